What follows belongs to an exercise in optimizing a design on an open flow for small area, a short achievable clock period and few clock cycles per item; a production flow would make more cautious choices.
RTL that was checked went through simulation tests only; none was proved equivalent to the original.
Order is by start time. A run may have started before the one above it ended, and the first run may already hold edits.
Some runs may be left out. An edit can pass the tests and still lose a function that they never use.
For runs 2 to 5 and 15, only the layout was checked, not whether the RTL still works.
Power is estimated from default activity; no workload was simulated.

===== flow/constraint.sdc =====
create_clock -name core_clock -period 9.0 [get_ports {clk}]
set_input_delay 1.8000 -clock core_clock [delete_from_list [all_inputs] [get_ports {clk}]]
set_output_delay 1.8000 -clock core_clock [all_outputs]
set_load 0.01 [all_outputs]

===== flow/design.v =====
module alu_scalar_seq_module #(
    parameter int DATA_W = 8,
    parameter int DIM    = 5,
    localparam int NELEM = DIM * DIM,
    localparam int MAT_W = NELEM * DATA_W
) (
    input  logic              clk,
    input  logic              rst,
    input  logic              start,
    input  logic [MAT_W-1:0]  A_flat,
    input  logic [DATA_W-1:0] scalar,
    output logic [MAT_W-1:0]  C_flat,
    output logic              overflow_flag,
    output logic              busy,
    output logic              done
);
    localparam int N0 = (NELEM + 1) / 2;   
    localparam int N1 = NELEM - N0;        
    function automatic logic [15:0] ovf_thr(input logic [7:0] s);
        logic [15:0] thr;
        case (s)
            8'h00: thr = 16'h7f80;
            8'h01: thr = 16'h7f80;
            8'h02: thr = 16'h3fc0;
            8'h03: thr = 16'h2ad6;
            8'h04: thr = 16'h1fe0;
            8'h05: thr = 16'h19e7;
            8'h06: thr = 16'h15eb;
            8'h07: thr = 16'h12ee;
            8'h08: thr = 16'h0ff0;
            8'h09: thr = 16'h0ef2;
            8'h0a: thr = 16'h0cf4;
            8'h0b: thr = 16'h0bf5;
            8'h0c: thr = 16'h0af6;
            8'h0d: thr = 16'h09f7;
            8'h0e: thr = 16'h09f7;
            8'h0f: thr = 16'h08f8;
            8'h10: thr = 16'h07f8;
            8'h11: thr = 16'h07f9;
            8'h12: thr = 16'h07f9;
            8'h13: thr = 16'h06fa;
            8'h14: thr = 16'h06fa;
            8'h15: thr = 16'h06fa;
            8'h16: thr = 16'h05fb;
            8'h17: thr = 16'h05fb;
            8'h18: thr = 16'h05fb;
            8'h19: thr = 16'h05fb;
            8'h1a: thr = 16'h04fc;
            8'h1b: thr = 16'h04fc;
            8'h1c: thr = 16'h04fc;
            8'h1d: thr = 16'h04fc;
            8'h1e: thr = 16'h04fc;
            8'h1f: thr = 16'h04fc;
            8'h20: thr = 16'h03fc;
            8'h21: thr = 16'h03fd;
            8'h22: thr = 16'h03fd;
            8'h23: thr = 16'h03fd;
            8'h24: thr = 16'h03fd;
            8'h25: thr = 16'h03fd;
            8'h26: thr = 16'h03fd;
            8'h27: thr = 16'h03fd;
            8'h28: thr = 16'h03fd;
            8'h29: thr = 16'h03fd;
            8'h2a: thr = 16'h03fd;
            8'h2b: thr = 16'h02fe;
            8'h2c: thr = 16'h02fe;
            8'h2d: thr = 16'h02fe;
            8'h2e: thr = 16'h02fe;
            8'h2f: thr = 16'h02fe;
            8'h30: thr = 16'h02fe;
            8'h31: thr = 16'h02fe;
            8'h32: thr = 16'h02fe;
            8'h33: thr = 16'h02fe;
            8'h34: thr = 16'h02fe;
            8'h35: thr = 16'h02fe;
            8'h36: thr = 16'h02fe;
            8'h37: thr = 16'h02fe;
            8'h38: thr = 16'h02fe;
            8'h39: thr = 16'h02fe;
            8'h3a: thr = 16'h02fe;
            8'h3b: thr = 16'h02fe;
            8'h3c: thr = 16'h02fe;
            8'h3d: thr = 16'h02fe;
            8'h3e: thr = 16'h02fe;
            8'h3f: thr = 16'h02fe;
            8'h40: thr = 16'h01fe;
            8'h41: thr = 16'h01ff;
            8'h42: thr = 16'h01ff;
            8'h43: thr = 16'h01ff;
            8'h44: thr = 16'h01ff;
            8'h45: thr = 16'h01ff;
            8'h46: thr = 16'h01ff;
            8'h47: thr = 16'h01ff;
            8'h48: thr = 16'h01ff;
            8'h49: thr = 16'h01ff;
            8'h4a: thr = 16'h01ff;
            8'h4b: thr = 16'h01ff;
            8'h4c: thr = 16'h01ff;
            8'h4d: thr = 16'h01ff;
            8'h4e: thr = 16'h01ff;
            8'h4f: thr = 16'h01ff;
            8'h50: thr = 16'h01ff;
            8'h51: thr = 16'h01ff;
            8'h52: thr = 16'h01ff;
            8'h53: thr = 16'h01ff;
            8'h54: thr = 16'h01ff;
            8'h55: thr = 16'h01ff;
            8'h56: thr = 16'h01ff;
            8'h57: thr = 16'h01ff;
            8'h58: thr = 16'h01ff;
            8'h59: thr = 16'h01ff;
            8'h5a: thr = 16'h01ff;
            8'h5b: thr = 16'h01ff;
            8'h5c: thr = 16'h01ff;
            8'h5d: thr = 16'h01ff;
            8'h5e: thr = 16'h01ff;
            8'h5f: thr = 16'h01ff;
            8'h60: thr = 16'h01ff;
            8'h61: thr = 16'h01ff;
            8'h62: thr = 16'h01ff;
            8'h63: thr = 16'h01ff;
            8'h64: thr = 16'h01ff;
            8'h65: thr = 16'h01ff;
            8'h66: thr = 16'h01ff;
            8'h67: thr = 16'h01ff;
            8'h68: thr = 16'h01ff;
            8'h69: thr = 16'h01ff;
            8'h6a: thr = 16'h01ff;
            8'h6b: thr = 16'h01ff;
            8'h6c: thr = 16'h01ff;
            8'h6d: thr = 16'h01ff;
            8'h6e: thr = 16'h01ff;
            8'h6f: thr = 16'h01ff;
            8'h70: thr = 16'h01ff;
            8'h71: thr = 16'h01ff;
            8'h72: thr = 16'h01ff;
            8'h73: thr = 16'h01ff;
            8'h74: thr = 16'h01ff;
            8'h75: thr = 16'h01ff;
            8'h76: thr = 16'h01ff;
            8'h77: thr = 16'h01ff;
            8'h78: thr = 16'h01ff;
            8'h79: thr = 16'h01ff;
            8'h7a: thr = 16'h01ff;
            8'h7b: thr = 16'h01ff;
            8'h7c: thr = 16'h01ff;
            8'h7d: thr = 16'h01ff;
            8'h7e: thr = 16'h01ff;
            8'h7f: thr = 16'h01ff;
            8'h80: thr = 16'h0100;
            8'h81: thr = 16'h01ff;
            8'h82: thr = 16'h01ff;
            8'h83: thr = 16'h01ff;
            8'h84: thr = 16'h01ff;
            8'h85: thr = 16'h01ff;
            8'h86: thr = 16'h01ff;
            8'h87: thr = 16'h01ff;
            8'h88: thr = 16'h01ff;
            8'h89: thr = 16'h01ff;
            8'h8a: thr = 16'h01ff;
            8'h8b: thr = 16'h01ff;
            8'h8c: thr = 16'h01ff;
            8'h8d: thr = 16'h01ff;
            8'h8e: thr = 16'h01ff;
            8'h8f: thr = 16'h01ff;
            8'h90: thr = 16'h01ff;
            8'h91: thr = 16'h01ff;
            8'h92: thr = 16'h01ff;
            8'h93: thr = 16'h01ff;
            8'h94: thr = 16'h01ff;
            8'h95: thr = 16'h01ff;
            8'h96: thr = 16'h01ff;
            8'h97: thr = 16'h01ff;
            8'h98: thr = 16'h01ff;
            8'h99: thr = 16'h01ff;
            8'h9a: thr = 16'h01ff;
            8'h9b: thr = 16'h01ff;
            8'h9c: thr = 16'h01ff;
            8'h9d: thr = 16'h01ff;
            8'h9e: thr = 16'h01ff;
            8'h9f: thr = 16'h01ff;
            8'ha0: thr = 16'h01ff;
            8'ha1: thr = 16'h01ff;
            8'ha2: thr = 16'h01ff;
            8'ha3: thr = 16'h01ff;
            8'ha4: thr = 16'h01ff;
            8'ha5: thr = 16'h01ff;
            8'ha6: thr = 16'h01ff;
            8'ha7: thr = 16'h01ff;
            8'ha8: thr = 16'h01ff;
            8'ha9: thr = 16'h01ff;
            8'haa: thr = 16'h01ff;
            8'hab: thr = 16'h01ff;
            8'hac: thr = 16'h01ff;
            8'had: thr = 16'h01ff;
            8'hae: thr = 16'h01ff;
            8'haf: thr = 16'h01ff;
            8'hb0: thr = 16'h01ff;
            8'hb1: thr = 16'h01ff;
            8'hb2: thr = 16'h01ff;
            8'hb3: thr = 16'h01ff;
            8'hb4: thr = 16'h01ff;
            8'hb5: thr = 16'h01ff;
            8'hb6: thr = 16'h01ff;
            8'hb7: thr = 16'h01ff;
            8'hb8: thr = 16'h01ff;
            8'hb9: thr = 16'h01ff;
            8'hba: thr = 16'h01ff;
            8'hbb: thr = 16'h01ff;
            8'hbc: thr = 16'h01ff;
            8'hbd: thr = 16'h01ff;
            8'hbe: thr = 16'h01ff;
            8'hbf: thr = 16'h01ff;
            8'hc0: thr = 16'h02ff;
            8'hc1: thr = 16'h02fe;
            8'hc2: thr = 16'h02fe;
            8'hc3: thr = 16'h02fe;
            8'hc4: thr = 16'h02fe;
            8'hc5: thr = 16'h02fe;
            8'hc6: thr = 16'h02fe;
            8'hc7: thr = 16'h02fe;
            8'hc8: thr = 16'h02fe;
            8'hc9: thr = 16'h02fe;
            8'hca: thr = 16'h02fe;
            8'hcb: thr = 16'h02fe;
            8'hcc: thr = 16'h02fe;
            8'hcd: thr = 16'h02fe;
            8'hce: thr = 16'h02fe;
            8'hcf: thr = 16'h02fe;
            8'hd0: thr = 16'h02fe;
            8'hd1: thr = 16'h02fe;
            8'hd2: thr = 16'h02fe;
            8'hd3: thr = 16'h02fe;
            8'hd4: thr = 16'h02fe;
            8'hd5: thr = 16'h02fe;
            8'hd6: thr = 16'h03fd;
            8'hd7: thr = 16'h03fd;
            8'hd8: thr = 16'h03fd;
            8'hd9: thr = 16'h03fd;
            8'hda: thr = 16'h03fd;
            8'hdb: thr = 16'h03fd;
            8'hdc: thr = 16'h03fd;
            8'hdd: thr = 16'h03fd;
            8'hde: thr = 16'h03fd;
            8'hdf: thr = 16'h03fd;
            8'he0: thr = 16'h04fd;
            8'he1: thr = 16'h04fc;
            8'he2: thr = 16'h04fc;
            8'he3: thr = 16'h04fc;
            8'he4: thr = 16'h04fc;
            8'he5: thr = 16'h04fc;
            8'he6: thr = 16'h04fc;
            8'he7: thr = 16'h05fb;
            8'he8: thr = 16'h05fb;
            8'he9: thr = 16'h05fb;
            8'hea: thr = 16'h05fb;
            8'heb: thr = 16'h06fa;
            8'hec: thr = 16'h06fa;
            8'hed: thr = 16'h06fa;
            8'hee: thr = 16'h07f9;
            8'hef: thr = 16'h07f9;
            8'hf0: thr = 16'h08f9;
            8'hf1: thr = 16'h08f8;
            8'hf2: thr = 16'h09f7;
            8'hf3: thr = 16'h09f7;
            8'hf4: thr = 16'h0af6;
            8'hf5: thr = 16'h0bf5;
            8'hf6: thr = 16'h0cf4;
            8'hf7: thr = 16'h0ef2;
            8'hf8: thr = 16'h10f1;
            8'hf9: thr = 16'h12ee;
            8'hfa: thr = 16'h15eb;
            8'hfb: thr = 16'h19e7;
            8'hfc: thr = 16'h20e1;
            8'hfd: thr = 16'h2ad6;
            8'hfe: thr = 16'h40c1;
            8'hff: thr = 16'h7f81;
            default: thr = 16'h7f80;
        endcase
        ovf_thr = thr;
    endfunction
    logic                 busy_q, done_q, ovf_q;
    logic [N1*DATA_W-1:0] a_q;    
    logic [DATA_W-1:0]    s_q;    
    logic [MAT_W-1:0]     c_q;
    logic                 accept;
    logic [DATA_W-1:0]    m_s;
    logic signed [7:0]    m_hi, m_lo;
    logic [N0*DATA_W-1:0] m_a, m_c;
    logic [N0-1:0]        m_v;
    assign accept = start & ~busy_q;
    always_comb begin
        logic signed [DATA_W-1:0] e;
        m_s = busy_q ? s_q : scalar;
        {m_hi, m_lo} = ovf_thr(m_s);
        m_a = A_flat[N0*DATA_W-1:0];
        if (busy_q) m_a[N1*DATA_W-1:0] = a_q;
        for (int l = 0; l < N0; l++) begin
            e = m_a[l*DATA_W +: DATA_W];
            m_c[l*DATA_W +: DATA_W] = e * m_s;
            m_v[l] = (e > m_hi) || (e < m_lo);
        end
    end
    always_ff @(posedge clk) begin
        a_q <= A_flat[MAT_W-1:N0*DATA_W];
        s_q <= scalar;
        if (accept) c_q[N0*DATA_W-1:0] <= m_c;
        if (busy_q) c_q[MAT_W-1:N0*DATA_W] <= m_c[N1*DATA_W-1:0];
    end
    always_ff @(posedge clk or posedge rst) begin
        if (rst) begin
            busy_q <= 1'b0;
            done_q <= 1'b0;
            ovf_q  <= 1'b0;
        end else begin
            busy_q <= accept;
            done_q <= busy_q;
            if (accept) ovf_q <= |m_v;
            else if (busy_q) ovf_q <= ovf_q | (|m_v[N1-1:0]);
        end
    end
    assign C_flat        = c_q;
    assign overflow_flag = ovf_q;
    assign busy          = busy_q;
    assign done          = done_q;
endmodule

===== flow/run.sh =====
#!/bin/bash
# synth_recipe.tcl (not shown) runs the flow's synth.tcl, then flattens the netlist and writes it again
# the make line also repeats each setting of config.mk as NAME=value (left out here)
make -C /OpenROAD-flow-scripts/flow DESIGN_CONFIG=/design/flow/config.mk WORK_HOME=/design/flow/orfs CLKGATE_MAP_FILE= SYNTH_SCRIPT=/design/flow/synth_recipe.tcl finish

===== flow/config.mk =====
export PLATFORM = sky130hd
export DESIGN_NAME = alu_scalar_seq_module
export DESIGN_NICKNAME = alu_scalar_seq_module
export VERILOG_FILES = /design/flow/design.v
export SDC_FILE = /design/flow/constraint.sdc
export NUM_CORES = 4
export LEC_CHECK = 0
export CAP_MARGIN = 20
export CORE_MARGIN = 2
export CORE_UTILIZATION = 40
export SLEW_MARGIN = 20

==> results of run 1 <==
[final cells by class]
class / count / area (um^2) / area share (%)
multi-input cells: 1828 / 16000 / 49.5
inverters: 379 / 1420 / 4.39
clock buffers: 45 / 1050 / 3.24
flip-flops and latches: 307 / 8170 / 25.2
repair buffers: 451 / 4430 / 13.7
clock inverters: 21 / 225 / 0.696
well taps: 855 / 1070 / 3.30
[kinds of logic after synthesis]
logic type,Yosys count,share of synthesized area (%)
mux,112,4.62
buf+inv,456,6.78
flops,307,31.6
fa+ha+maj,552,31.3
xor+xnor,209,7.09
compound gates,284,7.36
simple gates,671,11.2
[placed cells by master (no fill, tap or decap), types with 9 or more instances in the layout]
master | Yosys | routed
o22ai_1 | 12 | 12
ha_1 | 396 | 396
dfxtp_1 | 104 | 104
nor3_1 | 25 | 25
nand3_1 | 26 | 26
clkbuf_16 | 0 | 40
nor2b_1 | 16 | 15
and2_1 | 34 | 33
buf_4 | 3 | 37
a21oi_1 | 69 | 69
xor2_1 | 33 | 33
nor3b_1 | 10 | 10
nand4_1 | 15 | 15
o211ai_1 | 22 | 22
edfxtp_1 | 200 | 200
a31oi_1 | 11 | 9
mux2i_1 | 72 | 65
fa_1 | 156 | 156
o21a_1 | 11 | 11
nor2_1 | 382 | 382
inv_1 | 377 | 376
clkdlybuf4s50_1 | 0 | 413
o21ai_0 | 53 | 53
a21o_1 | 40 | 40
mux2_2 | 32 | 32
xnor2_1 | 176 | 176
nand2_1 | 132 | 132
a211oi_1 | 9 | 9
[through the flow]
stage	util [%]	power, W
global route	50.5	0.00762
finish	50.5	0.00710
CTS	50.5	0.00720
global placement	48.5	0.00550
detailed placement	48.5	0.00559
floorplan	-	0.00430
[power by group through the flow]
stage               Clock [W]  Sequential (W)  Combinational, W
CTS                   0.00160         0.00212           0.00348
floorplan                   0         0.00229           0.00201
detailed placement          0         0.00215           0.00344
global route          0.00166         0.00215           0.00382
finish                0.00156         0.00212           0.00343
global placement            0         0.00214           0.00336
[sequential cells by signal (all words and copies together), names as in the netlist]
signal	count
s_q	8
ovf_q	1
done_q	1
a_q	96
busy_q	1
c_q	200
[per-layer routing]
metal / share of wire [%] / wire length, um / GRT usage, %
met5: 0 / 0 / 0
met2: 50 / 37900 / 40.5
met4: 2.0 / 1470 / 5.35
met3: 5.1 / 3810 / 3.11
met1: 43 / 32000 / 28.7
[critical path, cell delays in order]
cell and delay, ps:
clkdlybuf4s50_1 690, mux2_2 910, nor2_1 210, nand3_1 220, nor2_1 80, a21oi_1 150
nand2_1 480, ha_1 530, inv_1 50, o211ai_1 230, o22ai_1 150, or4_1 530
a2111o_1 360, a2111oi_2 350, nand4_1 190, o41ai_2 260, a21oi_1 60
[worst min-delay path by stage]
stage | startpoint | slack (ps) | cells after the start | endpoint
4_1_cts | ovf_q | 750 | 2 | ovf_q
3_5_place_dp | ovf_q | 730 | 2 | ovf_q
6_report | ovf_q | 760 | 2 | ovf_q
5_1_grt | ovf_q | 790 | 2 | ovf_q
2_1_floorplan | ovf_q | 620 | 2 | ovf_q
3_3_place_gp | ovf_q | 720 | 2 | ovf_q
==> results.toml, run 1 <==
[run_status]
outcome = "no timing/DRC/antenna violations"

[routing]
drt_iter0_markers = 1170
drc = 0
drtPass1Iterations = 5
wire_per_inst_um = 19.3
vias = 19878
routed_wl_um = 75100
vias_per_cell = 5.12
ant_nets = 0

[finish]
fin_nets = 3766
final_cells = 3886
drive_above_1_share_pct = 5.48
num_antenna_cells = 0
fillers = 5759
fin_area_mm2 = 0.0324
syn2layout_area_growth_pct = 25.5

[worst_setup_path]
critPathCaptureType = "register"
crit_end = "ovf_q"
required_ps = 9440
crit_path_start_kind = "primary input"
r2r_slack_ps = 2900
crit_start = "scalar[3]"
timing.rr.start = "busy_q"
crit_type = "in -> reg"
worstReg2RegEnd = "ovf_q"
path_max_fanout = 44
arrival_ps = 7280
reg2regPathDepth = 17

[pwr]
swShare_pct = 35.2
powerDensity_mw_per_mm2 = 219
p_sw_w = 0.00250
p_clk_share_pct = 21.9
p_int_w = 0.00460
p_seq_share_pct = 29.8
ir_drop_uv = 119
p_leak_nw = 14.5
comb_power_share_pct = 48.3

[sta]
tightest_slew_ps = 1060
setup_viol = 0
clock.fmax_mhz = 146
finalCritPeriodShare_pct = 76.0
fin_ws_ps = 2160
finClkSkew_ps = 25.3
slew_violations = 0
hold_viol = 0
hold_slack_ps = 756
tns_ps = 0
max_slew_margin_pct = 27.4
rsz0062_at_grt = "false"
period_minus_slack_ps = 6840

[floorplan]
start_util_pct = 40.2
die-area_mm2 = 0.0666
die_y_um = 258
num_rows = 93
core_area_mm2 = 0.0641
io_pins = 414
dieWidth_um = 258

[clock_tree]
cts_setup_buffers = 0
cts.sinks = 307
ctsHoldBuffers = 0
htree_levels = 2
cts_resized = 0
clockBufferDepth = 3
clk_pin_slew_ps = 70
cts_root_buf = "clkbuf_16"
cts_tree = "built"
cts_buffers = 36
insertion_delay_ps = 560

[global_route]
antenna_found_initial = 0
grt_pass1_wl_um = 118000
grt_max_degree = 88
grt_pass1_vias = 21240
grt_remaining_overflow = 0
globalRouteTotalUtil_pct = 22.6

[yosys]
seq_area_frac_synth_pct = 31.6
synthTopCellsByCount = "ha_1, nor2_1, inv_1"
synth.most_common_cell = "ha_1"
syn_inst = 2591
async_flop_share_pct = 0.977
yosysWarnings = 1
synth_edf_count = 200
synth_seq_cells = 307
avgSynthCellArea_um2 = 9.96
synthFlopType = "edfxtp_1"
syn_area_mm2 = 0.0258
syn_nets = 3354
synth_area_leaders = "edfxtp_1, ha_1, fa_1, dfxtp_1, xnor2_1"
yosysTopAreaCell = "edfxtp_1"
synth.distinct_cells = 77
yosys.area.top_type_share_pct = 23.3

[placed_design]
port_buffers = 413
place_area_mm2 = 0.0311
dp_hpwl_um = 57000
gp_congestion = 0.915
post-place-ws_ps = 1550
dpl.cell_count = 3820

[worst_hold_path]
hold_path.class = "reg -> reg"

[flow_run]
drv_cap = 0
Testbench counts, summed over its fixed seeds: cycles 1,920, items 960.
==> run 2, diff against run 1 <==
--- a/flow/design.v
+++ b/flow/design.v
@@ -281,9 +281,62 @@
     endfunction
+    function automatic logic [1:0] fa(input logic x, input logic y, input logic z);
+        fa = {(x & y) | (x & z) | (y & z), x ^ y ^ z};
+    endfunction
+    function automatic logic [1:0] ha(input logic x, input logic y);
+        ha = {x & y, x ^ y};
+    endfunction
+    function automatic logic [7:0] lane_mul(input logic [7:0] e, input logic [3:0] one,
+                                            input logic [3:0] two, input logic [3:0] neg);
+        logic [7:0] r0, r1, r2, r3;    
+        logic [8:0] ex;
+        logic [3:0] p, q;              
+        logic [1:0] k1, k3, k4, k5, k6, k2b, k5b, k6b;
+        logic [4:0] x, y;
+        ex = {e, 1'b0};
+        for (int k = 0; k < 4; k++) begin
+            p[k] = one[k] & e[0];
+            q[k] = neg[k] & !p[k];
+            for (int j = 0; j < 8; j++) begin
+                logic b;
+                b = ((one[k] & e[j]) | (two[k] & ex[j])) ^ neg[k];
+                case (k)
+                    0: r0[j] = b;
+                    1: r1[j] = b;
+                    2: r2[j] = b;
+                    default: r3[j] = b;
+                endcase
+            end
+        end
+        k1  = ha(r0[1], q[0]);
+        k3  = fa(r0[3], r1[1], q[1]);
+        k4  = fa(r0[4], r1[2], p[2]);
+        k5  = fa(r0[5], r1[3], r2[1]);
+        k6  = fa(r0[6], r1[4], r2[2]);
+        k2b = fa(r0[2], p[1], k1[1]);
+        k5b = fa(k5[0], q[2], k4[1]);
+        k6b = fa(k6[0], p[3], k5[1]);
+        x = {r0[7] ^ r1[5] ^ r2[3] ^ r3[1] ^ q[3] ^ k6[1] ^ k6b[1], k6b[0], k5b[0], k4[0], k3[0]};
+        y = {k5b[1], 1'b0, k3[1], k2b[1]};
+        lane_mul = {x + y, k2b[0], k1[0], p[0]};
+    endfunction
+    function automatic logic lane_ovf(input logic [7:0] e, input logic [6:0] hi,
+                                      input logic [7:0] l);
+        logic gt, lt;
+        gt = 1'b0;
+        lt = 1'b0;
+        for (int i = 0; i < 7; i++) begin
+            gt = (e[i] & !hi[i]) | (!(e[i] ^ hi[i]) & gt);
+            lt = (!e[i] & l[i]) | (!(e[i] ^ l[i]) & lt);
+        end
+        lane_ovf = e[7] ? (lt | l[7]) : gt;
+    endfunction
     logic                 busy_q, done_q, ovf_q;
-    logic [N1*DATA_W-1:0] a_q;    
     logic [DATA_W-1:0]    s_q;    
-    logic [MAT_W-1:0]     c_q;
+    logic [N0-1:0]        v_q;    
+    logic [N0*DATA_W-1:0] c_q;    
+    logic [N1*DATA_W-1:0] h_q;    
     logic                 accept;
     logic [DATA_W-1:0]    m_s;
-    logic signed [7:0]    m_hi, m_lo;
+    logic [3:0]           m_one, m_two, m_neg;
+    logic [7:0]           m_hi, m_lo, m_l;
     logic [N0*DATA_W-1:0] m_a, m_c;
@@ -292,11 +345,17 @@
     always_comb begin
-        logic signed [DATA_W-1:0] e;
         m_s = busy_q ? s_q : scalar;
+        for (int k = 0; k < 4; k++) begin
+            logic b0;
+            b0 = (k == 0) ? 1'b0 : m_s[2*k-1];
+            m_one[k] = m_s[2*k] ^ b0;
+            m_two[k] = (m_s[2*k+1] & !m_s[2*k] & !b0) | (!m_s[2*k+1] & m_s[2*k] & b0);
+            m_neg[k] = m_s[2*k+1];
+        end
         {m_hi, m_lo} = ovf_thr(m_s);
+        m_l = m_lo ^ 8'h80;
         m_a = A_flat[N0*DATA_W-1:0];
-        if (busy_q) m_a[N1*DATA_W-1:0] = a_q;
+        if (busy_q) m_a[N1*DATA_W-1:0] = h_q;
         for (int l = 0; l < N0; l++) begin
-            e = m_a[l*DATA_W +: DATA_W];
-            m_c[l*DATA_W +: DATA_W] = e * m_s;
-            m_v[l] = (e > m_hi) || (e < m_lo);
+            m_c[l*DATA_W +: DATA_W] = lane_mul(m_a[l*DATA_W +: DATA_W], m_one, m_two, m_neg);
+            m_v[l] = lane_ovf(m_a[l*DATA_W +: DATA_W], m_hi[6:0], m_l);
         end
@@ -304,6 +363,7 @@
     always_ff @(posedge clk) begin
-        a_q <= A_flat[MAT_W-1:N0*DATA_W];
         s_q <= scalar;
-        if (accept) c_q[N0*DATA_W-1:0] <= m_c;
-        if (busy_q) c_q[MAT_W-1:N0*DATA_W] <= m_c[N1*DATA_W-1:0];
+        v_q <= m_v;
+        if (accept) c_q <= m_c;
+        if (accept) h_q <= A_flat[MAT_W-1:N0*DATA_W];
+        else if (busy_q) h_q <= m_c[N1*DATA_W-1:0];
     end
@@ -317,7 +377,6 @@
             done_q <= busy_q;
-            if (accept) ovf_q <= |m_v;
-            else if (busy_q) ovf_q <= ovf_q | (|m_v[N1-1:0]);
+            if (busy_q) ovf_q <= (|v_q) | (|m_v[N1-1:0]);
         end
     end
-    assign C_flat        = c_q;
+    assign C_flat        = {h_q, c_q};
     assign overflow_flag = ovf_q;
==> flow/flow/run.sh (new file) <==
#!/bin/bash
# The standard layout, with the port buffers made of the smallest plain buffer instead of
# the delay cell buffer_ports picks by default.
set -euo pipefail
export BUFFER_PORTS_ARGS="-buffer_cell sky130_fd_sc_hd__buf_1"
bash standard.sh > standard_flow.log 2>&1
==> flow/standard.sh (new file) <==
#!/bin/bash
# synth_recipe.tcl (not shown) runs the flow's synth.tcl, then flattens the netlist and writes it again
# the make line also repeats each setting of config.mk as NAME=value (left out here)
make -C /OpenROAD-flow-scripts/flow DESIGN_CONFIG=/design/flow/config.mk WORK_HOME=/design/flow/orfs CLKGATE_MAP_FILE= SYNTH_SCRIPT=/design/flow/synth_recipe.tcl "${@:-finish}"
removed: flow/run.sh
==> results.toml, run 2 <==
[run_status]
outcome = "no timing/DRC/antenna violations"

[clock_tree]
cts_buffers = 28
cts_root_buf = "clkbuf_16"
clk_pin_slew_ps = 70
ctsHoldBuffers = 0
cts_resized = 0
htree_levels = 1
cts_setup_buffers = 0
clockBufferDepth = 3
insertion_delay_ps = 600
cts.sinks = 224
cts_tree = "built"

[yosys]
synthAdderAreaFrac_pct = 21.1
synth-compound-area-share_pct = 18.1
avgSynthCellArea_um2 = 9.46
seq_area_frac_synth_pct = 28.6
synth_edf_count = 200
synth-xor-area-share_pct = 9.93
syn_area_mm2 = 0.0228
synth.most_common_cell = "xnor2_1"
synthMuxAreaShare_pct = 7.27
synthFlopType = "edfxtp_1"
syn_nets = 2937
synth_comb_area_leader = "adder cells"
yosysTopAreaCell = "edfxtp_1"
synthTopCellsByCount = "xnor2_1, inv_1, ha_1"
yosys.area.top_type_share_pct = 26.4
synth.distinct_cells = 74
synth-simple-area-share_pct = 8.59
yosysWarnings = 1
syn_inst = 2405
synth_area_leaders = "edfxtp_1, ha_1, fa_1, xnor2_1, a22oi_1"
synth_seq_cells = 224
async_flop_share_pct = 1.34

[sta]
period_minus_slack_ps = 7080
clock.fmax_mhz = 141
tightest_slew_ps = 1260
tns_ps = 0
hold_slack_ps = 524
slew_violations = 0
finalCritPeriodShare_pct = 78.7
rsz0062_at_grt = "false"
finClkSkew_ps = 34.6
hold_viol = 0
max_slew_margin_pct = 15.7
setup_viol = 0

[pwr]
swShare_pct = 43.8
p_int_w = 0.00467
p_seq_share_pct = 24.4
p_clk_share_pct = 13.2
p_sw_w = 0.00364
p_leak_nw = 10.2
ir_drop_uv = 165
powerDensity_mw_per_mm2 = 318
comb_power_share_pct = 62.3

[worst_setup_path]
crit_path_start_kind = "primary input"
max_stage_delay_ps = 740
worst_path_most_repeated_cell = "a21oi_1"
crit_chain = "buf_1 > mux2i_4 > clkinv_2 > ha_1 > a21oi_1 > nor2_1 > a21oi_1 > nor2_1 > a2111oi_0 > nor3_2 > buf_4 > ha_1 > a211oi_1 > a21oi_1 > a2111oi_0 > a32oi_1 > or4_1 > or4_1 > o32a_1"
required_ps = 9490
cp_slowest_cell = "clkinv_2"
crit_type = "in -> reg"
critPathCaptureType = "register"
arrival_ps = 7570
path_max_fanout = 46

[routing]
vias = 20635
drc = 0
drt_iter0_markers = 1871
ant_nets = 0
vias_per_cell = 5.84
wire_per_inst_um = 23.6
drtPass1Iterations = 7
routed_wl_um = 83400

[global_route]
grt_remaining_overflow = 0
grt_max_degree = 84
globalRouteTotalUtil_pct = 27.5
antenna_found_initial = 2
grt_pass1_vias = 20826
grt_pass1_wl_um = 126000

[finish]
syn2layout_area_growth_pct = 14.9
fin_area_mm2 = 0.0262
final_cell_mix = "buf_1, xnor2_1, inv_1"
fin_nets = 3286
regMostFlops = "c_q"
largest_reg_flops = 104
drive_above_1_share_pct = 8.08
layout_commonest_cell = "buf_1"
top_regs = "c_q: 104 flops, h_q: 96 flops, v_q: 13 flops"

[placed_design]
place_area_mm2 = 0.0253
port_buffers = 413
dp_hpwl_um = 59700
gp_congestion = 0.947

[flow_run]
drv_cap = 0

[floorplan]
num_rows = 87
core_area_mm2 = 0.0563
start_util_pct = 40.4
dieWidth_um = 243
die_y_um = 243
io_pins = 414
die-area_mm2 = 0.0588

[worst_hold_path]
hold_path.class = "reg -> reg"
-- run 2: critical path, delay by kind of cell --
kind,cells,cell delay [ps]
adder cells (fa/ha/maj),2,720
buffers and inverters,3,1100
AND/OR/NAND/NOR,5,1270
AO/OA/AOI/OAI,8,2200
multiplexers,1,490
-- run 2: area by class of cell --
type	instances	area (um^2)
Inverter	235	890
Antenna cell	2	5.00
Multi-Input combinational cell	1806	15000
Timing Repair Buffer	459	1900
Clock buffer	36	731
Fill cell	5479	30100
Sequential cell	224	6500
Clock inverter	13	133
Tap cell	756	946
-- run 2: power by group through the flow --
stage                     sequential [W]  clock (W)  combinational (W)
after CTS                        0.00203    0.00113            0.00519
after detailed placement         0.00205          0            0.00515
after global routing             0.00207    0.00117            0.00575
after floorplan                  0.00218          0            0.00357
final                            0.00203    0.00110            0.00518
after global placement           0.00204          0            0.00501
-- run 2: final timing paths --
kind / slack [ps] / start / cells past startpoint / endpoint
setup reg to reg: 2410 / busy_q / 17 / ovf_q
max in group asynchronous: 7630 / rst / 2 / busy_q
min in group asynchronous: 1090 / rst / 2 / ovf_q
hold / removal: 520 / ovf_q / 1 / ovf_q
setup / recovery: 1920 / scalar[0] / 19 / ovf_q
hold reg to reg: 520 / ovf_q / 1 / ovf_q
-- run 2: metal layers --
metal / vias up / part of all wire (%) / track usage, %
met5: - / 0 / 0
met4: 0 / 4.1 / 10.9
met3: 223 / 8.1 / 4.49
met2: 1021 / 47 / 46.0
met1: 10045 / 41 / 35.5
li1: 9346 / - / -
-- run 2: kinds of logic after synthesis --
family | Yosys count
DFF | 224
AOI/OAI and AO/OA | 616
buffers and inverters | 375
and+or+nand+nor | 461
xor gates and xnor gates | 258
muxes | 150
adders and majority gates | 321
-- run 2: metrics by stage --
stage                     cells  worst slack, ps  total power (W)  util, %
after CTS                  3529             2160          0.00835     46.4
final                      3531             1920          0.00832     46.5
after global routing       3530             1700          0.00899     46.5
after detailed placement   3480             1490          0.00720     44.9
after floorplan            2405             1850          0.00576        -
after global placement     3480             1640          0.00704     44.9
==> run 3, diff against run 2 <==
--- a/flow/design.v
+++ b/flow/design.v
@@ -287,16 +287,20 @@
     endfunction
-    function automatic logic [7:0] lane_mul(input logic [7:0] e, input logic [3:0] one,
-                                            input logic [3:0] two, input logic [3:0] neg);
+    function automatic logic maj(input logic x, input logic y, input logic z);
+        maj = (x & y) | (x & z) | (y & z);
+    endfunction
+    function automatic logic [7:0] lane_mul(input logic [7:0] e, input logic [7:0] s,
+                                            input logic [7:0] t);
         logic [7:0] r0, r1, r2, r3;    
-        logic [8:0] ex;
-        logic [3:0] p, q;              
-        logic [1:0] k1, k3, k4, k5, k6, k2b, k5b, k6b;
-        logic [4:0] x, y;
-        ex = {e, 1'b0};
+        logic [8:0] sx;
+        logic       d1, d2, d3;
+        logic [1:0] k2, k3, k4, k5a, k5b, k6a, k6b, k7a, k7b, k7c;
+        logic [7:0] c;
+        sx = {s, 1'b0};
         for (int k = 0; k < 4; k++) begin
-            p[k] = one[k] & e[0];
-            q[k] = neg[k] & !p[k];
+            d1 = !e[2*k+1] &  e[2*k];
+            d2 =  e[2*k+1] & !e[2*k];
+            d3 =  e[2*k+1] &  e[2*k];
             for (int j = 0; j < 8; j++) begin
                 logic b;
-                b = ((one[k] & e[j]) | (two[k] & ex[j])) ^ neg[k];
+                b = (d1 & s[j]) | (d2 & sx[j]) | (d3 & t[j]);
                 case (k)
@@ -309,24 +313,31 @@
         end
-        k1  = ha(r0[1], q[0]);
-        k3  = fa(r0[3], r1[1], q[1]);
-        k4  = fa(r0[4], r1[2], p[2]);
-        k5  = fa(r0[5], r1[3], r2[1]);
-        k6  = fa(r0[6], r1[4], r2[2]);
-        k2b = fa(r0[2], p[1], k1[1]);
-        k5b = fa(k5[0], q[2], k4[1]);
-        k6b = fa(k6[0], p[3], k5[1]);
-        x = {r0[7] ^ r1[5] ^ r2[3] ^ r3[1] ^ q[3] ^ k6[1] ^ k6b[1], k6b[0], k5b[0], k4[0], k3[0]};
-        y = {k5b[1], 1'b0, k3[1], k2b[1]};
-        lane_mul = {x + y, k2b[0], k1[0], p[0]};
+        c[0] = r0[0];
+        c[1] = r0[1];
+        k2   = ha(r0[2], r1[0]);
+        c[2] = k2[0];
+        k3   = fa(r0[3], r1[1], k2[1]);
+        c[3] = k3[0];
+        k4   = fa(r0[4], r1[2], r2[0]);
+        k5a  = ha(k4[0], k3[1]);
+        c[4] = k5a[0];
+        k5b  = fa(r0[5], r1[3], r2[1]);
+        k6a  = fa(k5b[0], k4[1], k5a[1]);
+        c[5] = k6a[0];
+        k6b  = fa(r0[6], r1[4], r2[2]);
+        k7a  = fa(k6b[0], r3[0], k5b[1]);
+        k7b  = ha(k7a[0], k6a[1]);
+        c[6] = k7b[0];
+        c[7] = r0[7] ^ r1[5] ^ r2[3] ^ r3[1] ^ k6b[1] ^ k7a[1] ^ k7b[1];
+        lane_mul = c;
     endfunction
-    function automatic logic lane_ovf(input logic [7:0] e, input logic [6:0] hi,
-                                      input logic [7:0] l);
-        logic gt, lt;
-        gt = 1'b0;
-        lt = 1'b0;
+    function automatic logic lane_ovf(input logic [7:0] e, input logic [6:0] nhi,
+                                      input logic [6:0] nl, input logic m0);
+        logic g, m;
+        g = 1'b0;    
+        m = m0;      
         for (int i = 0; i < 7; i++) begin
-            gt = (e[i] & !hi[i]) | (!(e[i] ^ hi[i]) & gt);
-            lt = (!e[i] & l[i]) | (!(e[i] ^ l[i]) & lt);
+            g = maj(e[i], nhi[i], g);
+            m = maj(e[i], nl[i], m);
         end
-        lane_ovf = e[7] ? (lt | l[7]) : gt;
+        lane_ovf = e[7] ? !m : g;
     endfunction
@@ -334,3 +345,2 @@
     logic [DATA_W-1:0]    s_q;    
-    logic [N0-1:0]        v_q;    
     logic [N0*DATA_W-1:0] c_q;    
@@ -338,5 +348,6 @@
     logic                 accept;
-    logic [DATA_W-1:0]    m_s;
-    logic [3:0]           m_one, m_two, m_neg;
+    logic [DATA_W-1:0]    m_s, m_t;
     logic [7:0]           m_hi, m_lo, m_l;
+    logic [6:0]           m_nhi, m_nl;
+    logic                 m_m0;
     logic [N0*DATA_W-1:0] m_a, m_c;
@@ -346,11 +357,8 @@
         m_s = busy_q ? s_q : scalar;
-        for (int k = 0; k < 4; k++) begin
-            logic b0;
-            b0 = (k == 0) ? 1'b0 : m_s[2*k-1];
-            m_one[k] = m_s[2*k] ^ b0;
-            m_two[k] = (m_s[2*k+1] & !m_s[2*k] & !b0) | (!m_s[2*k+1] & m_s[2*k] & b0);
-            m_neg[k] = m_s[2*k+1];
-        end
+        m_t = m_s + {m_s[6:0], 1'b0};
         {m_hi, m_lo} = ovf_thr(m_s);
-        m_l = m_lo ^ 8'h80;
+        m_l   = m_lo ^ 8'h80;
+        m_nhi = ~m_hi[6:0];
+        m_nl  = m_l[7] ? 7'd0 : ~m_l[6:0];
+        m_m0  = !m_l[7];
         m_a = A_flat[N0*DATA_W-1:0];
@@ -358,4 +366,4 @@
         for (int l = 0; l < N0; l++) begin
-            m_c[l*DATA_W +: DATA_W] = lane_mul(m_a[l*DATA_W +: DATA_W], m_one, m_two, m_neg);
-            m_v[l] = lane_ovf(m_a[l*DATA_W +: DATA_W], m_hi[6:0], m_l);
+            m_c[l*DATA_W +: DATA_W] = lane_mul(m_a[l*DATA_W +: DATA_W], m_s, m_t);
+            m_v[l] = lane_ovf(m_a[l*DATA_W +: DATA_W], m_nhi, m_nl, m_m0);
         end
@@ -364,3 +372,2 @@
         s_q <= scalar;
-        v_q <= m_v;
         if (accept) c_q <= m_c;
@@ -377,3 +384,4 @@
             done_q <= busy_q;
-            if (busy_q) ovf_q <= (|v_q) | (|m_v[N1-1:0]);
+            if (accept) ovf_q <= |m_v;
+            else if (busy_q) ovf_q <= ovf_q | (|m_v[N1-1:0]);
         end
==> results.toml, run 3 <==
[yosys]
yosysWarnings = 1
yosysTopAreaCell = "edfxtp_1"
syn_nets = 2757
syn_area_mm2 = 0.0206
synth_area_leaders = "edfxtp_1, fa_1, nand2_1, a21oi_1, nor2_1"
synthTopCellsByCount = "nand2_1, nor2_1, a21oi_1"
yosys.area.top_type_share_pct = 29.1
synth.distinct_cells = 93
seq_area_frac_synth_pct = 30.2
async_flop_share_pct = 1.42
synth.most_common_cell = "nand2_1"
syn_inst = 2415
synth_edf_count = 200
synth_seq_cells = 211
synthFlopType = "edfxtp_1"
avgSynthCellArea_um2 = 8.55

[clock_tree]
cts.sinks = 211
cts_tree = "built"
cts_root_buf = "clkbuf_16"
cts_buffers = 27
clk_pin_slew_ps = 70
ctsHoldBuffers = 0
cts_resized = 0
cts_setup_buffers = 0
insertion_delay_ps = 570
htree_levels = 1
clockBufferDepth = 3

[worst_setup_path]
crit_family = "adder cells"
path_max_fanout = 47
worst_path_most_repeated_cell = "xnor2_1"
arrival_ps = 7270
crit_type = "in -> reg"
required_ps = 9300
cp_slowest_cell = "buf_4"
critPathCaptureType = "register"
crit_path_start_kind = "primary input"
max_stage_delay_ps = 600
crit_chain = "buf_1 > mux2i_4 > clkinv_1 > buf_4 > ha_1 > inv_1 > nand2_1 > a21oi_1 > xnor2_2 > buf_4 > nor2_1 > a21oi_1 > o22ai_1 > fa_1 > ha_1 > fa_1 > ha_1 > xor2_1 > xnor2_1 > xnor2_1 > xnor2_1 > xnor2_1 > xnor2_1 > mux2_2"
path_buf_inv = 5

[placed_design]
gp_congestion = 0.973
dp_hpwl_um = 63000
port_buffers = 413
place_area_mm2 = 0.0230
dpl.cell_count = 3395

[routing]
drt_iter0_markers = 2626
drc = 0
drtPass1Iterations = 9
vias = 21442
ant_nets = 0
vias_per_cell = 6.22
wire_per_inst_um = 25.7
routed_wl_um = 88600

[run_status]
outcome = "no timing/DRC/antenna violations"

[global_route]
grt_pass1_vias = 20753
antenna_found_initial = 3
grt_max_degree = 86
globalRouteTotalUtil_pct = 32.1
grt_remaining_overflow = 0
grt_pass1_wl_um = 130000

[sta]
finalCritPeriodShare_pct = 77.5
period_minus_slack_ps = 6970
setup_viol = 0
clock.fmax_mhz = 143
rsz0062_at_grt = "false"
hold_slack_ps = 618
max_slew_margin_pct = 25.8
hold_viol = 0
tightest_slew_ps = 1080
slew_violations = 0
tns_ps = 0
finClkSkew_ps = 20.2

[pwr]
power_w = 0.00633
powerDensity_mw_per_mm2 = 265
ir_drop_uv = 185
p_leak_nw = 8.75

[finish]
fin_area_mm2 = 0.0238
fin_nets = 3087
layout_commonest_cell = "buf_1"
top_regs = "c_q: 104 flops, h_q: 96 flops, s_q: 8 flops"
regMostFlops = "c_q"
final_cell_mix = "buf_1, nand2_1, nor2_1"
largest_reg_flops = 104
fillers = 5089
syn2layout_area_growth_pct = 15.5
final_cells = 3447
drive_above_1_share_pct = 9.33

[floorplan]
core_area_mm2 = 0.0512
num_rows = 83
io_pins = 414
die_y_um = 231
die-area_mm2 = 0.0535
start_util_pct = 40.3
dieWidth_um = 231

[flow_run]
drv_cap = 0

[worst_hold_path]
hold_path.class = "reg -> reg"
run 3: cell types whose count changed after synthesis, sizes merged, moves of 29 or more:
| cell | change |
|---|---|
| xnor2 | -169 |
| a21o | -29 |
| clkbuf | +45 |
| inv | -157 |
| nand2 | +136 |
| a21oi | +111 |
| o22a | +29 |
| o22ai | +115 |
| nor2 | +112 |
| a22oi | -133 |
| mux2i | +55 |
| ha | -165 |
run 3: worst min-delay path, stage by stage (launching register included):
cell and delay (ps):
dfrtp_1 420, nor2_1 110, a31oi_1 50
run 3: kinds of logic after synthesis:
| kind of cell | count (synthesis) | synth area share [%] |
|---|---|---|
| AOI/OAI and AO/OA | 779 | 24.3 |
| xor gates and xnor gates | 84 | 3.56 |
| adders and majority gates | 151 | 11.8 |
| buffers and inverters | 274 | 5.67 |
| DFF | 211 | 30.2 |
| muxes | 181 | 9.42 |
| and+or+nand+nor | 735 | 15.0 |
run 3: layer usage:
| metal | global-route usage [%] | part of all wire [%] | up-vias |
|---|---|---|---|
| li1 | - | - | 9566 |
| met1 | 42.3 | 39 | 10303 |
| met5 | 0 | 0 | - |
| met3 | 6.02 | 10 | 229 |
| met2 | 51.1 | 46 | 1344 |
| met4 | 15.1 | 5.0 | 0 |
run 3: report_power, final:
group          total, W  switching [W]  internal, W
Sequential      0.00176       0.000187      0.00157
Combinational   0.00352        0.00217      0.00136
Clock           0.00105       0.000467     0.000583
run 3: per-stage QoR:
step                      utilization, %  setup slack, ps
after CTS                           46.5             2180
after detailed placement            44.9             1630
after global routing                46.6             1770
after floorplan                        -             1170
after global placement              44.9             1730
final                               46.6             2030
run 3: layout make-up:
cell class	instances	area, um^2	area share [%]
inverter	69	264	1.11
clock inverter	15	116	0.488
timing repair buffer	506	2260	9.46
sequential	211	6240	26.2
clock buffer	34	702	2.94
tap	680	851	3.57
antenna	2	5.00	0.0210
multi-input combinational	1930	13400	56.2
run 3: worst paths after layout:
path,to,cells after the start,from,slack (ps)
worst max-delay path,h_q[23],24,scalar[1],2030
worst min-delay path,ovf_q,2,ovf_q,620
worst max register to register,h_q[23],26,busy_q,2370
worst min register to register,ovf_q,2,ovf_q,620
max in group asynchronous,busy_q,2,rst,7650
min in group asynchronous,ovf_q,2,rst,1120
==> run 4, diff against run 3 <==
==> flow/design.v: back to that of run 2 <==
--- a/flow/config.mk
+++ b/flow/config.mk
@@ -10,2 +10,3 @@
 export CORE_UTILIZATION = 40
+export SETUP_SLACK_MARGIN = 3
 export SLEW_MARGIN = 20
==> results.toml, run 4 <==
[pwr]
swShare_pct = 43.6
comb_power_share_pct = 62.1
p_sw_w = 0.00377
p_clk_share_pct = 14.4
p_seq_share_pct = 23.5
p_int_w = 0.00488
p_leak_nw = 10.7
powerDensity_mw_per_mm2 = 317
ir_drop_uv = 235

[clock_tree]
insertion_delay_ps = 600
clockBufferDepth = 3
cts_root_buf = "clkbuf_16"
cts.sinks = 224
cts_buffers = 29
ctsHoldBuffers = 0
htree_levels = 1
clk_pin_slew_ps = 60
cts_tree = "built"

[worst_hold_path]
hold_path.class = "reg -> reg"

[worst_setup_path]
crit_type = "in -> reg"
crit_chain = "buf_2 > mux2_8 > buf_12 > nand2_1 > buf_6 > o22ai_1 > o21ai_0 > o221ai_1 > fa_1 > inv_1 > fa_1 > ha_1 > a31oi_1 > xnor2_1 > xnor2_1 > xnor2_1 > xnor2_1 > xnor2_1 > mux2_4"
path_buf_inv = 4
critPathCaptureType = "register"
arrival_ps = 6270
worst_path_most_repeated_cell = "xnor2_1"
crit_family = "adder cells"
required_ps = 9320
max_stage_delay_ps = 510
crit_path_start_kind = "primary input"
path_max_fanout = 51
cp_slowest_cell = "fa_1"

[sta]
hold_viol = 0
rsz0062_at_grt = "false"
finalCritPeriodShare_pct = 66.0
tns_ps = 0
clock.fmax_mhz = 168
setup_viol = 0
finClkSkew_ps = 20.5
hold_slack_ps = 499
slew_violations = 0
period_minus_slack_ps = 5940
tightest_slew_ps = 1200
max_slew_margin_pct = 19.8

[routing]
drt_iter0_markers = 2028
vias_per_cell = 5.92
met1Wirelength_um = 34600
routed_wl_um = 88000
drc = 0
top_layer = "met4"
vias = 21212
drtPass1Iterations = 6
ant_nets = 0
wire_per_inst_um = 24.6
wl_met3_um = 7220
met2_length_um = 42400

[global_route]
grt_pass1_vias = 21096
globalRouteTotalUtil_pct = 28.6
antenna_found_initial = 0
grt_pass1_wl_um = 130000
grt_max_degree = 87
grt_remaining_overflow = 0

[finish]
final_cells = 3585
layout_commonest_cell = "buf_1"
fillers = 5427
largest_reg_flops = 104
top_regs = "c_q: 104 flops, h_q: 96 flops, v_q: 13 flops"
final_cell_mix = "buf_1, xnor2_1, inv_1"
syn2layout_area_growth_pct = 19.8
drive_above_1_share_pct = 11.7
fin_nets = 3338
regMostFlops = "c_q"

[placed_design]
port_buffers = 413
dpl.cell_count = 3479
gp_congestion = 0.894
dp_hpwl_um = 60400

[yosys]
yosys.area.top_type_share_pct = 26.4
seq_area_frac_synth_pct = 28.6
synth_edf_count = 200
syn_inst = 2405
yosysTopAreaCell = "edfxtp_1"
synth.distinct_cells = 74
synth_seq_cells = 224
yosysWarnings = 1
async_flop_share_pct = 1.34
synthTopCellsByCount = "xnor2_1, inv_1, ha_1"
avgSynthCellArea_um2 = 9.46
syn_area_mm2 = 0.0228
synthFlopType = "edfxtp_1"
syn_nets = 2937
synth_area_leaders = "edfxtp_1, ha_1, fa_1, xnor2_1, a22oi_1"
synth.most_common_cell = "xnor2_1"

[floorplan]
die_y_um = 243
io_pins = 414
dieWidth_um = 243
num_rows = 87
die-area_mm2 = 0.0588
start_util_pct = 40.4
core_area_mm2 = 0.0563

[flow_run]
drv_cap = 0

[run_status]
outcome = "no timing/DRC/antenna violations"
## run 4: cell types whose count changed after synthesis, moves of 25 or more
cell	change
mux2i_1	-54
xnor2_1	+169
clkbuf_1	-45
a21oi_1	-111
a21o_1	+29
nor2_1	-111
o22a_1	-28
inv_1	+156
a22oi_1	+135
nand2_1	-136
fa_1	+25
ha_1	+165
o22ai_1	-115
## run 4: path summary, 6_finish.rpt
check | startpoint | end | slack [ps] | cells past startpoint
worst min register to register | ovf_q | ovf_q | 500 | 1
min in group asynchronous | rst | done_q | 1100 | 2
worst min-delay path | ovf_q | ovf_q | 500 | 1
max in group asynchronous | rst | busy_q | 7680 | 2
worst max register to register | busy_q | h_q[47] | 3150 | 17
worst max-delay path | scalar[3] | h_q[63] | 3060 | 19
## run 4: timing repair
action | CTS | global route
setup endpoints to repair | 27 | 17
pin swaps | 5 | 6
cloned | 2 | 4
setup buffers | 29 | 17
resized for setup | 22 | 40
## run 4: cell families after synthesis
group	after synthesis	synth area share, %
mux	150	7.27
flops	224	28.6
buf+inv	375	6.43
compound gates	616	18.1
xor+xnor	258	9.93
fa+ha+maj	321	21.1
simple gates	461	8.59
## run 4: final cells by class
| cell class | count | area, um^2 | area share [%] |
|---|---|---|---|
| Clock buffer | 31 | 733 | 2.69 |
| Clock inverter | 22 | 283 | 1.04 |
| Antenna cell | 1 | 2.50 | 0.00918 |
| Inverter | 235 | 898 | 3.30 |
| Tap cell | 756 | 946 | 3.47 |
| Multi-Input combinational cell | 1810 | 15400 | 56.5 |
| Timing Repair Buffer | 506 | 2480 | 9.10 |
| Sequential cell | 224 | 6500 | 23.9 |
## run 4: layer usage
layer	vias to the layer above	track usage [%]
met5	-	0
met4	0	11.8
met3	249	4.63
met2	1063	48.7
met1	10441	36.1
li1	9459	-
## run 4: per-stage QoR
stage,total power [W],instance area (um^2),util [%],setup WS [ps]
3_3_place_gp,0.00713,25400,45.1,1690
3_5_place_dp,0.00726,25400,45.2,1530
2_1_floorplan,0.00581,23300,-,2970
4_1_cts,0.00861,26900,47.7,2950
5_1_grt,0.00933,27300,48.4,2990
6_report,0.00865,27300,48.4,3060
## run 4: power by group through the flow
stage                     registers (W)  logic (W)  clock network, W
after global placement          0.00204    0.00509                 0
final                           0.00203    0.00537           0.00125
after global routing            0.00207    0.00594           0.00131
after CTS                       0.00203    0.00530           0.00127
after detailed placement        0.00205    0.00521                 0
after floorplan                 0.00218    0.00363                 0
## run 4: worst register-to-register path, stage by stage, from the launching register on
cell	delay [ps]
dfrtp_4	720
buf_12	360
mux2i_2	970
clkinv_1	470
o22ai_1	260
o21ai_0	110
o221ai_1	130
fa_1	450
inv_1	90
fa_1	440
ha_1	320
a31oi_1	210
xnor2_1	230
xnor2_1	180
xnor2_1	160
xnor2_1	160
xnor2_1	100
mux2_2	270
==> run 5, diff against run 4 <==
==> flow/flow/run.sh (replaced) <==
#!/bin/bash
# The standard layout (standard.sh) with two changes:
# - ABC maps the logic with flow/abc_delay.script, a delay-oriented mapping, instead of ORFS's
#   abc_speed.script; the rest of the synthesis is synth_recipe.tcl unchanged;
# - the port buffers are the smallest plain buffer instead of the delay cell buffer_ports picks.
set -euo pipefail
here=$(pwd)
export BUFFER_PORTS_ARGS="-buffer_cell sky130_fd_sc_hd__buf_1"
export MY_ABC_SCRIPT=$here/flow/abc_delay.script
{ head -n 1 synth_recipe.tcl; cat flow/abc_proc.tcl; tail -n +2 synth_recipe.tcl; } > flow_synth.tcl
sed "s|SYNTH_SCRIPT=[^ ]*|SYNTH_SCRIPT=$here/flow_synth.tcl|" standard.sh > flow_standard.sh
bash flow_standard.sh synth > synth.log 2>&1
bash standard.sh > layout.log 2>&1
==> flow/flow/abc_delay.script (new file) <==
strash
&get -n
&fraig -x
&put
scorr
dc2
strash
&get -n
&dch -f
&nf {D}
&put
buffer -p
upsize {D}
dnsize {D}
stime -p
==> flow/flow/abc_proc.tcl (new file) <==
# ABC maps the logic with the script MY_ABC_SCRIPT names instead of ORFS's.
proc abc {args} {
  set i [lsearch -exact $args -script]
  if { $i >= 0 } { lset args [expr {$i + 1}] $::env(MY_ABC_SCRIPT) }
  yosys abc {*}$args
}
--- a/flow/config.mk
+++ b/flow/config.mk
@@ -10,3 +10,3 @@
 export CORE_UTILIZATION = 40
-export SETUP_SLACK_MARGIN = 3
+export SETUP_SLACK_MARGIN = 4
 export SLEW_MARGIN = 20
==> results.toml, run 5 <==
[floorplan]
num_rows = 85
die_y_um = 238
dieWidth_um = 238
io_pins = 414
core_area_mm2 = 0.0540
die-area_mm2 = 0.0568
start_util_pct = 40.7

[sta]
tightest_slew_ps = 1010
max_slew_margin_pct = 33.0
fin_ws_ps = 3470
hold_viol = 0
period_minus_slack_ps = 5530
finClkSkew_ps = 29.4
finalCritPeriodShare_pct = 61.5
slew_violations = 0
rsz0062_at_grt = "true"
clock.fmax_mhz = 181
setup_viol = 0
tns_ps = 0

[worst_setup_path]
path_max_fanout = 12
critPathCaptureType = "register"
crit_type = "in -> reg"
worstReg2RegEnd = "ovf_q"
crit_end = "ovf_q"
reg2regPathDepth = 21
crit_start = "scalar[4]"
crit_path_start_kind = "primary input"
timing.rr.start = "busy_q"
arrival_ps = 5980
required_ps = 9450
r2r_slack_ps = 3900

[yosys]
synth.distinct_cells = 67
async_flop_share_pct = 1.34
synth_area_leaders = "edfxtp_1, ha_1, xnor2_1, fa_1, mux2_2"
synthAdderAreaFrac_pct = 21.8
synthFlopType = "edfxtp_1"
synthMuxAreaShare_pct = 9.87
yosysTopAreaCell = "edfxtp_1"
avgSynthCellArea_um2 = 10.3
synthTopCellsByCount = "xnor2_1, inv_1, ha_1"
yosys.area.top_type_share_pct = 27.3
synth.most_common_cell = "xnor2_1"
syn_inst = 2136
seq_area_frac_synth_pct = 29.6
synth-compound-area-share_pct = 15.5
synth_edf_count = 200
yosysWarnings = 1
synth-xor-area-share_pct = 12.0
syn_nets = 2668
synth_comb_area_leader = "adder cells"
syn_area_mm2 = 0.0220
synth-simple-area-share_pct = 4.82
synth_seq_cells = 224

[pwr]
p_leak_nw = 11.3
p_int_w = 0.00555
comb_power_share_pct = 66.2
powerDensity_mw_per_mm2 = 327
p_clk_share_pct = 11.7
p_seq_share_pct = 22.1
ir_drop_uv = 200
swShare_pct = 40.7
p_sw_w = 0.00381

[routing]
wl_met3_um = 6200
vias_per_cell = 5.67
drtPass1Iterations = 7
routed_wl_um = 79800
ant_nets = 0
top_layer = "met4"
vias = 19104
drt_iter0_markers = 1524
drc = 0
met2_length_um = 36800
wire_per_inst_um = 23.7
met1Wirelength_um = 33800

[finish]
regMostFlops = "c_q"
final_cell_mix = "buf_1, xnor2_1, inv_1"
num_antenna_cells = 0
fin_area_mm2 = 0.0286
top_regs = "c_q: 104 flops, h_q: 96 flops, v_q: 13 flops"
drive_above_1_share_pct = 22.5
postLayoutCoreUtil_pct = 53.0
layout_commonest_cell = "buf_1"
multi_input_area_mm2 = 0.0156
fin_nets = 3185
fillers = 4887
syn2layout_area_growth_pct = 30.2
largest_reg_flops = 104
final_cells = 3371
regArea_mm2 = 0.00650

[global_route]
grt_pass1_wl_um = 119000
antenna_found_initial = 0
globalRouteTotalUtil_pct = 27.6
grt_max_degree = 125
grt_remaining_overflow = 0
grt_pass1_vias = 19523

[worst_hold_path]
worstHoldPathCells = 1
hold_path.class = "reg -> reg"

[run_status]
outcome = "no timing/DRC/antenna violations"

[flow_run]
drv_cap = 0

[placed_design]
place_area_mm2 = 0.0248
gp_congestion = 0.862
post-place-ws_ps = 1570
dpl.cell_count = 3162
port_buffers = 413
dp_hpwl_um = 50900

[clock_tree]
clockBufferDepth = 3
insertion_delay_ps = 590
cts.sinks = 224
htree_levels = 1
cts_buffers = 28
cts_root_buf = "clkbuf_16"
cts_tree = "built"
clk_pin_slew_ps = 60
==> run 5: critical path: stages <==
cell and delay (ps):
buf_1 100, mux2i_1 150, buf_4 280, nand2_1 250
o221ai_2 300, o221ai_2 160, a32oi_4 250, buf_12 170
ha_4 190, a31o_4 210, a21o_1 150, a21o_1 150
a21o_1 150, a21o_1 150, a2111o_1 470, a222oi_1 400
or4b_1 470, o22a_1 170
==> run 5: cells by family after synthesis <==
| logic type | Yosys count |
|---|---|
| buffers and inverters | 357 |
| muxes | 196 |
| adders and majority gates | 321 |
| DFF | 224 |
| AOI/OAI and AO/OA | 492 |
| and+or+nand+nor | 244 |
| xor gates and xnor gates | 302 |
==> run 5: routing by layer <==
layer | vias up | GRT usage, %
met2 | 829 | 45.2
met3 | 180 | 4.36
li1 | 8640 | -
met1 | 9455 | 37.2
met5 | - | 0
met4 | 0 | 9.20
==> run 5: layout make-up <==
type	instances	share of cell area (%)
timing repair inverter	1	0.0568
inverter	241	3.40
tap	696	3.04
sequential	224	22.7
multi-input combinational	1558	54.4
timing repair buffer	599	13.3
clock inverter	18	0.542
clock buffer	34	2.53
==> run 5: how the worst min path moves through the flow <==
stage	slack [ps]	endpoint	start
3_3_place_gp	640	ovf_q	v_q[3]
4_1_cts	650	ovf_q	ovf_q
5_1_grt	670	ovf_q	ovf_q
3_5_place_dp	630	ovf_q	ovf_q
2_1_floorplan	450	done_q	busy_q
6_report	660	ovf_q	ovf_q
==> run 5: what timing repair did <==
action	in CTS	in global routing
hold buffers	0	0
gates cloned	18	1
endpoints found under the setup margin	132	31
setup buffers	117	21
pin swaps	113	53
hold endpoints to repair	0	0
resized for setup	185	56
==> run 5: power by group through the flow <==
stage                     registers (W)  logic [W]  clock network [W]
after floorplan                 0.00222    0.00363                  0
after global placement          0.00207    0.00497                  0
after detailed placement        0.00209    0.00509                  0
after CTS                       0.00207    0.00588            0.00113
after global routing            0.00210    0.00681            0.00116
final                           0.00207    0.00620            0.00110
==> run 5: through the flow <==
step                      hold slack [ps]  total power (W)
after floorplan                       454          0.00585
after global placement                639          0.00704
after detailed placement              630          0.00718
after CTS                             653          0.00908
after global routing                  674           0.0101
final                                 662          0.00936
==> run 6, diff against run 5 <==
--- a/flow/design.v
+++ b/flow/design.v
@@ -287,16 +287,20 @@
     endfunction
-    function automatic logic [7:0] lane_mul(input logic [7:0] e, input logic [3:0] one,
-                                            input logic [3:0] two, input logic [3:0] neg);
+    function automatic logic maj(input logic x, input logic y, input logic z);
+        maj = (x & y) | (x & z) | (y & z);
+    endfunction
+    function automatic logic [7:0] lane_mul(input logic [7:0] e, input logic [7:0] s,
+                                            input logic [7:0] t);
         logic [7:0] r0, r1, r2, r3;    
-        logic [8:0] ex;
-        logic [3:0] p, q;              
-        logic [1:0] k1, k3, k4, k5, k6, k2b, k5b, k6b;
-        logic [4:0] x, y;
-        ex = {e, 1'b0};
+        logic [8:0] sx;
+        logic       d1, d2, d3;
+        logic [1:0] k2, k3, k4, k5a, k5b, k6a, k6b, k7a, k7b, k7c;
+        logic [7:0] c;
+        sx = {s, 1'b0};
         for (int k = 0; k < 4; k++) begin
-            p[k] = one[k] & e[0];
-            q[k] = neg[k] & !p[k];
+            d1 = !e[2*k+1] &  e[2*k];
+            d2 =  e[2*k+1] & !e[2*k];
+            d3 =  e[2*k+1] &  e[2*k];
             for (int j = 0; j < 8; j++) begin
                 logic b;
-                b = ((one[k] & e[j]) | (two[k] & ex[j])) ^ neg[k];
+                b = (d1 & s[j]) | (d2 & sx[j]) | (d3 & t[j]);
                 case (k)
@@ -309,24 +313,31 @@
         end
-        k1  = ha(r0[1], q[0]);
-        k3  = fa(r0[3], r1[1], q[1]);
-        k4  = fa(r0[4], r1[2], p[2]);
-        k5  = fa(r0[5], r1[3], r2[1]);
-        k6  = fa(r0[6], r1[4], r2[2]);
-        k2b = fa(r0[2], p[1], k1[1]);
-        k5b = fa(k5[0], q[2], k4[1]);
-        k6b = fa(k6[0], p[3], k5[1]);
-        x = {r0[7] ^ r1[5] ^ r2[3] ^ r3[1] ^ q[3] ^ k6[1] ^ k6b[1], k6b[0], k5b[0], k4[0], k3[0]};
-        y = {k5b[1], 1'b0, k3[1], k2b[1]};
-        lane_mul = {x + y, k2b[0], k1[0], p[0]};
+        c[0] = r0[0];
+        c[1] = r0[1];
+        k2   = ha(r0[2], r1[0]);
+        c[2] = k2[0];
+        k3   = fa(r0[3], r1[1], k2[1]);
+        c[3] = k3[0];
+        k4   = fa(r0[4], r1[2], r2[0]);
+        k5a  = ha(k4[0], k3[1]);
+        c[4] = k5a[0];
+        k5b  = fa(r0[5], r1[3], r2[1]);
+        k6a  = fa(k5b[0], k4[1], k5a[1]);
+        c[5] = k6a[0];
+        k6b  = fa(r0[6], r1[4], r2[2]);
+        k7a  = fa(k6b[0], r3[0], k5b[1]);
+        k7b  = ha(k7a[0], k6a[1]);
+        c[6] = k7b[0];
+        c[7] = r0[7] ^ r1[5] ^ r2[3] ^ r3[1] ^ k6b[1] ^ k7a[1] ^ k7b[1];
+        lane_mul = c;
     endfunction
-    function automatic logic lane_ovf(input logic [7:0] e, input logic [6:0] hi,
-                                      input logic [7:0] l);
-        logic gt, lt;
-        gt = 1'b0;
-        lt = 1'b0;
+    function automatic logic lane_ovf(input logic [7:0] e, input logic [6:0] nhi,
+                                      input logic [6:0] nl, input logic m0);
+        logic g, m;
+        g = 1'b0;    
+        m = m0;      
         for (int i = 0; i < 7; i++) begin
-            gt = (e[i] & !hi[i]) | (!(e[i] ^ hi[i]) & gt);
-            lt = (!e[i] & l[i]) | (!(e[i] ^ l[i]) & lt);
+            g = maj(e[i], nhi[i], g);
+            m = maj(e[i], nl[i], m);
         end
-        lane_ovf = e[7] ? (lt | l[7]) : gt;
+        lane_ovf = e[7] ? !m : g;
     endfunction
@@ -338,5 +349,6 @@
     logic                 accept;
-    logic [DATA_W-1:0]    m_s;
-    logic [3:0]           m_one, m_two, m_neg;
+    logic [DATA_W-1:0]    m_s, m_t;
     logic [7:0]           m_hi, m_lo, m_l;
+    logic [6:0]           m_nhi, m_nl;
+    logic                 m_m0;
     logic [N0*DATA_W-1:0] m_a, m_c;
@@ -346,11 +358,8 @@
         m_s = busy_q ? s_q : scalar;
-        for (int k = 0; k < 4; k++) begin
-            logic b0;
-            b0 = (k == 0) ? 1'b0 : m_s[2*k-1];
-            m_one[k] = m_s[2*k] ^ b0;
-            m_two[k] = (m_s[2*k+1] & !m_s[2*k] & !b0) | (!m_s[2*k+1] & m_s[2*k] & b0);
-            m_neg[k] = m_s[2*k+1];
-        end
+        m_t = m_s + {m_s[6:0], 1'b0};
         {m_hi, m_lo} = ovf_thr(m_s);
-        m_l = m_lo ^ 8'h80;
+        m_l   = m_lo ^ 8'h80;
+        m_nhi = ~m_hi[6:0];
+        m_nl  = m_l[7] ? 7'd0 : ~m_l[6:0];
+        m_m0  = !m_l[7];
         m_a = A_flat[N0*DATA_W-1:0];
@@ -358,4 +367,4 @@
         for (int l = 0; l < N0; l++) begin
-            m_c[l*DATA_W +: DATA_W] = lane_mul(m_a[l*DATA_W +: DATA_W], m_one, m_two, m_neg);
-            m_v[l] = lane_ovf(m_a[l*DATA_W +: DATA_W], m_hi[6:0], m_l);
+            m_c[l*DATA_W +: DATA_W] = lane_mul(m_a[l*DATA_W +: DATA_W], m_s, m_t);
+            m_v[l] = lane_ovf(m_a[l*DATA_W +: DATA_W], m_nhi, m_nl, m_m0);
         end
--- a/flow/flow/run.sh
+++ b/flow/flow/run.sh
@@ -1,3 +1,5 @@
 #!/bin/bash
-# The standard layout (standard.sh) with two changes:
+# The standard layout (standard.sh) with three changes:
+# - no full-adder extraction before ABC (ADDER_MAP_FILE empty), so that ABC sees whole logic
+#   cones and can time them;
 # - ABC maps the logic with flow/abc_delay.script, a delay-oriented mapping, instead of ORFS's
@@ -7,2 +9,3 @@
 here=$(pwd)
+export ADDER_MAP_FILE=
 export BUFFER_PORTS_ARGS="-buffer_cell sky130_fd_sc_hd__buf_1"
--- a/flow/config.mk
+++ b/flow/config.mk
@@ -10,3 +10,2 @@
 export CORE_UTILIZATION = 40
-export SETUP_SLACK_MARGIN = 4
 export SLEW_MARGIN = 20
==> results.toml, run 6 <==
[sta]
clock.fmax_mhz = 156
tightest_slew_ps = 1180
period_minus_slack_ps = 6400
max_slew_margin_pct = 18.8
tns_ps = 0
slew_violations = 0
setup_viol = 0
rsz0062_at_grt = "false"
hold_viol = 0
finClkSkew_ps = 43.6
finalCritPeriodShare_pct = 71.1

[worst_setup_path]
crit_chain = "buf_4 > mux2_2 > buf_4 > nor4_4 > nand3_1 > nor2_1 > a21o_1 > o221ai_1 > a21oi_1 > a21oi_1 > o21ai_0 > o221ai_1 > a32oi_1 > nor3_1 > a21oi_1"
crit_path_start_kind = "register"
r2r_slack_ps = 2600
required_ps = 9510
worst_path_most_repeated_cell = "a21oi_1"
timing.rr.start = "busy_q"
reg2regPathDepth = 15
cp_slowest_cell = "dfrtp_4"
arrival_ps = 6900
path_max_fanout = 45
critPathCaptureType = "register"
max_stage_delay_ps = 960
worstReg2RegEnd = "ovf_q"
crit_type = "reg -> reg"

[clock_tree]
cts_resized = 0
htree_levels = 1
insertion_delay_ps = 590
clockBufferDepth = 3
cts_setup_buffers = 0
clk_pin_slew_ps = 60
cts_buffers = 27
cts_tree = "built"
cts.sinks = 224
ctsHoldBuffers = 0
cts_root_buf = "clkbuf_16"

[routing]
drtPass1Iterations = 8
vias_per_cell = 5.97
wire_per_inst_um = 22.7
drt_iter0_markers = 1790
drc = 0
ant_nets = 0
routed_wl_um = 78100
vias = 20535

[global_route]
grt_max_degree = 107
grt_remaining_overflow = 0
grt_pass1_wl_um = 116000
globalRouteTotalUtil_pct = 29.5
grt_pass1_vias = 19857
antenna_found_initial = 3

[flow_run]
drv_cap = 0

[pwr]
powerDensity_mw_per_mm2 = 262
power_w = 0.00598
p_leak_nw = 8.00
ir_drop_uv = 137

[finish]
syn2layout_area_growth_pct = 16.0
regArea_mm2 = 0.00650
multi_input_area_mm2 = 0.0127
final_cell_mix = "nand2_1, buf_1, nor2_1"
layout_commonest_cell = "nand2_1"
top_regs = "c_q: 104 flops, h_q: 96 flops, v_q: 13 flops"
largest_reg_flops = 104
fillers = 4944
regMostFlops = "c_q"
drive_above_1_share_pct = 6.84
fin_nets = 2969

[floorplan]
die-area_mm2 = 0.0511
io_pins = 414
core_area_mm2 = 0.0488
start_util_pct = 40.4
dieWidth_um = 226
num_rows = 81
die_y_um = 226

[worst_hold_path]
worst_hold_path.endpoint = "ovf_q"
hold_path.class = "reg -> reg"
worstHoldPathCells = 2
holdCritStartpoint = "ovf_q"

[yosys]
async_flop_share_pct = 1.34
yosys.area.top_type_share_pct = 30.5
yosysTopAreaCell = "edfxtp_1"
synth.most_common_cell = "nand2_1"
syn_inst = 2421
synthFlopType = "edfxtp_1"
synth.distinct_cells = 74
synth_area_leaders = "edfxtp_1, xnor2_1, nand2_1, nor2_1, mux2i_1"
syn_area_mm2 = 0.0197
synth_edf_count = 200
synth_seq_cells = 224
syn_nets = 2632
synthTopCellsByCount = "nand2_1, nor2_1, xnor2_1"
yosysWarnings = 1
avgSynthCellArea_um2 = 8.15
seq_area_frac_synth_pct = 33.0

[placed_design]
port_buffers = 413
dp_hpwl_um = 55500
gp_congestion = 0.931

[run_status]
outcome = "no timing/DRC/antenna violations"
## run 6: changes by cell type in the layout (fill, tap and decap cells not counted), sizes merged, moves of 66 or more
| cell | delta |
|---|---|
| buf | -134 |
| fa | -104 |
| nor2 | +192 |
| ha | -217 |
| a22oi | -92 |
| a21o | -66 |
| mux2 | -74 |
| inv | -207 |
| nand2 | +355 |
| xnor2 | -74 |
## run 6: worst max-delay path: cells and delay by family, from the launching register on
| family | cells | cell delay [ps] |
|---|---|---|
| AOI/OAI and AO/OA | 8 | 2260 |
| and+or+nand+nor | 4 | 1520 |
| DFF | 1 | 960 |
| buffers and inverters | 2 | 920 |
| muxes | 1 | 650 |
## run 6: logic make-up after synthesis
family | after synthesis | synth area share, %
simple gates | 951 | 20.6
compound gates | 615 | 20.6
xor+xnor | 260 | 11.8
flops | 224 | 33.0
buf+inv | 178 | 3.86
mux | 166 | 8.89
fa+ha+maj | 27 | 1.37
## run 6: how the worst max path moves through the flow
| stage | slack (ps) | depth (start not counted) | endpoint | startpoint |
|---|---|---|---|---|
| global placement | 2490 | 14 | ovf_q | scalar[1] |
| global route | 2330 | 15 | ovf_q | busy_q |
| detailed placement | 2360 | 14 | ovf_q | scalar[1] |
| floorplan | 3230 | 12 | c_q[0] | busy_q |
| CTS | 2710 | 15 | ovf_q | busy_q |
| finish | 2600 | 15 | ovf_q | busy_q |
## run 6: where the power goes
group | internal (W) | switching (W) | total, W
combinational | 0.00124 | 0.00197 | 0.00321
clock | 0.000575 | 0.000461 | 0.00104
sequential | 0.00159 | 0.000145 | 0.00174
## run 6: final cells by class
cell class                      count  share of cell area (%)
Inverter                           30                   0.525
Timing Repair Buffer              456                    8.24
Tap cell                          664                    3.63
Antenna cell                        2                  0.0219
Clock buffer                       31                    3.02
Multi-Input combinational cell   2019                    55.6
Sequential cell                   224                    28.4
Clock inverter                     16                   0.487
## run 6: through the flow
step	setup slack, ps	hold slack (ps)	util [%]	instance area [um^2]	cells
6_report	2600	556	46.8	22900	3442
5_1_grt	2330	624	46.8	22900	3441
4_1_cts	2710	564	46.7	22800	3438
3_5_place_dp	2360	546	45.1	22000	3391
3_3_place_gp	2490	516	45.1	22000	3391
2_1_floorplan	3230	454	-	19700	2421
## run 6: routing by layer
metal / wire [um] / up-vias / part of all wire [%] / track usage (%)
li1: - / 9508 / - / -
met1: 32000 / 9673 / 41 / 38.3
met2: 35600 / 1154 / 46 / 48.5
met3: 7280 / 200 / 9.3 / 5.17
met4: 3290 / 0 / 4.2 / 12.1
met5: 0 / - / 0 / 0
Testbench counts for the RTL of run 6, summed over its fixed seeds: cycles 1,920, items 960.
==> run 7, diff against run 6 <==
--- a/flow/config.mk
+++ b/flow/config.mk
@@ -10,2 +10,3 @@
 export CORE_UTILIZATION = 40
+export SETUP_SLACK_MARGIN = 4
 export SLEW_MARGIN = 20
==> results.toml, run 7 <==
[run_status]
outcome = "no timing/DRC/antenna violations"

[routing]
ant_nets = 0
drt_iter0_markers = 2318
wire_per_inst_um = 24.7
routed_wl_um = 86700
vias = 21426
vias_per_cell = 6.12
drtPass1Iterations = 8
drc = 0

[sta]
slew_violations = 0
rsz0062_at_grt = "true"
tns_ps = 0
tightest_slew_ps = 1130
finalCritPeriodShare_pct = 57.1
clock.fmax_mhz = 195
hold_viol = 0
period_minus_slack_ps = 5140
finClkSkew_ps = 21.0
setup_viol = 0
max_slew_margin_pct = 22.3
hold_slack_ps = 574

[clock_tree]
cts.sinks = 224
cts_buffers = 27
clk_pin_slew_ps = 60
cts_root_buf = "clkbuf_16"
ctsHoldBuffers = 0
htree_levels = 1
cts_tree = "built"
clockBufferDepth = 3
insertion_delay_ps = 580

[finish]
multi_input_area_mm2 = 0.0132
syn2layout_area_growth_pct = 22.0
final_cell_mix = "nand2_1, buf_1, nor2_1"
regMostFlops = "c_q"
drive_above_1_share_pct = 10.9
fin_area_mm2 = 0.0241
top_regs = "c_q: 104 flops, h_q: 96 flops, v_q: 13 flops"
regArea_mm2 = 0.00650
largest_reg_flops = 104
final_cells = 3503
layout_commonest_cell = "nand2_1"
fin_nets = 3027
fillers = 4815

[floorplan]
die_y_um = 226
dieWidth_um = 226
io_pins = 414
core_area_mm2 = 0.0488
num_rows = 81
die-area_mm2 = 0.0511
start_util_pct = 40.4

[pwr]
ir_drop_uv = 161
p_leak_nw = 8.50
powerDensity_mw_per_mm2 = 257
power_w = 0.00619

[global_route]
grt_max_degree = 108
grt_pass1_wl_um = 122000
top_usage_layer = "met2"
antenna_found_initial = 3
use_met3_pct = 6.40
globalRouteTotalUtil_pct = 31.2
grt_remaining_overflow = 0
grt_util_met1_pct = 40.0
use_met2_pct = 50.6
grt_pass1_vias = 20332

[yosys]
synth_area_leaders = "edfxtp_1, xnor2_1, nand2_1, nor2_1, mux2i_1"
seq_area_frac_synth_pct = 33.0
yosysWarnings = 1
yosys.area.top_type_share_pct = 30.5
syn_nets = 2632
syn_area_mm2 = 0.0197
avgSynthCellArea_um2 = 8.15
synthFlopType = "edfxtp_1"
synth_seq_cells = 224
async_flop_share_pct = 1.34
synth.most_common_cell = "nand2_1"
yosysTopAreaCell = "edfxtp_1"
synth.distinct_cells = 74
synthTopCellsByCount = "nand2_1, nor2_1, xnor2_1"
synth_edf_count = 200
syn_inst = 2421

[flow_run]
drv_cap = 0

[worst_setup_path]
crit_type = "in -> reg"
crit_path_start_kind = "primary input"
path_max_fanout = 18
required_ps = 9440
timing.rr.start = "busy_q"
crit_start = "scalar[1]"
arrival_ps = 5580
critPathCaptureType = "register"

[worst_hold_path]
hold_path.class = "reg -> reg"
holdCritStartpoint = "ovf_q"

[placed_design]
port_buffers = 413
place_area_mm2 = 0.0220
dpl.cell_count = 3393
dp_hpwl_um = 55000
gp_congestion = 0.951
run 7: cell counts after synthesis:
No cell type changed its count.
run 7: path summary, 6_finish.rpt:
path                                to  slack (ps)  cells past startpoint
worst min register to register   ovf_q         570                      2
worst max register to register   ovf_q        4120                     18
max in group asynchronous       busy_q        7550                      2
min in group asynchronous       done_q        1160                      2
worst min-delay path             ovf_q         570                      2
worst max-delay path             ovf_q        3860                     18
run 7: final cells by class:
type,instances,area share (%)
multi-input combinational,2032,55.1
sequential,224,27.0
timing repair buffer,501,10.4
tap,664,3.45
clock buffer,28,2.82
clock inverter,22,0.681
inverter,30,0.489
antenna,2,0.0208
run 7: logic make-up (layout without fill, tap and decap cells):
family	Yosys count	after routing	share of synthesized area, %
adders and majority gates	27	27	1.37
muxes	166	173	8.89
DFF	224	224	33.0
and+or+nand+nor	951	951	20.6
xor gates and xnor gates	260	260	11.8
AOI/OAI and AO/OA	615	621	20.6
other	0	2	0
buffers and inverters	178	581	3.86
run 7: timing repair:
| item | CTS | global route |
|---|---|---|
| setup buffers | 18 | 21 |
| endpoints found under the setup margin | 96 | 34 |
| pin swaps | 8 | 13 |
| gates resized for setup | 65 | 66 |
| gates cloned | 7 | 11 |
run 7: through the flow:
stage	util [%]	worst slack [ps]
after floorplan	-	4060
final	49.2	3860
after global routing	49.2	3730
after CTS	47.8	3980
after global placement	45.0	2590
after detailed placement	45.0	2470
run 7: power by group:
group	total [W]	internal (W)	leakage, nW	switching, W
sequential	0.00175	0.00160	2.19	0.000154
clock	0.00105	0.000582	0.402	0.000473
combinational	0.00338	0.00132	5.91	0.00206
run 7: worst max-delay path, cell delays in order:
cell      delay, ps
buf_2           190
mux2i_4         300
buf_12          220
nor2_1          140
o21ai_2         260
nand3_1         160
a211oi_4        250
buf_4           200
a21oi_4          50
buf_12          160
a22oi_1         160
o21ai_0         120
a222oi_1        340
a221oi_1         90
o31a_1          370
nor4_1          340
nor4b_2         290
a21oi_1         110
run 7: per-layer routing:
layer | vias to the layer above | part of all wire [%]
met5 | - | 0
met4 | 0 | 5.3
met3 | 308 | 11
met2 | 1379 | 44
met1 | 10080 | 39
li1 | 9659 | -
==> run 8, diff against run 7 <==
--- a/flow/config.mk
+++ b/flow/config.mk
@@ -10,3 +10,3 @@
 export CORE_UTILIZATION = 40
-export SETUP_SLACK_MARGIN = 4
+export SETUP_SLACK_MARGIN = 5
 export SLEW_MARGIN = 20
==> results.toml, run 8 <==
[sta]
setup_viol = 0
rsz0062_at_grt = "true"
tightest_slew_ps = 1120
finClkSkew_ps = 35.5
tns_ps = 0
clock.fmax_mhz = 208
period_minus_slack_ps = 4810
max_slew_margin_pct = 23.2
finalCritPeriodShare_pct = 53.5
slew_violations = 0
hold_viol = 0

[yosys]
avgSynthCellArea_um2 = 8.15
synth.most_common_cell = "nand2_1"
yosysWarnings = 1
yosys.area.top_type_share_pct = 30.5
syn_area_mm2 = 0.0197
seq_area_frac_synth_pct = 33.0
synthFlopType = "edfxtp_1"
synth.distinct_cells = 74
syn_nets = 2632
yosysTopAreaCell = "edfxtp_1"
synth_seq_cells = 224
synth_edf_count = 200
async_flop_share_pct = 1.34
synthTopCellsByCount = "nand2_1, nor2_1, xnor2_1"
synth_area_leaders = "edfxtp_1, xnor2_1, nand2_1, nor2_1, mux2i_1"
syn_inst = 2421

[finish]
largest_reg_flops = 104
drive_above_1_share_pct = 26.6
layout_commonest_cell = "nand2_1"
regMostFlops = "c_q"
fillers = 4270
regArea_mm2 = 0.00650
syn2layout_area_growth_pct = 46.0
top_regs = "c_q: 104 flops, h_q: 96 flops, v_q: 13 flops"
multi_input_area_mm2 = 0.0155
fin_nets = 3262
final_cell_mix = "nand2_1, buf_1, nor2_1"
fin_area_mm2 = 0.0288

[global_route]
grt_remaining_overflow = 0
grt_pass1_vias = 22228
antenna_found_initial = 2
grt_pass1_wl_um = 140000
grt_max_degree = 113
globalRouteTotalUtil_pct = 37.0

[floorplan]
die-area_mm2 = 0.0511
start_util_pct = 40.4
die_y_um = 226
dieWidth_um = 226
io_pins = 414
num_rows = 81
core_area_mm2 = 0.0488

[worst_setup_path]
timing.rr.start = "busy_q"
path_max_fanout = 11
crit_end = "ovf_q"
crit_type = "in -> reg"
arrival_ps = 5250
critPathCaptureType = "register"
crit_path_start_kind = "primary input"
reg2regPathDepth = 12
r2r_slack_ps = 4570
crit_start = "scalar[3]"
worstReg2RegEnd = "h_q[79]"
required_ps = 9430

[pwr]
swShare_pct = 42.7
p_leak_nw = 10.7
powerDensity_mw_per_mm2 = 260
ir_drop_uv = 195
p_seq_share_pct = 23.4
p_clk_share_pct = 15.2
p_sw_w = 0.00319
comb_power_share_pct = 61.3
p_int_w = 0.00429

[clock_tree]
htree_levels = 1
cts_buffers = 27
insertion_delay_ps = 590
cts_root_buf = "clkbuf_16"
cts_tree = "built"
clk_pin_slew_ps = 60
clockBufferDepth = 3
cts.sinks = 224
ctsHoldBuffers = 0

[routing]
ant_nets = 0
routed_wl_um = 101000
drt_iter0_markers = 3123
wire_per_inst_um = 27.1
vias = 23735
drc = 0
drtPass1Iterations = 9
vias_per_cell = 6.35

[flow_run]
drv_cap = 0

[run_status]
outcome = "no timing/DRC/antenna violations"

[worst_hold_path]
worstHoldPathCells = 2
hold_path.class = "reg -> reg"

[placed_design]
port_buffers = 413
gp_congestion = 0.966
dp_hpwl_um = 57600
place_area_mm2 = 0.0224
-- run 8: worst max-delay path, stage by stage --
cell and delay, ps:
buf_6 130, mux2i_4 270, buf_12 190, o21ai_4 110, nor3_2 510, a2111oi_4 100, o21ai_2 150, buf_6 160
a211oi_2 90, a21oi_2 120, o21ai_1 100, a222oi_1 330, o211ai_1 130, o31a_1 140, or4_4 560, nor4b_4 220
a21oi_1 100
-- run 8: logic make-up (layout without fill, tap and decap cells) --
logic type / Yosys count / after routing / synth area share (%)
AO/OA/AOI/OAI: 615 / 623 / 20.6
XOR/XNOR: 260 / 260 / 11.8
adder cells (fa/ha/maj): 27 / 27 / 1.37
buffers and inverters: 178 / 806 / 3.86
flip-flops: 224 / 224 / 33.0
multiplexers: 166 / 178 / 8.89
other: 0 / 4 / 0
AND/OR/NAND/NOR: 951 / 953 / 20.6
-- run 8: area by class of cell --
class,count,share of cell area (%)
clock inverters,5,0.104
clock buffers,44,3.08
multi-input cells,2041,53.9
well taps,664,2.89
diodes,4,0.0348
inverters,30,0.417
flip-flops and latches,224,22.6
repair buffers,727,17.0
-- run 8: worst min-delay path by stage --
stage            from  endpoint  slack, ps
5_1_grt         ovf_q     ovf_q        620
3_3_place_gp    ovf_q     ovf_q        520
2_1_floorplan  busy_q    done_q        450
6_report        ovf_q     ovf_q        620
4_1_cts         ovf_q     ovf_q        540
3_5_place_dp    ovf_q     ovf_q        530
-- run 8: routing by layer --
| metal | vias up | GRT usage [%] | routed length, um |
|---|---|---|---|
| li1 | 10139 | - | - |
| met3 | 527 | 11.1 | 12300 |
| met4 | 2 | 26.5 | 8450 |
| met5 | - | 1.08 | 59 |
| met2 | 1809 | 56.0 | 43500 |
| met1 | 11258 | 44.9 | 36900 |
-- run 8: stage by stage --
step | hold WS (ps) | utilization (%) | setup WS [ps] | cells | total power, W
2_1_floorplan | 454 | - | 4310 | 2421 | 0.00408
3_3_place_gp | 516 | 45.7 | 2520 | 3403 | 0.00493
3_5_place_dp | 529 | 45.8 | 2350 | 3403 | 0.00498
4_1_cts | 542 | 55.4 | 4390 | 3658 | 0.00680
5_1_grt | 622 | 58.9 | 4140 | 3735 | 0.00782
6_report | 623 | 58.9 | 4190 | 3739 | 0.00748
-- run 8: power by group through the flow --
stage	Combinational [W]	Clock (W)	Sequential, W
2_1_floorplan	0.00223	0	0.00185
3_3_place_gp	0.00317	0	0.00175
3_5_place_dp	0.00322	0	0.00176
4_1_cts	0.00390	0.00115	0.00175
5_1_grt	0.00485	0.00119	0.00178
6_report	0.00459	0.00114	0.00175
-- run 8: timing repair --
action                                  4_1_cts  5_1_grt
cloned                                       31        0
gates resized for setup                     362      223
endpoints found under the setup margin      207       90
setup buffers                               175       77
pin swaps                                   158      209
==> run 9, diff against run 8 <==
--- a/flow/design.v
+++ b/flow/design.v
@@ -373,3 +373,3 @@
         s_q <= scalar;
-        v_q <= m_v;
+        if (accept || busy_q) v_q <= m_v;
         if (accept) c_q <= m_c;
@@ -386,3 +386,3 @@
             done_q <= busy_q;
-            if (busy_q) ovf_q <= (|v_q) | (|m_v[N1-1:0]);
+            if (busy_q) ovf_q <= |v_q;
         end
@@ -390,3 +390,3 @@
     assign C_flat        = {h_q, c_q};
-    assign overflow_flag = ovf_q;
+    assign overflow_flag = ovf_q | (|v_q[N1-1:0]);
     assign busy          = busy_q;
--- a/flow/config.mk
+++ b/flow/config.mk
@@ -10,3 +10,3 @@
 export CORE_UTILIZATION = 40
-export SETUP_SLACK_MARGIN = 5
+export SETUP_SLACK_MARGIN = 4
 export SLEW_MARGIN = 20
==> results.toml, run 9 <==
[yosys]
yosysWarnings = 1
synth-compound-area-share_pct = 18.8
synth_comb_area_leader = "simple AND/OR/NAND/NOR gates"
synth_area_leaders = "edfxtp_1, xnor2_1, nand2_1, nor2_1, mux2_2"
synth.distinct_cells = 77
avgSynthCellArea_um2 = 8.48
yosys.area.top_type_share_pct = 31.7
synth_edf_count = 213
synthTopCellsByCount = "nand2_1, nor2_1, xnor2_1"
syn_area_mm2 = 0.0202
seq_area_frac_synth_pct = 32.8
synthFlopType = "edfxtp_1"
synthAdderAreaFrac_pct = 2.24
synth_seq_cells = 224
synthMuxAreaShare_pct = 9.92
syn_nets = 2594
synth.most_common_cell = "nand2_1"
yosysTopAreaCell = "edfxtp_1"
syn_inst = 2383
synth-simple-area-share_pct = 19.2
async_flop_share_pct = 1.34
synth-xor-area-share_pct = 13.1

[run_status]
outcome = "no timing/DRC/antenna violations"

[placed_design]
post-place-ws_ps = 2390
dp_hpwl_um = 55300
port_buffers = 413
gp_congestion = 0.947
place_area_mm2 = 0.0224
dpl.cell_count = 3353

[sta]
slew_violations = 0
rsz0062_at_grt = "false"
finalCritPeriodShare_pct = 56.9
tns_ps = 0
period_minus_slack_ps = 5120
hold_viol = 0
setup_viol = 0
fin_ws_ps = 3880
clock.fmax_mhz = 195
tightest_slew_ps = 1160
finClkSkew_ps = 24.5
max_slew_margin_pct = 22.4

[clock_tree]
clk_pin_slew_ps = 60
htree_levels = 1
insertion_delay_ps = 580
ctsHoldBuffers = 0
cts_root_buf = "clkbuf_16"
cts.sinks = 224
clockBufferDepth = 3
cts_buffers = 27
cts_tree = "built"

[routing]
routed_wl_um = 86200
wire_per_inst_um = 25.0
drc = 0
vias_per_cell = 6.04
drtPass1Iterations = 8
vias = 20806
drt_iter0_markers = 2275
ant_nets = 0

[floorplan]
num_rows = 82
dieWidth_um = 229
io_pins = 414
die_y_um = 229
die-area_mm2 = 0.0523
start_util_pct = 40.4
core_area_mm2 = 0.0500

[worst_setup_path]
cp_slowest_cell = "mux2_2"
path_buf_inv = 1
crit_family = "compound AO/OA/AOI/OAI gates"
required_ps = 9290
arrival_ps = 5420
critPathCaptureType = "register"
r2r_slack_ps = 4380
crit_path_start_kind = "primary input"
crit_chain = "buf_1 > mux2_2 > nand2_1 > a21oi_1 > nand2_1 > a32oi_1 > nor3_1 > a221o_1 > a222oi_1 > a2bb2oi_1 > o31ai_1"
path_max_fanout = 20
max_stage_delay_ps = 790
crit_type = "in -> reg"
worst_path_most_repeated_cell = "nand2_1"

[pwr]
powerDensity_mw_per_mm2 = 264
p_leak_nw = 8.48
ir_drop_uv = 174
power_w = 0.00636

[finish]
regMostFlops = "c_q"
top_regs = "c_q: 104 flops, h_q: 96 flops, v_q: 13 flops"
fin_nets = 2962
final_cells = 3446
fin_area_mm2 = 0.0241
syn2layout_area_growth_pct = 19.4
largest_reg_flops = 104
fillers = 4965
final_cell_mix = "nand2_1, buf_1, nor2_1"
regArea_mm2 = 0.00664
drive_above_1_share_pct = 11.1
layout_commonest_cell = "nand2_1"
multi_input_area_mm2 = 0.0134

[flow_run]
drv_cap = 0

[global_route]
grt_pass1_wl_um = 126000
antenna_found_initial = 2
grt_remaining_overflow = 0
grt_max_degree = 99
globalRouteTotalUtil_pct = 31.4
grt_pass1_vias = 20112

[worst_hold_path]
hold_path.class = "reg -> reg"
==> run 9: cell types whose count changed in the layout (fill, tap and decap cells not counted), sizes merged, moves of 21 or more <==
cell,before,now
a21oi,122,88
a22oi,61,40
buf,720,476
nand2,441,479
nor3,61,37
o221ai,24,52
o22ai,115,89
==> run 9: worst reg2reg max path, cell delays in order, from the launching register on <==
cell,delay (ps)
dfrtp_4,540
buf_16,380
mux2_2,850
nand2_1,340
a21oi_1,200
nand2_1,600
a32oi_1,470
nor3_1,70
a221o_1,260
a222oi_1,320
a2bb2oi_1,190
o31ai_1,120
==> run 9: area by class of cell <==
type                    instances  area share (%)
multi-input cells            1991            55.6
clock buffers                  33            2.90
repair buffers                478            9.44
well taps                     672            3.49
clock inverters                17           0.597
diodes                          2          0.0208
flip-flops and latches        224            27.5
inverters                      29           0.472
==> run 9: path summary, 6_finish.rpt <==
kind,end,from,cells past startpoint
worst min-delay path,ovf_q,v_q[12],2
max in group asynchronous,busy_q,rst,2
worst max-delay path,v_q[9],scalar[7],11
min in group asynchronous,done_q,rst,2
worst max register to register,v_q[9],busy_q,11
worst min register to register,ovf_q,v_q[12],2
==> run 9: what timing repair did <==
action,in CTS,in global routing
setup buffers,22,11
endpoints found under the setup margin,91,26
cloned,6,2
resized for setup,49,37
pin swaps,9,5
==> run 9: cells by family (layout without fill, tap and decap cells) <==
family                     count (synthesis)  after routing
and+or+nand+nor                          934            934
AOI/OAI and AO/OA                        543            544
xor gates and xnor gates                 281            281
DFF                                      224            224
muxes                                    183            188
buffers and inverters                    174            557
adders and majority gates                 44             44
other                                      0              2
==> run 9: report_power, final <==
| group | leakage (nW) | switching (W) | internal [W] | total, W |
|---|---|---|---|---|
| registers | 2.20 | 0.000158 | 0.00162 | 0.00178 |
| logic | 5.87 | 0.00206 | 0.00144 | 0.00350 |
| clock network | 0.409 | 0.000474 | 0.000610 | 0.00108 |
==> run 9: per-layer routing <==
layer / GRT usage (%) / wire [um]
met5: 0 / 10
met2: 50.3 / 38600
met1: 41.1 / 35100
met3: 6.01 / 8060
met4: 14.3 / 4490
==> run 9: through the flow <==
stage	util, %	hold slack (ps)
after global routing	48.3	571
after CTS	47.6	553
after floorplan	-	452
after detailed placement	44.8	543
final	48.3	549
after global placement	44.8	495
Testbench counts for the RTL of run 9, summed over its fixed seeds: cycles 1,920, items 960.
==> run 10, diff against run 9 <==
--- a/flow/config.mk
+++ b/flow/config.mk
@@ -10,2 +10,3 @@
 export CORE_UTILIZATION = 40
+export CTS_BUF_LIST = sky130_fd_sc_hd__clkbuf_8
 export SETUP_SLACK_MARGIN = 4
==> results.toml, run 10 <==
[run_status]
outcome = "no timing/DRC/antenna violations"

[global_route]
grt_remaining_overflow = 0
grt_max_degree = 99
grt_pass1_wl_um = 125000
antenna_found_initial = 1
grt_pass1_vias = 20170
globalRouteTotalUtil_pct = 31.5

[clock_tree]
ctsHoldBuffers = 0
clockBufferDepth = 3
cts_tree = "built"
clk_pin_slew_ps = 70
insertion_delay_ps = 640
cts_root_buf = "clkbuf_8"
htree_levels = 2
cts.sinks = 224
cts_buffers = 43

[finish]
final_cell_mix = "nand2_1, buf_1, nor2_1"
postLayoutCoreUtil_pct = 48.1
fin_nets = 2975
layout_commonest_cell = "nand2_1"
largest_reg_flops = 104
drive_above_1_share_pct = 11.3
top_regs = "c_q: 104 flops, h_q: 96 flops, v_q: 13 flops"
fin_area_mm2 = 0.0240
syn2layout_area_growth_pct = 18.9
regMostFlops = "c_q"

[yosys]
yosys.area.top_type_share_pct = 31.7
avgSynthCellArea_um2 = 8.48
synth.most_common_cell = "nand2_1"
synth_comb_area_leader = "simple AND/OR/NAND/NOR gates"
synth_seq_cells = 224
syn_area_mm2 = 0.0202
synth-simple-area-share_pct = 19.2
synth_area_leaders = "edfxtp_1, xnor2_1, nand2_1, nor2_1, mux2_2"
synthFlopType = "edfxtp_1"
synthAdderAreaFrac_pct = 2.24
syn_inst = 2383
seq_area_frac_synth_pct = 32.8
synthTopCellsByCount = "nand2_1, nor2_1, xnor2_1"
synth-compound-area-share_pct = 18.8
yosysTopAreaCell = "edfxtp_1"
async_flop_share_pct = 1.34
synth_edf_count = 213
synth-xor-area-share_pct = 13.1
syn_nets = 2594
synth.distinct_cells = 77
yosysWarnings = 1
synthMuxAreaShare_pct = 9.92

[sta]
clock.fmax_mhz = 200
hold_slack_ps = 549
finalCritPeriodShare_pct = 55.5
tns_ps = 0
setup_viol = 0
finClkSkew_ps = 33.6
max_slew_margin_pct = 23.1
slew_violations = 0
tightest_slew_ps = 1150
hold_viol = 0
period_minus_slack_ps = 5000
rsz0062_at_grt = "true"

[worst_setup_path]
path_max_fanout = 20
required_ps = 9370
crit_chain = "buf_1 > mux2i_4 > buf_4 > nor2_1 > nand2_1 > o21ai_2 > o22ai_1 > a31oi_1 > o22ai_1 > maj3_1 > maj3_1 > a2bb2oi_1"
timing.rr.start = "busy_q"
crit_type = "in -> reg"
max_stage_delay_ps = 830
cp_slowest_cell = "o21ai_2"
arrival_ps = 5370
critPathCaptureType = "register"
crit_path_start_kind = "primary input"
crit_start = "scalar[6]"

[routing]
drt_iter0_markers = 2185
vias_per_cell = 6.03
wire_per_inst_um = 25.0
drtPass1Iterations = 6
vias = 20913
routed_wl_um = 86600
drc = 0
ant_nets = 0

[floorplan]
io_pins = 414
die_y_um = 229
start_util_pct = 40.4
dieWidth_um = 229
die-area_mm2 = 0.0523
core_area_mm2 = 0.0500
num_rows = 82

[pwr]
powerDensity_mw_per_mm2 = 264
power_w = 0.00635
ir_drop_uv = 138
p_leak_nw = 8.52

[placed_design]
port_buffers = 413
place_area_mm2 = 0.0224
dp_hpwl_um = 55300
gp_congestion = 0.947

[worst_hold_path]
holdCritStartpoint = "ovf_q"
hold_path.class = "reg -> reg"

[flow_run]
drv_cap = 0
## run 10: changes by cell type in the layout (fill, tap and decap cells not counted), sizes merged
cell      change
clkbuf       +14
mux2          -1
buf           -4
diode         -1
bufinv        +3
clkinvlp      -1
inv          +12
## run 10: what timing repair did
| item | 4_1_cts | 5_1_grt |
|---|---|---|
| setup buffers | 22 | 9 |
| endpoints found under the hold margin | 0 | 0 |
| cloned | 4 | 3 |
| gates resized for setup | 44 | 33 |
| pin swaps | 8 | 5 |
| setup endpoints to repair | 91 | 25 |
## run 10: metal layers
| layer | vias to the layer above | wire [um] | global-route usage [%] |
|---|---|---|---|
| met5 | - | 0 | 0 |
| met4 | 0 | 4070 | 13.7 |
| met3 | 267 | 8650 | 6.92 |
| met2 | 1255 | 38800 | 50.4 |
| met1 | 9932 | 35100 | 40.8 |
| li1 | 9459 | - | - |
## run 10: path summary, 6_finish.rpt
check,slack [ps],depth (start not counted),to
max,4000,12,v_q[1]
min,550,2,ovf_q
max reg2reg,4310,12,v_q[1]
min reg2reg,550,2,ovf_q
max in group asynchronous,7810,2,busy_q
min in group asynchronous,1020,2,ovf_q
## run 10: kinds of logic after synthesis
kind of cell	count (synthesis)
multiplexers	183
buffers and inverters	174
XOR/XNOR	281
flip-flops	224
adder cells (fa/ha/maj)	44
AND/OR/NAND/NOR	934
AO/OA/AOI/OAI	543
## run 10: area by class of cell
type | count | area, um^2
antenna | 1 | 2.50
clock buffer | 45 | 619
clock inverter | 31 | 253
fill | 4978 | 25900
inverter | 29 | 114
multi-input combinational | 1990 | 13300
sequential | 224 | 6640
tap | 672 | 841
timing repair buffer | 476 | 2210
## run 10: power breakdown
group | switching [W] | internal (W) | leakage [nW]
clock network | 0.000480 | 0.000604 | 0.504
logic | 0.00206 | 0.00143 | 5.82
registers | 0.000158 | 0.00162 | 2.20
## run 10: stage by stage
step                      setup slack [ps]  cells
after floorplan                       4210   2383
after global placement                2260   3353
after detailed placement              2390   3353
after CTS                             4000   3455
after global routing                  3970   3468
final                                 4000   3468
## run 10: critical path, delay by kind of cell
family | cells | cell delay, ps
compound gates | 5 | 1460
fa+ha+maj | 2 | 750
buf+inv | 2 | 450
mux | 1 | 80
simple gates | 2 | 810
==> run 11, diff against run 10 <==
--- a/flow/config.mk
+++ b/flow/config.mk
@@ -10,4 +10,3 @@
 export CORE_UTILIZATION = 40
-export CTS_BUF_LIST = sky130_fd_sc_hd__clkbuf_8
-export SETUP_SLACK_MARGIN = 4
+export SETUP_SLACK_MARGIN = 3.5
 export SLEW_MARGIN = 20
==> results.toml, run 11 <==
[run_status]
outcome = "no timing/DRC/antenna violations"

[finish]
largest_reg_flops = 104
fin_area_mm2 = 0.0235
syn2layout_area_growth_pct = 16.5
final_cell_mix = "nand2_1, buf_1, nor2_1"
fillers = 5018
regMostFlops = "c_q"
drive_above_1_share_pct = 9.65
top_regs = "c_q: 104 flops, h_q: 96 flops, v_q: 13 flops"
fin_nets = 2936
multi_input_area_mm2 = 0.0131
layout_commonest_cell = "nand2_1"
regArea_mm2 = 0.00664

[clock_tree]
cts.sinks = 224
insertion_delay_ps = 580
htree_levels = 1
cts_buffers = 27
clk_pin_slew_ps = 60
clockBufferDepth = 3
cts_tree = "built"
cts_root_buf = "clkbuf_16"

[yosys]
syn_inst = 2383
synth_comb_area_leader = "simple AND/OR/NAND/NOR gates"
yosysTopAreaCell = "edfxtp_1"
synth_area_leaders = "edfxtp_1, xnor2_1, nand2_1, nor2_1, mux2_2"
synthAdderAreaFrac_pct = 2.24
syn_area_mm2 = 0.0202
avgSynthCellArea_um2 = 8.48
synth_edf_count = 213
synth_seq_cells = 224
async_flop_share_pct = 1.34
synthFlopType = "edfxtp_1"
synth-xor-area-share_pct = 13.1
seq_area_frac_synth_pct = 32.8
yosys.area.top_type_share_pct = 31.7
synthTopCellsByCount = "nand2_1, nor2_1, xnor2_1"
synth.distinct_cells = 77
synth.most_common_cell = "nand2_1"
synth-simple-area-share_pct = 19.2
syn_nets = 2594
synthMuxAreaShare_pct = 9.92
yosysWarnings = 1
synth-compound-area-share_pct = 18.8

[worst_setup_path]
reg2regPathDepth = 12
crit_end = "v_q[1]"
path_max_fanout = 25
crit_start = "scalar[4]"
crit_path_start_kind = "primary input"
worstReg2RegEnd = "v_q[1]"
critPathCaptureType = "register"
timing.rr.start = "busy_q"
required_ps = 9410
r2r_slack_ps = 3760
arrival_ps = 5810
crit_type = "in -> reg"

[routing]
met1Wirelength_um = 34500
met2_length_um = 37500
drtPass1Iterations = 6
drc = 0
top_layer = "met4"
vias_per_cell = 6.01
wire_per_inst_um = 24.3
routed_wl_um = 83100
vias = 20547
ant_nets = 0
wl_met3_um = 7500
drt_iter0_markers = 2004

[pwr]
swShare_pct = 42.2
comb_power_share_pct = 54.3
p_seq_share_pct = 28.4
ir_drop_uv = 174
powerDensity_mw_per_mm2 = 267
p_int_w = 0.00362
p_leak_nw = 8.23
p_sw_w = 0.00265
p_clk_share_pct = 17.3

[sta]
slew_violations = 0
hold_viol = 0
setup_viol = 0
max_slew_margin_pct = 23.2
period_minus_slack_ps = 5400
finClkSkew_ps = 21.1
finalCritPeriodShare_pct = 60.0
tightest_slew_ps = 1150
clock.fmax_mhz = 185
tns_ps = 0
rsz0062_at_grt = "false"
fin_ws_ps = 3600

[floorplan]
dieWidth_um = 229
die-area_mm2 = 0.0523
io_pins = 414
die_y_um = 229
core_area_mm2 = 0.0500
num_rows = 82
start_util_pct = 40.4

[global_route]
grt_max_degree = 99
grt_pass1_wl_um = 122000
antenna_found_initial = 1
grt_remaining_overflow = 0
globalRouteTotalUtil_pct = 30.3
grt_pass1_vias = 19879

[worst_hold_path]
hold_path.class = "reg -> reg"

[placed_design]
place_area_mm2 = 0.0224
gp_congestion = 0.947
dp_hpwl_um = 55300
port_buffers = 413
post-place-ws_ps = 2390

[flow_run]
drv_cap = 0
run 11: cell counts after synthesis:
Identical to the previous run, type by type.
run 11: cells by family (layout without fill, tap and decap cells):
group / after synthesis / count (layout)
buf+inv: 174 / 537
mux: 183 / 183
fa+ha+maj: 44 / 44
other cells: 0 / 3
flops: 224 / 224
simple gates: 934 / 934
xor+xnor: 281 / 281
compound gates: 543 / 543
run 11: repair_timing:
| action | 4_1_cts | 5_1_grt |
|---|---|---|
| hold buffers | 0 | 0 |
| gates resized for setup | 11 | 13 |
| gates cloned | 0 | 1 |
| setup buffers | 10 | 4 |
| pin swaps | 5 | 1 |
| setup endpoints to repair | 58 | 19 |
run 11: through the flow:
stage                     cells  util (%)  hold slack [ps]  total power (W)
after CTS                  3413      46.8              553          0.00624
after global placement     3353      44.8              495          0.00505
after floorplan            2383         -              452          0.00420
after detailed placement   3353      44.8              543          0.00511
final                      3421      47.1              549          0.00627
after global routing       3419      47.1              571          0.00664
run 11: final cells by class:
type / count / share of cell area (%)
Multi-Input combinational cell: 1985 / 55.8
Sequential cell: 224 / 28.2
Timing Repair Buffer: 458 / 8.33
Tap cell: 672 / 3.57
Clock buffer: 33 / 2.97
Clock inverter: 17 / 0.611
Inverter: 29 / 0.484
Antenna cell: 3 / 0.0319
run 11: power by group through the flow:
stage               clock network (W)  logic (W)  registers, W
floorplan                           0    0.00231       0.00189
global placement                    0    0.00326       0.00179
detailed placement                  0    0.00331       0.00180
CTS                           0.00110    0.00336       0.00178
global route                  0.00114    0.00369       0.00181
finish                        0.00108    0.00341       0.00178
run 11: worst min path at each step:
stage	from	to	slack, ps	depth (start not counted)
after floorplan	v_q[12]	ovf_q	450	2
after global placement	v_q[12]	ovf_q	490	2
after detailed placement	v_q[12]	ovf_q	540	2
after CTS	ovf_q	ovf_q	550	2
after global routing	ovf_q	ovf_q	570	2
final	v_q[12]	ovf_q	550	2
run 11: metal layers:
layer  vias up  global-route usage, %
met5         -                      0
met1      9811                   39.9
met4         0                   13.2
met2      1118                   49.0
met3       232                   5.06
li1       9386                      -
run 11: worst max-delay path, stage by stage:
cell and delay [ps]:
buf_1 170, mux2_2 480, buf_4 460, nor2_2 180, a31o_2 260, o21ai_0 150
a2bb2oi_4 590, or2_2 560, a32oi_1 130, o32ai_1 300, a21oi_1 70, a221oi_1 290
o221ai_1 180, a2bb2oi_1 170
==> run 12, diff against run 11 <==
--- a/flow/config.mk
+++ b/flow/config.mk
@@ -9,4 +9,4 @@
 export CORE_MARGIN = 2
-export CORE_UTILIZATION = 40
-export SETUP_SLACK_MARGIN = 3.5
+export CORE_UTILIZATION = 55
+export SETUP_SLACK_MARGIN = 4
 export SLEW_MARGIN = 20
==> results.toml, run 12 <==
[clock_tree]
ctsHoldBuffers = 0
cts_tree = "built"
cts.sinks = 224
cts_buffers = 25
insertion_delay_ps = 570
clk_pin_slew_ps = 60
cts_root_buf = "clkbuf_16"
clockBufferDepth = 3
htree_levels = 1

[pwr]
powerDensity_mw_per_mm2 = 266
p_clk_share_pct = 17.1
p_seq_share_pct = 27.9
p_sw_w = 0.00265
p_leak_nw = 8.45
swShare_pct = 41.8
p_int_w = 0.00369
ir_drop_uv = 227
comb_power_share_pct = 55.0

[worst_setup_path]
path_max_fanout = 36
worstReg2RegEnd = "h_q[47]"
crit_path_start_kind = "primary input"
required_ps = 9320
crit_type = "in -> reg"
r2r_slack_ps = 4100
timing.rr.start = "busy_q"
cp_slowest_cell = "xnor3_1"
path_buf_inv = 2
arrival_ps = 5400
crit_family = "XOR/XNOR gates"
crit_chain = "clkbuf_2 > mux2_2 > buf_8 > nand2_1 > o41ai_4 > a21oi_4 > xor2_4 > a221o_1 > xor2_1 > xor2_1 > xnor3_1 > nand2b_1 > xnor2_1 > mux2_2"
reg2regPathDepth = 14
max_stage_delay_ps = 420
critPathCaptureType = "register"

[floorplan]
core_area_mm2 = 0.0363
start_util_pct = 55.6
io_pins = 414
die-area_mm2 = 0.0383
dieWidth_um = 196
num_rows = 70
die_y_um = 196

[yosys]
synth_edf_count = 213
yosys.area.top_type_share_pct = 31.7
seq_area_frac_synth_pct = 32.8
synth.most_common_cell = "nand2_1"
synthTopCellsByCount = "nand2_1, nor2_1, xnor2_1"
synthFlopType = "edfxtp_1"
yosysWarnings = 1
synth_area_leaders = "edfxtp_1, xnor2_1, nand2_1, nor2_1, mux2_2"
synth_seq_cells = 224
avgSynthCellArea_um2 = 8.48
syn_area_mm2 = 0.0202
syn_inst = 2383
syn_nets = 2594
async_flop_share_pct = 1.34
yosysTopAreaCell = "edfxtp_1"
synth.distinct_cells = 77

[sta]
tns_ps = 0
finalCritPeriodShare_pct = 56.5
finClkSkew_ps = 20.4
clock.fmax_mhz = 197
slew_violations = 0
fin_ws_ps = 3920
setup_viol = 0
tightest_slew_ps = 1160
rsz0062_at_grt = "true"
period_minus_slack_ps = 5080
hold_viol = 0
max_slew_margin_pct = 22.2

[global_route]
antenna_found_initial = 0
grt_max_degree = 98
grt_pass1_wl_um = 116000
grt_remaining_overflow = 0
globalRouteTotalUtil_pct = 39.6
grt_pass1_vias = 20005

[finish]
layout_commonest_cell = "nand2_1"
regMostFlops = "c_q"
largest_reg_flops = 104
top_regs = "c_q: 104 flops, h_q: 96 flops, v_q: 13 flops"
drive_above_1_share_pct = 11.6
num_antenna_cells = 0
final_cell_mix = "nand2_1, buf_1, nor2_1"
fin_nets = 2970
postLayoutCoreUtil_pct = 65.4
syn2layout_area_growth_pct = 17.7

[placed_design]
port_buffers = 413
post-place-ws_ps = 2520
dp_hpwl_um = 52800
gp_congestion = 1.01

[routing]
routed_wl_um = 78800
drtPass1Iterations = 12
vias_per_cell = 6.52
wire_per_inst_um = 24.3
ant_nets = 0
drt_iter0_markers = 2678
vias = 21156
drc = 0

[flow_run]
drv_cap = 0

[worst_hold_path]
worstHoldPathCells = 2
worst_hold_path.endpoint = "ovf_q"
holdCritStartpoint = "v_q[12]"
hold_path.class = "reg -> reg"

[run_status]
outcome = "no timing/DRC/antenna violations"
## run 12: what timing repair did
action                                  4_1_cts  5_1_grt
setup buffers                                21       10
gates cloned                                  3        1
pin swaps                                     9        4
resized for setup                            42       48
endpoints found under the setup margin       95       42
## run 12: worst max path at each step
stage / slack, ps / startpoint / depth (start not counted) / endpoint
floorplan: 4210 / scalar[1] / 12 / h_q[31]
global placement: 2410 / scalar[4] / 14 / h_q[63]
detailed placement: 2520 / scalar[4] / 14 / h_q[7]
CTS: 3920 / scalar[4] / 14 / h_q[7]
global route: 3850 / scalar[4] / 14 / h_q[7]
finish: 3920 / scalar[4] / 14 / h_q[7]
## run 12: stage by stage
| step | instance area, um^2 | hold WS, ps | std cells | total power (W) |
|---|---|---|---|---|
| 5_1_grt | 23800 | 551 | 3246 | 0.00667 |
| 3_3_place_gp | 22200 | 462 | 3165 | 0.00499 |
| 2_1_floorplan | 20200 | 452 | 2383 | 0.00420 |
| 3_5_place_dp | 22200 | 512 | 3165 | 0.00507 |
| 6_report | 23800 | 524 | 3246 | 0.00633 |
| 4_1_cts | 23500 | 532 | 3235 | 0.00624 |
## run 12: kinds of logic after synthesis
group           share of synthesized area [%]
simple gates                             19.2
xor+xnor                                 13.1
mux                                      9.92
fa+ha+maj                                2.24
compound gates                           18.8
buf+inv                                  3.91
flops                                    32.8
## run 12: metal layers
metal / vias up / wire length, um / GRT usage (%) / share of wire (%)
met5: - / 0 / 0 / 0
met4: 0 / 4220 / 18.8 / 5.4
met3: 317 / 8960 / 6.98 / 11
met2: 1501 / 35300 / 63.7 / 45
met1: 9885 / 30300 / 52.0 / 38
li1: 9453 / - / - / -
## run 12: cell type report
type	instances	area (um^2)
Fill cell	3089	12600
Tap cell	468	586
Clock buffer	28	647
Multi-Input combinational cell	1989	13300
Timing Repair Buffer	490	2260
Inverter	29	114
Sequential cell	224	6640
Clock inverter	18	196
## run 12: worst register-to-register path, stage by stage, from the launching register on
cell and delay, ps:
dfrtp_4 730, buf_6 540, mux2i_4 360, buf_8 280, a21oi_1 200, a21oi_4 370
xor2_4 130, buf_4 180, a221oi_1 480, xnor2_1 180, xnor2_1 190, maj3_1 390
nor2b_1 150, xnor2_1 170, mux2_2 300
## run 12: power groups by stage
stage | clock network, W | logic [W] | registers, W
after floorplan | 0 | 0.00231 | 0.00189
after global placement | 0 | 0.00322 | 0.00177
after detailed placement | 0 | 0.00330 | 0.00178
after CTS | 0.00109 | 0.00339 | 0.00176
after global routing | 0.00112 | 0.00375 | 0.00179
final | 0.00108 | 0.00348 | 0.00177
==> run 13, diff against run 12 <==
==> flow/flow/abc_delay.script (replaced) <==
strash
&get -n
&fraig -x
&put
scorr
dc2
strash
&get -n
&dch -f
&nf
&put
stime -p
--- a/flow/config.mk
+++ b/flow/config.mk
@@ -9,3 +9,3 @@
 export CORE_MARGIN = 2
-export CORE_UTILIZATION = 55
+export CORE_UTILIZATION = 40
 export SETUP_SLACK_MARGIN = 4
==> results.toml, run 13 <==
[run_status]
outcome = "no timing/DRC/antenna violations"

[pwr]
powerDensity_mw_per_mm2 = 266
p_sw_w = 0.00267
p_clk_share_pct = 18.4
p_int_w = 0.00374
p_seq_share_pct = 27.6
swShare_pct = 41.6
comb_power_share_pct = 54.0
p_leak_nw = 8.45
ir_drop_uv = 164

[yosys]
yosysWarnings = 1
syn_area_mm2 = 0.0194
synthFlopType = "edfxtp_1"
seq_area_frac_synth_pct = 34.2
async_flop_share_pct = 1.34
avgSynthCellArea_um2 = 8.65
synth_seq_cells = 224
synthTopCellsByCount = "nand2_1, nor2_1, xnor2_1"
synth_edf_count = 213
syn_nets = 2449
yosysTopAreaCell = "edfxtp_1"
syn_inst = 2238
synth_area_leaders = "edfxtp_1, xnor2_1, nand2_1, nor2_1, mux2_1"
synth.most_common_cell = "nand2_1"
synth.distinct_cells = 56
yosys.area.top_type_share_pct = 33.0

[sta]
tightest_slew_ps = 1230
fin_ws_ps = 3990
max_slew_margin_pct = 18.2
finalCritPeriodShare_pct = 55.6
hold_slack_ps = 515
slew_violations = 0
tns_ps = 0
setup_viol = 0
finClkSkew_ps = 24.1
hold_viol = 0
rsz0062_at_grt = "true"
period_minus_slack_ps = 5010
clock.fmax_mhz = 200

[routing]
drt_iter0_markers = 2452
drtPass1Iterations = 6
vias_per_cell = 6.21
wire_per_inst_um = 24.8
routed_wl_um = 84300
vias = 21148
drc = 0
ant_nets = 0

[clock_tree]
clk_pin_slew_ps = 70
htree_levels = 1
cts_root_buf = "clkbuf_16"
cts_buffers = 26
insertion_delay_ps = 570
cts.sinks = 224
ctsHoldBuffers = 0
clockBufferDepth = 3
cts_tree = "built"

[finish]
fillers = 4631
regMostFlops = "c_q"
top_regs = "c_q: 104 flops, h_q: 96 flops, v_q: 13 flops"
final_cell_mix = "nand2_1, buf_1, nor2_1"
layout_commonest_cell = "nand2_1"
syn2layout_area_growth_pct = 24.6
fin_nets = 2980
drive_above_1_share_pct = 8.43
largest_reg_flops = 104
fin_area_mm2 = 0.0241

[worst_setup_path]
crit_path_start_kind = "primary input"
crit_start = "scalar[4]"
crit_type = "in -> reg"
worstReg2RegEnd = "h_q[63]"
r2r_slack_ps = 4300
critPathCaptureType = "register"
arrival_ps = 5310
timing.rr.start = "busy_q"
reg2regPathDepth = 13
path_max_fanout = 36
required_ps = 9300
crit_end = "h_q[55]"

[placed_design]
dp_hpwl_um = 54700
post-place-ws_ps = 2480
place_area_mm2 = 0.0224
gp_congestion = 0.934
port_buffers = 413

[floorplan]
die-area_mm2 = 0.0502
start_util_pct = 40.6
io_pins = 414
die_y_um = 224
num_rows = 80
core_area_mm2 = 0.0477
dieWidth_um = 224

[global_route]
grt_max_degree = 115
grt_pass1_wl_um = 124000
globalRouteTotalUtil_pct = 32.1
grt_remaining_overflow = 0
antenna_found_initial = 4
grt_pass1_vias = 20228

[worst_hold_path]
hold_path.class = "reg -> reg"

[flow_run]
drv_cap = 0
[run 13: worst min path at each step]
stage / startpoint / to / cells past startpoint
2_1_floorplan: v_q[12] / ovf_q / 2
3_3_place_gp: v_q[12] / ovf_q / 2
3_5_place_dp: v_q[12] / ovf_q / 2
4_1_cts: v_q[12] / ovf_q / 2
5_1_grt: v_q[12] / ovf_q / 2
6_report: v_q[12] / ovf_q / 2
[run 13: timing repair]
item	in CTS	in global routing
setup endpoints to repair	85	25
pin swaps	14	1
gates cloned	5	2
setup buffers	40	9
endpoints found under the hold margin	0	0
gates resized for setup	36	24
[run 13: cells by family (layout without fill, tap and decap cells)]
logic type                 count (synthesis)  after routing  share of synthesized area [%]
muxes                                    183            187                           10.0
adders and majority gates                 44             44                           2.27
DFF                                      224            224                           34.2
xor gates and xnor gates                 281            281                           13.6
other                                      0              2                              0
AOI/OAI and AO/OA                        543            545                           19.3
and+or+nand+nor                          934            935                           19.9
buffers and inverters                     29            573                          0.562
[run 13: final cells by class]
type | count | area [um^2] | area share (%)
multi-input combinational | 1992 | 13400 | 55.4
sequential | 224 | 6640 | 27.5
timing repair buffer | 496 | 2310 | 9.58
tap | 615 | 769 | 3.19
clock buffer | 38 | 757 | 3.14
clock inverter | 10 | 179 | 0.741
inverter | 29 | 118 | 0.487
antenna | 2 | 5.00 | 0.0207
[run 13: worst max-delay path, cell delays in order]
cell,delay (ps)
buf_2,210
mux2_2,200
buf_6,360
nand2_1,300
o41ai_2,130
a21oi_2,50
buf_4,190
xor2_4,240
a222oi_1,370
buf_4,180
clkinv_1,50
maj3_1,360
xnor2_1,270
xnor2_1,170
xnor2_1,100
mux2_1,290
[run 13: stage by stage]
step / utilization (%) / total power [W] / std cells
after floorplan: - / 0.00415 / 2238
after global placement: 47.0 / 0.00501 / 3300
after detailed placement: 47.0 / 0.00508 / 3300
after CTS: 50.1 / 0.00636 / 3393
after global routing: 50.6 / 0.00678 / 3404
final: 50.6 / 0.00641 / 3406
[run 13: per-layer routing]
| layer | part of all wire [%] | track usage, % | up-vias |
|---|---|---|---|
| li1 | - | - | 9491 |
| met1 | 40 | 43.0 | 10064 |
| met2 | 44 | 50.3 | 1325 |
| met3 | 11 | 6.79 | 266 |
| met4 | 4.9 | 13.4 | 2 |
| met5 | 0.0095 | 0 | - |
[run 13: power by group through the flow]
stage               registers (W)  clock network [W]  logic, W
finish                    0.00177            0.00118   0.00346
floorplan                 0.00191                  0   0.00225
global route              0.00180            0.00124   0.00374
CTS                       0.00177            0.00120   0.00339
detailed placement        0.00179                  0   0.00328
global placement          0.00178                  0   0.00323
==> run 14, diff against run 13 <==
==> flow/flow/abc_delay.script (replaced) <==
strash
&get -n
&fraig -x
&put
scorr
dc2
strash
&get -n
&dch -f
&nf -p
&put
buffer -p
upsize
dnsize
stime -p
==> results.toml, run 14 <==
[run_status]
outcome = "no timing/DRC/antenna violations"

[sta]
tightest_slew_ps = 1240
slew_violations = 0
finClkSkew_ps = 17.8
max_slew_margin_pct = 16.9
finalCritPeriodShare_pct = 55.4
hold_slack_ps = 525
setup_viol = 0
tns_ps = 0
clock.fmax_mhz = 200
hold_viol = 0
rsz0062_at_grt = "true"
period_minus_slack_ps = 4990

[floorplan]
die-area_mm2 = 0.0524
start_util_pct = 40.4
io_pins = 414
num_rows = 82
core_area_mm2 = 0.0501
die_y_um = 229
dieWidth_um = 229

[yosys]
seq_area_frac_synth_pct = 32.8
avgSynthCellArea_um2 = 8.47
synthAdderAreaFrac_pct = 1.83
synth_seq_cells = 224
synth-compound-area-share_pct = 19.3
syn_area_mm2 = 0.0202
synth-simple-area-share_pct = 19.5
synth_edf_count = 213
synthFlopType = "edfxtp_1"
synthMuxAreaShare_pct = 9.88
yosysTopAreaCell = "edfxtp_1"
synth.distinct_cells = 82
synth_area_leaders = "edfxtp_1, xnor2_1, nand2_1, nor2_1, mux2_2"
synth-xor-area-share_pct = 12.8
yosysWarnings = 1
synth_comb_area_leader = "simple AND/OR/NAND/NOR gates"
yosys.area.top_type_share_pct = 31.6
syn_inst = 2388
syn_nets = 2599
synth.most_common_cell = "nand2_1"
async_flop_share_pct = 1.34
synthTopCellsByCount = "nand2_1, nor2_1, edfxtp_1, xnor2_1, clkbuf_1"

[clock_tree]
clockBufferDepth = 3
cts_tree = "built"
cts.sinks = 224
clk_pin_slew_ps = 60
htree_levels = 1
cts_root_buf = "clkbuf_16"
cts_buffers = 29
ctsHoldBuffers = 0
insertion_delay_ps = 580

[finish]
drive_above_1_share_pct = 10.5
top_regs = "c_q: 104 flops, h_q: 96 flops, v_q: 13 flops"
layout_commonest_cell = "nand2_1"
syn2layout_area_growth_pct = 19.6
fin_nets = 2980
largest_reg_flops = 104
final_cell_mix = "nand2_1, buf_1, nor2_1"
regMostFlops = "c_q"

[pwr]
p_seq_share_pct = 27.9
ir_drop_uv = 189
comb_power_share_pct = 55.0
swShare_pct = 42.5
p_sw_w = 0.00270
p_int_w = 0.00365
p_clk_share_pct = 17.1
powerDensity_mw_per_mm2 = 263
p_leak_nw = 8.47

[placed_design]
gp_congestion = 0.953
port_buffers = 413
dp_hpwl_um = 56700

[routing]
vias_per_cell = 6.08
ant_nets = 0
vias = 21066
drc = 0
wire_per_inst_um = 25.0
drtPass1Iterations = 9
drt_iter0_markers = 2383
routed_wl_um = 86500

[global_route]
globalRouteTotalUtil_pct = 30.6
use_met2_pct = 50.6
grt_util_met1_pct = 38.4
use_met3_pct = 5.64
grt_pass1_vias = 20184
grt_remaining_overflow = 0
antenna_found_initial = 0
grt_pass1_wl_um = 123000
top_usage_layer = "met2"
grt_max_degree = 116

[worst_setup_path]
critPathCaptureType = "register"
arrival_ps = 5310
path_max_fanout = 15
crit_path_start_kind = "primary input"
required_ps = 9320
crit_type = "in -> reg"

[worst_hold_path]
hold_path.class = "reg -> reg"

[flow_run]
drv_cap = 0
run 14: worst paths after layout:
| path | from | cells after the start | end | slack (ps) |
|---|---|---|---|---|
| max | scalar[4] | 13 | h_q[7] | 4010 |
| min | v_q[12] | 2 | ovf_q | 520 |
| max reg2reg | busy_q | 12 | v_q[5] | 4140 |
| min reg2reg | v_q[12] | 2 | ovf_q | 520 |
| max in group asynchronous | rst | 2 | busy_q | 7730 |
| min in group asynchronous | rst | 2 | ovf_q | 1070 |
run 14: repair_timing:
action,CTS,global route
gates resized for setup,35,49
gates cloned,0,8
endpoints found under the setup margin,85,34
pin swaps,4,7
setup buffers,20,17
run 14: logic make-up (layout without fill, tap and decap cells):
family / after synthesis / count (layout)
and+or+nand+nor: 933 / 933
AOI/OAI and AO/OA: 566 / 568
xor gates and xnor gates: 274 / 274
DFF: 224 / 224
muxes: 184 / 186
buffers and inverters: 171 / 570
adders and majority gates: 36 / 36
other: 0 / 1
run 14: power by group through the flow:
stage | registers (W) | clock network, W | logic (W)
global placement | 0.00178 | 0 | 0.00323
detailed placement | 0.00178 | 0 | 0.00329
finish | 0.00177 | 0.00108 | 0.00349
global route | 0.00180 | 0.00113 | 0.00376
CTS | 0.00177 | 0.00111 | 0.00337
floorplan | 0.00188 | 0 | 0.00228
run 14: stage by stage:
| stage | std cells | total power [W] | worst slack (ps) | util, % | cell area [um^2] |
|---|---|---|---|---|---|
| 3_5_place_dp | 3365 | 0.00507 | 2270 | 44.9 | 22500 |
| 3_3_place_gp | 3365 | 0.00501 | 2440 | 44.9 | 22500 |
| 2_1_floorplan | 2388 | 0.00416 | 4130 | - | 20200 |
| 4_1_cts | 3438 | 0.00625 | 3980 | 47.3 | 23700 |
| 5_1_grt | 3463 | 0.00670 | 3940 | 48.3 | 24200 |
| 6_report | 3464 | 0.00635 | 4010 | 48.3 | 24200 |
run 14: cell type report:
cell class                 instances  area (um^2)
antenna                            1         2.50
clock inverter                    14         83.8
multi-input combinational       1997        13300
fill                            5031        25900
inverter                          21         86.3
tap                              672          841
timing repair buffer             496         2450
clock buffer                      39          763
sequential                       224         6640
run 14: critical path, cell delays in order:
cell,delay (ps)
buf_1,150
mux2_2,500
nand2_1,330
o41ai_2,160
a21oi_4,270
xor2_4,350
a221o_1,290
xor2_1,200
xor2_1,260
xnor3_1,390
nand2b_1,180
xnor2_1,160
mux2_2,270
run 14: metal layers:
| metal | wire length, um | vias up | share of wire (%) |
|---|---|---|---|
| met2 | 39400 | 1234 | 46 |
| li1 | - | 9522 | - |
| met4 | 4910 | 0 | 5.7 |
| met1 | 33800 | 10065 | 39 |
| met5 | 0 | - | 0 |
| met3 | 8370 | 245 | 9.7 |
==> run 15, diff against run 14 <==
--- a/flow/design.v
+++ b/flow/design.v
@@ -344,2 +344,3 @@
     logic                 busy_q, done_q, ovf_q;
+    logic                 sel_s_q, sel_a_q;   
     logic [DATA_W-1:0]    s_q;    
@@ -357,3 +358,3 @@
     always_comb begin
-        m_s = busy_q ? s_q : scalar;
+        m_s = sel_s_q ? s_q : scalar;
         m_t = m_s + {m_s[6:0], 1'b0};
@@ -365,3 +366,3 @@
         m_a = A_flat[N0*DATA_W-1:0];
-        if (busy_q) m_a[N1*DATA_W-1:0] = h_q;
+        if (sel_a_q) m_a[N1*DATA_W-1:0] = h_q;
         for (int l = 0; l < N0; l++) begin
@@ -380,7 +381,11 @@
         if (rst) begin
-            busy_q <= 1'b0;
-            done_q <= 1'b0;
-            ovf_q  <= 1'b0;
+            busy_q  <= 1'b0;
+            sel_s_q <= 1'b0;
+            sel_a_q <= 1'b0;
+            done_q  <= 1'b0;
+            ovf_q   <= 1'b0;
         end else begin
-            busy_q <= accept;
+            busy_q  <= accept;
+            sel_s_q <= start & ~sel_s_q;
+            sel_a_q <= start & ~sel_a_q;
             done_q <= busy_q;
--- a/flow/flow/run.sh
+++ b/flow/flow/run.sh
@@ -1,8 +1,10 @@
 #!/bin/bash
-# The standard layout (standard.sh) with three changes:
+# The standard layout (standard.sh) with three changes to how it is made:
 # - no full-adder extraction before ABC (ADDER_MAP_FILE empty), so that ABC sees whole logic
 #   cones and can time them;
-# - ABC maps the logic with flow/abc_delay.script, a delay-oriented mapping, instead of ORFS's
-#   abc_speed.script; the rest of the synthesis is synth_recipe.tcl unchanged;
+# - ABC maps the logic with flow/abc_delay.script (best-delay mapping with area recovery, then
+#   ABC's own buffering and sizing) instead of ORFS's abc_speed.script; the rest of the
+#   synthesis is synth_recipe.tcl unchanged, so the registers are the standard synthesis's;
 # - the port buffers are the smallest plain buffer instead of the delay cell buffer_ports picks.
+# Each step's output goes to synth.log and layout.log here, and ORFS's own logs under orfs/logs.
 set -euo pipefail
==> results.toml, run 15 <==
[run_status]
outcome = "no timing/DRC/antenna violations"

[routing]
drc = 0
vias = 23054
vias_per_cell = 6.41
drt_iter0_markers = 2710
drtPass1Iterations = 8
ant_nets = 0
routed_wl_um = 93500
wire_per_inst_um = 26.0

[finish]
final_cell_mix = "nor2_1, buf_1, nand2_1"
fillers = 5030
multi_input_area_mm2 = 0.0142
layout_commonest_cell = "nor2_1"
fin_nets = 3105
largest_reg_flops = 104
regMostFlops = "c_q"
syn2layout_area_growth_pct = 19.7
drive_above_1_share_pct = 10.7
regArea_mm2 = 0.00669
top_regs = "c_q: 104 flops, h_q: 96 flops, v_q: 13 flops"
final_cells = 3596

[placed_design]
dp_hpwl_um = 63600
dpl.cell_count = 3494
port_buffers = 413
gp_congestion = 0.991

[global_route]
use_met3_pct = 8.31
use_met2_pct = 50.6
top_usage_layer = "met2"
antenna_found_initial = 2
grt_remaining_overflow = 0
grt_pass1_vias = 21282
grt_util_met1_pct = 43.5
globalRouteTotalUtil_pct = 32.4
grt_max_degree = 130
grt_pass1_wl_um = 132000

[sta]
max_slew_margin_pct = 19.3
period_minus_slack_ps = 5010
finalCritPeriodShare_pct = 55.6
rsz0062_at_grt = "true"
setup_viol = 0
slew_violations = 0
hold_viol = 0
clock.fmax_mhz = 200
finClkSkew_ps = 30.7
hold_slack_ps = 502
tns_ps = 0
tightest_slew_ps = 1200

[worst_hold_path]
holdCritStartpoint = "busy_q"
hold_path.class = "reg -> reg"

[worst_setup_path]
arrival_ps = 5380
crit_start = "scalar[0]"
r2r_slack_ps = 4240
timing.rr.start = "sel_a_q"
critPathCaptureType = "register"
path_max_fanout = 7
crit_path_start_kind = "primary input"
required_ps = 9370
crit_type = "in -> reg"

[clock_tree]
htree_levels = 1
ctsHoldBuffers = 0
clockBufferDepth = 3
clk_pin_slew_ps = 60
cts.sinks = 226
cts_root_buf = "clkbuf_16"
cts_tree = "built"
cts_buffers = 28
insertion_delay_ps = 600

[pwr]
ir_drop_uv = 152
p_leak_nw = 9.07
powerDensity_mw_per_mm2 = 245
power_w = 0.00616

[floorplan]
num_rows = 83
io_pins = 414
core_area_mm2 = 0.0516
dieWidth_um = 233
start_util_pct = 40.6
die-area_mm2 = 0.0543
die_y_um = 233

[yosys]
syn_nets = 2706
synth.distinct_cells = 92
yosysTopAreaCell = "edfxtp_1"
synthTopCellsByCount = "nor2_1, nand2_1, edfxtp_1"
yosysWarnings = 1
synth_seq_cells = 226
synth.most_common_cell = "nor2_1"
syn_inst = 2495
async_flop_share_pct = 2.21
avgSynthCellArea_um2 = 8.40
synth_edf_count = 213
synthFlopType = "edfxtp_1"
seq_area_frac_synth_pct = 31.9
synth_area_leaders = "edfxtp_1, nor2_1, nand2_1, mux2i_1, xnor2_1"
syn_area_mm2 = 0.0210
yosys.area.top_type_share_pct = 30.5

[flow_run]
drv_cap = 0
[run 15: cell count changes after synthesis, sizes merged, moves of 21 or more]
cell    previous run  this run
mux2              90        69
nor2             282       424
o22ai             91        70
a211oi             1        22
xnor2            215       105
nand2b            56        33
nand2            453       340
o21ai            104       129
[run 15: area by class of cell]
type / instances / area share [%]
diodes: 1 / 0.00997
multi-input cells: 2113 / 56.6
well taps: 680 / 3.39
clock inverters: 11 / 0.444
repair buffers: 503 / 9.48
inverters: 22 / 0.359
clock buffers: 40 / 3.05
flip-flops and latches: 226 / 26.6
[run 15: metrics by stage]
step                setup slack (ps)  instance area [um^2]  util (%)
global placement                2180                 23200      45.0
floorplan                       4170                 21000         -
detailed placement              2460                 23200      45.0
CTS                             3950                 24600      47.6
finish                          3990                 25100      48.6
global route                    3930                 25100      48.6
[run 15: path summary, 6_finish.rpt]
check / endpoint / cells after the start
setup / recovery: v_q[8] / 14
max in group asynchronous: sel_a_q / 2
min in group asynchronous: sel_a_q / 2
setup reg to reg: h_q[7] / 11
hold / removal: done_q / 0
hold reg to reg: done_q / 0
[run 15: power breakdown]
group          leakage [nW]  internal, W  switching [W]  total (W)
clock network         0.420     0.000622       0.000491    0.00111
registers              2.23      0.00159       0.000149    0.00174
logic                  6.42      0.00130        0.00201    0.00331
[run 15: routing by layer]
metal	vias to the layer above	part of all wire (%)
li1	10188	-
met1	11087	40
met2	1517	44
met3	260	12
met4	2	3.7
met5	-	0.020
[run 15: cell families (layout without fill, tap and decap cells)]
kind of cell | count (synthesis) | after routing | synth area share (%)
muxes | 168 | 175 | 8.70
and+or+nand+nor | 1010 | 1011 | 20.9
adders and majority gates | 38 | 38 | 1.84
AOI/OAI and AO/OA | 716 | 717 | 24.1
buffers and inverters | 165 | 576 | 3.31
other | 0 | 1 | 0
xor gates and xnor gates | 172 | 172 | 9.31
DFF | 226 | 226 | 31.9
[run 15: worst max-delay path: stages]
cell      delay (ps)
clkbuf_2         230
mux2i_4          180
buf_4            200
o21ai_4          290
a21oi_2          220
a211o_1          270
a311oi_1         840
nor2_1           270
buf_4            290
a211oi_1         230
o21ai_0          120
o221ai_1         100
a21oi_1          110
o32ai_1          210
[run 15: timing repair]
item,4_1_cts,5_1_grt
endpoints found under the setup margin,96,46
cloned,4,5
endpoints found under the hold margin,0,0
pin swaps,6,10
setup buffers,16,24
resized for setup,51,64
==> run 16, diff against run 15 <==
--- a/flow/design.v
+++ b/flow/design.v
@@ -344,3 +344,2 @@
     logic                 busy_q, done_q, ovf_q;
-    logic                 sel_s_q, sel_a_q;   
     logic [DATA_W-1:0]    s_q;    
@@ -358,3 +357,3 @@
     always_comb begin
-        m_s = sel_s_q ? s_q : scalar;
+        m_s = busy_q ? s_q : scalar;
         m_t = m_s + {m_s[6:0], 1'b0};
@@ -366,3 +365,3 @@
         m_a = A_flat[N0*DATA_W-1:0];
-        if (sel_a_q) m_a[N1*DATA_W-1:0] = h_q;
+        if (busy_q) m_a[N1*DATA_W-1:0] = h_q;
         for (int l = 0; l < N0; l++) begin
@@ -381,11 +380,7 @@
         if (rst) begin
-            busy_q  <= 1'b0;
-            sel_s_q <= 1'b0;
-            sel_a_q <= 1'b0;
-            done_q  <= 1'b0;
-            ovf_q   <= 1'b0;
+            busy_q <= 1'b0;
+            done_q <= 1'b0;
+            ovf_q  <= 1'b0;
         end else begin
-            busy_q  <= accept;
-            sel_s_q <= start & ~sel_s_q;
-            sel_a_q <= start & ~sel_a_q;
+            busy_q <= accept;
             done_q <= busy_q;
--- a/flow/config.mk
+++ b/flow/config.mk
@@ -10,3 +10,3 @@
 export CORE_UTILIZATION = 40
-export SETUP_SLACK_MARGIN = 4
+export SETUP_SLACK_MARGIN = 4.3
 export SLEW_MARGIN = 20
==> results.toml, run 16 <==
[floorplan]
num_rows = 82
core_area_mm2 = 0.0501
dieWidth_um = 229
die-area_mm2 = 0.0524
start_util_pct = 40.4
io_pins = 414
die_y_um = 229

[finish]
syn2layout_area_growth_pct = 27.1
top_regs = "c_q: 104 flops, h_q: 96 flops, v_q: 13 flops"
regMostFlops = "c_q"
fin_nets = 3056
largest_reg_flops = 104
layout_commonest_cell = "nand2_1"
postLayoutCoreUtil_pct = 51.3
drive_above_1_share_pct = 15.7
final_cell_mix = "nand2_1, buf_1, nor2_1"

[yosys]
async_flop_share_pct = 1.34
yosysWarnings = 1
syn_inst = 2388
synth.most_common_cell = "nand2_1"
seq_area_frac_synth_pct = 32.8
synthTopCellsByCount = "nand2_1, nor2_1, edfxtp_1, xnor2_1, clkbuf_1"
yosysTopAreaCell = "edfxtp_1"
syn_nets = 2599
syn_area_mm2 = 0.0202
synth_edf_count = 213
synth.distinct_cells = 82
yosys.area.top_type_share_pct = 31.6
synthFlopType = "edfxtp_1"
synth_area_leaders = "edfxtp_1, xnor2_1, nand2_1, nor2_1, mux2_2"
avgSynthCellArea_um2 = 8.47
synth_seq_cells = 224

[routing]
routed_wl_um = 92900
ant_nets = 0
drc = 0
vias_per_cell = 6.23
drt_iter0_markers = 2683
wire_per_inst_um = 26.3
drtPass1Iterations = 7
vias = 22032

[global_route]
grt_util_met1_pct = 42.5
grt_remaining_overflow = 0
antenna_found_initial = 6
grt_pass1_wl_um = 129000
grt_max_degree = 112
globalRouteTotalUtil_pct = 32.5
use_met2_pct = 51.7
use_met3_pct = 6.80
grt_pass1_vias = 20531
top_usage_layer = "met2"

[sta]
hold_viol = 0
hold_slack_ps = 514
rsz0062_at_grt = "true"
clock.fmax_mhz = 210
tightest_slew_ps = 1140
fin_ws_ps = 4240
tns_ps = 0
finalCritPeriodShare_pct = 52.8
setup_viol = 0
period_minus_slack_ps = 4760
max_slew_margin_pct = 23.8
finClkSkew_ps = 11.7
slew_violations = 0

[worst_setup_path]
path_max_fanout = 19
crit_chain = "buf_1 > mux2i_4 > buf_4 > nor2_2 > nand2_1 > o21ai_2 > a22oi_1 > a21oi_1 > a221o_1 > o221ai_1 > a21oi_1 > a21oi_1"
crit_type = "in -> reg"
required_ps = 9320
arrival_ps = 5070
crit_family = "compound AO/OA/AOI/OAI gates"
crit_path_start_kind = "primary input"
critPathCaptureType = "register"
max_stage_delay_ps = 930
cp_slowest_cell = "o21ai_2"
worst_path_most_repeated_cell = "a21oi_1"
path_buf_inv = 2

[clock_tree]
ctsHoldBuffers = 0
cts.sinks = 224
insertion_delay_ps = 570
cts_tree = "built"
htree_levels = 1
clk_pin_slew_ps = 70
cts_buffers = 27
clockBufferDepth = 3
cts_root_buf = "clkbuf_16"

[worst_hold_path]
hold_path.class = "reg -> reg"

[pwr]
power_w = 0.00662
powerDensity_mw_per_mm2 = 258
ir_drop_uv = 166
p_leak_nw = 9.16

[placed_design]
post-place-ws_ps = 2500
gp_congestion = 0.971
dp_hpwl_um = 56400
port_buffers = 413

[run_status]
outcome = "no timing/DRC/antenna violations"

[flow_run]
drv_cap = 0
run 16: cell types whose count changed after synthesis, sizes merged, moves of 16 or more:
| cell | before | now |
|---|---|---|
| a211oi | 22 | 1 |
| mux2 | 69 | 90 |
| nand2 | 340 | 453 |
| nand2b | 33 | 56 |
| nand3 | 40 | 23 |
| nor2 | 424 | 282 |
| o21a | 29 | 13 |
| o21ai | 129 | 104 |
| o221ai | 32 | 52 |
| o22ai | 70 | 91 |
| o31ai | 28 | 10 |
| or3 | 21 | 5 |
| xnor2 | 105 | 215 |
run 16: final cells by class:
| type | instances | area [um^2] |
|---|---|---|
| Fill cell | 4855 | 24400 |
| Antenna cell | 3 | 7.51 |
| Timing Repair Buffer | 565 | 3400 |
| Multi-Input combinational cell | 2006 | 13900 |
| Clock buffer | 33 | 698 |
| Tap cell | 672 | 841 |
| Sequential cell | 224 | 6640 |
| Inverter | 21 | 86.3 |
| Clock inverter | 12 | 113 |
run 16: cells by family (layout without fill, tap and decap cells):
kind of cell               after synthesis  in the layout  share of synthesized area, %
muxes                                  184            192                          9.88
and+or+nand+nor                        933            934                          19.5
AOI/OAI and AO/OA                      566            570                          19.3
buffers and inverters                  171            631                          3.87
other                                    0              3                             0
adders and majority gates               36             36                          1.83
xor gates and xnor gates               274            274                          12.8
DFF                                    224            224                          32.8
run 16: timing repair:
action                     4_1_cts  5_1_grt
pin swaps                       16       38
hold endpoints to repair         0        0
setup endpoints to repair      114       42
cloned                          14       13
resized for setup               91      127
setup buffers                   46       52
run 16: final timing paths:
kind                            startpoint       to  slack [ps]  cells past startpoint
worst max-delay path             scalar[6]   v_q[3]        4240                     12
max in group asynchronous              rst   busy_q        7720                      2
worst min-delay path               v_q[12]    ovf_q         510                      2
worst min register to register     v_q[12]    ovf_q         510                      2
min in group asynchronous              rst   busy_q        1080                      2
worst max register to register      busy_q  h_q[31]        4560                     12
run 16: per-stage QoR:
| step | std cells | cell area (um^2) |
|---|---|---|
| global placement | 3363 | 22500 |
| CTS | 3468 | 24500 |
| finish | 3536 | 25700 |
| detailed placement | 3363 | 22500 |
| global route | 3534 | 25700 |
| floorplan | 2388 | 20300 |
run 16: tightest hold or removal path, cell delays in order (launching register included):
cell and delay (ps):
edfxtp_1 320, o21ai_0 80, o21ai_0 70
run 16: report_power, final:
part	switching [W]	total, W	internal, W	leakage [nW]
sequential	0.000149	0.00177	0.00162	2.20
clock	0.000459	0.00106	0.000602	0.390
combinational	0.00220	0.00379	0.00159	6.57
total	0.00281	0.00662	0.00381	9.16
run 16: metal layers:
layer | vias up | share of wire [%]
met1 | 10494 | 38
met5 | - | 0.012
met3 | 315 | 12
met2 | 1533 | 44
li1 | 9688 | -
met4 | 2 | 5.5
Testbench counts for the RTL of run 16, summed over its fixed seeds: cycles 1,920, items 960.
==> run 17, diff against run 16 <==
--- a/flow/flow/run.sh
+++ b/flow/flow/run.sh
@@ -4,3 +4,3 @@
 #   cones and can time them;
-# - ABC maps the logic with flow/abc_delay.script (best-delay mapping with area recovery, then
+# - ABC maps the logic with flow/abc_delay.script (best-delay mapping with area and edge recovery, then
 #   ABC's own buffering and sizing) instead of ORFS's abc_speed.script; the rest of the
==> flow/flow/abc_delay.script (replaced) <==
strash
&get -n
&fraig -x
&put
scorr
dc2
strash
&get -n
&dch -f
&nf -p -E 100
&put
buffer -p
upsize
dnsize
stime -p
--- a/flow/config.mk
+++ b/flow/config.mk
@@ -10,3 +10,3 @@
 export CORE_UTILIZATION = 40
-export SETUP_SLACK_MARGIN = 4.3
+export SETUP_SLACK_MARGIN = 3.8
 export SLEW_MARGIN = 20
==> results.toml, run 17 <==
[sta]
tns_ps = 0
finalCritPeriodShare_pct = 57.3
slew_violations = 0
finClkSkew_ps = 21.7
clock.fmax_mhz = 194
max_slew_margin_pct = 24.7
tightest_slew_ps = 1120
setup_viol = 0
period_minus_slack_ps = 5160
rsz0062_at_grt = "false"
hold_viol = 0

[yosys]
synth.most_common_cell = "nand2_1"
synth-compound-area-share_pct = 19.9
synth_seq_cells = 224
synth_edf_count = 213
yosysWarnings = 1
synthMuxAreaShare_pct = 8.50
synthTopCellsByCount = "nand2_1, nor2_1, edfxtp_1, xnor2_1, a222oi_1"
synthAdderAreaFrac_pct = 1.67
yosysTopAreaCell = "edfxtp_1"
synth-simple-area-share_pct = 18.8
synth_area_leaders = "edfxtp_1, xnor2_1, nand2_1, a222oi_1, nor2_1"
async_flop_share_pct = 1.34
syn_inst = 2212
synth-xor-area-share_pct = 13.2
synthFlopType = "edfxtp_1"
seq_area_frac_synth_pct = 34.2
syn_nets = 2423
avgSynthCellArea_um2 = 8.76
yosys.area.top_type_share_pct = 33.0
syn_area_mm2 = 0.0194
synth.distinct_cells = 76
synth_comb_area_leader = "compound AO/OA/AOI/OAI gates"

[pwr]
powerDensity_mw_per_mm2 = 268
ir_drop_uv = 169
p_leak_nw = 8.22
power_w = 0.00617

[worst_setup_path]
crit_path_start_kind = "primary input"
arrival_ps = 5460
reg2regPathDepth = 11
timing.rr.start = "busy_q"
path_buf_inv = 2
r2r_slack_ps = 4100
cp_slowest_cell = "mux2_2"
crit_family = "multiplexers"
worstReg2RegEnd = "h_q[47]"
worst_path_most_repeated_cell = "xnor2_1"
crit_type = "in -> reg"
required_ps = 9300
cp.depth = 12
critPathCaptureType = "register"
crit_chain = "buf_1 > mux2_2 > nand2_1 > nand2_1 > xnor2_2 > buf_4 > a222oi_1 > xnor2_1 > xnor2_1 > xnor2_1 > xnor2_1 > mux2_2"
path_max_fanout = 21
max_stage_delay_ps = 770

[finish]
fillers = 4655
multi_input_area_mm2 = 0.0125
fin_area_mm2 = 0.0230
fin_nets = 2792
final_cell_mix = "buf_1, nand2_1, nor2_1"
syn2layout_area_growth_pct = 18.8
num_antenna_cells = 0
top_regs = "c_q: 104 flops, h_q: 96 flops, v_q: 13 flops"
layout_commonest_cell = "buf_1"
largest_reg_flops = 104
postLayoutCoreUtil_pct = 48.2
final_cells = 3214
regArea_mm2 = 0.00664
drive_above_1_share_pct = 8.62
regMostFlops = "c_q"

[global_route]
grt_pass1_wl_um = 113000
grt_remaining_overflow = 0
grt_pass1_vias = 19081
antenna_found_initial = 1
grt_max_degree = 74
globalRouteTotalUtil_pct = 29.2

[placed_design]
dpl.cell_count = 3134
gp_congestion = 0.944
dp_hpwl_um = 50700
place_area_mm2 = 0.0216
port_buffers = 413

[floorplan]
io_pins = 414
num_rows = 80
start_util_pct = 40.6
die_y_um = 224
die-area_mm2 = 0.0502
dieWidth_um = 224
core_area_mm2 = 0.0477

[routing]
ant_nets = 0
routed_wl_um = 77200
wire_per_inst_um = 24.0
drc = 0
drtPass1Iterations = 14
vias = 19840
drt_iter0_markers = 2718
vias_per_cell = 6.17

[worst_hold_path]
worstHoldPathCells = 2
worst_hold_path.endpoint = "ovf_q"
holdCritStartpoint = "ovf_q"
hold_path.class = "reg -> reg"

[clock_tree]
cts_root_buf = "clkbuf_16"
clk_pin_slew_ps = 70
insertion_delay_ps = 570
cts_tree = "built"
ctsHoldBuffers = 0
htree_levels = 1
cts_buffers = 27
clockBufferDepth = 3
cts.sinks = 224

[flow_run]
drv_cap = 0

[run_status]
outcome = "no timing/DRC/antenna violations"
## run 17: cell types whose count changed in the layout (fill, tap and decap cells not counted), moves of 22 or more
cell / before / now
a22oi_1: 47 / 15
nand2_1: 446 / 381
a222oi_1: 4 / 140
o221ai_1: 47 / 7
buf_4: 106 / 46
nor2_1: 273 / 313
a21oi_1: 82 / 38
o21ai_0: 84 / 61
mux2_2: 89 / 53
o22ai_1: 90 / 50
a211oi_1: 0 / 22
## run 17: cell families after synthesis
kind of cell | after synthesis
compound gates | 498
fa+ha+maj | 32
flops | 224
mux | 156
buf+inv | 163
simple gates | 869
xor+xnor | 270
## run 17: area by class of cell
cell class	instances	area share (%)
Multi-Input combinational cell	1830	54.3
Sequential cell	224	28.8
Timing Repair Buffer	475	9.31
Tap cell	615	3.34
Clock buffer	32	3.02
Clock inverter	15	0.756
Inverter	23	0.397
## run 17: timing repair
| item | CTS | global route |
|---|---|---|
| pin swaps | 4 | 7 |
| endpoints found under the hold margin | 0 | 0 |
| resized for setup | 15 | 33 |
| cloned | 2 | 3 |
| setup buffers | 10 | 18 |
| setup endpoints to repair | 74 | 41 |
## run 17: tightest hold or removal path: cells and delay by family (launching register included)
kind	cells	cell delay (ps)
AOI/OAI and AO/OA	1	70
buffers and inverters	1	60
DFF	1	360
## run 17: worst max-delay path by stage
stage / startpoint / end / slack [ps]
final: scalar[7] / h_q[55] / 3840
after floorplan: scalar[3] / v_q[10] / 4210
after global placement: scalar[1] / h_q[15] / 2700
after detailed placement: scalar[0] / v_q[12] / 2540
after global routing: scalar[7] / h_q[55] / 3810
after CTS: scalar[1] / v_q[12] / 3750
## run 17: per-layer routing
metal	vias up	share of wire [%]	global-route usage, %
li1	8999	-	-
met1	9529	40	38.4
met2	1137	46	47.5
met3	173	10	4.89
met4	2	4.2	12.5
met5	-	0.021	0
## run 17: metrics by stage
stage          hold slack (ps)  worst slack [ps]
3_5_place_dp               519              2540
2_1_floorplan              452              4210
4_1_cts                    530              3750
5_1_grt                    571              3810
3_3_place_gp               513              2700
6_report                   527              3840
## run 17: power by group
part	total (W)	switching (W)	internal, W
Sequential	0.00176	0.000146	0.00162
Clock	0.00111	0.000474	0.000640
Combinational	0.00330	0.00194	0.00135
Total	0.00617	0.00256	0.00361
==> run 18, diff against run 17 <==
--- a/flow/config.mk
+++ b/flow/config.mk
@@ -10,3 +10,3 @@
 export CORE_UTILIZATION = 40
-export SETUP_SLACK_MARGIN = 3.8
+export SETUP_SLACK_MARGIN = 4
 export SLEW_MARGIN = 20
==> results.toml, run 18 <==
[yosys]
synth_area_leaders = "edfxtp_1, xnor2_1, nand2_1, a222oi_1, nor2_1"
yosysWarnings = 1
avgSynthCellArea_um2 = 8.76
synth_edf_count = 213
async_flop_share_pct = 1.34
synthFlopType = "edfxtp_1"
yosysTopAreaCell = "edfxtp_1"
syn_area_mm2 = 0.0194
synth.distinct_cells = 76
synthTopCellsByCount = "nand2_1, nor2_1, edfxtp_1, xnor2_1, a222oi_1"
synth.most_common_cell = "nand2_1"
syn_inst = 2212
syn_nets = 2423
yosys.area.top_type_share_pct = 33.0
synth_seq_cells = 224
seq_area_frac_synth_pct = 34.2

[global_route]
grt_remaining_overflow = 0
grt_pass1_wl_um = 116000
top_usage_layer = "met2"
grt_util_met1_pct = 39.2
antenna_found_initial = 1
grt_max_degree = 74
globalRouteTotalUtil_pct = 30.1
grt_pass1_vias = 19317
use_met3_pct = 5.89
use_met2_pct = 48.9

[clock_tree]
clk_pin_slew_ps = 70
clockBufferDepth = 3
cts_buffers = 27
htree_levels = 1
cts_tree = "built"
ctsHoldBuffers = 0
insertion_delay_ps = 570
cts.sinks = 224
cts_root_buf = "clkbuf_16"

[routing]
drc = 0
vias = 20045
ant_nets = 0
drt_iter0_markers = 2835
vias_per_cell = 6.20
wire_per_inst_um = 24.5
drtPass1Iterations = 14
routed_wl_um = 79300

[sta]
finClkSkew_ps = 20.0
setup_viol = 0
tns_ps = 0
clock.fmax_mhz = 203
rsz0062_at_grt = "true"
fin_ws_ps = 4080
max_slew_margin_pct = 22.8
period_minus_slack_ps = 4920
slew_violations = 0
hold_viol = 0
finalCritPeriodShare_pct = 54.6
tightest_slew_ps = 1150

[worst_hold_path]
holdCritStartpoint = "ovf_q"
hold_path.class = "reg -> reg"
worstHoldPathCells = 2
worst_hold_path.endpoint = "ovf_q"

[finish]
final_cell_mix = "buf_1, nand2_1, nor2_1"
drive_above_1_share_pct = 9.63
regMostFlops = "c_q"
top_regs = "c_q: 104 flops, h_q: 96 flops, v_q: 13 flops"
fillers = 4653
layout_commonest_cell = "buf_1"
largest_reg_flops = 104
syn2layout_area_growth_pct = 20.2
fin_nets = 2811
regArea_mm2 = 0.00664
num_antenna_cells = 0
multi_input_area_mm2 = 0.0126

[floorplan]
io_pins = 414
die-area_mm2 = 0.0502
die_y_um = 224
start_util_pct = 40.6
num_rows = 80
core_area_mm2 = 0.0477
dieWidth_um = 224

[pwr]
ir_drop_uv = 167
powerDensity_mw_per_mm2 = 268
p_leak_nw = 8.34

[worst_setup_path]
timing.rr.start = "busy_q"
crit_type = "in -> reg"
reg2regPathDepth = 11
required_ps = 9310
crit_path_start_kind = "primary input"
path_max_fanout = 47
critPathCaptureType = "register"
r2r_slack_ps = 4290
worstReg2RegEnd = "h_q[47]"
arrival_ps = 5230

[placed_design]
post-place-ws_ps = 2540
dp_hpwl_um = 50700
gp_congestion = 0.944
port_buffers = 413

[run_status]
outcome = "no timing/DRC/antenna violations"

[flow_run]
drv_cap = 0
-- run 18: cell counts after synthesis --
No cell type changed its count.
-- run 18: metal layers --
metal  share of wire (%)  vias up  routed length, um
li1                    -     9033                  -
met1                  39     9547              31200
met2                  46     1245              36500
met3                  11      218               8390
met4                 4.1        2               3220
met5               0.020        -                 16
-- run 18: area by class of cell --
| type | instances | share of cell area [%] |
|---|---|---|
| clock buffers | 32 | 2.98 |
| clock inverters | 15 | 0.747 |
| inverters | 23 | 0.392 |
| repair buffers | 492 | 9.86 |
| multi-input cells | 1832 | 54.2 |
| flip-flops and latches | 224 | 28.5 |
| well taps | 615 | 3.31 |
-- run 18: worst max-delay path: stages --
cell and delay, ps:
buf_1 90, mux2_2 290, buf_12 210, nand2_8 130
nand2_2 120, o311ai_4 390, xnor2_4 190, buf_6 200
a222oi_1 440, xnor3_1 340, xnor2_1 160, xnor2_1 240
nand2_1 110, xnor2_1 180, mux2_2 280
-- run 18: what timing repair did --
item | CTS | global route
setup buffers | 12 | 31
cloned | 6 | 3
resized for setup | 29 | 44
pin swaps | 12 | 20
endpoints found under the setup margin | 98 | 43
-- run 18: cells by family after synthesis --
kind of cell               after synthesis  synth area share [%]
and+or+nand+nor                        869                  18.8
AOI/OAI and AO/OA                      498                  19.9
xor gates and xnor gates               270                  13.2
DFF                                    224                  34.2
buffers and inverters                  163                  3.67
muxes                                  156                  8.50
adders and majority gates               32                  1.67
-- run 18: per-stage QoR --
step	instances	total power [W]	hold slack [ps]	util (%)	cell area [um^2]
after global placement	3134	0.00490	513	45.2	21600
after floorplan	2212	0.00408	452	-	19400
after detailed placement	3134	0.00494	519	45.2	21600
final	3233	0.00624	529	48.7	23300
after CTS	3199	0.00616	530	47.8	22800
after global routing	3233	0.00661	571	48.7	23300
-- run 18: how the worst max path moves through the flow --
stage              start       to  slack [ps]  cells after the start
2_1_floorplan  scalar[3]  v_q[10]        4210                     13
3_3_place_gp   scalar[1]  h_q[15]        2700                     14
3_5_place_dp   scalar[0]  v_q[12]        2540                     12
4_1_cts        scalar[1]  v_q[12]        3950                     14
5_1_grt        scalar[3]   h_q[7]        3900                     15
6_report       scalar[5]  h_q[39]        4080                     15
-- run 18: report_power, final --
group          internal (W)  switching, W  leakage, nW  total, W
Sequential          0.00162      0.000147         2.20   0.00176
Combinational       0.00139       0.00197         5.71   0.00336
Clock              0.000640      0.000472        0.426   0.00111

## afterwards: timing with drivers on the ports
The flow's constraints put no driver on any port. The routed layouts listed below were extracted and timed again, unchanged, in two steps.
Step 1 sets driving cells, clkbuf_16 on the clock port and buf_2 on the other inputs (assumed; they add their load-dependent delay and slew).
Step 2, shift: input delay + t, output delay - t, t = (earliest + latest rising clock arrival at the registers) / 2. This alone moves slack from input paths to output paths.
Three values: no drivers, after step 1, after step 2; two values: the first two.
| run | shift t [ns] | setup slack, ns | worst slew at a driven data input, ns |
|---|---|---|---|
| run 1 | 0.610 | 2.161 / 2.199 / 1.589 | 0.07 |
| run 2 | 0.647 | 1.916 / 1.933 / 1.286 | 0.22 |
| run 3 | 0.621 | 2.029 / 2.070 / 1.449 | 0.12 |
| run 4 | 0.650 | 3.058 / 3.097 / 2.447 | 0.07 |
| run 5 | 0.638 | 3.466 / 3.492 / 2.854 | 0.07 |
| run 6 | 0.625 | 2.605 / 2.605 / 2.185 | 0.09 |
| run 7 | 0.621 | 3.859 / 3.873 / 3.252 | 0.08 |
| run 8 | 0.639 | 4.185 / 4.221 / 3.582 | 0.07 |
| run 9 | 0.627 | 3.878 / 3.911 / 3.284 | 0.10 |
| run 10 | 0.675 | 4.005 / 4.014 / 3.339 | 0.09 |
| run 11 | 0.627 | 3.603 / 3.611 / 2.985 | 0.10 |
| run 12 | 0.621 | 3.917 / 3.946 / 3.326 | 0.07 |
| run 13 | 0.621 | 3.994 / 4.021 / 3.400 | 0.12 |
| run 14 | 0.637 | 4.011 / 4.034 / 3.397 | 0.10 |
| run 15 | 0.648 | 3.994 / 4.020 / 3.372 | 0.08 |
| run 16 | 0.629 | 4.244 / 4.248 / 3.619 | 0.15 |
| run 17 | 0.614 | 3.840 / 3.816 / 3.202 | 0.08 |
| run 18 | 0.616 | 4.085 / 4.112 / 3.496 | 0.08 |
After both steps every run listed still meets setup and hold. The setup slack of run 10, which loses most, moves by +0.009 ns with the drivers and by -0.666 ns with both steps.
